From an optimization exercise on the open Yosys and OpenROAD flow, aimed at small area; shortcuts taken in it are not production practice. The RTL was checked by simulation tests, not by an equivalence proof against the original design. The runs stand in the order in which they began. Some may have run side by side, so a run need not build on the results above it, and the first need not be the original design. Some runs may be left out. An edit can pass the tests and still lose a function that they never use. Power and IR drop assume default switching activity.

## config.mk

```make
export PLATFORM = sky130hd
export DESIGN_NAME = rv_core_top
export DESIGN_NICKNAME = rv_core_top
export VERILOG_FILES = /design/flow/design.v
export SDC_FILE = /design/flow/constraint.sdc
export NUM_CORES = 4
export LEC_CHECK = 0
export CAP_MARGIN = 20
export CORE_MARGIN = 2
export CORE_UTILIZATION = 40
export SLEW_MARGIN = 20
```

## constraint.sdc

```tcl
create_clock -name core_clock -period 9.0 [get_ports {clk}]
set_input_delay 1.8000 -clock core_clock [delete_from_list [all_inputs] [get_ports {clk}]]
set_output_delay 1.8000 -clock core_clock [all_outputs]
set_load 0.01 [all_outputs]
```

## design.v

```verilog
`timescale 1ns/1ps
package rv_core_pkg;
   typedef struct packed {
      logic [6:0] funct7;
      logic [4:0] rs2;
      logic [4:0] rs1;
      logic [2:0] funct3;
      logic [4:0] rd;
      logic [6:0] opcode;
   } r_fmt_t;
   typedef struct packed {
      logic [11:0] imm;
      logic [4:0]  rs1;
      logic [2:0]  funct3;
      logic [4:0]  rd;
      logic [6:0]  opcode;
   } i_fmt_t;
   typedef struct packed {
      logic [6:0] imm_hi;    
      logic [4:0] rs2;
      logic [4:0] rs1;
      logic [2:0] funct3;
      logic [4:0] imm_lo;    
      logic [6:0] opcode;
   } s_fmt_t;
   typedef struct packed {
      logic       imm_12;
      logic [5:0] imm_10_5;
      logic [4:0] rs2;
      logic [4:0] rs1;
      logic [2:0] funct3;
      logic [3:0] imm_4_1;
      logic       imm_11;
      logic [6:0] opcode;
   } b_fmt_t;
   typedef union packed {
      r_fmt_t r_fmt;
      i_fmt_t i_fmt;
      s_fmt_t s_fmt;
      b_fmt_t b_fmt;
   } instr_u;
   typedef enum logic [2:0] {
      C_NONE = 3'd0, C_ALU_R = 3'd1, C_ALU_I = 3'd2, C_LOAD = 3'd3,
      C_STORE = 3'd4, C_BRANCH = 3'd5, C_ILLEGAL = 3'd6
   } cls_e;
endpackage
`timescale 1ns/1ps
`timescale 1ns/1ps
`timescale 1ns/1ps
`timescale 1ns/1ps
module rv_core_top (
   input  logic        clk,
   input  logic        rst_n,
   input  logic        instr_valid,
   input  rv_core_pkg::instr_u      instr,
   output logic        wb_valid,
   output logic [4:0]  wb_rd,
   output logic [31:0] wb_data,
   output logic        br_valid,
   output logic        br_taken,
   output logic [31:0] br_offset,
   output logic        illegal
);
   localparam int NW = 64;
   logic [2:0]  cls_in;
   logic [2:0]  s1_cls, s2_cls;       
   logic [31:7] s1_ins, s2_ins;       
   always_comb begin
      cls_in = rv_core_pkg::C_NONE;
      if (instr_valid) begin
         case (instr.r_fmt.opcode)
            7'b0110011: cls_in = (instr.r_fmt.rd != 5'd0) ? rv_core_pkg::C_ALU_R : rv_core_pkg::C_NONE;
            7'b0010011: cls_in = (instr.r_fmt.rd != 5'd0) ? rv_core_pkg::C_ALU_I : rv_core_pkg::C_NONE;
            7'b0000011: cls_in = (instr.r_fmt.rd != 5'd0) ? rv_core_pkg::C_LOAD  : rv_core_pkg::C_NONE;
            7'b0100011: cls_in = rv_core_pkg::C_STORE;
            7'b1100011: cls_in = rv_core_pkg::C_BRANCH;
            default:    cls_in = rv_core_pkg::C_ILLEGAL;
         endcase
      end
   end
   always_ff @(posedge clk or negedge rst_n) begin
      if (!rst_n) begin
         s1_cls <= rv_core_pkg::C_NONE;
         s2_cls <= rv_core_pkg::C_NONE;
      end else begin
         s1_cls <= cls_in;
         s2_cls <= s1_cls;
      end
   end
   always_ff @(posedge clk) begin
      s1_ins <= instr[31:7];
      s2_ins <= s1_ins;
   end
   logic        w_valid;     
   logic        w_br;
   logic        w_ill;
   logic        w_load;      
   logic [4:0]  w_rd;        
   logic [31:0] w_data;      
   wire [4:0] rs1 = s2_ins[19:15];
   wire [4:0] rs2 = s2_ins[24:20];
   wire [4:0] rd  = s2_ins[11:7];
   wire [2:0] f3  = s2_ins[14:12];
   wire       alt = s2_ins[30];
   wire is_r  = (s2_cls == rv_core_pkg::C_ALU_R);
   wire is_i  = (s2_cls == rv_core_pkg::C_ALU_I);
   wire is_ld = (s2_cls == rv_core_pkg::C_LOAD);
   wire is_st = (s2_cls == rv_core_pkg::C_STORE);
   wire is_br = (s2_cls == rv_core_pkg::C_BRANCH);
   wire is_il = (s2_cls == rv_core_pkg::C_ILLEGAL);
   logic [32*32-1:0] regs;    
   logic [31:1] reg_ok;
   always_ff @(posedge clk or negedge rst_n) begin
      if (!rst_n) begin
         reg_ok <= '0;
      end else begin
         for (int i = 1; i < 32; i++) begin
            if (w_valid && w_rd == 5'(i)) reg_ok[i] <= 1'b1;
         end
      end
   end
   for (genvar i = 1; i < 32; i++) begin : g_reg
      logic [31:0] q;
      always_ff @(posedge clk) begin
         if (w_valid && w_rd == 5'(i)) q <= w_data;
      end
      assign regs[32*i +: 32] = q;
   end
   assign regs[31:0] = '0;
   wire byp_a = w_valid && !w_load && (w_rd == rs1);
   wire byp_b = w_valid && !w_load && (w_rd == rs2);
   logic [31:0] rs1_val, rs2_val;
   always_comb begin
      rs1_val = {32{byp_a}} & w_data;
      rs2_val = {32{byp_b}} & w_data;
      for (int i = 1; i < 32; i++) begin
         rs1_val = rs1_val | ({32{!byp_a && reg_ok[i] && rs1 == 5'(i)}} & regs[32*i +: 32]);
         rs2_val = rs2_val | ({32{!byp_b && reg_ok[i] && rs2 == 5'(i)}} & regs[32*i +: 32]);
      end
   end
   wire [31:0] imm_i = {{20{s2_ins[31]}}, s2_ins[31:20]};
   wire [31:0] imm_s = {{20{s2_ins[31]}}, s2_ins[31:25], s2_ins[11:7]};
   wire [31:0] imm_b = {{20{s2_ins[31]}}, s2_ins[7], s2_ins[30:25], s2_ins[11:8], 1'b0};
   wire [31:0] op_a = rs1_val;
   wire [31:0] op_b = (is_r || is_br) ? rs2_val : (is_st ? imm_s : imm_i);
   wire sub = is_br || ((is_r || is_i) && (f3 == 3'd2 || f3 == 3'd3)) ||
              (is_r && f3 == 3'd0 && alt);
   wire [33:0] add_full = {1'b0, op_a, 1'b1} + {1'b0, op_b ^ {32{sub}}, sub};
   wire [31:0] sum  = add_full[32:1];
   wire        cout = add_full[33];
   wire lt_u = !cout;
   wire lt_s = (op_a[31] ^ op_b[31]) ? op_a[31] : sum[31];
   wire eq   = (sum == 32'd0);
   wire        shl = (f3 == 3'd1);
   logic [31:0] sh_in, sh_out, shl_out;
   always_comb begin
      for (int k = 0; k < 32; k++) sh_in[k] = shl ? op_a[31-k] : op_a[k];
   end
   wire        sh_fill = alt && op_a[31] && !shl;
   wire [32:0] sh_full = $signed({sh_fill, sh_in}) >>> op_b[4:0];
   assign sh_out = sh_full[31:0];
   always_comb begin
      for (int k = 0; k < 32; k++) shl_out[k] = sh_out[31-k];
   end
   logic [31:0] alu_res;
   always_comb begin
      case (f3)
         3'd0:    alu_res = sum;
         3'd1:    alu_res = shl_out;
         3'd2:    alu_res = {31'b0, lt_s};
         3'd3:    alu_res = {31'b0, lt_u};
         3'd4:    alu_res = op_a ^ op_b;
         3'd5:    alu_res = sh_out;
         3'd6:    alu_res = op_a | op_b;
         default: alu_res = op_a & op_b;
      endcase
   end
   logic taken;
   always_comb begin
      case (f3)
         3'd0:    taken = eq;
         3'd1:    taken = !eq;
         3'd4:    taken = lt_s;
         3'd5:    taken = !lt_s;
         3'd6:    taken = lt_u;
         3'd7:    taken = !lt_u;
         default: taken = 1'b0;
      endcase
   end
   wire [5:0] widx = sum[7:2];
   wire [1:0] boff = sum[1:0];
   logic [3:0]  byte_en;
   logic [31:0] st_data;
   always_comb begin
      case (f3[1:0])
         2'd0: begin
            byte_en = 4'b0001 << boff;
            st_data = {4{rs2_val[7:0]}};
         end
         2'd1: begin
            byte_en = boff[1] ? 4'b1100 : 4'b0011;
            st_data = {2{rs2_val[15:0]}};
         end
         default: begin
            byte_en = 4'b1111;
            st_data = rs2_val;
         end
      endcase
   end
   logic [NW*32-1:0] mem;
   for (genvar k = 0; k < NW; k++) begin : g_mem
      for (genvar j = 0; j < 4; j++) begin : g_lane
         logic [7:0] q;
         always_ff @(posedge clk) begin
            if (is_st && widx == 6'(k) && byte_en[j]) q <= st_data[8*j +: 8];
         end
         assign mem[32*k + 8*j +: 8] = q;
      end
   end
   logic [31:0] rdata;
   always_comb begin
      rdata = '0;
      for (int k = 0; k < NW; k++) rdata = rdata | ({32{widx == 6'(k)}} & mem[32*k +: 32]);
   end
   logic [15:0] half;
   logic [7:0]  byte_v;
   logic [31:0] ld_val;
   always_comb begin
      half   = boff[1] ? rdata[31:16] : rdata[15:0];
      byte_v = boff[0] ? half[15:8] : half[7:0];
      case (f3[1:0])
         2'd0:    ld_val = {{24{byte_v[7] && !f3[2]}}, byte_v};
         2'd1:    ld_val = {{16{half[15] && !f3[2]}}, half};
         default: ld_val = rdata;
      endcase
   end
   always_ff @(posedge clk or negedge rst_n) begin
      if (!rst_n) begin
         w_valid <= 1'b0;
         w_br    <= 1'b0;
         w_ill   <= 1'b0;
      end else begin
         w_valid <= is_r || is_i || is_ld;
         w_br    <= is_br;
         w_ill   <= is_il;
      end
   end
   always_ff @(posedge clk) begin
      w_load <= is_ld;
      w_rd   <= {rd[4:1], is_br ? taken : rd[0]};
      w_data <= is_br ? imm_b : (is_ld ? ld_val : alu_res);
   end
   assign wb_valid  = w_valid;
   assign wb_rd     = w_rd;
   assign wb_data   = w_data;
   assign br_valid  = w_br;
   assign br_taken  = w_rd[0];
   assign br_offset = w_data;
   assign illegal   = w_ill;
endmodule
```

## run.sh

```bash
#!/bin/bash
# synth_recipe.tcl (not shown) runs the flow's synth.tcl, then flattens the netlist and writes it again
# the make line also repeats each setting of config.mk as NAME=value (left out here)
make -C /OpenROAD-flow-scripts/flow DESIGN_CONFIG=/design/flow/config.mk WORK_HOME=/design/flow/orfs CLKGATE_MAP_FILE= SYNTH_SCRIPT=/design/flow/synth_recipe.tcl finish
```

==> impl_metrics.py, run 1 <==
metrics = {
    "logic_synthesis": {
        "ys_ff_latch": 3168,
        "synth_top_area_share_pct": 68.4,
        "synth_top_area_cell": "edfxtp_1",
        "yosysWarnings": 1,
        "seq_area_frac_synth_pct": 70.5,
        "syn_area_per_cell_um2": 14.4,
        "ys_async_sr_fraction_pct": 1.26,
        "synth_edf_count": 3040,
        "syn_inst": 9258,
        "synthFlopType": "edfxtp_1",
        "mappedNetlistArea_um2": 133000,
        "synth_area_leaders": "edfxtp_1 68%, a22oi_1 4.9%, a22o_1 2.0%",
        "synth_cell_types": 111,
    },
    "cells_and_area": {
        "drive_gt1_share_pct": 24.0,
        "nets": 10800,
        "layoutNonFillerInstCount": 15400,
        "final_common_cell": "edfxtp_1",
        "syn2layout_area_growth_pct": 24.3,
        "mostFrequentLayoutCells": "3040 x edfxtp_1, 1498 x buf_4, 857 x a22oi_1",
        "nFillCells": 28300,
    },
    "pwr": {
        "sw_frac_of_total_pct": 32.2,
        "power.total_mw": 41.2,
        "sequentialPowerShare_pct": 41.0,
        "p_sw_mw": 13.3,
        "internal_power_mw": 28.0,
        "pwr-share-clk_pct": 35.6,
        "leakage_nw": 57.0,
        "power_density_nw_per_um2": 249,
        "peakVddDrop_v": 0.000214,
        "combPwrFrac_pct": 23.4,
    },
    "run": {
        "drv_cap": 0,
    },
    "hold_path": {
        "hold_start": "s1_ins[14]",
        "min_path_type": "flip-flop to flip-flop",
        "hold_depth": 0,
        "hold_path_end": "s2_ins[14]",
    },
    "detailed_routing": {
        "wl_um": 810000,
        "vias": 113000,
        "firstDrtPassIters": 12,
        "drc": 0,
        "vias_per_cell": 7.32,
        "drt_iter0_drc": 22400,
        "wl_per_cell_um": 52.5,
        "antenna_left": 0,
    },
    "floorplan": {
        "coreArea_um2": 333000,
        "die_h_um": 582,
        "die_x_um": 582,
        "initial_core_util_pct": 40.1,
        "rows": 212,
        "die_area_um2": 338000,
        "ioPinCount": 108,
    },
    "clock_network": {
        "clkLatencyLatePin_ns": 1.03,
        "clkTransAtPathRegs_ns": 0.06,
        "ctsRootBufferMaster": "clkbuf_16",
        "holdBufCountCts": 0,
        "cts_buffer_depth": 4,
        "cts_buffers": 346,
        "cts_tree": "built",
        "cts-htree-levels": 5,
        "clock-sinks": 3168,
    },
    "critical_path": {
        "r2r_start": "s2_ins[24]",
        "reg2reg_slack_ns": -0.12,
        "crit_type": "flip-flop to flip-flop",
        "reg2reg_depth": 38,
        "cp-start-kind": "flip-flop",
        "crit_path_frequent_cell": "buf_4",
        "slowest_delay_ns": 0.97,
        "endpoint_kind": "flip-flop",
        "r2r_end": "w_data[24]",
        "cp_max_fo": 10,
        "required_ns": 9.84,
        "cpMaxStageDelayCell": "a2111oi_1",
        "worstPathArrival_ns": 9.97,
    },
    "outcome": {
        "so_faults": "negative setup slack",
        "status": "finished with violations",
    },
    "placed_design": {
        "hpwl_um": 565000,
        "placed_cells": 14700,
        "dpl_worst_slack_ns": -0.817,
        "gp_congestion": 1.09,
        "port_buffers": 107,
    },
    "timing": {
        "setup_ws_ns": -0.123,
        "period_minus_slack_ns": 9.12,
        "finalCritPeriodShare_pct": 101,
        "final_max_slew_viol_count": 0,
        "setup_violations": 15,
        "holdWs_ns": 0.326,
        "fin_skew_ns": 0.0939,
        "tightest_slew_ns": 1.33,
        "max_freq_ghz": 0.110,
        "maxSlewHeadroom_pct": 11.5,
        "timing.final.hold_violations": 0,
        "setup_tns_ns": -0.658,
    },
    "global_routing": {
        "grt_overflow": 0,
        "grt_pass1_vias": 105000,
        "grt_usage_pct": 46.7,
        "antenna_found_initial": 78,
        "grt_pass1_wl_um": 1040000,
        "grt_max_degree": 68,
    },
}
[synth_stat cells, types with 100 or more instances]
| master | number |
|---|---|
| a21oi_1 | 213 |
| a221oi_1 | 304 |
| a222oi_1 | 100 |
| a22o_1 | 311 |
| a22oi_1 | 863 |
| and3_1 | 151 |
| clkbuf_1 | 529 |
| edfxtp_1 | 3040 |
| inv_1 | 144 |
| nand2_1 | 440 |
| nand3_1 | 221 |
| nand4_1 | 250 |
| nor2_1 | 589 |
| nor3_1 | 109 |
| o2111ai_1 | 141 |
| o211ai_1 | 126 |
| o21ai_0 | 141 |
[power by group through the flow]
stage                     Clock, mW  Sequential, mW  Combinational, mW
after floorplan                   0            17.2               2.93
final                          14.7            16.9               9.66
after global routing           15.2            16.9               9.48
after detailed placement          0            17.2               8.88
after CTS                      14.6            16.9               8.94
after global placement            0            17.2               8.90
[critical path, delay by kind of cell (launching register included)]
kind / cells / cell delay [ns]
fa+ha+maj: 1 / 0.23
flops: 1 / 0.34
compound gates: 12 / 3.24
simple gates: 8 / 2.09
xor+xnor: 3 / 0.59
buf+inv: 14 / 2.45
[kinds of logic (layout without fill, tap and decap cells)]
group | count (synthesis) | after routing | synth area share [%]
flops | 3168 | 3168 | 70.5
compound gates | 2834 | 2834 | 16.7
simple gates | 2134 | 2135 | 8.10
buf+inv | 852 | 2562 | 2.61
mux | 97 | 97 | 0.770
fa+ha+maj | 96 | 96 | 0.900
xor+xnor | 77 | 77 | 0.505
other cells | 0 | 70 | 0
[area by class of cell]
type / count / area (um2) / area share [%]
antenna: 70 / 175 / 0.106
clock buffer: 431 / 9190 / 5.54
clock inverter: 202 / 2190 / 1.32
inverter: 150 / 566 / 0.341
multi-input combinational: 5239 / 38500 / 23.2
sequential: 3168 / 94100 / 56.7
tap: 4387 / 5490 / 3.31
timing repair buffer: 1779 / 15700 / 9.48
[per-layer routing]
metal / vias up / wire, um / global-route usage [%]
met5: - / 382 / 0
met4: 50 / 90900 / 41.6
met3: 3605 / 105000 / 15.7
met2: 11300 / 346000 / 68.9
met1: 56700 / 268000 / 54.1
li1: 41300 / - / -
[stage by stage]
step                utilization, %  cell area, um2
CTS                           49.6          165000
floorplan                        -          134000
finish                        49.8          166000
global route                  49.8          166000
detailed placement            46.1          154000
global placement              46.1          154000
[sequential cells by signal, summed over array words and instances, names as in the netlist]
signal	count
w_ill	1
w_rd	5
s2_cls	3
s1_ins	25
w_br	1
w_valid	1
g_mem.g_lane.q	2048
s2_ins	25
g.q	992
reg_ok	31
w_data	32
w_load	1
s1_cls	3
[repair_timing]
action | CTS | global route
gates cloned | 0 | 2
setup buffers | 4 | 11
hold endpoints to repair | 0 | 0
pin swaps | 3 | 22
endpoints found under the setup margin | 32 | 33
resized for setup | 23 | 98
[worst max-delay path by stage]
stage	slack (ns)	to	from	depth (start not counted)
2_1_floorplan	-0.06	g_mem[27].g_lane[0].q[0]	w_rd[2]	30
3_3_place_gp	-1.08	w_data[24]	w_valid	34
3_5_place_dp	-0.82	w_data[24]	w_rd[4]	34
4_1_cts	-0.03	w_data[24]	s2_ins[21]	37
5_1_grt	-0.09	w_data[8]	s2_ins[24]	37
6_report	-0.12	w_data[24]	s2_ins[24]	38
==> run 2, diff against run 1 <==
--- a/design.v
+++ b/design.v
@@ -47,4 +47,57 @@
 `timescale 1ns/1ps
 `timescale 1ns/1ps
+module rd_aoi3 (
+   input  logic d0, s0, d1, s1, d2, s2,
+   output logic y
+);
+   assign y = ~((d0 & s0) | (d1 & s1) | (d2 & s2));
+endmodule
+module rd_aoi2 (
+   input  logic d0, s0, d1, s1,
+   output logic y
+);
+   assign y = ~((d0 & s0) | (d1 & s1));
+endmodule
+module rd_nand2 (
+   input  logic d0, s0,
+   output logic y
+);
+   assign y = ~(d0 & s0);
+endmodule
+module rd_nand4 (
+   input  logic a, b, c, d,
+   output logic y
+);
+   assign y = ~(a & b & c & d);
+endmodule
+module rd_bit #(
+   parameter int N = 32
+) (
+   input  logic [N-1:0] d,
+   input  logic [N-1:0] s,
+   output logic         y
+);
+   localparam int NG = (N + 2) / 3;           
+   localparam int NH = (NG + 3) / 4;          
+   logic [4*NH-1:0] lo;
+   logic [NH-1:0]   hi;
+   for (genvar g = 0; g < NG; g++) begin : g_lo
+      if (3 * g + 2 < N) begin : g3
+         rd_aoi3 u (.d0(d[3*g]), .s0(s[3*g]), .d1(d[3*g+1]), .s1(s[3*g+1]),
+                    .d2(d[3*g+2]), .s2(s[3*g+2]), .y(lo[g]));
+      end else if (3 * g + 1 < N) begin : g2
+         rd_aoi2 u (.d0(d[3*g]), .s0(s[3*g]), .d1(d[3*g+1]), .s1(s[3*g+1]), .y(lo[g]));
+      end else begin : g1
+         rd_nand2 u (.d0(d[3*g]), .s0(s[3*g]), .y(lo[g]));
+      end
+   end
+   for (genvar g = NG; g < 4 * NH; g++) begin : g_pad
+      assign lo[g] = 1'b1;
+   end
+   for (genvar h = 0; h < NH; h++) begin : g_hi
+      rd_nand4 u (.a(lo[4*h]), .b(lo[4*h+1]), .c(lo[4*h+2]), .d(lo[4*h+3]), .y(hi[h]));
+   end
+   assign y = |hi;
+endmodule
 `timescale 1ns/1ps
 `timescale 1ns/1ps
@@ -98,4 +151,8 @@
    logic [4:0]  w_rd;        
    logic [31:0] w_data;      
+   logic        w_st;        
+   logic [7:0]  w_addr;      
+   logic [2:0]  w_f3;        
+   logic [31:0] wr_data;     
    wire [4:0] rs1 = s2_ins[19:15];
    wire [4:0] rs2 = s2_ins[24:20];
@@ -123,5 +180,5 @@
       logic [31:0] q;
       always_ff @(posedge clk) begin
-         if (w_valid && w_rd == 5'(i)) q <= w_data;
+         if (w_valid && w_rd == 5'(i)) q <= wr_data;
       end
       assign regs[32*i +: 32] = q;
@@ -130,12 +187,23 @@
    wire byp_a = w_valid && !w_load && (w_rd == rs1);
    wire byp_b = w_valid && !w_load && (w_rd == rs2);
+   logic [31:0] sel_a, sel_b;    
+   logic [32*32-1:0] rf_in;      
    logic [31:0] rs1_val, rs2_val;
    always_comb begin
-      rs1_val = {32{byp_a}} & w_data;
-      rs2_val = {32{byp_b}} & w_data;
+      sel_a[0] = byp_a;
+      sel_b[0] = byp_b;
       for (int i = 1; i < 32; i++) begin
-         rs1_val = rs1_val | ({32{!byp_a && reg_ok[i] && rs1 == 5'(i)}} & regs[32*i +: 32]);
-         rs2_val = rs2_val | ({32{!byp_b && reg_ok[i] && rs2 == 5'(i)}} & regs[32*i +: 32]);
-      end
+         sel_a[i] = !byp_a && reg_ok[i] && rs1 == 5'(i);
+         sel_b[i] = !byp_b && reg_ok[i] && rs2 == 5'(i);
+      end
+      rf_in = {regs[32*32-1:32], w_data};
+   end
+   for (genvar b = 0; b < 32; b++) begin : g_rd
+      logic [31:0] col;
+      for (genvar i = 0; i < 32; i++) begin : g_col
+         assign col[i] = rf_in[32*i + b];
+      end
+      rd_bit #(.N(32)) u_a (.d(col), .s(sel_a), .y(rs1_val[b]));
+      rd_bit #(.N(32)) u_b (.d(col), .s(sel_b), .y(rs2_val[b]));
    end
    wire [31:0] imm_i = {{20{s2_ins[31]}}, s2_ins[31:20]};
@@ -188,21 +256,43 @@
       endcase
    end
-   wire [5:0] widx = sum[7:2];
-   wire [1:0] boff = sum[1:0];
-   logic [3:0]  byte_en;
-   logic [31:0] st_data;
-   always_comb begin
-      case (f3[1:0])
+   always_ff @(posedge clk or negedge rst_n) begin
+      if (!rst_n) begin
+         w_valid <= 1'b0;
+         w_br    <= 1'b0;
+         w_ill   <= 1'b0;
+         w_st    <= 1'b0;
+      end else begin
+         w_valid <= is_r || is_i || is_ld;
+         w_br    <= is_br;
+         w_ill   <= is_il;
+         w_st    <= is_st;
+      end
+   end
+   always_ff @(posedge clk) begin
+      w_load <= is_ld;
+      w_rd   <= {rd[4:1], is_br ? taken : rd[0]};
+      w_data <= is_br ? imm_b : (is_st ? rs2_val : alu_res);
+      w_addr <= sum[7:0];
+      w_f3   <= f3;
+   end
+   wire [5:0] widx = w_addr[7:2];
+   wire [1:0] boff = w_addr[1:0];
+   logic [NW-1:0] wsel;
+   logic [3:0]    byte_en;
+   logic [31:0]   st_data;
+   always_comb begin
+      for (int k = 0; k < NW; k++) wsel[k] = (widx == 6'(k));
+      case (w_f3[1:0])
          2'd0: begin
             byte_en = 4'b0001 << boff;
-            st_data = {4{rs2_val[7:0]}};
+            st_data = {4{w_data[7:0]}};
          end
          2'd1: begin
             byte_en = boff[1] ? 4'b1100 : 4'b0011;
-            st_data = {2{rs2_val[15:0]}};
+            st_data = {2{w_data[15:0]}};
          end
          default: begin
             byte_en = 4'b1111;
-            st_data = rs2_val;
+            st_data = w_data;
          end
       endcase
@@ -213,5 +303,5 @@
          logic [7:0] q;
          always_ff @(posedge clk) begin
-            if (is_st && widx == 6'(k) && byte_en[j]) q <= st_data[8*j +: 8];
+            if (w_st && wsel[k] && byte_en[j]) q <= st_data[8*j +: 8];
          end
          assign mem[32*k + 8*j +: 8] = q;
@@ -219,7 +309,10 @@
    end
    logic [31:0] rdata;
-   always_comb begin
-      rdata = '0;
-      for (int k = 0; k < NW; k++) rdata = rdata | ({32{widx == 6'(k)}} & mem[32*k +: 32]);
+   for (genvar b = 0; b < 32; b++) begin : g_mrd
+      logic [NW-1:0] col;
+      for (genvar k = 0; k < NW; k++) begin : g_col
+         assign col[k] = mem[32*k + b];
+      end
+      rd_bit #(.N(NW)) u (.d(col), .s(wsel), .y(rdata[b]));
    end
    logic [15:0] half;
@@ -229,29 +322,14 @@
       half   = boff[1] ? rdata[31:16] : rdata[15:0];
       byte_v = boff[0] ? half[15:8] : half[7:0];
-      case (f3[1:0])
-         2'd0:    ld_val = {{24{byte_v[7] && !f3[2]}}, byte_v};
-         2'd1:    ld_val = {{16{half[15] && !f3[2]}}, half};
+      case (w_f3[1:0])
+         2'd0:    ld_val = {{24{byte_v[7] && !w_f3[2]}}, byte_v};
+         2'd1:    ld_val = {{16{half[15] && !w_f3[2]}}, half};
          default: ld_val = rdata;
       endcase
    end
-   always_ff @(posedge clk or negedge rst_n) begin
-      if (!rst_n) begin
-         w_valid <= 1'b0;
-         w_br    <= 1'b0;
-         w_ill   <= 1'b0;
-      end else begin
-         w_valid <= is_r || is_i || is_ld;
-         w_br    <= is_br;
-         w_ill   <= is_il;
-      end
-   end
-   always_ff @(posedge clk) begin
-      w_load <= is_ld;
-      w_rd   <= {rd[4:1], is_br ? taken : rd[0]};
-      w_data <= is_br ? imm_b : (is_ld ? ld_val : alu_res);
-   end
+   assign wr_data = w_load ? ld_val : w_data;
    assign wb_valid  = w_valid;
    assign wb_rd     = w_rd;
-   assign wb_data   = w_data;
+   assign wb_data   = wr_data;
    assign br_valid  = w_br;
    assign br_taken  = w_rd[0];
--- a/config.mk
+++ b/config.mk
@@ -8,4 +8,5 @@
 export CAP_MARGIN = 20
 export CORE_MARGIN = 2
-export CORE_UTILIZATION = 40
+export CORE_UTILIZATION = 55
 export SLEW_MARGIN = 20
+export SYNTH_HIERARCHICAL = 1
==> run 2 against run 1 <==
Still fails the layout checks on negative setup slack. Highest routed layer unchanged. Synthesized area is 6.7% lower. Sequential power about the same. Final cell count decreased by 27%. Global-route usage fell by 7.4 points.
==> impl_metrics.py, run 2 <==
metrics = {
    "critical_path": {
        "worstPathArrival_ns": 7.33,
        "crit_type": "flip-flop to output pin",
        "slowest_delay_ns": 0.96,
        "cp_max_fo": 32,
        "cpMaxStageDelayCell": "a21oi_4",
        "cp-start-kind": "flip-flop",
        "endpoint_kind": "output pin",
        "required_ns": 7.20,
        "worstPathCellList": "nor2b_1 > nand3_1 > nor2_2 > buf_4 > a222oi_1 > nand4_1 > nor4_1 > nand2_1 > mux2i_1 > a2111oi_0 > buf_4 > a21oi_1 > o31a_2 > a21oi_4 > clkdlybuf4s50_1",
        "crit_path_frequent_cell": "buf_4",
    },
    "floorplan": {
        "ioPinCount": 108,
        "initial_core_util_pct": 55.4,
        "rows": 174,
        "die_h_um": 480,
        "coreArea_um2": 225000,
        "die_area_um2": 230000,
        "die_x_um": 480,
    },
    "logic_synthesis": {
        "synth_compound_area_share_pct": 14.0,
        "synth.most_common_cell": "edfxtp_1",
        "synth_edf_count": 3040,
        "yosys-top-cells-count": "3040 x edfxtp_1, 1320 x a222oi_1, 518 x nor2_1",
        "synth_area_leaders": "edfxtp_1 73%, a222oi_1 11%, nand4_1 2.0%",
        "synthFlopType": "edfxtp_1",
        "synth_top_area_cell": "edfxtp_1",
        "yosysWarnings": 7,
        "ys_ff_latch": 3180,
        "syn_inst": 7391,
        "ys_async_sr_fraction_pct": 1.29,
        "synth_top_area_share_pct": 73.3,
        "mappedNetlistArea_um2": 125000,
        "synthSimpleGateAreaFrac_pct": 6.38,
        "synth_cell_types": 85,
        "seq_area_frac_synth_pct": 75.7,
        "synth_comb_area_leader": "compound AO/OA/AOI/OAI gates",
        "post_synth_xor_area_fraction_pct": 0.464,
        "synthMuxAreaShare_pct": 1.22,
        "syn_area_per_cell_um2": 16.9,
        "synthAdderAreaFrac_pct": 0.994,
    },
    "timing": {
        "final_max_slew_viol_count": 0,
        "tightest_slew_ns": 1.34,
        "setup_tns_ns": -0.401,
        "period_minus_slack_ns": 9.13,
        "finalCritPeriodShare_pct": 101,
        "grt_setup_unrepaired": "yes",
        "fin_skew_ns": 0.0479,
        "setup_violations": 5,
        "setup_ws_ns": -0.128,
        "holdWs_ns": 0.327,
        "max_freq_ghz": 0.110,
        "maxSlewHeadroom_pct": 10.1,
        "timing.final.hold_violations": 0,
    },
    "cells_and_area": {
        "syn2layout_area_growth_pct": 14.7,
        "regArea_um2": 94300,
        "largest_reg_flops": 2048,
        "nets": 8169,
        "nFillCells": 16100,
        "multi_input_area_um2": 30200,
        "final_util_pct": 63.5,
        "top_register": "g_mem.g_lane.q",
        "reg_top3": "g_mem.g_lane.q (2048), g.q (992), w_data (32)",
        "mostFrequentLayoutCells": "3040 x edfxtp_1, 1320 x a222oi_1, 418 x nor2_1",
        "drive_gt1_share_pct": 13.7,
        "final_common_cell": "edfxtp_1",
    },
    "pwr": {
        "p_sw_mw": 9.34,
        "pwr-share-clk_pct": 38.0,
        "combPwrFrac_pct": 12.9,
        "power_density_nw_per_um2": 244,
        "leakage_nw": 46.8,
        "sequentialPowerShare_pct": 49.1,
        "internal_power_mw": 25.6,
        "power.total_mw": 34.9,
        "peakVddDrop_v": 0.000211,
        "sw_frac_of_total_pct": 26.8,
    },
    "global_routing": {
        "grt_pass1_vias": 79700,
        "grt_usage_pct": 39.3,
        "grt_pass1_wl_um": 631000,
        "grt_max_degree": 65,
        "grt_overflow": 0,
        "antenna_found_initial": 30,
    },
    "detailed_routing": {
        "firstDrtPassIters": 15,
        "antenna_left": 0,
        "vias": 84900,
        "drt_iter0_drc": 19600,
        "wl_um": 461000,
        "vias_per_cell": 7.51,
        "wl_per_cell_um": 40.8,
        "drc": 0,
    },
    "run": {
        "drv_cap": 0,
    },
    "clock_network": {
        "cts_buffer_depth": 4,
        "holdBufCountCts": 0,
        "clock-sinks": 3180,
        "ctsRootBufferMaster": "clkbuf_16",
        "cts_buffers": 333,
        "cts-htree-levels": 5,
        "clkTransAtPathRegs_ns": 0.06,
        "clkLatencyLatePin_ns": 0.95,
        "cts_tree": "built",
    },
    "placed_design": {
        "port_buffers": 107,
        "gp_congestion": 1.01,
        "hpwl_um": 301000,
    },
    "outcome": {
        "status": "finished with violations",
        "so_faults": "negative setup slack",
    },
    "hold_path": {
        "min_path_type": "flip-flop to flip-flop",
    },
}
==> run 2: per-stage QoR <==
step                      area, um2  setup WS (ns)  cells
after floorplan              125000           2.25   7423
after global placement       132000          0.861  10700
after detailed placement     132000          0.741  10700
after CTS                    143000         0.0189  11300
after global routing         143000         -0.179  11300
final                        143000         -0.128  11300
==> run 2: worst max-delay path, delay by kind of cell (launching register included) <==
kind / cells / cell delay, ns
AO/OA/AOI/OAI: 5 / 2.16
AND/OR/NAND/NOR: 6 / 2.04
buffers and inverters: 3 / 1.30
multiplexers: 1 / 0.17
flip-flops: 1 / 0.64
==> run 2: worst paths after layout <==
path                            start     endpoint  slack, ns  cells past startpoint
min                        s1_ins[13]   s2_ins[13]       0.33                      0
min in group asynchronous       rst_n   reg_ok[22]       0.99                      2
max in group asynchronous       rst_n    s2_cls[1]       7.41                      2
min reg2reg                s1_ins[13]   s2_ins[13]       0.33                      0
max                         w_addr[4]  wb_data[31]      -0.13                     15
max reg2reg                   w_rd[4]      w_rd[0]       0.25                     26
==> run 2: power by group through the flow <==
stage	Clock [mW]	Combinational [mW]	Sequential, mW
floorplan	0	1.84	17.3
global placement	0	4.27	17.4
detailed placement	0	4.31	17.4
CTS	13.3	4.33	17.1
global route	13.9	4.56	17.1
finish	13.3	4.51	17.1
==> run 2: logic make-up (layout without fill, tap and decap cells) <==
kind of cell             Yosys count  in the layout
flip-flops                      3180           3180
AO/OA/AOI/OAI                   1914           1916
AND/OR/NAND/NOR                 1605           1605
buffers and inverters            284           1138
multiplexers                     147            147
adder cells (fa/ha/maj)           99             99
other                             96            167
XOR/XNOR                          66             66
==> run 2: final cells by class <==
cell class | count | area share (%)
inverters | 93 | 0.248
diodes | 39 | 0.0683
flip-flops and latches | 3180 | 66.0
repair buffers | 466 | 2.65
clock inverters | 165 | 1.00
clock buffers | 414 | 6.23
multi-input cells | 3961 | 21.1
well taps | 2992 | 2.62
==> run 2: layer usage <==
layer  global-route usage (%)  up-vias  share of wire (%)
met5                        0        -             0.0093
met4                     26.2        8                8.3
met3                     9.08     1224                 13
met2                     58.3     6960                 44
met1                     52.3    42700                 35
li1                         -    34100                  -
==> run 2: modules after synthesis (local to each module, per instance), a selection <==
module	flops+latches	cell area (um2)
rd_aoi2	0	12.5
rd_nand4	0	6.26
rv_core_top	3180	107000
rd_nand2	0	3.75
rd_aoi3	0	10.0
==> run 2: what timing repair did <==
action                                  4_1_cts  5_1_grt
cloned                                        1        1
resized for setup                             9        0
endpoints found under the setup margin        8        7
setup buffers                                 0        0
pin swaps                                     2        2
==> run 3, diff against run 2 <==
--- a/design.v
+++ b/design.v
@@ -47,5 +47,973 @@
 `timescale 1ns/1ps
 `timescale 1ns/1ps
-module rd_aoi3 (
+module exec_alu (
+   input  logic [2:0]  cls,
+   input  logic [31:7] ins,
+   input  logic [31:0] op_a,
+   input  logic [31:0] rs2_val,
+   output logic [31:0] sum,
+   output logic        taken,
+   output logic [31:0] result
+);
+   logic [31:0] p, g;
+   wire cout;
+   wire [2:0] f3  = ins[14:12];
+   wire       alt = ins[30];
+   wire is_r  = (cls == rv_core_pkg::C_ALU_R);
+   wire is_i  = (cls == rv_core_pkg::C_ALU_I);
+   wire is_st = (cls == rv_core_pkg::C_STORE);
+   wire is_br = (cls == rv_core_pkg::C_BRANCH);
+   wire is_alu = is_r || is_i;
+   wire use_rs2 = is_r || is_br;
+   wire use_rs2_n = !use_rs2;
+   wire [31:0] imm_x = {{20{ins[31]}}, ins[31:25], is_st ? ins[11:7] : ins[24:20]};
+   wire sub = is_br || (is_alu && (f3 == 3'd2 || f3 == 3'd3)) || (is_r && f3 == 3'd0 && alt);
+   wire sub_n = !sub;
+   wire [4:0] shamt = use_rs2 ? rs2_val[4:0] : ins[24:20];
+   wire shl  = (f3 == 3'd1);
+   wire is_sh = is_alu && (f3 == 3'd1 || f3 == 3'd5);
+   wire fill = alt && op_a[31] && !shl;
+   wire fill_n = !fill;
+   logic [3:0] k_s, l_s, r_s;
+   always_comb begin
+      for (int l = 0; l < 4; l++) begin
+         k_s[l] = !shamt[l];
+         l_s[l] = shamt[l] && shl;
+         r_s[l] = shamt[l] && !shl;
+      end
+   end
+   wire k4 = is_sh && !shamt[4];
+   wire l4 = is_sh && shamt[4] && shl;
+   wire r4 = is_sh && shamt[4] && !shl;
+   wire s_sum = is_alu && f3 == 3'd0;
+   wire s_p   = is_alu && (f3 == 3'd4 || f3 == 3'd6);
+   wire s_g   = is_alu && (f3 == 3'd6 || f3 == 3'd7);
+   wire s_slt = is_alu && (f3 == 3'd2 || f3 == 3'd3);
+   wire s_imm = is_br;
+   wire s_rs2 = is_st;
+   wire [31:0] imm_b = {{20{ins[31]}}, ins[7], ins[30:25], ins[11:8], 1'b0};
+   wire eq   = &p;
+   wire lt_u = !cout;
+   wire lt_s = cout ^ p[31];
+   wire slt  = f3[0] ? lt_u : lt_s;
+   always_comb begin
+      case (f3)
+         3'd0:    taken = eq;
+         3'd1:    taken = !eq;
+         3'd4:    taken = lt_s;
+         3'd5:    taken = !lt_s;
+         3'd6:    taken = lt_u;
+         3'd7:    taken = !lt_u;
+         default: taken = 1'b0;
+      endcase
+   end
+   wire n1;
+   wire n3;
+   wire n7;
+   wire n9;
+   wire n13;
+   wire n15;
+   wire n19;
+   wire n21;
+   wire n25;
+   wire n27;
+   wire n31;
+   wire n33;
+   wire n37;
+   wire n39;
+   wire n43;
+   wire n45;
+   wire n49;
+   wire n51;
+   wire n55;
+   wire n57;
+   wire n61;
+   wire n63;
+   wire n67;
+   wire n69;
+   wire n73;
+   wire n75;
+   wire n79;
+   wire n81;
+   wire n85;
+   wire n87;
+   wire n91;
+   wire n93;
+   wire n97;
+   wire n99;
+   wire n103;
+   wire n105;
+   wire n109;
+   wire n111;
+   wire n115;
+   wire n117;
+   wire n121;
+   wire n123;
+   wire n127;
+   wire n129;
+   wire n133;
+   wire n135;
+   wire n139;
+   wire n141;
+   wire n145;
+   wire n147;
+   wire n151;
+   wire n153;
+   wire n157;
+   wire n159;
+   wire n163;
+   wire n165;
+   wire n169;
+   wire n171;
+   wire n175;
+   wire n177;
+   wire n181;
+   wire n183;
+   wire n187;
+   wire n189;
+   wire n193;
+   wire n195;
+   wire n197;
+   wire n199;
+   wire n201;
+   wire n203;
+   wire n205;
+   wire n207;
+   wire n209;
+   wire n211;
+   wire n213;
+   wire n215;
+   wire n217;
+   wire n219;
+   wire n221;
+   wire n223;
+   wire n225;
+   wire n227;
+   wire n229;
+   wire n231;
+   wire n233;
+   wire n235;
+   wire n237;
+   wire n239;
+   wire n241;
+   wire n243;
+   wire n245;
+   wire n247;
+   wire n249;
+   wire n251;
+   wire n253;
+   wire n255;
+   wire n257;
+   wire n259;
+   wire n261;
+   wire n263;
+   wire n265;
+   wire n267;
+   wire n269;
+   wire n271;
+   wire n273;
+   wire n275;
+   wire n277;
+   wire n279;
+   wire n281;
+   wire n283;
+   wire n285;
+   wire n287;
+   wire n289;
+   wire n291;
+   wire n293;
+   wire n295;
+   wire n297;
+   wire n299;
+   wire n301;
+   wire n303;
+   wire n305;
+   wire n307;
+   wire n308;
+   wire n311;
+   wire n312;
+   wire n314;
+   wire n317;
+   wire n319;
+   wire n321;
+   wire n322;
+   wire n325;
+   wire n327;
+   wire n328;
+   wire n331;
+   wire n333;
+   wire n335;
+   wire n336;
+   wire n339;
+   wire n341;
+   wire n342;
+   wire n344;
+   wire n347;
+   wire n349;
+   wire n351;
+   wire n352;
+   wire n354;
+   wire n357;
+   wire n359;
+   wire n361;
+   wire n363;
+   wire n365;
+   wire n367;
+   wire n368;
+   wire n370;
+   wire n373;
+   wire n375;
+   wire n377;
+   wire n379;
+   wire n380;
+   wire n382;
+   wire n385;
+   wire n387;
+   wire n388;
+   wire n390;
+   wire sh425;
+   wire sh427;
+   wire sh429;
+   wire sh431;
+   wire sh433;
+   wire sh435;
+   wire sh437;
+   wire sh439;
+   wire sh441;
+   wire sh443;
+   wire sh445;
+   wire sh447;
+   wire sh449;
+   wire sh451;
+   wire sh453;
+   wire sh455;
+   wire sh457;
+   wire sh459;
+   wire sh461;
+   wire sh463;
+   wire sh465;
+   wire sh467;
+   wire sh469;
+   wire sh471;
+   wire sh473;
+   wire sh475;
+   wire sh477;
+   wire sh479;
+   wire sh481;
+   wire sh483;
+   wire sh485;
+   wire sh487;
+   wire sh489;
+   wire sh491;
+   wire sh493;
+   wire sh495;
+   wire sh497;
+   wire sh499;
+   wire sh501;
+   wire sh503;
+   wire sh505;
+   wire sh507;
+   wire sh509;
+   wire sh511;
+   wire sh513;
+   wire sh515;
+   wire sh517;
+   wire sh519;
+   wire sh521;
+   wire sh523;
+   wire sh525;
+   wire sh527;
+   wire sh529;
+   wire sh531;
+   wire sh533;
+   wire sh535;
+   wire sh537;
+   wire sh539;
+   wire sh541;
+   wire sh543;
+   wire sh545;
+   wire sh547;
+   wire sh549;
+   wire sh551;
+   wire sh553;
+   wire sh555;
+   wire sh557;
+   wire sh559;
+   wire sh561;
+   wire sh563;
+   wire sh565;
+   wire sh567;
+   wire sh569;
+   wire sh571;
+   wire sh573;
+   wire sh575;
+   wire sh577;
+   wire sh579;
+   wire sh581;
+   wire sh583;
+   wire sh585;
+   wire sh587;
+   wire sh589;
+   wire sh591;
+   wire sh593;
+   wire sh595;
+   wire sh597;
+   wire sh599;
+   wire sh601;
+   wire sh603;
+   wire sh605;
+   wire sh607;
+   wire sh609;
+   wire sh611;
+   wire sh613;
+   wire sh615;
+   wire sh617;
+   wire sh619;
+   wire sh621;
+   wire sh623;
+   wire sh625;
+   wire sh627;
+   wire sh629;
+   wire sh631;
+   wire sh633;
+   wire sh635;
+   wire sh637;
+   wire sh639;
+   wire sh641;
+   wire sh643;
+   wire sh645;
+   wire sh647;
+   wire sh649;
+   wire sh651;
+   wire sh653;
+   wire sh655;
+   wire sh657;
+   wire sh659;
+   wire sh661;
+   wire sh663;
+   wire sh665;
+   wire sh667;
+   wire sh669;
+   wire sh671;
+   wire sh673;
+   wire sh675;
+   wire sh677;
+   wire sh679;
+   wire ra681;
+   wire rb683;
+   wire rc685;
+   wire ra688;
+   wire rb690;
+   wire rc692;
+   wire ra695;
+   wire rb697;
+   wire rc699;
+   wire ra702;
+   wire rb704;
+   wire rc706;
+   wire ra709;
+   wire rb711;
+   wire rc713;
+   wire ra716;
+   wire rb718;
+   wire rc720;
+   wire ra723;
+   wire rb725;
+   wire rc727;
+   wire ra730;
+   wire rb732;
+   wire rc734;
+   wire ra737;
+   wire rb739;
+   wire rc741;
+   wire ra744;
+   wire rb746;
+   wire rc748;
+   wire ra751;
+   wire rb753;
+   wire rc755;
+   wire ra758;
+   wire rb760;
+   wire rc762;
+   wire ra765;
+   wire rb767;
+   wire rc769;
+   wire ra772;
+   wire rb774;
+   wire rc776;
+   wire ra779;
+   wire rb781;
+   wire rc783;
+   wire ra786;
+   wire rb788;
+   wire rc790;
+   wire ra793;
+   wire rb795;
+   wire rc797;
+   wire ra800;
+   wire rb802;
+   wire rc804;
+   wire ra807;
+   wire rb809;
+   wire rc811;
+   wire ra814;
+   wire rb816;
+   wire rc818;
+   wire ra821;
+   wire rb823;
+   wire rc825;
+   wire ra828;
+   wire rb830;
+   wire rc832;
+   wire ra835;
+   wire rb837;
+   wire rc839;
+   wire ra842;
+   wire rb844;
+   wire rc846;
+   wire ra849;
+   wire rb851;
+   wire rc853;
+   wire ra856;
+   wire rb858;
+   wire rc860;
+   wire ra863;
+   wire rb865;
+   wire rc867;
+   wire ra870;
+   wire rb872;
+   wire rc874;
+   wire ra877;
+   wire rb879;
+   wire rc881;
+   wire ra884;
+   wire rb886;
+   wire rc888;
+   wire ra891;
+   wire rb893;
+   wire rc895;
+   wire ra898;
+   wire rb900;
+   wire rc902;
+   assign cout = n387;
+   c_mx2i u2 (.a0(imm_x[0]), .a1(rs2_val[0]), .s(use_rs2), .y(n1));
+   c_xor2 u4 (.a(n1), .b(sub_n), .y(n3));
+   c_xor2 u5 (.a(op_a[0]), .b(n3), .y(p[0]));
+   c_and2 u6 (.a(op_a[0]), .b(n3), .y(g[0]));
+   c_mx2i u8 (.a0(imm_x[1]), .a1(rs2_val[1]), .s(use_rs2), .y(n7));
+   c_xor2 u10 (.a(n7), .b(sub_n), .y(n9));
+   c_xor2 u11 (.a(op_a[1]), .b(n9), .y(p[1]));
+   c_and2 u12 (.a(op_a[1]), .b(n9), .y(g[1]));
+   c_mx2i u14 (.a0(imm_x[2]), .a1(rs2_val[2]), .s(use_rs2), .y(n13));
+   c_xor2 u16 (.a(n13), .b(sub_n), .y(n15));
+   c_xor2 u17 (.a(op_a[2]), .b(n15), .y(p[2]));
+   c_and2 u18 (.a(op_a[2]), .b(n15), .y(g[2]));
+   c_mx2i u20 (.a0(imm_x[3]), .a1(rs2_val[3]), .s(use_rs2), .y(n19));
+   c_xor2 u22 (.a(n19), .b(sub_n), .y(n21));
+   c_xor2 u23 (.a(op_a[3]), .b(n21), .y(p[3]));
+   c_and2 u24 (.a(op_a[3]), .b(n21), .y(g[3]));
+   c_mx2i u26 (.a0(imm_x[4]), .a1(rs2_val[4]), .s(use_rs2), .y(n25));
+   c_xor2 u28 (.a(n25), .b(sub_n), .y(n27));
+   c_xor2 u29 (.a(op_a[4]), .b(n27), .y(p[4]));
+   c_and2 u30 (.a(op_a[4]), .b(n27), .y(g[4]));
+   c_mx2i u32 (.a0(imm_x[5]), .a1(rs2_val[5]), .s(use_rs2), .y(n31));
+   c_xor2 u34 (.a(n31), .b(sub_n), .y(n33));
+   c_xor2 u35 (.a(op_a[5]), .b(n33), .y(p[5]));
+   c_and2 u36 (.a(op_a[5]), .b(n33), .y(g[5]));
+   c_mx2i u38 (.a0(imm_x[6]), .a1(rs2_val[6]), .s(use_rs2), .y(n37));
+   c_xor2 u40 (.a(n37), .b(sub_n), .y(n39));
+   c_xor2 u41 (.a(op_a[6]), .b(n39), .y(p[6]));
+   c_and2 u42 (.a(op_a[6]), .b(n39), .y(g[6]));
+   c_mx2i u44 (.a0(imm_x[7]), .a1(rs2_val[7]), .s(use_rs2), .y(n43));
+   c_xor2 u46 (.a(n43), .b(sub_n), .y(n45));
+   c_xor2 u47 (.a(op_a[7]), .b(n45), .y(p[7]));
+   c_and2 u48 (.a(op_a[7]), .b(n45), .y(g[7]));
+   c_mx2i u50 (.a0(imm_x[8]), .a1(rs2_val[8]), .s(use_rs2), .y(n49));
+   c_xor2 u52 (.a(n49), .b(sub_n), .y(n51));
+   c_xor2 u53 (.a(op_a[8]), .b(n51), .y(p[8]));
+   c_and2 u54 (.a(op_a[8]), .b(n51), .y(g[8]));
+   c_mx2i u56 (.a0(imm_x[9]), .a1(rs2_val[9]), .s(use_rs2), .y(n55));
+   c_xor2 u58 (.a(n55), .b(sub_n), .y(n57));
+   c_xor2 u59 (.a(op_a[9]), .b(n57), .y(p[9]));
+   c_and2 u60 (.a(op_a[9]), .b(n57), .y(g[9]));
+   c_mx2i u62 (.a0(imm_x[10]), .a1(rs2_val[10]), .s(use_rs2), .y(n61));
+   c_xor2 u64 (.a(n61), .b(sub_n), .y(n63));
+   c_xor2 u65 (.a(op_a[10]), .b(n63), .y(p[10]));
+   c_and2 u66 (.a(op_a[10]), .b(n63), .y(g[10]));
+   c_mx2i u68 (.a0(imm_x[11]), .a1(rs2_val[11]), .s(use_rs2), .y(n67));
+   c_xor2 u70 (.a(n67), .b(sub_n), .y(n69));
+   c_xor2 u71 (.a(op_a[11]), .b(n69), .y(p[11]));
+   c_and2 u72 (.a(op_a[11]), .b(n69), .y(g[11]));
+   c_mx2i u74 (.a0(imm_x[12]), .a1(rs2_val[12]), .s(use_rs2), .y(n73));
+   c_xor2 u76 (.a(n73), .b(sub_n), .y(n75));
+   c_xor2 u77 (.a(op_a[12]), .b(n75), .y(p[12]));
+   c_and2 u78 (.a(op_a[12]), .b(n75), .y(g[12]));
+   c_mx2i u80 (.a0(imm_x[13]), .a1(rs2_val[13]), .s(use_rs2), .y(n79));
+   c_xor2 u82 (.a(n79), .b(sub_n), .y(n81));
+   c_xor2 u83 (.a(op_a[13]), .b(n81), .y(p[13]));
+   c_and2 u84 (.a(op_a[13]), .b(n81), .y(g[13]));
+   c_mx2i u86 (.a0(imm_x[14]), .a1(rs2_val[14]), .s(use_rs2), .y(n85));
+   c_xor2 u88 (.a(n85), .b(sub_n), .y(n87));
+   c_xor2 u89 (.a(op_a[14]), .b(n87), .y(p[14]));
+   c_and2 u90 (.a(op_a[14]), .b(n87), .y(g[14]));
+   c_mx2i u92 (.a0(imm_x[15]), .a1(rs2_val[15]), .s(use_rs2), .y(n91));
+   c_xor2 u94 (.a(n91), .b(sub_n), .y(n93));
+   c_xor2 u95 (.a(op_a[15]), .b(n93), .y(p[15]));
+   c_and2 u96 (.a(op_a[15]), .b(n93), .y(g[15]));
+   c_mx2i u98 (.a0(imm_x[16]), .a1(rs2_val[16]), .s(use_rs2), .y(n97));
+   c_xor2 u100 (.a(n97), .b(sub_n), .y(n99));
+   c_xor2 u101 (.a(op_a[16]), .b(n99), .y(p[16]));
+   c_and2 u102 (.a(op_a[16]), .b(n99), .y(g[16]));
+   c_mx2i u104 (.a0(imm_x[17]), .a1(rs2_val[17]), .s(use_rs2), .y(n103));
+   c_xor2 u106 (.a(n103), .b(sub_n), .y(n105));
+   c_xor2 u107 (.a(op_a[17]), .b(n105), .y(p[17]));
+   c_and2 u108 (.a(op_a[17]), .b(n105), .y(g[17]));
+   c_mx2i u110 (.a0(imm_x[18]), .a1(rs2_val[18]), .s(use_rs2), .y(n109));
+   c_xor2 u112 (.a(n109), .b(sub_n), .y(n111));
+   c_xor2 u113 (.a(op_a[18]), .b(n111), .y(p[18]));
+   c_and2 u114 (.a(op_a[18]), .b(n111), .y(g[18]));
+   c_mx2i u116 (.a0(imm_x[19]), .a1(rs2_val[19]), .s(use_rs2), .y(n115));
+   c_xor2 u118 (.a(n115), .b(sub_n), .y(n117));
+   c_xor2 u119 (.a(op_a[19]), .b(n117), .y(p[19]));
+   c_and2 u120 (.a(op_a[19]), .b(n117), .y(g[19]));
+   c_mx2i u122 (.a0(imm_x[20]), .a1(rs2_val[20]), .s(use_rs2), .y(n121));
+   c_xor2 u124 (.a(n121), .b(sub_n), .y(n123));
+   c_xor2 u125 (.a(op_a[20]), .b(n123), .y(p[20]));
+   c_and2 u126 (.a(op_a[20]), .b(n123), .y(g[20]));
+   c_mx2i u128 (.a0(imm_x[21]), .a1(rs2_val[21]), .s(use_rs2), .y(n127));
+   c_xor2 u130 (.a(n127), .b(sub_n), .y(n129));
+   c_xor2 u131 (.a(op_a[21]), .b(n129), .y(p[21]));
+   c_and2 u132 (.a(op_a[21]), .b(n129), .y(g[21]));
+   c_mx2i u134 (.a0(imm_x[22]), .a1(rs2_val[22]), .s(use_rs2), .y(n133));
+   c_xor2 u136 (.a(n133), .b(sub_n), .y(n135));
+   c_xor2 u137 (.a(op_a[22]), .b(n135), .y(p[22]));
+   c_and2 u138 (.a(op_a[22]), .b(n135), .y(g[22]));
+   c_mx2i u140 (.a0(imm_x[23]), .a1(rs2_val[23]), .s(use_rs2), .y(n139));
+   c_xor2 u142 (.a(n139), .b(sub_n), .y(n141));
+   c_xor2 u143 (.a(op_a[23]), .b(n141), .y(p[23]));
+   c_and2 u144 (.a(op_a[23]), .b(n141), .y(g[23]));
+   c_mx2i u146 (.a0(imm_x[24]), .a1(rs2_val[24]), .s(use_rs2), .y(n145));
+   c_xor2 u148 (.a(n145), .b(sub_n), .y(n147));
+   c_xor2 u149 (.a(op_a[24]), .b(n147), .y(p[24]));
+   c_and2 u150 (.a(op_a[24]), .b(n147), .y(g[24]));
+   c_mx2i u152 (.a0(imm_x[25]), .a1(rs2_val[25]), .s(use_rs2), .y(n151));
+   c_xor2 u154 (.a(n151), .b(sub_n), .y(n153));
+   c_xor2 u155 (.a(op_a[25]), .b(n153), .y(p[25]));
+   c_and2 u156 (.a(op_a[25]), .b(n153), .y(g[25]));
+   c_mx2i u158 (.a0(imm_x[26]), .a1(rs2_val[26]), .s(use_rs2), .y(n157));
+   c_xor2 u160 (.a(n157), .b(sub_n), .y(n159));
+   c_xor2 u161 (.a(op_a[26]), .b(n159), .y(p[26]));
+   c_and2 u162 (.a(op_a[26]), .b(n159), .y(g[26]));
+   c_mx2i u164 (.a0(imm_x[27]), .a1(rs2_val[27]), .s(use_rs2), .y(n163));
+   c_xor2 u166 (.a(n163), .b(sub_n), .y(n165));
+   c_xor2 u167 (.a(op_a[27]), .b(n165), .y(p[27]));
+   c_and2 u168 (.a(op_a[27]), .b(n165), .y(g[27]));
+   c_mx2i u170 (.a0(imm_x[28]), .a1(rs2_val[28]), .s(use_rs2), .y(n169));
+   c_xor2 u172 (.a(n169), .b(sub_n), .y(n171));
+   c_xor2 u173 (.a(op_a[28]), .b(n171), .y(p[28]));
+   c_and2 u174 (.a(op_a[28]), .b(n171), .y(g[28]));
+   c_mx2i u176 (.a0(imm_x[29]), .a1(rs2_val[29]), .s(use_rs2), .y(n175));
+   c_xor2 u178 (.a(n175), .b(sub_n), .y(n177));
+   c_xor2 u179 (.a(op_a[29]), .b(n177), .y(p[29]));
+   c_and2 u180 (.a(op_a[29]), .b(n177), .y(g[29]));
+   c_mx2i u182 (.a0(imm_x[30]), .a1(rs2_val[30]), .s(use_rs2), .y(n181));
+   c_xor2 u184 (.a(n181), .b(sub_n), .y(n183));
+   c_xor2 u185 (.a(op_a[30]), .b(n183), .y(p[30]));
+   c_and2 u186 (.a(op_a[30]), .b(n183), .y(g[30]));
+   c_mx2i u188 (.a0(imm_x[31]), .a1(rs2_val[31]), .s(use_rs2), .y(n187));
+   c_xor2 u190 (.a(n187), .b(sub_n), .y(n189));
+   c_xor2 u191 (.a(op_a[31]), .b(n189), .y(p[31]));
+   c_and2 u192 (.a(op_a[31]), .b(n189), .y(g[31]));
+   c_aoi21 u194 (.a1(p[0]), .a2(sub), .b1(g[0]), .y(n193));
+   c_aoi21 u196 (.a1(p[2]), .a2(g[1]), .b1(g[2]), .y(n195));
+   c_nand2 u198 (.a(p[2]), .b(p[1]), .y(n197));
+   c_aoi21 u200 (.a1(p[4]), .a2(g[3]), .b1(g[4]), .y(n199));
+   c_nand2 u202 (.a(p[4]), .b(p[3]), .y(n201));
+   c_aoi21 u204 (.a1(p[6]), .a2(g[5]), .b1(g[6]), .y(n203));
+   c_nand2 u206 (.a(p[6]), .b(p[5]), .y(n205));
+   c_aoi21 u208 (.a1(p[8]), .a2(g[7]), .b1(g[8]), .y(n207));
+   c_nand2 u210 (.a(p[8]), .b(p[7]), .y(n209));
+   c_aoi21 u212 (.a1(p[10]), .a2(g[9]), .b1(g[10]), .y(n211));
+   c_nand2 u214 (.a(p[10]), .b(p[9]), .y(n213));
+   c_aoi21 u216 (.a1(p[12]), .a2(g[11]), .b1(g[12]), .y(n215));
+   c_nand2 u218 (.a(p[12]), .b(p[11]), .y(n217));
+   c_aoi21 u220 (.a1(p[14]), .a2(g[13]), .b1(g[14]), .y(n219));
+   c_nand2 u222 (.a(p[14]), .b(p[13]), .y(n221));
+   c_aoi21 u224 (.a1(p[16]), .a2(g[15]), .b1(g[16]), .y(n223));
+   c_nand2 u226 (.a(p[16]), .b(p[15]), .y(n225));
+   c_aoi21 u228 (.a1(p[18]), .a2(g[17]), .b1(g[18]), .y(n227));
+   c_nand2 u230 (.a(p[18]), .b(p[17]), .y(n229));
+   c_aoi21 u232 (.a1(p[20]), .a2(g[19]), .b1(g[20]), .y(n231));
+   c_nand2 u234 (.a(p[20]), .b(p[19]), .y(n233));
+   c_aoi21 u236 (.a1(p[22]), .a2(g[21]), .b1(g[22]), .y(n235));
+   c_nand2 u238 (.a(p[22]), .b(p[21]), .y(n237));
+   c_aoi21 u240 (.a1(p[24]), .a2(g[23]), .b1(g[24]), .y(n239));
+   c_nand2 u242 (.a(p[24]), .b(p[23]), .y(n241));
+   c_aoi21 u244 (.a1(p[26]), .a2(g[25]), .b1(g[26]), .y(n243));
+   c_nand2 u246 (.a(p[26]), .b(p[25]), .y(n245));
+   c_aoi21 u248 (.a1(p[28]), .a2(g[27]), .b1(g[28]), .y(n247));
+   c_nand2 u250 (.a(p[28]), .b(p[27]), .y(n249));
+   c_aoi21 u252 (.a1(p[30]), .a2(g[29]), .b1(g[30]), .y(n251));
+   c_nand2 u254 (.a(p[30]), .b(p[29]), .y(n253));
+   c_oai21 u256 (.a1(n197), .a2(n193), .b1(n195), .y(n255));
+   c_oai21 u258 (.a1(n205), .a2(n199), .b1(n203), .y(n257));
+   c_nor2 u260 (.a(n205), .b(n201), .y(n259));
+   c_oai21 u262 (.a1(n213), .a2(n207), .b1(n211), .y(n261));
+   c_nor2 u264 (.a(n213), .b(n209), .y(n263));
+   c_oai21 u266 (.a1(n221), .a2(n215), .b1(n219), .y(n265));
+   c_nor2 u268 (.a(n221), .b(n217), .y(n267));
+   c_oai21 u270 (.a1(n229), .a2(n223), .b1(n227), .y(n269));
+   c_nor2 u272 (.a(n229), .b(n225), .y(n271));
+   c_oai21 u274 (.a1(n237), .a2(n231), .b1(n235), .y(n273));
+   c_nor2 u276 (.a(n237), .b(n233), .y(n275));
+   c_oai21 u278 (.a1(n245), .a2(n239), .b1(n243), .y(n277));
+   c_nor2 u280 (.a(n245), .b(n241), .y(n279));
+   c_oai21 u282 (.a1(n253), .a2(n247), .b1(n251), .y(n281));
+   c_nor2 u284 (.a(n253), .b(n249), .y(n283));
+   c_aoi21 u286 (.a1(n259), .a2(n255), .b1(n257), .y(n285));
+   c_aoi21 u288 (.a1(n267), .a2(n261), .b1(n265), .y(n287));
+   c_nand2 u290 (.a(n267), .b(n263), .y(n289));
+   c_aoi21 u292 (.a1(n275), .a2(n269), .b1(n273), .y(n291));
+   c_nand2 u294 (.a(n275), .b(n271), .y(n293));
+   c_aoi21 u296 (.a1(n283), .a2(n277), .b1(n281), .y(n295));
+   c_nand2 u298 (.a(n283), .b(n279), .y(n297));
+   c_oai21 u300 (.a1(n289), .a2(n285), .b1(n287), .y(n299));
+   c_oai21 u302 (.a1(n297), .a2(n291), .b1(n295), .y(n301));
+   c_nor2 u304 (.a(n297), .b(n293), .y(n303));
+   c_aoi21 u306 (.a1(n303), .a2(n299), .b1(n301), .y(n305));
+   c_inv u309 (.a(n299), .y(n308));
+   c_oai21 u310 (.a1(n293), .a2(n308), .b1(n291), .y(n307));
+   c_inv u313 (.a(n263), .y(n312));
+   c_inv u315 (.a(n261), .y(n314));
+   c_oai21 u316 (.a1(n312), .a2(n285), .b1(n314), .y(n311));
+   c_aoi21 u318 (.a1(n271), .a2(n299), .b1(n269), .y(n317));
+   c_aoi21 u320 (.a1(n279), .a2(n307), .b1(n277), .y(n319));
+   c_inv u323 (.a(n255), .y(n322));
+   c_oai21 u324 (.a1(n201), .a2(n322), .b1(n199), .y(n321));
+   c_oai21 u326 (.a1(n209), .a2(n285), .b1(n207), .y(n325));
+   c_inv u329 (.a(n311), .y(n328));
+   c_oai21 u330 (.a1(n217), .a2(n328), .b1(n215), .y(n327));
+   c_oai21 u332 (.a1(n225), .a2(n308), .b1(n223), .y(n331));
+   c_oai21 u334 (.a1(n233), .a2(n317), .b1(n231), .y(n333));
+   c_inv u337 (.a(n307), .y(n336));
+   c_oai21 u338 (.a1(n241), .a2(n336), .b1(n239), .y(n335));
+   c_oai21 u340 (.a1(n249), .a2(n319), .b1(n247), .y(n339));
+   c_inv u343 (.a(p[1]), .y(n342));
+   c_inv u345 (.a(g[1]), .y(n344));
+   c_oai21 u346 (.a1(n342), .a2(n193), .b1(n344), .y(n341));
+   c_aoi21 u348 (.a1(p[3]), .a2(n255), .b1(g[3]), .y(n347));
+   c_aoi21 u350 (.a1(p[5]), .a2(n321), .b1(g[5]), .y(n349));
+   c_inv u353 (.a(p[7]), .y(n352));
+   c_inv u355 (.a(g[7]), .y(n354));
+   c_oai21 u356 (.a1(n352), .a2(n285), .b1(n354), .y(n351));
+   c_aoi21 u358 (.a1(p[9]), .a2(n325), .b1(g[9]), .y(n357));
+   c_aoi21 u360 (.a1(p[11]), .a2(n311), .b1(g[11]), .y(n359));
+   c_aoi21 u362 (.a1(p[13]), .a2(n327), .b1(g[13]), .y(n361));
+   c_aoi21 u364 (.a1(p[15]), .a2(n299), .b1(g[15]), .y(n363));
+   c_aoi21 u366 (.a1(p[17]), .a2(n331), .b1(g[17]), .y(n365));
+   c_inv u369 (.a(p[19]), .y(n368));
+   c_inv u371 (.a(g[19]), .y(n370));
+   c_oai21 u372 (.a1(n368), .a2(n317), .b1(n370), .y(n367));
+   c_aoi21 u374 (.a1(p[21]), .a2(n333), .b1(g[21]), .y(n373));
+   c_aoi21 u376 (.a1(p[23]), .a2(n307), .b1(g[23]), .y(n375));
+   c_aoi21 u378 (.a1(p[25]), .a2(n335), .b1(g[25]), .y(n377));
+   c_inv u381 (.a(p[27]), .y(n380));
+   c_inv u383 (.a(g[27]), .y(n382));
+   c_oai21 u384 (.a1(n380), .a2(n319), .b1(n382), .y(n379));
+   c_aoi21 u386 (.a1(p[29]), .a2(n339), .b1(g[29]), .y(n385));
+   c_inv u389 (.a(p[31]), .y(n388));
+   c_inv u391 (.a(g[31]), .y(n390));
+   c_oai21 u392 (.a1(n388), .a2(n305), .b1(n390), .y(n387));
+   c_xor2 u393 (.a(p[0]), .b(sub), .y(sum[0]));
+   c_xnor2 u394 (.a(p[1]), .b(n193), .y(sum[1]));
+   c_xor2 u395 (.a(p[2]), .b(n341), .y(sum[2]));
+   c_xor2 u396 (.a(p[3]), .b(n255), .y(sum[3]));
+   c_xnor2 u397 (.a(p[4]), .b(n347), .y(sum[4]));
+   c_xor2 u398 (.a(p[5]), .b(n321), .y(sum[5]));
+   c_xnor2 u399 (.a(p[6]), .b(n349), .y(sum[6]));
+   c_xnor2 u400 (.a(p[7]), .b(n285), .y(sum[7]));
+   c_xor2 u401 (.a(p[8]), .b(n351), .y(sum[8]));
+   c_xor2 u402 (.a(p[9]), .b(n325), .y(sum[9]));
+   c_xnor2 u403 (.a(p[10]), .b(n357), .y(sum[10]));
+   c_xor2 u404 (.a(p[11]), .b(n311), .y(sum[11]));
+   c_xnor2 u405 (.a(p[12]), .b(n359), .y(sum[12]));
+   c_xor2 u406 (.a(p[13]), .b(n327), .y(sum[13]));
+   c_xnor2 u407 (.a(p[14]), .b(n361), .y(sum[14]));
+   c_xor2 u408 (.a(p[15]), .b(n299), .y(sum[15]));
+   c_xnor2 u409 (.a(p[16]), .b(n363), .y(sum[16]));
+   c_xor2 u410 (.a(p[17]), .b(n331), .y(sum[17]));
+   c_xnor2 u411 (.a(p[18]), .b(n365), .y(sum[18]));
+   c_xnor2 u412 (.a(p[19]), .b(n317), .y(sum[19]));
+   c_xor2 u413 (.a(p[20]), .b(n367), .y(sum[20]));
+   c_xor2 u414 (.a(p[21]), .b(n333), .y(sum[21]));
+   c_xnor2 u415 (.a(p[22]), .b(n373), .y(sum[22]));
+   c_xor2 u416 (.a(p[23]), .b(n307), .y(sum[23]));
+   c_xnor2 u417 (.a(p[24]), .b(n375), .y(sum[24]));
+   c_xor2 u418 (.a(p[25]), .b(n335), .y(sum[25]));
+   c_xnor2 u419 (.a(p[26]), .b(n377), .y(sum[26]));
+   c_xnor2 u420 (.a(p[27]), .b(n319), .y(sum[27]));
+   c_xor2 u421 (.a(p[28]), .b(n379), .y(sum[28]));
+   c_xor2 u422 (.a(p[29]), .b(n339), .y(sum[29]));
+   c_xnor2 u423 (.a(p[30]), .b(n385), .y(sum[30]));
+   c_xnor2 u424 (.a(p[31]), .b(n305), .y(sum[31]));
+   c_aoi3 u426 (.d0(op_a[0]), .s0(k_s[0]), .d1(op_a[0]), .s1(k_s[0]), .d2(op_a[1]), .s2(r_s[0]), .y(sh425));
+   c_aoi3 u428 (.d0(op_a[1]), .s0(k_s[0]), .d1(op_a[0]), .s1(l_s[0]), .d2(op_a[2]), .s2(r_s[0]), .y(sh427));
+   c_aoi3 u430 (.d0(op_a[2]), .s0(k_s[0]), .d1(op_a[1]), .s1(l_s[0]), .d2(op_a[3]), .s2(r_s[0]), .y(sh429));
+   c_aoi3 u432 (.d0(op_a[3]), .s0(k_s[0]), .d1(op_a[2]), .s1(l_s[0]), .d2(op_a[4]), .s2(r_s[0]), .y(sh431));
+   c_aoi3 u434 (.d0(op_a[4]), .s0(k_s[0]), .d1(op_a[3]), .s1(l_s[0]), .d2(op_a[5]), .s2(r_s[0]), .y(sh433));
+   c_aoi3 u436 (.d0(op_a[5]), .s0(k_s[0]), .d1(op_a[4]), .s1(l_s[0]), .d2(op_a[6]), .s2(r_s[0]), .y(sh435));
+   c_aoi3 u438 (.d0(op_a[6]), .s0(k_s[0]), .d1(op_a[5]), .s1(l_s[0]), .d2(op_a[7]), .s2(r_s[0]), .y(sh437));
+   c_aoi3 u440 (.d0(op_a[7]), .s0(k_s[0]), .d1(op_a[6]), .s1(l_s[0]), .d2(op_a[8]), .s2(r_s[0]), .y(sh439));
+   c_aoi3 u442 (.d0(op_a[8]), .s0(k_s[0]), .d1(op_a[7]), .s1(l_s[0]), .d2(op_a[9]), .s2(r_s[0]), .y(sh441));
+   c_aoi3 u444 (.d0(op_a[9]), .s0(k_s[0]), .d1(op_a[8]), .s1(l_s[0]), .d2(op_a[10]), .s2(r_s[0]), .y(sh443));
+   c_aoi3 u446 (.d0(op_a[10]), .s0(k_s[0]), .d1(op_a[9]), .s1(l_s[0]), .d2(op_a[11]), .s2(r_s[0]), .y(sh445));
+   c_aoi3 u448 (.d0(op_a[11]), .s0(k_s[0]), .d1(op_a[10]), .s1(l_s[0]), .d2(op_a[12]), .s2(r_s[0]), .y(sh447));
+   c_aoi3 u450 (.d0(op_a[12]), .s0(k_s[0]), .d1(op_a[11]), .s1(l_s[0]), .d2(op_a[13]), .s2(r_s[0]), .y(sh449));
+   c_aoi3 u452 (.d0(op_a[13]), .s0(k_s[0]), .d1(op_a[12]), .s1(l_s[0]), .d2(op_a[14]), .s2(r_s[0]), .y(sh451));
+   c_aoi3 u454 (.d0(op_a[14]), .s0(k_s[0]), .d1(op_a[13]), .s1(l_s[0]), .d2(op_a[15]), .s2(r_s[0]), .y(sh453));
+   c_aoi3 u456 (.d0(op_a[15]), .s0(k_s[0]), .d1(op_a[14]), .s1(l_s[0]), .d2(op_a[16]), .s2(r_s[0]), .y(sh455));
+   c_aoi3 u458 (.d0(op_a[16]), .s0(k_s[0]), .d1(op_a[15]), .s1(l_s[0]), .d2(op_a[17]), .s2(r_s[0]), .y(sh457));
+   c_aoi3 u460 (.d0(op_a[17]), .s0(k_s[0]), .d1(op_a[16]), .s1(l_s[0]), .d2(op_a[18]), .s2(r_s[0]), .y(sh459));
+   c_aoi3 u462 (.d0(op_a[18]), .s0(k_s[0]), .d1(op_a[17]), .s1(l_s[0]), .d2(op_a[19]), .s2(r_s[0]), .y(sh461));
+   c_aoi3 u464 (.d0(op_a[19]), .s0(k_s[0]), .d1(op_a[18]), .s1(l_s[0]), .d2(op_a[20]), .s2(r_s[0]), .y(sh463));
+   c_aoi3 u466 (.d0(op_a[20]), .s0(k_s[0]), .d1(op_a[19]), .s1(l_s[0]), .d2(op_a[21]), .s2(r_s[0]), .y(sh465));
+   c_aoi3 u468 (.d0(op_a[21]), .s0(k_s[0]), .d1(op_a[20]), .s1(l_s[0]), .d2(op_a[22]), .s2(r_s[0]), .y(sh467));
+   c_aoi3 u470 (.d0(op_a[22]), .s0(k_s[0]), .d1(op_a[21]), .s1(l_s[0]), .d2(op_a[23]), .s2(r_s[0]), .y(sh469));
+   c_aoi3 u472 (.d0(op_a[23]), .s0(k_s[0]), .d1(op_a[22]), .s1(l_s[0]), .d2(op_a[24]), .s2(r_s[0]), .y(sh471));
+   c_aoi3 u474 (.d0(op_a[24]), .s0(k_s[0]), .d1(op_a[23]), .s1(l_s[0]), .d2(op_a[25]), .s2(r_s[0]), .y(sh473));
+   c_aoi3 u476 (.d0(op_a[25]), .s0(k_s[0]), .d1(op_a[24]), .s1(l_s[0]), .d2(op_a[26]), .s2(r_s[0]), .y(sh475));
+   c_aoi3 u478 (.d0(op_a[26]), .s0(k_s[0]), .d1(op_a[25]), .s1(l_s[0]), .d2(op_a[27]), .s2(r_s[0]), .y(sh477));
+   c_aoi3 u480 (.d0(op_a[27]), .s0(k_s[0]), .d1(op_a[26]), .s1(l_s[0]), .d2(op_a[28]), .s2(r_s[0]), .y(sh479));
+   c_aoi3 u482 (.d0(op_a[28]), .s0(k_s[0]), .d1(op_a[27]), .s1(l_s[0]), .d2(op_a[29]), .s2(r_s[0]), .y(sh481));
+   c_aoi3 u484 (.d0(op_a[29]), .s0(k_s[0]), .d1(op_a[28]), .s1(l_s[0]), .d2(op_a[30]), .s2(r_s[0]), .y(sh483));
+   c_aoi3 u486 (.d0(op_a[30]), .s0(k_s[0]), .d1(op_a[29]), .s1(l_s[0]), .d2(op_a[31]), .s2(r_s[0]), .y(sh485));
+   c_aoi3 u488 (.d0(op_a[31]), .s0(k_s[0]), .d1(op_a[30]), .s1(l_s[0]), .d2(fill), .s2(r_s[0]), .y(sh487));
+   c_aoi3 u490 (.d0(sh425), .s0(k_s[1]), .d1(l_s[1]), .s1(l_s[1]), .d2(sh429), .s2(r_s[1]), .y(sh489));
+   c_aoi3 u492 (.d0(sh427), .s0(k_s[1]), .d1(l_s[1]), .s1(l_s[1]), .d2(sh431), .s2(r_s[1]), .y(sh491));
+   c_aoi3 u494 (.d0(sh429), .s0(k_s[1]), .d1(sh425), .s1(l_s[1]), .d2(sh433), .s2(r_s[1]), .y(sh493));
+   c_aoi3 u496 (.d0(sh431), .s0(k_s[1]), .d1(sh427), .s1(l_s[1]), .d2(sh435), .s2(r_s[1]), .y(sh495));
+   c_aoi3 u498 (.d0(sh433), .s0(k_s[1]), .d1(sh429), .s1(l_s[1]), .d2(sh437), .s2(r_s[1]), .y(sh497));
+   c_aoi3 u500 (.d0(sh435), .s0(k_s[1]), .d1(sh431), .s1(l_s[1]), .d2(sh439), .s2(r_s[1]), .y(sh499));
+   c_aoi3 u502 (.d0(sh437), .s0(k_s[1]), .d1(sh433), .s1(l_s[1]), .d2(sh441), .s2(r_s[1]), .y(sh501));
+   c_aoi3 u504 (.d0(sh439), .s0(k_s[1]), .d1(sh435), .s1(l_s[1]), .d2(sh443), .s2(r_s[1]), .y(sh503));
+   c_aoi3 u506 (.d0(sh441), .s0(k_s[1]), .d1(sh437), .s1(l_s[1]), .d2(sh445), .s2(r_s[1]), .y(sh505));
+   c_aoi3 u508 (.d0(sh443), .s0(k_s[1]), .d1(sh439), .s1(l_s[1]), .d2(sh447), .s2(r_s[1]), .y(sh507));
+   c_aoi3 u510 (.d0(sh445), .s0(k_s[1]), .d1(sh441), .s1(l_s[1]), .d2(sh449), .s2(r_s[1]), .y(sh509));
+   c_aoi3 u512 (.d0(sh447), .s0(k_s[1]), .d1(sh443), .s1(l_s[1]), .d2(sh451), .s2(r_s[1]), .y(sh511));
+   c_aoi3 u514 (.d0(sh449), .s0(k_s[1]), .d1(sh445), .s1(l_s[1]), .d2(sh453), .s2(r_s[1]), .y(sh513));
+   c_aoi3 u516 (.d0(sh451), .s0(k_s[1]), .d1(sh447), .s1(l_s[1]), .d2(sh455), .s2(r_s[1]), .y(sh515));
+   c_aoi3 u518 (.d0(sh453), .s0(k_s[1]), .d1(sh449), .s1(l_s[1]), .d2(sh457), .s2(r_s[1]), .y(sh517));
+   c_aoi3 u520 (.d0(sh455), .s0(k_s[1]), .d1(sh451), .s1(l_s[1]), .d2(sh459), .s2(r_s[1]), .y(sh519));
+   c_aoi3 u522 (.d0(sh457), .s0(k_s[1]), .d1(sh453), .s1(l_s[1]), .d2(sh461), .s2(r_s[1]), .y(sh521));
+   c_aoi3 u524 (.d0(sh459), .s0(k_s[1]), .d1(sh455), .s1(l_s[1]), .d2(sh463), .s2(r_s[1]), .y(sh523));
+   c_aoi3 u526 (.d0(sh461), .s0(k_s[1]), .d1(sh457), .s1(l_s[1]), .d2(sh465), .s2(r_s[1]), .y(sh525));
+   c_aoi3 u528 (.d0(sh463), .s0(k_s[1]), .d1(sh459), .s1(l_s[1]), .d2(sh467), .s2(r_s[1]), .y(sh527));
+   c_aoi3 u530 (.d0(sh465), .s0(k_s[1]), .d1(sh461), .s1(l_s[1]), .d2(sh469), .s2(r_s[1]), .y(sh529));
+   c_aoi3 u532 (.d0(sh467), .s0(k_s[1]), .d1(sh463), .s1(l_s[1]), .d2(sh471), .s2(r_s[1]), .y(sh531));
+   c_aoi3 u534 (.d0(sh469), .s0(k_s[1]), .d1(sh465), .s1(l_s[1]), .d2(sh473), .s2(r_s[1]), .y(sh533));
+   c_aoi3 u536 (.d0(sh471), .s0(k_s[1]), .d1(sh467), .s1(l_s[1]), .d2(sh475), .s2(r_s[1]), .y(sh535));
+   c_aoi3 u538 (.d0(sh473), .s0(k_s[1]), .d1(sh469), .s1(l_s[1]), .d2(sh477), .s2(r_s[1]), .y(sh537));
+   c_aoi3 u540 (.d0(sh475), .s0(k_s[1]), .d1(sh471), .s1(l_s[1]), .d2(sh479), .s2(r_s[1]), .y(sh539));
+   c_aoi3 u542 (.d0(sh477), .s0(k_s[1]), .d1(sh473), .s1(l_s[1]), .d2(sh481), .s2(r_s[1]), .y(sh541));
+   c_aoi3 u544 (.d0(sh479), .s0(k_s[1]), .d1(sh475), .s1(l_s[1]), .d2(sh483), .s2(r_s[1]), .y(sh543));
+   c_aoi3 u546 (.d0(sh481), .s0(k_s[1]), .d1(sh477), .s1(l_s[1]), .d2(sh485), .s2(r_s[1]), .y(sh545));
+   c_aoi3 u548 (.d0(sh483), .s0(k_s[1]), .d1(sh479), .s1(l_s[1]), .d2(sh487), .s2(r_s[1]), .y(sh547));
+   c_aoi3 u550 (.d0(sh485), .s0(k_s[1]), .d1(sh481), .s1(l_s[1]), .d2(fill_n), .s2(r_s[1]), .y(sh549));
+   c_aoi3 u552 (.d0(sh487), .s0(k_s[1]), .d1(sh483), .s1(l_s[1]), .d2(fill_n), .s2(r_s[1]), .y(sh551));
+   c_aoi3 u554 (.d0(sh489), .s0(k_s[2]), .d1(sh489), .s1(k_s[2]), .d2(sh497), .s2(r_s[2]), .y(sh553));
+   c_aoi3 u556 (.d0(sh491), .s0(k_s[2]), .d1(sh491), .s1(k_s[2]), .d2(sh499), .s2(r_s[2]), .y(sh555));
+   c_aoi3 u558 (.d0(sh493), .s0(k_s[2]), .d1(sh493), .s1(k_s[2]), .d2(sh501), .s2(r_s[2]), .y(sh557));
+   c_aoi3 u560 (.d0(sh495), .s0(k_s[2]), .d1(sh495), .s1(k_s[2]), .d2(sh503), .s2(r_s[2]), .y(sh559));
+   c_aoi3 u562 (.d0(sh497), .s0(k_s[2]), .d1(sh489), .s1(l_s[2]), .d2(sh505), .s2(r_s[2]), .y(sh561));
+   c_aoi3 u564 (.d0(sh499), .s0(k_s[2]), .d1(sh491), .s1(l_s[2]), .d2(sh507), .s2(r_s[2]), .y(sh563));
+   c_aoi3 u566 (.d0(sh501), .s0(k_s[2]), .d1(sh493), .s1(l_s[2]), .d2(sh509), .s2(r_s[2]), .y(sh565));
+   c_aoi3 u568 (.d0(sh503), .s0(k_s[2]), .d1(sh495), .s1(l_s[2]), .d2(sh511), .s2(r_s[2]), .y(sh567));
+   c_aoi3 u570 (.d0(sh505), .s0(k_s[2]), .d1(sh497), .s1(l_s[2]), .d2(sh513), .s2(r_s[2]), .y(sh569));
+   c_aoi3 u572 (.d0(sh507), .s0(k_s[2]), .d1(sh499), .s1(l_s[2]), .d2(sh515), .s2(r_s[2]), .y(sh571));
+   c_aoi3 u574 (.d0(sh509), .s0(k_s[2]), .d1(sh501), .s1(l_s[2]), .d2(sh517), .s2(r_s[2]), .y(sh573));
+   c_aoi3 u576 (.d0(sh511), .s0(k_s[2]), .d1(sh503), .s1(l_s[2]), .d2(sh519), .s2(r_s[2]), .y(sh575));
+   c_aoi3 u578 (.d0(sh513), .s0(k_s[2]), .d1(sh505), .s1(l_s[2]), .d2(sh521), .s2(r_s[2]), .y(sh577));
+   c_aoi3 u580 (.d0(sh515), .s0(k_s[2]), .d1(sh507), .s1(l_s[2]), .d2(sh523), .s2(r_s[2]), .y(sh579));
+   c_aoi3 u582 (.d0(sh517), .s0(k_s[2]), .d1(sh509), .s1(l_s[2]), .d2(sh525), .s2(r_s[2]), .y(sh581));
+   c_aoi3 u584 (.d0(sh519), .s0(k_s[2]), .d1(sh511), .s1(l_s[2]), .d2(sh527), .s2(r_s[2]), .y(sh583));
+   c_aoi3 u586 (.d0(sh521), .s0(k_s[2]), .d1(sh513), .s1(l_s[2]), .d2(sh529), .s2(r_s[2]), .y(sh585));
+   c_aoi3 u588 (.d0(sh523), .s0(k_s[2]), .d1(sh515), .s1(l_s[2]), .d2(sh531), .s2(r_s[2]), .y(sh587));
+   c_aoi3 u590 (.d0(sh525), .s0(k_s[2]), .d1(sh517), .s1(l_s[2]), .d2(sh533), .s2(r_s[2]), .y(sh589));
+   c_aoi3 u592 (.d0(sh527), .s0(k_s[2]), .d1(sh519), .s1(l_s[2]), .d2(sh535), .s2(r_s[2]), .y(sh591));
+   c_aoi3 u594 (.d0(sh529), .s0(k_s[2]), .d1(sh521), .s1(l_s[2]), .d2(sh537), .s2(r_s[2]), .y(sh593));
+   c_aoi3 u596 (.d0(sh531), .s0(k_s[2]), .d1(sh523), .s1(l_s[2]), .d2(sh539), .s2(r_s[2]), .y(sh595));
+   c_aoi3 u598 (.d0(sh533), .s0(k_s[2]), .d1(sh525), .s1(l_s[2]), .d2(sh541), .s2(r_s[2]), .y(sh597));
+   c_aoi3 u600 (.d0(sh535), .s0(k_s[2]), .d1(sh527), .s1(l_s[2]), .d2(sh543), .s2(r_s[2]), .y(sh599));
+   c_aoi3 u602 (.d0(sh537), .s0(k_s[2]), .d1(sh529), .s1(l_s[2]), .d2(sh545), .s2(r_s[2]), .y(sh601));
+   c_aoi3 u604 (.d0(sh539), .s0(k_s[2]), .d1(sh531), .s1(l_s[2]), .d2(sh547), .s2(r_s[2]), .y(sh603));
+   c_aoi3 u606 (.d0(sh541), .s0(k_s[2]), .d1(sh533), .s1(l_s[2]), .d2(sh549), .s2(r_s[2]), .y(sh605));
+   c_aoi3 u608 (.d0(sh543), .s0(k_s[2]), .d1(sh535), .s1(l_s[2]), .d2(sh551), .s2(r_s[2]), .y(sh607));
+   c_aoi3 u610 (.d0(sh545), .s0(k_s[2]), .d1(sh537), .s1(l_s[2]), .d2(fill), .s2(r_s[2]), .y(sh609));
+   c_aoi3 u612 (.d0(sh547), .s0(k_s[2]), .d1(sh539), .s1(l_s[2]), .d2(fill), .s2(r_s[2]), .y(sh611));
+   c_aoi3 u614 (.d0(sh549), .s0(k_s[2]), .d1(sh541), .s1(l_s[2]), .d2(fill), .s2(r_s[2]), .y(sh613));
+   c_aoi3 u616 (.d0(sh551), .s0(k_s[2]), .d1(sh543), .s1(l_s[2]), .d2(fill), .s2(r_s[2]), .y(sh615));
+   c_aoi3 u618 (.d0(sh553), .s0(k_s[3]), .d1(l_s[3]), .s1(l_s[3]), .d2(sh569), .s2(r_s[3]), .y(sh617));
+   c_aoi3 u620 (.d0(sh555), .s0(k_s[3]), .d1(l_s[3]), .s1(l_s[3]), .d2(sh571), .s2(r_s[3]), .y(sh619));
+   c_aoi3 u622 (.d0(sh557), .s0(k_s[3]), .d1(l_s[3]), .s1(l_s[3]), .d2(sh573), .s2(r_s[3]), .y(sh621));
+   c_aoi3 u624 (.d0(sh559), .s0(k_s[3]), .d1(l_s[3]), .s1(l_s[3]), .d2(sh575), .s2(r_s[3]), .y(sh623));
+   c_aoi3 u626 (.d0(sh561), .s0(k_s[3]), .d1(l_s[3]), .s1(l_s[3]), .d2(sh577), .s2(r_s[3]), .y(sh625));
+   c_aoi3 u628 (.d0(sh563), .s0(k_s[3]), .d1(l_s[3]), .s1(l_s[3]), .d2(sh579), .s2(r_s[3]), .y(sh627));
+   c_aoi3 u630 (.d0(sh565), .s0(k_s[3]), .d1(l_s[3]), .s1(l_s[3]), .d2(sh581), .s2(r_s[3]), .y(sh629));
+   c_aoi3 u632 (.d0(sh567), .s0(k_s[3]), .d1(l_s[3]), .s1(l_s[3]), .d2(sh583), .s2(r_s[3]), .y(sh631));
+   c_aoi3 u634 (.d0(sh569), .s0(k_s[3]), .d1(sh553), .s1(l_s[3]), .d2(sh585), .s2(r_s[3]), .y(sh633));
+   c_aoi3 u636 (.d0(sh571), .s0(k_s[3]), .d1(sh555), .s1(l_s[3]), .d2(sh587), .s2(r_s[3]), .y(sh635));
+   c_aoi3 u638 (.d0(sh573), .s0(k_s[3]), .d1(sh557), .s1(l_s[3]), .d2(sh589), .s2(r_s[3]), .y(sh637));
+   c_aoi3 u640 (.d0(sh575), .s0(k_s[3]), .d1(sh559), .s1(l_s[3]), .d2(sh591), .s2(r_s[3]), .y(sh639));
+   c_aoi3 u642 (.d0(sh577), .s0(k_s[3]), .d1(sh561), .s1(l_s[3]), .d2(sh593), .s2(r_s[3]), .y(sh641));
+   c_aoi3 u644 (.d0(sh579), .s0(k_s[3]), .d1(sh563), .s1(l_s[3]), .d2(sh595), .s2(r_s[3]), .y(sh643));
+   c_aoi3 u646 (.d0(sh581), .s0(k_s[3]), .d1(sh565), .s1(l_s[3]), .d2(sh597), .s2(r_s[3]), .y(sh645));
+   c_aoi3 u648 (.d0(sh583), .s0(k_s[3]), .d1(sh567), .s1(l_s[3]), .d2(sh599), .s2(r_s[3]), .y(sh647));
+   c_aoi3 u650 (.d0(sh585), .s0(k_s[3]), .d1(sh569), .s1(l_s[3]), .d2(sh601), .s2(r_s[3]), .y(sh649));
+   c_aoi3 u652 (.d0(sh587), .s0(k_s[3]), .d1(sh571), .s1(l_s[3]), .d2(sh603), .s2(r_s[3]), .y(sh651));
+   c_aoi3 u654 (.d0(sh589), .s0(k_s[3]), .d1(sh573), .s1(l_s[3]), .d2(sh605), .s2(r_s[3]), .y(sh653));
+   c_aoi3 u656 (.d0(sh591), .s0(k_s[3]), .d1(sh575), .s1(l_s[3]), .d2(sh607), .s2(r_s[3]), .y(sh655));
+   c_aoi3 u658 (.d0(sh593), .s0(k_s[3]), .d1(sh577), .s1(l_s[3]), .d2(sh609), .s2(r_s[3]), .y(sh657));
+   c_aoi3 u660 (.d0(sh595), .s0(k_s[3]), .d1(sh579), .s1(l_s[3]), .d2(sh611), .s2(r_s[3]), .y(sh659));
+   c_aoi3 u662 (.d0(sh597), .s0(k_s[3]), .d1(sh581), .s1(l_s[3]), .d2(sh613), .s2(r_s[3]), .y(sh661));
+   c_aoi3 u664 (.d0(sh599), .s0(k_s[3]), .d1(sh583), .s1(l_s[3]), .d2(sh615), .s2(r_s[3]), .y(sh663));
+   c_aoi3 u666 (.d0(sh601), .s0(k_s[3]), .d1(sh585), .s1(l_s[3]), .d2(fill_n), .s2(r_s[3]), .y(sh665));
+   c_aoi3 u668 (.d0(sh603), .s0(k_s[3]), .d1(sh587), .s1(l_s[3]), .d2(fill_n), .s2(r_s[3]), .y(sh667));
+   c_aoi3 u670 (.d0(sh605), .s0(k_s[3]), .d1(sh589), .s1(l_s[3]), .d2(fill_n), .s2(r_s[3]), .y(sh669));
+   c_aoi3 u672 (.d0(sh607), .s0(k_s[3]), .d1(sh591), .s1(l_s[3]), .d2(fill_n), .s2(r_s[3]), .y(sh671));
+   c_aoi3 u674 (.d0(sh609), .s0(k_s[3]), .d1(sh593), .s1(l_s[3]), .d2(fill_n), .s2(r_s[3]), .y(sh673));
+   c_aoi3 u676 (.d0(sh611), .s0(k_s[3]), .d1(sh595), .s1(l_s[3]), .d2(fill_n), .s2(r_s[3]), .y(sh675));
+   c_aoi3 u678 (.d0(sh613), .s0(k_s[3]), .d1(sh597), .s1(l_s[3]), .d2(fill_n), .s2(r_s[3]), .y(sh677));
+   c_aoi3 u680 (.d0(sh615), .s0(k_s[3]), .d1(sh599), .s1(l_s[3]), .d2(fill_n), .s2(r_s[3]), .y(sh679));
+   c_aoi3 u682 (.d0(sh617), .s0(k4), .d1(slt), .s1(s_slt), .d2(sh649), .s2(r4), .y(ra681));
+   c_aoi3 u684 (.d0(sum[0]), .s0(s_sum), .d1(p[0]), .s1(s_p), .d2(g[0]), .s2(s_g), .y(rb683));
+   c_nand2 u686 (.a(rs2_val[0]), .b(s_rs2), .y(rc685));
+   c_nand3 u687 (.a(ra681), .b(rb683), .c(rc685), .y(result[0]));
+   c_aoi3 u689 (.d0(sh619), .s0(k4), .d1(imm_b[1]), .s1(s_imm), .d2(sh651), .s2(r4), .y(ra688));
+   c_aoi3 u691 (.d0(sum[1]), .s0(s_sum), .d1(p[1]), .s1(s_p), .d2(g[1]), .s2(s_g), .y(rb690));
+   c_nand2 u693 (.a(rs2_val[1]), .b(s_rs2), .y(rc692));
+   c_nand3 u694 (.a(ra688), .b(rb690), .c(rc692), .y(result[1]));
+   c_aoi3 u696 (.d0(sh621), .s0(k4), .d1(imm_b[2]), .s1(s_imm), .d2(sh653), .s2(r4), .y(ra695));
+   c_aoi3 u698 (.d0(sum[2]), .s0(s_sum), .d1(p[2]), .s1(s_p), .d2(g[2]), .s2(s_g), .y(rb697));
+   c_nand2 u700 (.a(rs2_val[2]), .b(s_rs2), .y(rc699));
+   c_nand3 u701 (.a(ra695), .b(rb697), .c(rc699), .y(result[2]));
+   c_aoi3 u703 (.d0(sh623), .s0(k4), .d1(imm_b[3]), .s1(s_imm), .d2(sh655), .s2(r4), .y(ra702));
+   c_aoi3 u705 (.d0(sum[3]), .s0(s_sum), .d1(p[3]), .s1(s_p), .d2(g[3]), .s2(s_g), .y(rb704));
+   c_nand2 u707 (.a(rs2_val[3]), .b(s_rs2), .y(rc706));
+   c_nand3 u708 (.a(ra702), .b(rb704), .c(rc706), .y(result[3]));
+   c_aoi3 u710 (.d0(sh625), .s0(k4), .d1(imm_b[4]), .s1(s_imm), .d2(sh657), .s2(r4), .y(ra709));
+   c_aoi3 u712 (.d0(sum[4]), .s0(s_sum), .d1(p[4]), .s1(s_p), .d2(g[4]), .s2(s_g), .y(rb711));
+   c_nand2 u714 (.a(rs2_val[4]), .b(s_rs2), .y(rc713));
+   c_nand3 u715 (.a(ra709), .b(rb711), .c(rc713), .y(result[4]));
+   c_aoi3 u717 (.d0(sh627), .s0(k4), .d1(imm_b[5]), .s1(s_imm), .d2(sh659), .s2(r4), .y(ra716));
+   c_aoi3 u719 (.d0(sum[5]), .s0(s_sum), .d1(p[5]), .s1(s_p), .d2(g[5]), .s2(s_g), .y(rb718));
+   c_nand2 u721 (.a(rs2_val[5]), .b(s_rs2), .y(rc720));
+   c_nand3 u722 (.a(ra716), .b(rb718), .c(rc720), .y(result[5]));
+   c_aoi3 u724 (.d0(sh629), .s0(k4), .d1(imm_b[6]), .s1(s_imm), .d2(sh661), .s2(r4), .y(ra723));
+   c_aoi3 u726 (.d0(sum[6]), .s0(s_sum), .d1(p[6]), .s1(s_p), .d2(g[6]), .s2(s_g), .y(rb725));
+   c_nand2 u728 (.a(rs2_val[6]), .b(s_rs2), .y(rc727));
+   c_nand3 u729 (.a(ra723), .b(rb725), .c(rc727), .y(result[6]));
+   c_aoi3 u731 (.d0(sh631), .s0(k4), .d1(imm_b[7]), .s1(s_imm), .d2(sh663), .s2(r4), .y(ra730));
+   c_aoi3 u733 (.d0(sum[7]), .s0(s_sum), .d1(p[7]), .s1(s_p), .d2(g[7]), .s2(s_g), .y(rb732));
+   c_nand2 u735 (.a(rs2_val[7]), .b(s_rs2), .y(rc734));
+   c_nand3 u736 (.a(ra730), .b(rb732), .c(rc734), .y(result[7]));
+   c_aoi3 u738 (.d0(sh633), .s0(k4), .d1(imm_b[8]), .s1(s_imm), .d2(sh665), .s2(r4), .y(ra737));
+   c_aoi3 u740 (.d0(sum[8]), .s0(s_sum), .d1(p[8]), .s1(s_p), .d2(g[8]), .s2(s_g), .y(rb739));
+   c_nand2 u742 (.a(rs2_val[8]), .b(s_rs2), .y(rc741));
+   c_nand3 u743 (.a(ra737), .b(rb739), .c(rc741), .y(result[8]));
+   c_aoi3 u745 (.d0(sh635), .s0(k4), .d1(imm_b[9]), .s1(s_imm), .d2(sh667), .s2(r4), .y(ra744));
+   c_aoi3 u747 (.d0(sum[9]), .s0(s_sum), .d1(p[9]), .s1(s_p), .d2(g[9]), .s2(s_g), .y(rb746));
+   c_nand2 u749 (.a(rs2_val[9]), .b(s_rs2), .y(rc748));
+   c_nand3 u750 (.a(ra744), .b(rb746), .c(rc748), .y(result[9]));
+   c_aoi3 u752 (.d0(sh637), .s0(k4), .d1(imm_b[10]), .s1(s_imm), .d2(sh669), .s2(r4), .y(ra751));
+   c_aoi3 u754 (.d0(sum[10]), .s0(s_sum), .d1(p[10]), .s1(s_p), .d2(g[10]), .s2(s_g), .y(rb753));
+   c_nand2 u756 (.a(rs2_val[10]), .b(s_rs2), .y(rc755));
+   c_nand3 u757 (.a(ra751), .b(rb753), .c(rc755), .y(result[10]));
+   c_aoi3 u759 (.d0(sh639), .s0(k4), .d1(imm_b[11]), .s1(s_imm), .d2(sh671), .s2(r4), .y(ra758));
+   c_aoi3 u761 (.d0(sum[11]), .s0(s_sum), .d1(p[11]), .s1(s_p), .d2(g[11]), .s2(s_g), .y(rb760));
+   c_nand2 u763 (.a(rs2_val[11]), .b(s_rs2), .y(rc762));
+   c_nand3 u764 (.a(ra758), .b(rb760), .c(rc762), .y(result[11]));
+   c_aoi3 u766 (.d0(sh641), .s0(k4), .d1(imm_b[12]), .s1(s_imm), .d2(sh673), .s2(r4), .y(ra765));
+   c_aoi3 u768 (.d0(sum[12]), .s0(s_sum), .d1(p[12]), .s1(s_p), .d2(g[12]), .s2(s_g), .y(rb767));
+   c_nand2 u770 (.a(rs2_val[12]), .b(s_rs2), .y(rc769));
+   c_nand3 u771 (.a(ra765), .b(rb767), .c(rc769), .y(result[12]));
+   c_aoi3 u773 (.d0(sh643), .s0(k4), .d1(imm_b[13]), .s1(s_imm), .d2(sh675), .s2(r4), .y(ra772));
+   c_aoi3 u775 (.d0(sum[13]), .s0(s_sum), .d1(p[13]), .s1(s_p), .d2(g[13]), .s2(s_g), .y(rb774));
+   c_nand2 u777 (.a(rs2_val[13]), .b(s_rs2), .y(rc776));
+   c_nand3 u778 (.a(ra772), .b(rb774), .c(rc776), .y(result[13]));
+   c_aoi3 u780 (.d0(sh645), .s0(k4), .d1(imm_b[14]), .s1(s_imm), .d2(sh677), .s2(r4), .y(ra779));
+   c_aoi3 u782 (.d0(sum[14]), .s0(s_sum), .d1(p[14]), .s1(s_p), .d2(g[14]), .s2(s_g), .y(rb781));
+   c_nand2 u784 (.a(rs2_val[14]), .b(s_rs2), .y(rc783));
+   c_nand3 u785 (.a(ra779), .b(rb781), .c(rc783), .y(result[14]));
+   c_aoi3 u787 (.d0(sh647), .s0(k4), .d1(imm_b[15]), .s1(s_imm), .d2(sh679), .s2(r4), .y(ra786));
+   c_aoi3 u789 (.d0(sum[15]), .s0(s_sum), .d1(p[15]), .s1(s_p), .d2(g[15]), .s2(s_g), .y(rb788));
+   c_nand2 u791 (.a(rs2_val[15]), .b(s_rs2), .y(rc790));
+   c_nand3 u792 (.a(ra786), .b(rb788), .c(rc790), .y(result[15]));
+   c_aoi3 u794 (.d0(sh649), .s0(k4), .d1(sh617), .s1(l4), .d2(fill), .s2(r4), .y(ra793));
+   c_aoi3 u796 (.d0(sum[16]), .s0(s_sum), .d1(p[16]), .s1(s_p), .d2(g[16]), .s2(s_g), .y(rb795));
+   c_aoi3 u798 (.d0(imm_b[16]), .s0(s_imm), .d1(rs2_val[16]), .s1(s_rs2), .d2(rs2_val[16]), .s2(s_rs2), .y(rc797));
+   c_nand3 u799 (.a(ra793), .b(rb795), .c(rc797), .y(result[16]));
+   c_aoi3 u801 (.d0(sh651), .s0(k4), .d1(sh619), .s1(l4), .d2(fill), .s2(r4), .y(ra800));
+   c_aoi3 u803 (.d0(sum[17]), .s0(s_sum), .d1(p[17]), .s1(s_p), .d2(g[17]), .s2(s_g), .y(rb802));
+   c_aoi3 u805 (.d0(imm_b[17]), .s0(s_imm), .d1(rs2_val[17]), .s1(s_rs2), .d2(rs2_val[17]), .s2(s_rs2), .y(rc804));
+   c_nand3 u806 (.a(ra800), .b(rb802), .c(rc804), .y(result[17]));
+   c_aoi3 u808 (.d0(sh653), .s0(k4), .d1(sh621), .s1(l4), .d2(fill), .s2(r4), .y(ra807));
+   c_aoi3 u810 (.d0(sum[18]), .s0(s_sum), .d1(p[18]), .s1(s_p), .d2(g[18]), .s2(s_g), .y(rb809));
+   c_aoi3 u812 (.d0(imm_b[18]), .s0(s_imm), .d1(rs2_val[18]), .s1(s_rs2), .d2(rs2_val[18]), .s2(s_rs2), .y(rc811));
+   c_nand3 u813 (.a(ra807), .b(rb809), .c(rc811), .y(result[18]));
+   c_aoi3 u815 (.d0(sh655), .s0(k4), .d1(sh623), .s1(l4), .d2(fill), .s2(r4), .y(ra814));
+   c_aoi3 u817 (.d0(sum[19]), .s0(s_sum), .d1(p[19]), .s1(s_p), .d2(g[19]), .s2(s_g), .y(rb816));
+   c_aoi3 u819 (.d0(imm_b[19]), .s0(s_imm), .d1(rs2_val[19]), .s1(s_rs2), .d2(rs2_val[19]), .s2(s_rs2), .y(rc818));
+   c_nand3 u820 (.a(ra814), .b(rb816), .c(rc818), .y(result[19]));
+   c_aoi3 u822 (.d0(sh657), .s0(k4), .d1(sh625), .s1(l4), .d2(fill), .s2(r4), .y(ra821));
+   c_aoi3 u824 (.d0(sum[20]), .s0(s_sum), .d1(p[20]), .s1(s_p), .d2(g[20]), .s2(s_g), .y(rb823));
+   c_aoi3 u826 (.d0(imm_b[20]), .s0(s_imm), .d1(rs2_val[20]), .s1(s_rs2), .d2(rs2_val[20]), .s2(s_rs2), .y(rc825));
+   c_nand3 u827 (.a(ra821), .b(rb823), .c(rc825), .y(result[20]));
+   c_aoi3 u829 (.d0(sh659), .s0(k4), .d1(sh627), .s1(l4), .d2(fill), .s2(r4), .y(ra828));
+   c_aoi3 u831 (.d0(sum[21]), .s0(s_sum), .d1(p[21]), .s1(s_p), .d2(g[21]), .s2(s_g), .y(rb830));
+   c_aoi3 u833 (.d0(imm_b[21]), .s0(s_imm), .d1(rs2_val[21]), .s1(s_rs2), .d2(rs2_val[21]), .s2(s_rs2), .y(rc832));
+   c_nand3 u834 (.a(ra828), .b(rb830), .c(rc832), .y(result[21]));
+   c_aoi3 u836 (.d0(sh661), .s0(k4), .d1(sh629), .s1(l4), .d2(fill), .s2(r4), .y(ra835));
+   c_aoi3 u838 (.d0(sum[22]), .s0(s_sum), .d1(p[22]), .s1(s_p), .d2(g[22]), .s2(s_g), .y(rb837));
+   c_aoi3 u840 (.d0(imm_b[22]), .s0(s_imm), .d1(rs2_val[22]), .s1(s_rs2), .d2(rs2_val[22]), .s2(s_rs2), .y(rc839));
+   c_nand3 u841 (.a(ra835), .b(rb837), .c(rc839), .y(result[22]));
+   c_aoi3 u843 (.d0(sh663), .s0(k4), .d1(sh631), .s1(l4), .d2(fill), .s2(r4), .y(ra842));
+   c_aoi3 u845 (.d0(sum[23]), .s0(s_sum), .d1(p[23]), .s1(s_p), .d2(g[23]), .s2(s_g), .y(rb844));
+   c_aoi3 u847 (.d0(imm_b[23]), .s0(s_imm), .d1(rs2_val[23]), .s1(s_rs2), .d2(rs2_val[23]), .s2(s_rs2), .y(rc846));
+   c_nand3 u848 (.a(ra842), .b(rb844), .c(rc846), .y(result[23]));
+   c_aoi3 u850 (.d0(sh665), .s0(k4), .d1(sh633), .s1(l4), .d2(fill), .s2(r4), .y(ra849));
+   c_aoi3 u852 (.d0(sum[24]), .s0(s_sum), .d1(p[24]), .s1(s_p), .d2(g[24]), .s2(s_g), .y(rb851));
+   c_aoi3 u854 (.d0(imm_b[24]), .s0(s_imm), .d1(rs2_val[24]), .s1(s_rs2), .d2(rs2_val[24]), .s2(s_rs2), .y(rc853));
+   c_nand3 u855 (.a(ra849), .b(rb851), .c(rc853), .y(result[24]));
+   c_aoi3 u857 (.d0(sh667), .s0(k4), .d1(sh635), .s1(l4), .d2(fill), .s2(r4), .y(ra856));
+   c_aoi3 u859 (.d0(sum[25]), .s0(s_sum), .d1(p[25]), .s1(s_p), .d2(g[25]), .s2(s_g), .y(rb858));
+   c_aoi3 u861 (.d0(imm_b[25]), .s0(s_imm), .d1(rs2_val[25]), .s1(s_rs2), .d2(rs2_val[25]), .s2(s_rs2), .y(rc860));
+   c_nand3 u862 (.a(ra856), .b(rb858), .c(rc860), .y(result[25]));
+   c_aoi3 u864 (.d0(sh669), .s0(k4), .d1(sh637), .s1(l4), .d2(fill), .s2(r4), .y(ra863));
+   c_aoi3 u866 (.d0(sum[26]), .s0(s_sum), .d1(p[26]), .s1(s_p), .d2(g[26]), .s2(s_g), .y(rb865));
+   c_aoi3 u868 (.d0(imm_b[26]), .s0(s_imm), .d1(rs2_val[26]), .s1(s_rs2), .d2(rs2_val[26]), .s2(s_rs2), .y(rc867));
+   c_nand3 u869 (.a(ra863), .b(rb865), .c(rc867), .y(result[26]));
+   c_aoi3 u871 (.d0(sh671), .s0(k4), .d1(sh639), .s1(l4), .d2(fill), .s2(r4), .y(ra870));
+   c_aoi3 u873 (.d0(sum[27]), .s0(s_sum), .d1(p[27]), .s1(s_p), .d2(g[27]), .s2(s_g), .y(rb872));
+   c_aoi3 u875 (.d0(imm_b[27]), .s0(s_imm), .d1(rs2_val[27]), .s1(s_rs2), .d2(rs2_val[27]), .s2(s_rs2), .y(rc874));
+   c_nand3 u876 (.a(ra870), .b(rb872), .c(rc874), .y(result[27]));
+   c_aoi3 u878 (.d0(sh673), .s0(k4), .d1(sh641), .s1(l4), .d2(fill), .s2(r4), .y(ra877));
+   c_aoi3 u880 (.d0(sum[28]), .s0(s_sum), .d1(p[28]), .s1(s_p), .d2(g[28]), .s2(s_g), .y(rb879));
+   c_aoi3 u882 (.d0(imm_b[28]), .s0(s_imm), .d1(rs2_val[28]), .s1(s_rs2), .d2(rs2_val[28]), .s2(s_rs2), .y(rc881));
+   c_nand3 u883 (.a(ra877), .b(rb879), .c(rc881), .y(result[28]));
+   c_aoi3 u885 (.d0(sh675), .s0(k4), .d1(sh643), .s1(l4), .d2(fill), .s2(r4), .y(ra884));
+   c_aoi3 u887 (.d0(sum[29]), .s0(s_sum), .d1(p[29]), .s1(s_p), .d2(g[29]), .s2(s_g), .y(rb886));
+   c_aoi3 u889 (.d0(imm_b[29]), .s0(s_imm), .d1(rs2_val[29]), .s1(s_rs2), .d2(rs2_val[29]), .s2(s_rs2), .y(rc888));
+   c_nand3 u890 (.a(ra884), .b(rb886), .c(rc888), .y(result[29]));
+   c_aoi3 u892 (.d0(sh677), .s0(k4), .d1(sh645), .s1(l4), .d2(fill), .s2(r4), .y(ra891));
+   c_aoi3 u894 (.d0(sum[30]), .s0(s_sum), .d1(p[30]), .s1(s_p), .d2(g[30]), .s2(s_g), .y(rb893));
+   c_aoi3 u896 (.d0(imm_b[30]), .s0(s_imm), .d1(rs2_val[30]), .s1(s_rs2), .d2(rs2_val[30]), .s2(s_rs2), .y(rc895));
+   c_nand3 u897 (.a(ra891), .b(rb893), .c(rc895), .y(result[30]));
+   c_aoi3 u899 (.d0(sh679), .s0(k4), .d1(sh647), .s1(l4), .d2(fill), .s2(r4), .y(ra898));
+   c_aoi3 u901 (.d0(sum[31]), .s0(s_sum), .d1(p[31]), .s1(s_p), .d2(g[31]), .s2(s_g), .y(rb900));
+   c_aoi3 u903 (.d0(imm_b[31]), .s0(s_imm), .d1(rs2_val[31]), .s1(s_rs2), .d2(rs2_val[31]), .s2(s_rs2), .y(rc902));
+   c_nand3 u904 (.a(ra898), .b(rb900), .c(rc902), .y(result[31]));
+endmodule
+`timescale 1ns/1ps
+module c_aoi3 (
    input  logic d0, s0, d1, s1, d2, s2,
    output logic y
@@ -53,5 +1021,5 @@
    assign y = ~((d0 & s0) | (d1 & s1) | (d2 & s2));
 endmodule
-module rd_aoi2 (
+module c_aoi2 (
    input  logic d0, s0, d1, s1,
    output logic y
@@ -59,11 +1027,5 @@
    assign y = ~((d0 & s0) | (d1 & s1));
 endmodule
-module rd_nand2 (
-   input  logic d0, s0,
-   output logic y
-);
-   assign y = ~(d0 & s0);
-endmodule
-module rd_nand4 (
+module c_nand4 (
    input  logic a, b, c, d,
    output logic y
@@ -84,10 +1046,11 @@
    for (genvar g = 0; g < NG; g++) begin : g_lo
       if (3 * g + 2 < N) begin : g3
-         rd_aoi3 u (.d0(d[3*g]), .s0(s[3*g]), .d1(d[3*g+1]), .s1(s[3*g+1]),
+         c_aoi3 u (.d0(d[3*g]), .s0(s[3*g]), .d1(d[3*g+1]), .s1(s[3*g+1]),
                     .d2(d[3*g+2]), .s2(s[3*g+2]), .y(lo[g]));
       end else if (3 * g + 1 < N) begin : g2
-         rd_aoi2 u (.d0(d[3*g]), .s0(s[3*g]), .d1(d[3*g+1]), .s1(s[3*g+1]), .y(lo[g]));
+         c_aoi3 u (.d0(d[3*g]), .s0(s[3*g]), .d1(d[3*g+1]), .s1(s[3*g+1]),
+                   .d2(d[3*g+1]), .s2(s[3*g+1]), .y(lo[g]));
       end else begin : g1
-         rd_nand2 u (.d0(d[3*g]), .s0(s[3*g]), .y(lo[g]));
+         c_nand2 u (.a(d[3*g]), .b(s[3*g]), .y(lo[g]));
       end
    end
@@ -96,9 +1059,18 @@
    end
    for (genvar h = 0; h < NH; h++) begin : g_hi
-      rd_nand4 u (.a(lo[4*h]), .b(lo[4*h+1]), .c(lo[4*h+2]), .d(lo[4*h+3]), .y(hi[h]));
+      c_nand4 u (.a(lo[4*h]), .b(lo[4*h+1]), .c(lo[4*h+2]), .d(lo[4*h+3]), .y(hi[h]));
    end
    assign y = |hi;
 endmodule
-`timescale 1ns/1ps
+module c_inv   (input logic a, output logic y);          assign y = ~a;            endmodule
+module c_nand2 (input logic a, b, output logic y);       assign y = ~(a & b);      endmodule
+module c_nor2  (input logic a, b, output logic y);       assign y = ~(a | b);      endmodule
+module c_and2  (input logic a, b, output logic y);       assign y = a & b;         endmodule
+module c_xor2  (input logic a, b, output logic y);       assign y = a ^ b;         endmodule
+module c_xnor2 (input logic a, b, output logic y);       assign y = ~(a ^ b);      endmodule
+module c_nand3 (input logic a, b, c, output logic y);    assign y = ~(a & b & c);  endmodule
+module c_aoi21 (input logic a1, a2, b1, output logic y); assign y = ~((a1 & a2) | b1); endmodule
+module c_oai21 (input logic a1, a2, b1, output logic y); assign y = ~((a1 | a2) & b1); endmodule
+module c_mx2i  (input logic a0, a1, s, output logic y);  assign y = ~(s ? a1 : a0); endmodule
 `timescale 1ns/1ps
 module rv_core_top (
@@ -152,6 +1124,4 @@
    logic [31:0] w_data;      
    logic        w_st;        
-   logic [7:0]  w_addr;      
-   logic [2:0]  w_f3;        
    logic [31:0] wr_data;     
    wire [4:0] rs1 = s2_ins[19:15];
@@ -207,53 +1177,16 @@
       rd_bit #(.N(32)) u_b (.d(col), .s(sel_b), .y(rs2_val[b]));
    end
-   wire [31:0] imm_i = {{20{s2_ins[31]}}, s2_ins[31:20]};
-   wire [31:0] imm_s = {{20{s2_ins[31]}}, s2_ins[31:25], s2_ins[11:7]};
-   wire [31:0] imm_b = {{20{s2_ins[31]}}, s2_ins[7], s2_ins[30:25], s2_ins[11:8], 1'b0};
-   wire [31:0] op_a = rs1_val;
-   wire [31:0] op_b = (is_r || is_br) ? rs2_val : (is_st ? imm_s : imm_i);
-   wire sub = is_br || ((is_r || is_i) && (f3 == 3'd2 || f3 == 3'd3)) ||
-              (is_r && f3 == 3'd0 && alt);
-   wire [33:0] add_full = {1'b0, op_a, 1'b1} + {1'b0, op_b ^ {32{sub}}, sub};
-   wire [31:0] sum  = add_full[32:1];
-   wire        cout = add_full[33];
-   wire lt_u = !cout;
-   wire lt_s = (op_a[31] ^ op_b[31]) ? op_a[31] : sum[31];
-   wire eq   = (sum == 32'd0);
-   wire        shl = (f3 == 3'd1);
-   logic [31:0] sh_in, sh_out, shl_out;
-   always_comb begin
-      for (int k = 0; k < 32; k++) sh_in[k] = shl ? op_a[31-k] : op_a[k];
-   end
-   wire        sh_fill = alt && op_a[31] && !shl;
-   wire [32:0] sh_full = $signed({sh_fill, sh_in}) >>> op_b[4:0];
-   assign sh_out = sh_full[31:0];
-   always_comb begin
-      for (int k = 0; k < 32; k++) shl_out[k] = sh_out[31-k];
-   end
-   logic [31:0] alu_res;
-   always_comb begin
-      case (f3)
-         3'd0:    alu_res = sum;
-         3'd1:    alu_res = shl_out;
-         3'd2:    alu_res = {31'b0, lt_s};
-         3'd3:    alu_res = {31'b0, lt_u};
-         3'd4:    alu_res = op_a ^ op_b;
-         3'd5:    alu_res = sh_out;
-         3'd6:    alu_res = op_a | op_b;
-         default: alu_res = op_a & op_b;
-      endcase
-   end
-   logic taken;
-   always_comb begin
-      case (f3)
-         3'd0:    taken = eq;
-         3'd1:    taken = !eq;
-         3'd4:    taken = lt_s;
-         3'd5:    taken = !lt_s;
-         3'd6:    taken = lt_u;
-         3'd7:    taken = !lt_u;
-         default: taken = 1'b0;
-      endcase
-   end
+   logic [31:0] w_data_in;
+   logic [31:0] sum;
+   logic        taken;
+   exec_alu alu_i (
+      .cls     (s2_cls),
+      .ins     (s2_ins),
+      .op_a    (rs1_val),
+      .rs2_val (rs2_val),
+      .sum     (sum),
+      .taken   (taken),
+      .result  (w_data_in)
+   );
    always_ff @(posedge clk or negedge rst_n) begin
       if (!rst_n) begin
@@ -269,32 +1202,47 @@
       end
    end
+   logic [7:0] hi_in, lo_in;
+   logic [3:0] m_in;
+   always_comb begin
+      for (int k = 0; k < 8; k++) begin
+         hi_in[k] = (sum[7:5] == 3'(k));
+         lo_in[k] = (sum[4:2] == 3'(k));
+      end
+      m_in[0] = (f3[1:0] == 2'd0) ? (sum[1:0] == 2'd0) : (f3[1:0] == 2'd1) ? !sum[1] : 1'b1;
+      m_in[1] = (f3[1:0] == 2'd0) && (sum[1:0] == 2'd1);
+      m_in[2] = (f3[1:0] == 2'd0) ? (sum[1:0] == 2'd2) : (f3[1:0] == 2'd1) && sum[1];
+      m_in[3] = (f3[1:0] == 2'd0) && (sum[1:0] == 2'd3);
+   end
+   logic [7:0] w_hi, w_lo;     
+   logic [3:0] w_m;            
+   logic       w_b, w_h;       
+   logic       w_sxb, w_sxh;   
    always_ff @(posedge clk) begin
       w_load <= is_ld;
       w_rd   <= {rd[4:1], is_br ? taken : rd[0]};
-      w_data <= is_br ? imm_b : (is_st ? rs2_val : alu_res);
-      w_addr <= sum[7:0];
-      w_f3   <= f3;
+      w_data <= w_data_in;
+      w_hi   <= hi_in;
+      w_lo   <= lo_in;
+      w_m    <= m_in;
+      w_b    <= (f3[1:0] == 2'd0);
+      w_h    <= (f3[1:0] == 2'd1);
+      w_sxb  <= (f3[1:0] == 2'd0) && !f3[2];
+      w_sxh  <= (f3[1:0] == 2'd1) && !f3[2];
    end
-   wire [5:0] widx = w_addr[7:2];
-   wire [1:0] boff = w_addr[1:0];
    logic [NW-1:0] wsel;
    logic [3:0]    byte_en;
    logic [31:0]   st_data;
    always_comb begin
-      for (int k = 0; k < NW; k++) wsel[k] = (widx == 6'(k));
-      case (w_f3[1:0])
-         2'd0: begin
-            byte_en = 4'b0001 << boff;
-            st_data = {4{w_data[7:0]}};
-         end
-         2'd1: begin
-            byte_en = boff[1] ? 4'b1100 : 4'b0011;
-            st_data = {2{w_data[15:0]}};
-         end
-         default: begin
-            byte_en = 4'b1111;
-            st_data = w_data;
-         end
-      endcase
+      for (int k = 0; k < NW; k++) wsel[k] = w_hi[k / 8] && w_lo[k % 8];
+      if (w_b) begin
+         byte_en = w_m;
+         st_data = {4{w_data[7:0]}};
+      end else if (w_h) begin
+         byte_en = {w_m[2], w_m[2], w_m[0], w_m[0]};
+         st_data = {2{w_data[15:0]}};
+      end else begin
+         byte_en = 4'b1111;
+         st_data = w_data;
+      end
    end
    logic [NW*32-1:0] mem;
@@ -316,15 +1264,13 @@
       rd_bit #(.N(NW)) u (.d(col), .s(wsel), .y(rdata[b]));
    end
-   logic [15:0] half;
-   logic [7:0]  byte_v;
    logic [31:0] ld_val;
+   logic        ext;
    always_comb begin
-      half   = boff[1] ? rdata[31:16] : rdata[15:0];
-      byte_v = boff[0] ? half[15:8] : half[7:0];
-      case (w_f3[1:0])
-         2'd0:    ld_val = {{24{byte_v[7] && !w_f3[2]}}, byte_v};
-         2'd1:    ld_val = {{16{half[15] && !w_f3[2]}}, half};
-         default: ld_val = rdata;
-      endcase
+      ld_val[7:0]   = ({8{w_m[0]}} & rdata[7:0])   | ({8{w_m[1]}} & rdata[15:8]) |
+                      ({8{w_m[2]}} & rdata[23:16]) | ({8{w_m[3]}} & rdata[31:24]);
+      ld_val[15:8]  = ({8{!w_b && w_m[0]}} & rdata[15:8]) | ({8{w_h && w_m[2]}} & rdata[31:24]);
+      ext           = (w_sxb && ld_val[7]) || (w_sxh && ld_val[15]);
+      ld_val[15:8]  = ld_val[15:8] | {8{w_b && ext}};
+      ld_val[31:16] = (w_b || w_h) ? {16{ext}} : rdata[31:16];
    end
    assign wr_data = w_load ? ld_val : w_data;
==> flow/run.sh (new file) <==
#!/bin/bash
# Own layout flow: the standard flow (standard.sh, ORFS make) with
# changes passed through ORFS's own variables:
#  - clock tree synthesis without dummy loads, from clkbuf_8 leaf buffers
#    driving clusters of up to 16 flip-flops
#  - port buffers of the smallest buffer cell
# Every tool's output goes to the ORFS logs under orfs/logs; make's own
# output goes to flow_make.log here.
set -euo pipefail
export CTS_ARGS="-sink_clustering_enable -repair_clock_nets -dont_use_dummy_load -buf_list {sky130_fd_sc_hd__clkbuf_8} -sink_clustering_size 16 -sink_clustering_max_diameter 60"
export BUFFER_PORTS_ARGS="-buffer_cell sky130_fd_sc_hd__buf_1"
bash standard.sh finish > flow_make.log 2>&1
==> standard.sh (new file) <==
#!/bin/bash
# synth_recipe.tcl (not shown) runs the flow's synth.tcl, then flattens the netlist and writes it again
# the make line also repeats each setting of config.mk as NAME=value (left out here)
make -C /OpenROAD-flow-scripts/flow DESIGN_CONFIG=/design/flow/config.mk WORK_HOME=/design/flow/orfs CLKGATE_MAP_FILE= SYNTH_SCRIPT=/design/flow/synth_recipe.tcl "${@:-finish}"
removed: run.sh
==> run 3 against run 2 <==
The run now finishes clean. Synthesized cell count shrank 7.8%. Critical path depth fell by 3. Fmax increased by 6.2%. Power fell by 24%. Via count down 5.6%. Flip-flop and latch count increased by 13. Register-to-register slack better by 0.73 ns. Combinational power decreased by 33%. Clock power is about 50% lower. Non-clock buffer count down 54. Hold slack got worse by 0.054 ns. Routed wire length fell by 6.5%. Critical path type unchanged. Largest cell class unchanged. Highest routed layer unchanged.
==> impl_metrics.py, run 3 <==
metrics = {
    "critical_path": {
        "cp-start-kind": "flip-flop",
        "crit_type": "flip-flop to output pin",
        "worstPathArrival_ns": 6.79,
        "cp_max_fo": 32,
        "endpoint_kind": "output pin",
        "required_ns": 7.20,
    },
    "cells_and_area": {
        "mostFrequentLayoutCells": "3040 x edfxtp_1, 1584 x a222oi_1, 396 x nand4_1",
        "final_common_cell": "edfxtp_1",
        "largest_reg_flops": 2048,
        "syn2layout_area_growth_pct": 8.80,
        "layoutNonFillerInstCount": 10400,
        "drive_gt1_share_pct": 11.0,
        "final_util_pct": 60.2,
        "top_register": "g_mem.g_lane.q",
        "reg_top3": "g_mem.g_lane.q (2048), g.q (992), w_data (32)",
        "nets": 7405,
        "regArea_um2": 94600,
        "nFillCells": 16200,
        "multi_input_area_um2": 27900,
    },
    "detailed_routing": {
        "drc": 0,
        "firstDrtPassIters": 25,
        "wl_um": 431000,
        "vias_per_cell": 7.73,
        "vias": 80200,
        "drt_iter0_drc": 19700,
        "antenna_left": 0,
        "wl_per_cell_um": 41.6,
    },
    "timing": {
        "tightest_slew_ns": 1.30,
        "grt_setup_unrepaired": "no",
        "max_freq_ghz": 0.116,
        "final_max_slew_viol_count": 0,
        "period_minus_slack_ns": 8.59,
        "fin_skew_ns": 0.116,
        "maxSlewHeadroom_pct": 12.8,
        "timing.final.hold_violations": 0,
        "setup_tns_ns": 0,
        "setup_violations": 0,
        "finalCritPeriodShare_pct": 95.5,
    },
    "clock_network": {
        "ctsRootBufferMaster": "clkbuf_8",
        "post_cts_buffers": 0,
        "cts_buffer_depth": 3,
        "cts_buffers": 231,
        "cts_tree": "built",
        "holdBufCountCts": 0,
        "cts-htree-levels": 4,
        "clkTransAtPathRegs_ns": 0.10,
        "clock-sinks": 3193,
        "clkLatencyLatePin_ns": 1.08,
        "ctsResizeCount": 0,
    },
    "floorplan": {
        "initial_core_util_pct": 55.4,
        "coreArea_um2": 220000,
        "rows": 172,
        "die_area_um2": 225000,
        "die_x_um": 474,
        "ioPinCount": 108,
        "die_h_um": 474,
    },
    "logic_synthesis": {
        "yosys-top-cells-count": "3040 x edfxtp_1, 1584 x a222oi_1, 410 x nor2_1",
        "synth_area_leaders": "edfxtp_1 75%, a222oi_1 13%, nand4_1 2.0%",
        "mappedNetlistArea_um2": 122000,
        "yosysWarnings": 8,
        "ys_async_sr_fraction_pct": 1.28,
        "syn_area_per_cell_um2": 17.9,
        "syn_inst": 6815,
        "synth.most_common_cell": "edfxtp_1",
        "synth_top_area_cell": "edfxtp_1",
        "synth_cell_types": 59,
        "synth_top_area_share_pct": 75.0,
        "seq_area_frac_synth_pct": 77.7,
        "synthFlopType": "edfxtp_1",
        "synth_edf_count": 3040,
        "ys_ff_latch": 3193,
    },
    "placed_design": {
        "hpwl_um": 273000,
        "port_buffers": 107,
        "gp_congestion": 1.01,
        "placed_cells": 10100,
    },
    "global_routing": {
        "grt_max_degree": 65,
        "grt_usage_pct": 37.7,
        "grt_overflow": 0,
        "grt_pass1_vias": 74400,
        "antenna_found_initial": 54,
        "grt_pass1_wl_um": 588000,
    },
    "pwr": {
        "power_density_nw_per_um2": 202,
        "peakVddDrop_v": 0.000187,
        "leakage_nw": 42.9,
    },
    "outcome": {
        "status": "no timing/DRC/antenna violations",
    },
    "hold_path": {
        "min_path_type": "flip-flop to flip-flop",
    },
    "run": {
        "drv_cap": 0,
    },
}
[run 3: cell count changes after synthesis, moves of 46 or more]
cell / delta
a222oi_1: +264
a21oi_1: -175
nor2_1: -108
ha_1: -99
and2_1: +95
and3_1: -85
o21ai_0: -84
clkbuf_1: -77
mux2i_1: -69
a22oi_2: -64
inv_1: -61
nand2_1: -46
[run 3: path summary, 6_finish.rpt]
kind / endpoint / startpoint / slack, ns / cells after the start
worst max-delay path: wb_data[8] / w_lo[6] / 0.41 / 12
worst min-delay path: s2_ins[25] / s1_ins[25] / 0.27 / 0
worst max register to register: w_data[24] / s2_ins[24] / 0.98 / 23
worst min register to register: s2_ins[25] / s1_ins[25] / 0.27 / 0
max in group asynchronous: reg_ok[8] / rst_n / 7.53 / 2
min in group asynchronous: w_br / rst_n / 0.85 / 2
[run 3: layout make-up]
cell class                 count  share of cell area, %
antenna                       55                  0.104
sequential                  3193                   71.5
tap                         2958                   2.80
clock buffer                 231                   2.40
inverter                      29                 0.0822
multi-input combinational   3503                   21.1
timing repair buffer         412                   2.06
[run 3: power by group]
group          total (mW)  internal (mW)  leakage, nW  switching [mW]
logic                3.04          0.643         9.40            2.40
registers            17.0           16.7         31.8           0.285
clock network        6.66           2.28         1.66            4.38
total                26.7           19.6         42.9            7.06
[run 3: modules after synthesis, one instance, submodules excluded, excerpt]
module / flip-flops and latches / times used / cells inside
c_aoi21: 0 / 34 / 1
c_nand4: 0 / 384 / 1
c_nand2: 0 / 66 / 1
c_and2: 0 / 32 / 1
c_xnor2: 0 / 16 / 1
rv_core_top: 3193 / 1 / 4188
c_nand3: 0 / 32 / 1
exec_alu: 0 / 1 / 63
c_oai21: 0 / 24 / 1
c_aoi3: 0 / 1584 / 1
c_xor2: 0 / 80 / 1
[run 3: logic make-up after synthesis]
logic type	after synthesis	synth area share (%)
DFF	3193	77.7
AOI/OAI and AO/OA	1732	13.9
and+or+nand+nor	1483	6.24
buffers and inverters	151	0.619
xor gates and xnor gates	109	0.785
other	96	0.296
muxes	51	0.426
[run 3: metrics by stage]
step / power (mW) / hold slack [ns] / setup slack (ns) / cell area [um2]
after floorplan: 18.5 / 0.310 / 0.0227 / 122000
after global placement: 20.2 / 0.311 / 1.67 / 129000
after detailed placement: 20.2 / 0.312 / 1.60 / 129000
after CTS: 26.6 / 0.275 / 0.608 / 132000
after global routing: 27.3 / 0.279 / 0.534 / 132000
final: 26.7 / 0.273 / 0.406 / 132000
[run 3: worst max-delay path, cell delays in order (launching register included)]
cell      delay (ns)
dfxtp_1         0.54
and2_1          0.28
buf_4           0.27
a222oi_1        0.51
nand4_1         0.36
nor4_1          1.07
nand2_1         0.37
a22oi_1         0.53
a21oi_1         0.19
a31oi_4         0.64
a31oi_4         0.46
buf_8           0.32
buf_1           0.14
[run 3: per-layer routing]
metal  part of all wire (%)  wire length, um  global-route usage (%)  vias to the layer above
met5                  0.037              158                       0                        -
li1                       -                -                       -                    32100
met2                     45           194000                    57.3                     6722
met4                    7.8            33600                    23.5                       24
met1                     34           147000                    49.2                    40200
met3                     13            56700                    9.13                     1180
==> run 4, diff against run 3 <==
--- a/design.v
+++ b/design.v
@@ -1042,5 +1042,5 @@
    localparam int NG = (N + 2) / 3;           
    localparam int NH = (NG + 3) / 4;          
-   logic [4*NH-1:0] lo;
+   logic [NG-1:0]   lo;
    logic [NH-1:0]   hi;
    for (genvar g = 0; g < NG; g++) begin : g_lo
@@ -1055,9 +1055,14 @@
       end
    end
-   for (genvar g = NG; g < 4 * NH; g++) begin : g_pad
-      assign lo[g] = 1'b1;
-   end
    for (genvar h = 0; h < NH; h++) begin : g_hi
-      c_nand4 u (.a(lo[4*h]), .b(lo[4*h+1]), .c(lo[4*h+2]), .d(lo[4*h+3]), .y(hi[h]));
+      if (NG - 4 * h >= 4) begin : n4
+         c_nand4 u (.a(lo[4*h]), .b(lo[4*h+1]), .c(lo[4*h+2]), .d(lo[4*h+3]), .y(hi[h]));
+      end else if (NG - 4 * h == 3) begin : n3
+         c_nand3 u (.a(lo[4*h]), .b(lo[4*h+1]), .c(lo[4*h+2]), .y(hi[h]));
+      end else if (NG - 4 * h == 2) begin : n2
+         c_nand2 u (.a(lo[4*h]), .b(lo[4*h+1]), .y(hi[h]));
+      end else begin : n1
+         c_inv u (.a(lo[4*h]), .y(hi[h]));
+      end
    end
    assign y = |hi;
==> run 4 against run 3 <==
Sequential share of layout area rose by 0.46 points. Power grew 7.2%. Combinational power up 58%. Hold slack gained 0.029 ns. Flip-flop and latch count is the same. Fmax fell by 1.3%. Via count shrank 0.39%.
==> impl_metrics.py, run 4 <==
metrics = {
    "floorplan": {
        "initial_core_util_pct": 55.2,
        "coreArea_um2": 219000,
        "die_x_um": 473,
        "die_h_um": 473,
        "die_area_um2": 224000,
        "rows": 172,
        "ioPinCount": 108,
    },
    "critical_path": {
        "r2r_end": "w_data[30]",
        "worstPathArrival_ns": 6.91,
        "reg2reg_depth": 24,
        "crit_type": "flip-flop to output pin",
        "required_ns": 7.20,
        "r2r_start": "s2_ins[23]",
        "endpoint_kind": "output pin",
        "cp_max_fo": 32,
        "reg2reg_slack_ns": 1.35,
        "cp-start-kind": "flip-flop",
    },
    "cells_and_area": {
        "nets": 7258,
        "mostFrequentLayoutCells": "3040 x edfxtp_1, 1584 x a222oi_1, 369 x nor2_1",
        "final_common_cell": "edfxtp_1",
        "nFillCells": 16200,
        "multi_input_area_um2": 27300,
        "syn2layout_area_growth_pct": 8.56,
        "drive_gt1_share_pct": 10.9,
        "top_register": "g_mem.g_lane.q",
        "reg_top3": "g_mem.g_lane.q (2048), g.q (992), w_data (32)",
        "regArea_um2": 94600,
        "largest_reg_flops": 2048,
        "stdcell_area_um2": 132000,
    },
    "clock_network": {
        "clkTransAtPathRegs_ns": 0.10,
        "ctsResizeCount": 0,
        "cts_buffer_depth": 3,
        "clock-sinks": 3193,
        "post_cts_buffers": 0,
        "cts_buffers": 230,
        "holdBufCountCts": 0,
        "cts-htree-levels": 4,
        "clkLatencyLatePin_ns": 1.09,
        "cts_tree": "built",
        "ctsRootBufferMaster": "clkbuf_8",
    },
    "logic_synthesis": {
        "yosys-top-cells-count": "3040 x edfxtp_1, 1584 x a222oi_1, 410 x nor2_1",
        "mappedNetlistArea_um2": 121000,
        "synth_top_area_cell": "edfxtp_1",
        "synth_area_leaders": "edfxtp_1 75%, a222oi_1 13%, dfxtp_1 1.9%",
        "ys_ff_latch": 3193,
        "syn_area_per_cell_um2": 18.0,
        "synth_edf_count": 3040,
        "yosysWarnings": 8,
        "synth_cell_types": 58,
        "synth.most_common_cell": "edfxtp_1",
        "synthSimpleGateAreaFrac_pct": 6.14,
        "synthMuxAreaShare_pct": 0.428,
        "synth_top_area_share_pct": 75.4,
        "syn_inst": 6719,
        "post_synth_xor_area_fraction_pct": 0.788,
        "synth_compound_area_share_pct": 14.0,
        "synthFlopType": "edfxtp_1",
        "seq_area_frac_synth_pct": 78.1,
        "synthAdderAreaFrac_pct": 0,
        "synth_comb_area_leader": "compound AO/OA/AOI/OAI gates",
        "ys_async_sr_fraction_pct": 1.28,
    },
    "hold_path": {
        "hold_depth": 0,
        "hold_start": "s1_ins[28]",
        "min_path_type": "flip-flop to flip-flop",
        "hold_path_end": "s2_ins[28]",
    },
    "detailed_routing": {
        "antenna_left": 0,
        "vias": 79900,
        "firstDrtPassIters": 28,
        "wl_um": 437000,
        "wl_per_cell_um": 43.0,
        "vias_per_cell": 7.86,
        "drc": 0,
        "drt_iter0_drc": 21200,
    },
    "timing": {
        "fin_skew_ns": 0.122,
        "setup_violations": 0,
        "timing.final.hold_violations": 0,
        "final_max_slew_viol_count": 0,
        "finalCritPeriodShare_pct": 96.7,
        "period_minus_slack_ns": 8.71,
        "setup_ws_ns": 0.293,
        "tightest_slew_ns": 1.19,
        "max_freq_ghz": 0.115,
        "maxSlewHeadroom_pct": 20.7,
        "grt_setup_unrepaired": "no",
        "setup_tns_ns": 0,
    },
    "pwr": {
        "power_density_nw_per_um2": 218,
        "sequentialPowerShare_pct": 59.8,
        "sw_frac_of_total_pct": 30.0,
        "power.total_mw": 28.6,
        "peakVddDrop_v": 0.000253,
        "pwr-share-clk_pct": 23.4,
        "internal_power_mw": 20.0,
        "leakage_nw": 41.1,
        "combPwrFrac_pct": 16.8,
        "p_sw_mw": 8.60,
    },
    "outcome": {
        "status": "no timing/DRC/antenna violations",
    },
    "global_routing": {
        "grt_usage_pct": 38.3,
        "grt_pass1_vias": 74100,
        "antenna_found_initial": 52,
        "grt_overflow": 0,
        "grt_max_degree": 65,
        "grt_pass1_wl_um": 595000,
    },
    "placed_design": {
        "placedInstanceArea_um2": 128000,
        "gp_congestion": 0.955,
        "port_buffers": 107,
        "hpwl_um": 274000,
        "dpl_worst_slack_ns": 1.47,
    },
    "run": {
        "drv_cap": 0,
    },
}
[run 4: cell count changes after synthesis, sizes merged]
cell   before  now
nand2     256  288
conb       96    0
nand3      54  118
nand4     396  300
[run 4: layout make-up]
| class | instances | area share (%) |
|---|---|---|
| diodes | 72 | 0.137 |
| clock buffers | 230 | 2.41 |
| multi-input cells | 3375 | 20.7 |
| flip-flops and latches | 3193 | 71.9 |
| repair buffers | 394 | 1.97 |
| well taps | 2871 | 2.73 |
| inverters | 29 | 0.0828 |
[run 4: kinds of logic after synthesis]
family,Yosys count
multiplexers,51
AND/OR/NAND/NOR,1483
XOR/XNOR,109
flip-flops,3193
AO/OA/AOI/OAI,1732
buffers and inverters,151
[run 4: worst max-delay path by stage]
stage	startpoint	end	slack, ns	cells past startpoint
6_report	w_lo[4]	wb_data[13]	0.29	11
5_1_grt	w_lo[4]	wb_data[13]	0.34	11
4_1_cts	w_lo[4]	wb_data[13]	0.32	11
3_5_place_dp	w_rd[0]	w_data[30]	1.47	24
3_3_place_gp	w_lo[4]	wb_data[11]	1.44	11
2_1_floorplan	w_rd[2]	w_data[30]	0.05	22
[run 4: stage by stage]
step	util [%]	hold slack (ns)	instances
after floorplan	-	0.310	6719
after global placement	58.4	0.312	9860
after detailed placement	58.4	0.314	9862
after CTS	59.9	0.298	10100
after global routing	60.0	0.300	10200
final	60.0	0.302	10200
[run 4: worst max-delay path: stages, from the launching register on]
cell,delay (ns)
dfxtp_1,0.60
and2_1,0.27
buf_4,0.26
a222oi_1,0.59
nand4_1,0.49
nor4_1,1.00
nand2_1,0.39
a22oi_1,0.44
a21oi_1,0.18
a31oi_4,0.61
a31oi_4,0.59
buf_1,0.35
[run 4: power by group through the flow]
stage                     combinational, mW  clock [mW]  sequential (mW)
final                                  4.81        6.68             17.1
after global routing                   4.83        7.19             17.1
after CTS                              4.64        6.71             17.1
after detailed placement               4.63           0             17.4
after global placement                 4.58           0             17.4
after floorplan                        1.96           0             17.3
[run 4: Yosys stat by module, one instance, submodules excluded, a selection]
module       flip-flops and latches  area (um2)
rv_core_top                    3193       99500
exec_alu                          0         430
c_aoi3                            0        10.0
c_mx2i                            0        10.0
c_aoi21                           0        8.76
c_xnor2                           0        8.76
c_xor2                            0        8.76
c_and2                            0        6.26
c_nand4                           0        6.26
c_nand3                           0        5.00
c_oai21                           0        5.00
c_inv                             0        3.75
c_nand2                           0        3.75
c_nor2                            0        3.75
[run 4: routing by layer]
| layer | global-route usage (%) | wire length (um) | up-vias |
|---|---|---|---|
| met4 | 23.9 | 33300 | 18 |
| met1 | 51.2 | 151000 | 40400 |
| met3 | 8.24 | 56500 | 1063 |
| met2 | 57.7 | 196000 | 6598 |
| met5 | 0 | 115 | - |
| li1 | - | - | 31800 |
==> run 5, diff against run 4 <==
--- a/config.mk
+++ b/config.mk
@@ -8,5 +8,6 @@
 export CAP_MARGIN = 20
 export CORE_MARGIN = 2
-export CORE_UTILIZATION = 55
+export CORE_UTILIZATION = 60
+export PLACE_DENSITY = 0.66
 export SLEW_MARGIN = 20
 export SYNTH_HIERARCHICAL = 1
==> run 5 against run 4 <==
Hold slack gained 0.024 ns. Clock skew is 0.023 ns higher. Critical path type unchanged. Largest cell class unchanged. Register-to-register slack worse by 0.03 ns. Global-route usage rose by 1.5 points. Sequential power is essentially flat. Cell area down 0.35%. Clock-buffer cell count down 3. Sequential share of layout area is 0.25 points higher. Synthesized area unchanged. Routed wire length down 5.4%. Final cell count down 2.5%.
==> impl_metrics.py, run 5 <==
metrics = {
    "outcome": {
        "status": "no timing/DRC/antenna violations",
    },
    "pwr": {
        "pwr-share-clk_pct": 23.1,
        "internal_power_mw": 20.0,
        "peakVddDrop_v": 0.000180,
        "leakage_nw": 41.1,
        "p_sw_mw": 8.39,
        "sw_frac_of_total_pct": 29.5,
        "sequentialPowerShare_pct": 60.1,
        "power_density_nw_per_um2": 217,
        "power.total_mw": 28.4,
        "combPwrFrac_pct": 16.7,
    },
    "critical_path": {
        "r2r_end": "w_data[30]",
        "worstPathCellList": "and2_1 > buf_4 > a222oi_1 > nand4_1 > nor4_1 > nand2_1 > a22oi_1 > a21oi_1 > a31oi_2 > buf_4 > a31oi_4 > buf_4 > buf_1",
        "startpoint": "w_hi[5]",
        "worstPathArrival_ns": 6.63,
        "cp-start-kind": "flip-flop",
        "crit_end": "wb_data[10]",
        "crit_path_frequent_cell": "buf_4",
        "required_ns": 7.20,
        "reg2reg_slack_ns": 1.32,
        "endpoint_kind": "output pin",
        "reg2reg_depth": 23,
        "cp_max_fo": 32,
        "r2r_start": "w_load",
        "cpMaxStageDelayCell": "a31oi_2",
        "slowest_delay_ns": 0.64,
        "crit_type": "flip-flop to output pin",
    },
    "clock_network": {
        "clkLatencyLatePin_ns": 1.06,
        "cts-htree-levels": 4,
        "holdBufCountCts": 0,
        "clock-sinks": 3193,
        "cts_buffers": 227,
        "cts_buffer_depth": 3,
        "clkTransAtPathRegs_ns": 0.10,
        "ctsRootBufferMaster": "clkbuf_8",
        "post_cts_buffers": 0,
        "cts_tree": "built",
        "ctsResizeCount": 0,
    },
    "floorplan": {
        "die_area_um2": 206000,
        "die_x_um": 453,
        "die_h_um": 453,
        "ioPinCount": 108,
        "initial_core_util_pct": 60.5,
        "coreArea_um2": 200000,
        "rows": 164,
    },
    "timing": {
        "timing.final.hold_violations": 0,
        "setup_ws_ns": 0.570,
        "max_freq_ghz": 0.119,
        "maxSlewHeadroom_pct": 19.4,
        "grt_setup_unrepaired": "no",
        "final_max_slew_viol_count": 0,
        "finalCritPeriodShare_pct": 93.7,
        "setup_violations": 0,
        "period_minus_slack_ns": 8.43,
        "setup_tns_ns": 0,
        "fin_skew_ns": 0.145,
        "holdWs_ns": 0.326,
        "tightest_slew_ns": 1.20,
    },
    "detailed_routing": {
        "wl_um": 413000,
        "antenna_left": 0,
        "vias_per_cell": 8.05,
        "drc": 0,
        "firstDrtPassIters": 21,
        "vias": 79800,
        "wl_per_cell_um": 41.7,
        "drt_iter0_drc": 22100,
    },
    "placed_design": {
        "placed_cells": 9650,
        "port_buffers": 107,
        "placedInstanceArea_um2": 128000,
        "dpl_worst_slack_ns": 1.63,
        "hpwl_um": 261000,
        "gp_congestion": 1.00,
    },
    "cells_and_area": {
        "mostFrequentLayoutCells": "3040 x edfxtp_1, 1584 x a222oi_1, 369 x nor2_1",
        "stdcell_area_um2": 131000,
        "nets": 7258,
        "drive_gt1_share_pct": 10.9,
        "syn2layout_area_growth_pct": 8.18,
        "largest_reg_flops": 2048,
        "layoutNonFillerInstCount": 9914,
        "nFillCells": 13800,
        "final_common_cell": "edfxtp_1",
        "reg_top3": "g_mem.g_lane.q (2048), g.q (992), w_data (32)",
        "multi_input_area_um2": 27200,
        "final_util_pct": 65.4,
        "top_register": "g_mem.g_lane.q",
        "regArea_um2": 94600,
    },
    "logic_synthesis": {
        "syn_inst": 6719,
        "seq_area_frac_synth_pct": 78.1,
        "synth.most_common_cell": "edfxtp_1",
        "synth_top_area_share_pct": 75.4,
        "synth_top_area_cell": "edfxtp_1",
        "mappedNetlistArea_um2": 121000,
        "ys_ff_latch": 3193,
        "synth_cell_types": 58,
        "yosysWarnings": 8,
        "ys_async_sr_fraction_pct": 1.28,
        "synth_edf_count": 3040,
        "yosys-top-cells-count": "3040 x edfxtp_1, 1584 x a222oi_1, 410 x nor2_1",
        "synth_area_leaders": "edfxtp_1 75%, a222oi_1 13%, dfxtp_1 1.9%",
        "syn_area_per_cell_um2": 18.0,
        "synthFlopType": "edfxtp_1",
    },
    "hold_path": {
        "min_path_type": "flip-flop to flip-flop",
    },
    "global_routing": {
        "grt_most_used_layer": "met2",
        "grt_overflow": 0,
        "grt_usage_pct": 39.8,
        "grt_util_met3_pct": 9.98,
        "grt_pass1_wl_um": 570000,
        "met1_usage_pct": 53.2,
        "grt_pass1_vias": 74100,
        "antenna_found_initial": 54,
        "use_met2_pct": 59.3,
        "grt_max_degree": 70,
    },
    "run": {
        "drv_cap": 0,
    },
}
==> run 5: kinds of logic (layout without fill, tap and decap cells) <==
group	count (synthesis)	after routing	share of synthesized area (%)
AOI/OAI and AO/OA	1732	1732	14.0
xor gates and xnor gates	109	109	0.788
buffers and inverters	151	653	0.622
DFF	3193	3193	78.1
muxes	51	51	0.428
other	0	37	0
and+or+nand+nor	1483	1483	6.14
==> run 5: layout make-up <==
| class | count | share of cell area, % |
|---|---|---|
| Tap cell | 2656 | 2.54 |
| Inverter | 29 | 0.0831 |
| Sequential cell | 3193 | 72.2 |
| Clock buffer | 227 | 2.38 |
| Timing Repair Buffer | 397 | 1.97 |
| Multi-Input combinational cell | 3375 | 20.8 |
| Antenna cell | 37 | 0.0706 |
==> run 5: worst min-delay path by stage <==
stage / end / cells past startpoint / from / slack [ns]
2_1_floorplan: s2_ins[10] / 0 / s1_ins[10] / 0.31
3_3_place_gp: s2_ins[8] / 0 / s1_ins[8] / 0.31
3_5_place_dp: s2_ins[28] / 0 / s1_ins[28] / 0.31
4_1_cts: s2_ins[28] / 0 / s1_ins[28] / 0.33
5_1_grt: s2_ins[25] / 0 / s1_ins[25] / 0.33
6_report: s2_ins[28] / 0 / s1_ins[28] / 0.33
==> run 5: worst max-delay path, delay by kind of cell (launching register included) <==
family | cells | cell delay, ns
and+or+nand+nor | 4 | 1.98
AOI/OAI and AO/OA | 5 | 1.85
DFF | 1 | 0.53
buffers and inverters | 4 | 1.16
==> run 5: modules after synthesis, one instance, submodules excluded, excerpt <==
module       copies in the design  area [um2]
c_mx2i                         32        10.0
c_nor2                          8        3.75
c_nand3                        96        5.00
c_inv                          16        3.75
rv_core_top                     1       99500
c_aoi3                       1584        10.0
c_xor2                         80        8.76
c_xnor2                        16        8.76
c_oai21                        24        5.00
c_nand4                       288        6.26
c_nand2                        98        3.75
exec_alu                        1         430
c_aoi21                        34        8.76
c_and2                         32        6.26
==> run 5: power groups by stage <==
stage / Sequential, mW / Clock, mW / Combinational, mW
2_1_floorplan: 17.3 / 0 / 1.96
3_3_place_gp: 17.4 / 0 / 4.48
3_5_place_dp: 17.4 / 0 / 4.52
4_1_cts: 17.0 / 6.57 / 4.53
5_1_grt: 17.1 / 7.07 / 4.79
6_report: 17.1 / 6.57 / 4.75
==> run 5: layer usage <==
layer,up-vias,part of all wire (%)
li1,31800,-
met1,39800,33
met2,7019,45
met3,1229,14
met4,22,7.8
met5,-,0.042

## what the ideal ports hide
The results above use ideal ports. As a check the final layouts listed here were re-extracted and re-timed, cells and wires unchanged. Step 1 assumes that a clkbuf_16 drives the clock port and a buf_2 every other input. Step 2 adds t to the input delays and takes it off the output delays; t is the mean of the earliest and latest rising clock arrival at the registers after step 1. Input paths then give back, and output paths get back, about the clock's delay inside the block. Slacks: ideal ports / drivers / drivers and shift; pairs: ideal ports / drivers.
| run | t (ns) | setup WS [ns] | hold WS [ns] | slew at the worst register clock pin (ns) | worst slew at a driven data input, ns |
|---|---|---|---|---|---|
| run 1 | 1.101 | -0.123 / -0.123 / -0.123 | 0.326 / 0.326 / 0.326 | 0.07 / 0.07 | 0.07 |
| run 2 | 1.035 | -0.128 / -0.234 / 0.250 | 0.327 / 0.327 / 0.327 | 0.07 / 0.07 | 0.04 |
| run 3 | 1.117 | 0.406 / 0.310 / 0.983 | 0.273 / 0.273 / 0.273 | 0.11 / 0.11 | 0.04 |
| run 4 | 1.121 | 0.293 / 0.198 / 1.319 | 0.302 / 0.302 / 0.302 | 0.11 / 0.11 | 0.06 |
| run 5 | 1.083 | 0.570 / 0.470 / 1.319 | 0.326 / 0.326 / 0.326 | 0.11 / 0.11 | 0.08 |
